This is an optimization exercise on Yosys and OpenROAD, whose aim is small area, a short achievable clock period and few clock cycles per item, not a production implementation.
Where RTL was checked, it was by simulation tests only, not by an equivalence proof against the original.
The runs stand in the order in which they began. Some may have run side by side, so a run need not build on the results above it, and the first need not be the original design.
Some runs may be left out. An edit can pass the tests and still lose a function that they never use.
The RTL of runs 1 to 5 was laid out without a check of its function.
Power figures rest on the tool's default switching activity, not on a simulated workload.

## config.mk

```make
export PLATFORM = sky130hd
export DESIGN_NAME = dac_waveform_sequencer
export DESIGN_NICKNAME = dac_waveform_sequencer
export VERILOG_FILES = /design/flow/design.v
export SDC_FILE = /design/flow/constraint.sdc
export NUM_CORES = 4
export LEC_CHECK = 0
export CAP_MARGIN = 20
export CORE_MARGIN = 2
export CORE_UTILIZATION = 40
export SLEW_MARGIN = 20
```

## constraint.sdc

```tcl
create_clock -name core_clock -period 6.5 [get_ports {clk_i}]
set_input_delay 1.3000 -clock core_clock [delete_from_list [all_inputs] [get_ports {clk_i}]]
set_output_delay 1.3000 -clock core_clock [all_outputs]
set_load 0.01 [all_outputs]
```

## design.v

```verilog
package dws_pkg;
  localparam int SAMPLE_W     = 8;
  localparam int TIME_W       = 15;
  localparam int TICK_W       = 8;
  localparam int SEG_LIST_W   = 18;
  localparam int SEG_CODE_W   = 3;
  localparam int SEG_CODES    = 6;
  localparam int CFG_INDEX_W  = 3;
  localparam int CFG_DATA_W   = 15;
  localparam logic [TICK_W-1:0] HOLD_TICKS_RESET = 8'd18;
  localparam logic [TICK_W-1:0] UNIT_TICKS_RESET = 8'd20;
  localparam logic [1:0] OP_LOAD  = 2'd0;
  localparam logic [1:0] OP_START = 2'd1;
  localparam logic [1:0] OP_TICK  = 2'd2;
  localparam logic [1:0] OP_NOP   = 2'd3;
endpackage
module dws_store (
  input  logic                          clk_i,
  input  logic                          clr_i,
  input  logic                          we_i,
  input  logic [1:0]                    wr_tbl_i,
  input  logic [4:0]                    wr_idx_i,
  input  logic [dws_pkg::SAMPLE_W-1:0]  wr_data_i,
  input  logic [1:0]                    rd_tbl_i,
  input  logic [4:0]                    rd_idx_i,
  output logic [dws_pkg::SAMPLE_W-1:0]  rd_data_o,
  output logic [4*dws_pkg::SAMPLE_W-1:0] first_o
);
  localparam int W = dws_pkg::SAMPLE_W;
  logic [W-1:0] t0_q [10];
  logic [W-1:0] t1_q [20];
  logic [W-1:0] t2_q [20];
  logic [W-1:0] t3_q [20];
  logic [W-1:0] wd;
  assign wd = clr_i ? '0 : wr_data_i;
  for (genvar i = 0; i < 10; i++) begin : g_t0
    always_ff @(posedge clk_i) begin
      if (clr_i || (we_i && wr_tbl_i == 2'd0 && wr_idx_i == 5'(i))) t0_q[i] <= wd;
    end
  end
  for (genvar i = 0; i < 20; i++) begin : g_t123
    always_ff @(posedge clk_i) begin
      if (clr_i || (we_i && wr_tbl_i == 2'd1 && wr_idx_i == 5'(i))) t1_q[i] <= wd;
      if (clr_i || (we_i && wr_tbl_i == 2'd2 && wr_idx_i == 5'(i))) t2_q[i] <= wd;
      if (clr_i || (we_i && wr_tbl_i == 2'd3 && wr_idx_i == 5'(i))) t3_q[i] <= wd;
    end
  end
  logic [W-1:0] r0, r1, r2, r3;
  always_comb begin
    r0 = '0;
    r1 = '0;
    r2 = '0;
    r3 = '0;
    for (int i = 0; i < 10; i++) if (rd_idx_i == 5'(i)) r0 = t0_q[i];
    for (int i = 0; i < 20; i++) begin
      if (rd_idx_i == 5'(i)) begin
        r1 = t1_q[i];
        r2 = t2_q[i];
        r3 = t3_q[i];
      end
    end
    unique case (rd_tbl_i)
      2'd0:    rd_data_o = r0;
      2'd1:    rd_data_o = r1;
      2'd2:    rd_data_o = r2;
      default: rd_data_o = r3;
    endcase
  end
  assign first_o = {t3_q[0], t2_q[0], t1_q[0], t0_q[0]};
endmodule
module dws_ctrl (
  input  logic                            clk_i,
  input  logic                            rst_ni,
  input  logic                            proc_i,
  input  logic [1:0]                      op_i,
  input  logic [1:0]                      tsel_i,
  input  logic [4:0]                      idx_i,
  input  logic [dws_pkg::SAMPLE_W-1:0]    val_i,
  input  logic [dws_pkg::SEG_LIST_W-1:0]  seg_i,
  input  logic [2:0]                      tnz_i,      
  input  logic [3*dws_pkg::TIME_W-1:0]    time_i,
  input  logic [3*dws_pkg::SAMPLE_W-1:0]  amp_i,
  input  logic [dws_pkg::TICK_W-1:0]      hold_m1_i,  
  input  logic [dws_pkg::TICK_W-1:0]      unit_m1_i,  
  input  logic [dws_pkg::SAMPLE_W-1:0]    dac_prev_i,
  output logic                            we_o,
  output logic [1:0]                      wr_tbl_o,
  output logic [4:0]                      wr_idx_o,
  output logic [dws_pkg::SAMPLE_W-1:0]    wr_data_o,
  output logic [1:0]                      rd_tbl_o,
  output logic [4:0]                      rd_idx_o,
  input  logic [dws_pkg::SAMPLE_W-1:0]    rd_data_i,
  input  logic [4*dws_pkg::SAMPLE_W-1:0]  first_i,
  output logic [dws_pkg::SAMPLE_W-1:0]    dac_o,
  output logic                            busy_o,
  output logic                            done_o,
  output logic                            refused_o
);
  localparam int N  = dws_pkg::SEG_CODES;
  localparam int SW = dws_pkg::SAMPLE_W;
  localparam int TW = dws_pkg::TIME_W;
  logic            playing_q;
  logic [3*N-1:0]  act_q;       
  logic [N-1:0]    nxt_q;       
  logic            zft_q;       
  logic            flat_q;      
  logic [1:0]      id_q;        
  logic [4:0]      samp_q;
  logic [7:0]      rem_q;       
  logic [TW-1:0]   units_q;
  logic is_load, is_start, is_tick;
  assign is_load  = (op_i == dws_pkg::OP_LOAD);
  assign is_start = (op_i == dws_pkg::OP_START);
  assign is_tick  = (op_i == dws_pkg::OP_TICK);
  logic [N-1:0] s_pl, s_zf;
  always_comb begin
    for (int p = 0; p < N; p++) begin
      logic [2:0] c;
      logic fl, nz;
      c  = seg_i[3*p +: 3];
      fl = c[2] && (c[1:0] != 2'd3);
      nz = tnz_i[c[1:0]];
      s_pl[p] = (c != 3'd0) && (!fl || nz);
      s_zf[p] = fl && !nz;
    end
  end
  logic [N-1:0] s_first, s_rest, t_first, t_rest;
  logic         s_found, t_found, s_zft;
  assign s_first = s_pl & (~s_pl + N'(1));
  assign s_rest  = s_pl & ~s_first;
  assign s_found = |s_pl;
  assign t_first = nxt_q & (~nxt_q + N'(1));
  assign t_rest  = nxt_q & ~t_first;
  assign t_found = |nxt_q;
  always_comb begin
    s_zft = 1'b0;
    for (int p = 0; p < N; p++) begin
      if (s_zf[p] && ((s_pl >> (p + 1)) == '0)) s_zft = 1'b1;
    end
  end
  logic [2:0] s_code, t_code;
  always_comb begin
    s_code = '0;
    t_code = '0;
    for (int p = 0; p < N; p++) begin
      s_code = s_code | ({3{s_first[p]}} & seg_i[3*p +: 3]);
      t_code = t_code | ({3{t_first[p]}} & act_q[3*p +: 3]);
    end
  end
  logic [2:0]   e_code;
  logic         e_found;
  logic [N-1:0] e_rest;
  logic         e_flat;
  logic [1:0]   e_id;
  assign e_code  = is_start ? s_code  : t_code;
  assign e_found = is_start ? s_found : t_found;
  assign e_rest  = is_start ? s_rest  : t_rest;
  assign e_flat  = e_code[2] && (e_code[1:0] != 2'd3);
  assign e_id    = (e_code == 3'd7) ? 2'd0 : e_code[1:0];
  logic [TW-1:0] e_time;
  logic [SW-1:0] e_amp, e_first;
  always_comb begin
    unique case (e_code[1:0])
      2'd0:    begin e_time = time_i[0 +: TW];  e_amp = amp_i[0 +: SW];  end
      2'd1:    begin e_time = time_i[TW +: TW]; e_amp = amp_i[SW +: SW]; end
      default: begin e_time = time_i[2*TW +: TW]; e_amp = amp_i[2*SW +: SW]; end
    endcase
    e_first = first_i[SW*e_id +: SW];
  end
  logic exp, t_last;
  assign exp    = (rem_q == '0);
  assign t_last = flat_q ? (units_q == TW'(1))
                         : (samp_q == ((id_q == 2'd0) ? 5'd9 : 5'd19));
  assign rd_tbl_o = id_q;
  assign rd_idx_o = samp_q + 5'd1;
  assign we_o      = proc_i && is_load && !playing_q;
  assign wr_tbl_o  = tsel_i + 2'd1;
  assign wr_idx_o  = idx_i;
  assign wr_data_o = val_i;
  logic            playing_d, zft_d, flat_d;
  logic [3*N-1:0]  act_d;
  logic [N-1:0]    nxt_d;
  logic [1:0]      id_d;
  logic [4:0]      samp_d;
  logic [7:0]      rem_d;
  logic [TW-1:0]   units_d;
  always_comb begin
    logic enter;
    logic zero;
    playing_d = playing_q;
    act_d     = act_q;
    nxt_d     = nxt_q;
    zft_d     = zft_q;
    flat_d    = flat_q;
    id_d      = id_q;
    samp_d    = samp_q;
    rem_d     = rem_q;
    units_d   = units_q;
    enter     = 1'b0;
    zero      = 1'b0;
    dac_o     = dac_prev_i;
    done_o    = 1'b0;
    refused_o = (is_load || is_start) && playing_q;
    if (is_start && !playing_q) begin
      act_d = seg_i;
      zft_d = s_zft;
      enter = 1'b1;
      zero  = s_zft;
    end else if (is_tick && playing_q) begin
      if (!exp) begin
        rem_d = rem_q - 8'd1;
      end else if (!t_last) begin
        rem_d = flat_q ? unit_m1_i : hold_m1_i;
        if (flat_q) begin
          units_d = units_q - TW'(1);
        end else begin
          samp_d = samp_q + 5'd1;
          dac_o  = rd_data_i;
        end
      end else begin
        enter = 1'b1;
        zero  = flat_q || zft_q;
      end
    end
    if (enter) begin
      if (e_found) begin
        playing_d = 1'b1;
        nxt_d     = e_rest;
        flat_d    = e_flat;
        id_d      = e_id;
        samp_d    = '0;
        units_d   = e_time;
        rem_d     = e_flat ? unit_m1_i : hold_m1_i;
        dac_o     = e_flat ? e_amp : e_first;
      end else begin
        playing_d = 1'b0;
        done_o    = 1'b1;
        if (zero) dac_o = '0;
      end
    end
    busy_o = playing_d;
  end
  always_ff @(posedge clk_i or negedge rst_ni) begin
    if (!rst_ni) begin
      playing_q <= 1'b0;
    end else if (proc_i) begin
      playing_q <= playing_d;
    end
  end
  always_ff @(posedge clk_i) begin
    if (proc_i) begin
      act_q   <= act_d;
      nxt_q   <= nxt_d;
      zft_q   <= zft_d;
      flat_q  <= flat_d;
      id_q    <= id_d;
      samp_q  <= samp_d;
      rem_q   <= rem_d;
      units_q <= units_d;
    end
  end
endmodule
module dac_waveform_sequencer #(
  parameter int TABLE_DEPTH     = 20,
  parameter int SHORT_DEPTH     = 10,
  parameter int SEQUENCE_LENGTH = 6
) (
  input  logic                              clk_i,
  input  logic                              rst_ni,
  input  logic                              in_valid_i,
  output logic                              in_stall_o,
  input  logic [1:0]                        opcode_i,
  input  logic [1:0]                        table_select_i,
  input  logic [4:0]                        sample_index_i,
  input  logic [dws_pkg::SAMPLE_W-1:0]      sample_value_i,
  input  logic [dws_pkg::SEG_LIST_W-1:0]    segment_list_i,
  output logic                              out_valid_o,
  input  logic                              out_stall_i,
  output logic [dws_pkg::SAMPLE_W-1:0]      dac_value_o,
  output logic                              busy_res_o,
  output logic                              sequence_done_o,
  output logic                              refused_o,
  input  logic                              cfg_valid_i,
  output logic                              cfg_ready_o,
  input  logic [dws_pkg::CFG_INDEX_W-1:0]   cfg_index_i,
  input  logic [dws_pkg::CFG_DATA_W-1:0]    cfg_data_i
);
  localparam int SW = dws_pkg::SAMPLE_W;
  localparam int TW = dws_pkg::TIME_W;
  assign cfg_ready_o = 1'b1;
  logic [3*TW-1:0] time_q;
  logic [3*SW-1:0] amp_q;
  logic [2:0]      tnz_q;
  logic [7:0]      hold_q, unit_q;
  logic [7:0]      hold_m1, unit_m1;
  always_ff @(posedge clk_i or negedge rst_ni) begin
    if (!rst_ni) begin
      time_q <= '0;
      amp_q  <= '0;
      tnz_q  <= '0;
      hold_q <= dws_pkg::HOLD_TICKS_RESET;
      unit_q <= dws_pkg::UNIT_TICKS_RESET;
    end else if (cfg_valid_i) begin
      unique case (cfg_index_i)
        3'd0: begin time_q[0 +: TW]    <= cfg_data_i; tnz_q[0] <= |cfg_data_i; end
        3'd1: amp_q[0 +: SW]           <= cfg_data_i[7:0];
        3'd2: begin time_q[TW +: TW]   <= cfg_data_i; tnz_q[1] <= |cfg_data_i; end
        3'd3: amp_q[SW +: SW]          <= cfg_data_i[7:0];
        3'd4: begin time_q[2*TW +: TW] <= cfg_data_i; tnz_q[2] <= |cfg_data_i; end
        3'd5: amp_q[2*SW +: SW]        <= cfg_data_i[7:0];
        3'd6: hold_q                   <= cfg_data_i[7:0];
        default: unit_q                <= cfg_data_i[7:0];
      endcase
    end
  end
  assign hold_m1 = (hold_q == '0) ? '0 : hold_q - 8'd1;
  assign unit_m1 = (unit_q == '0) ? '0 : unit_q - 8'd1;
  logic                             iv_q;
  logic                             stall_q;
  logic                             ov_q;     
  logic                             full_q;   
  logic [1:0]                       op_q;
  logic [1:0]                       tsel_q;
  logic [4:0]                       idx_q;
  logic [SW-1:0]                    val_q;
  logic [dws_pkg::SEG_LIST_W-1:0]   seg_q;
  logic                             proc;
  logic                             take;
  assign proc = iv_q && !full_q;
  assign take = ov_q && !out_stall_i;
  logic iv_d, ov_d, full_d;
  always_comb begin
    iv_d = stall_q ? iv_q : in_valid_i;
    unique case ({full_q, ov_q})
      2'b00:   begin ov_d = proc;         full_d = 1'b0;          end
      2'b01:   begin ov_d = proc || !take; full_d = proc && !take; end
      default: begin ov_d = 1'b1;         full_d = !take;         end
    endcase
  end
  always_ff @(posedge clk_i or negedge rst_ni) begin
    if (!rst_ni) begin
      iv_q    <= 1'b0;
      stall_q <= 1'b0;
      ov_q    <= 1'b0;
      full_q  <= 1'b0;
    end else begin
      iv_q    <= iv_d;
      stall_q <= iv_d && full_d;
      ov_q    <= ov_d;
      full_q  <= full_d;
    end
  end
  always_ff @(posedge clk_i) begin
    if (!stall_q) begin
      op_q   <= opcode_i;
      tsel_q <= table_select_i;
      idx_q  <= sample_index_i;
      val_q  <= sample_value_i;
      seg_q  <= segment_list_i;
    end
  end
  assign in_stall_o = stall_q;
  logic               clr_q;
  logic               we;
  logic [1:0]         wr_tbl, rd_tbl;
  logic [4:0]         wr_idx, rd_idx;
  logic [SW-1:0]      wr_data, rd_data;
  logic [4*SW-1:0]    first;
  logic [SW-1:0]      res_dac;
  logic               res_busy, res_done, res_refused;
  logic [SW-1:0]      o_dac_q, f_dac_q;
  logic               o_busy_q, o_done_q, o_ref_q;
  logic               f_busy_q, f_done_q, f_ref_q;
  always_ff @(posedge clk_i or negedge rst_ni) begin
    if (!rst_ni) clr_q <= 1'b1;
    else         clr_q <= 1'b0;
  end
  dws_ctrl u_ctrl (
    .clk_i      (clk_i),
    .rst_ni     (rst_ni),
    .proc_i     (proc),
    .op_i       (op_q),
    .tsel_i     (tsel_q),
    .idx_i      (idx_q),
    .val_i      (val_q),
    .seg_i      (seg_q),
    .tnz_i      (tnz_q),
    .time_i     (time_q),
    .amp_i      (amp_q),
    .hold_m1_i  (hold_m1),
    .unit_m1_i  (unit_m1),
    .dac_prev_i (o_dac_q),
    .we_o       (we),
    .wr_tbl_o   (wr_tbl),
    .wr_idx_o   (wr_idx),
    .wr_data_o  (wr_data),
    .rd_tbl_o   (rd_tbl),
    .rd_idx_o   (rd_idx),
    .rd_data_i  (rd_data),
    .first_i    (first),
    .dac_o      (res_dac),
    .busy_o     (res_busy),
    .done_o     (res_done),
    .refused_o  (res_refused)
  );
  dws_store u_store (
    .clk_i     (clk_i),
    .clr_i     (clr_q),
    .we_i      (we),
    .wr_tbl_i  (wr_tbl),
    .wr_idx_i  (wr_idx),
    .wr_data_i (wr_data),
    .rd_tbl_i  (rd_tbl),
    .rd_idx_i  (rd_idx),
    .rd_data_o (rd_data),
    .first_o   (first)
  );
  logic load_o, shift_o, load_f;
  assign load_o  = proc && (!ov_q || take);
  assign shift_o = full_q && take;
  assign load_f  = proc && ov_q && !take;
  always_ff @(posedge clk_i or negedge rst_ni) begin
    if (!rst_ni) begin
      o_dac_q <= '0;
    end else if (load_o) begin
      o_dac_q <= res_dac;
    end else if (shift_o) begin
      o_dac_q <= f_dac_q;
    end
  end
  always_ff @(posedge clk_i) begin
    if (load_o) begin
      o_busy_q <= res_busy;
      o_done_q <= res_done;
      o_ref_q  <= res_refused;
    end else if (shift_o) begin
      o_busy_q <= f_busy_q;
      o_done_q <= f_done_q;
      o_ref_q  <= f_ref_q;
    end
    if (load_f) begin
      f_dac_q  <= res_dac;
      f_busy_q <= res_busy;
      f_done_q <= res_done;
      f_ref_q  <= res_refused;
    end
  end
  assign out_valid_o     = ov_q;
  assign dac_value_o     = o_dac_q;
  assign busy_res_o      = o_busy_q;
  assign sequence_done_o = o_done_q;
  assign refused_o       = o_ref_q;
endmodule
```

## run.sh

```bash
#!/bin/bash
# synth_recipe.tcl (not shown) runs the flow's synth.tcl, then flattens the netlist and writes it again
# the make line also repeats each setting of config.mk as NAME=value (left out here)
make -C /OpenROAD-flow-scripts/flow DESIGN_CONFIG=/design/flow/config.mk WORK_HOME=/design/flow/orfs CLKGATE_MAP_FILE= SYNTH_SCRIPT=/design/flow/synth_recipe.tcl finish
```

==> results of run 1 <==
## final cells by class
cell class | count | area, sq um | share of cell area, %
antenna | 3 | 7.507 | 0.01887
clock buffer | 99 | 2211 | 5.557
clock inverter | 54 | 674.4 | 1.695
inverter | 42 | 157.7 | 0.3962
multi-input combinational | 1704 | 11320 | 28.46
sequential | 763 | 22410 | 56.32
tap | 1144 | 1431 | 3.597
timing repair buffer | 183 | 1575 | 3.959
## cells in the mapped netlist (31+ instances only)
master	count
a211oi_1	43
nand3_1	57
o221ai_1	37
mux2_2	92
nor2_1	131
o21bai_1	54
clkbuf_1	125
edfxtp_1	661
buf_2	31
nor3_1	71
nand2_1	217
a22oi_1	51
o22ai_1	70
dfrtp_1	97
a221oi_1	41
o21ai_0	124
inv_1	40
a21oi_1	185
## critical path, cell delays in order, from the launching register on
cell	delay [ns]
edfxtp_1	0.54
ha_1	0.59
or2_1	0.20
a21boi_1	0.46
a2bb2oi_2	0.78
a2111oi_0	0.17
a2111oi_0	0.84
a2111oi_1	0.28
a2111oi_0	0.89
o2111ai_1	0.43
a32o_1	0.34
a221o_1	0.32
## final timing paths
| check | to | from | cells past startpoint |
|---|---|---|---|
| max | o_dac_q[2] | u_ctrl.samp_q[1] | 11 |
| min | o_dac_q[2] | f_dac_q[2] | 1 |
| max reg2reg | o_dac_q[2] | u_ctrl.samp_q[1] | 11 |
| min reg2reg | o_dac_q[2] | f_dac_q[2] | 1 |
| max in group asynchronous | clr_q | rst_ni | 2 |
| min in group asynchronous | time_q[44] | rst_ni | 1 |
## cells by family after synthesis
| logic type | synth area share (%) |
|---|---|
| AO/OA/AOI/OAI | 18.40 |
| flip-flops | 65.06 |
| adder cells (fa/ha/maj) | 0.3633 |
| other | 0.02180 |
| buffers and inverters | 2.696 |
| XOR/XNOR | 0.7375 |
| AND/OR/NAND/NOR | 9.453 |
| multiplexers | 3.273 |
## power by group through the flow
stage / clock network (mW) / registers (mW) / logic, mW
floorplan: 0 / 6.30 / 1.81
global placement: 0 / 6.46 / 3.27
detailed placement: 0 / 6.47 / 3.29
CTS: 5.07 / 6.38 / 3.30
global route: 5.26 / 6.44 / 3.52
finish: 5.04 / 6.40 / 3.44
## layer usage
metal	track usage [%]	routed length [um]	up-vias
li1	-	-	10930
met1	43.26	55130	13527
met2	45.65	60230	2098
met3	8.414	18530	403
met4	15.62	8084	10
met5	0	55	-
## through the flow
stage	cells	total power, mW	area, sq um	utilization (%)	hold WS, ns
2_1_floorplan	2695	8.104	34440	-	0.4244
3_3_place_gp	3834	9.725	36830	43.19	0.4750
3_5_place_dp	3835	9.762	36860	43.22	0.4771
4_1_cts	3988	14.75	39740	46.60	0.4845
5_1_grt	3989	15.22	39780	46.65	0.5138
6_report	3992	14.87	39790	46.66	0.5000
## sequential cells by signal, summed over array words and instances (netlist names), 15 cells and up
| signal | count |
|---|---|
| u_store.t1_q | 160 |
| u_store.t2_q | 160 |
| u_store.t3_q | 160 |
| u_store.t0_q | 80 |
| time_q | 45 |
| amp_q | 24 |
| seg_q | 18 |
| u_ctrl.act_q | 15 |
| u_ctrl.units_q | 15 |
## placed cells by master, fill, tap and decap left out, types with 25 or more instances in the layout
| cell type | count |
|---|---|
| edfxtp_1 | 661 |
| nand2_1 | 217 |
| a21oi_1 | 184 |
| nor2_1 | 125 |
| o21ai_0 | 124 |
| buf_4 | 110 |
| dfrtp_1 | 97 |
| mux2_2 | 92 |
| clkbuf_16 | 86 |
| clkdlybuf4s50_1 | 69 |
| nor3_1 | 68 |
| o22ai_1 | 68 |
| nand3_1 | 57 |
| a22oi_1 | 51 |
| o21bai_1 | 49 |
| a211oi_1 | 43 |
| a221oi_1 | 41 |
| inv_1 | 40 |
| o221ai_1 | 37 |
| a21o_1 | 30 |
| a221o_1 | 26 |
| and3_1 | 25 |
==> flow_summary.toml, run 1 <==
[yosys]
synth-async-reset-ratio_pct = 13.37
ys_types = 99
ys_seq_area_share_pct = 65.06
synth.net_count = 2763
synth_top_cell_by_area = "edfxtp_1"
ys_warn_count = 7
ys_seq_elements = 763
synth_flop_cell = "edfxtp_1"
yosys.area.top_type_share_pct = 57.63
synth_edf_count = 661
synth_cells = 2695
syn_area_per_cell_sq_um = 12.78
synthTopCellsByArea = "edfxtp_1 (58%), dfrtp_1 (7.0%), mux2_2 (3.0%), a21oi_1 (2.7%), nand2_1 (2.4%)"
syn_area_sq_mm = 0.03444

[critical_path]
r2r_slack_ns = 0.53
cp-end-kind = "flop"
crit_fanout = 17
crit_required_ns = 7.04
start_kind = "flop"
worstSetupPathType = "reg -> reg"
arrival_ns = 6.51

[routing]
routedWlPerCell_um = 35.58
drtIter0Drc = 4548
ant_nets = 0
vias = 26968
via_per_inst = 6.756
drt-total-wl_mm = 142.0
drt_pass1_iterations = 6
drc = 0

[pwr]
pwr_density_cell_mw_per_mm2 = 373.8
p_int_mw = 9.966
power_switching_mw = 4.907
pwr-share-clk_pct = 33.9
leakagePower_nw = 13.63
swShare_pct = 32.99
ir_drop_mv = 0.2002
power_frac_comb_pct = 23.1
power_frac_seq_pct = 43.0

[clock_tree]
numCtsBuffers = 85
cts_tree = "done"
cts_resized = 0
clockRootBuffer = "clkbuf_16"
cts_setup_buffers = 0
ctsLongestPathBuffers = 3
h-tree-depth = 3
cts_num_sinks = 763
insertion_delay_ns = 0.66
cts_hold_buf = 0
cts.reportedPaths.clkPinSlew_ns = 0.06

[placement]
gp_congestion = 1.027
hpwl_mm = 97.57
io_buffers = 70
pre_cts_ws_ns = 0.7773

[grt]
grt_max_degree = 79
grt_use_total_pct = 31.37
grt_pass1_vias = 25516
grt-ovfl-total = 0
antenna_found_initial = 9
grt_pass1_wl_mm = 198.0

[sta]
rsz0062_at_grt = "false"
final.setup_skew_ns = 0.02106
tightest_slew_ns = 1.304
max_clock_freq_mhz = 167.5
post-route-period-util_pct = 91.83
slew_violations = 0
min_period_ns = 5.969
finalWorstSetupSlack_ns = 0.5308
finalSetupViolCount = 0
relSlewSlack_pct = 11.93
finalHoldViolations = 0
tns_ns = 0

[run_status]
status = "timing/DRC/antenna clean"

[floorplan]
core_area_sq_mm = 0.08528
die_h_um = 297.4
die_x_um = 297.4
rows = 107
initial_core_util_pct = 40.39
pin_count = 72
die_area_sq_mm = 0.08847

[hold_path]
hp-class = "reg -> reg"

[flow_run]
cap_violations = 0

[cells_and_area]
syn_to_final_growth_pct = 15.52
drive_gt1_share_pct = 14.24
fin_nets = 2847
nFillCells = 7626
==> inputs of run 2 (changes only) <==
--- a/design.v
+++ b/design.v
@@ -45,26 +45,20 @@
       if (clr_i || (we_i && wr_tbl_i == 2'd3 && wr_idx_i == 5'(i))) t3_q[i] <= wd;
     end
   end
-  logic [W-1:0] r0, r1, r2, r3;
+  logic [3:0]  tsel;
+  logic [19:0] isel;
   always_comb begin
-    r0 = '0;
-    r1 = '0;
-    r2 = '0;
-    r3 = '0;
-    for (int i = 0; i < 10; i++) if (rd_idx_i == 5'(i)) r0 = t0_q[i];
+    for (int t = 0; t < 4; t++) tsel[t] = (rd_tbl_i == 2'(t));
+    for (int i = 0; i < 20; i++) isel[i] = (rd_idx_i == 5'(i));
+  end
+  always_comb begin
+    rd_data_o = '0;
+    for (int i = 0; i < 10; i++) rd_data_o = rd_data_o | ({W{tsel[0] & isel[i]}} & t0_q[i]);
     for (int i = 0; i < 20; i++) begin
-      if (rd_idx_i == 5'(i)) begin
-        r1 = t1_q[i];
-        r2 = t2_q[i];
-        r3 = t3_q[i];
-      end
+      rd_data_o = rd_data_o | ({W{tsel[1] & isel[i]}} & t1_q[i]);
+      rd_data_o = rd_data_o | ({W{tsel[2] & isel[i]}} & t2_q[i]);
+      rd_data_o = rd_data_o | ({W{tsel[3] & isel[i]}} & t3_q[i]);
     end
-    unique case (rd_tbl_i)
-      2'd0:    rd_data_o = r0;
-      2'd1:    rd_data_o = r1;
-      2'd2:    rd_data_o = r2;
-      default: rd_data_o = r3;
-    endcase
   end
   assign first_o = {t3_q[0], t2_q[0], t1_q[0], t0_q[0]};
 endmodule
--- a/config.mk
+++ b/config.mk
@@ -5,7 +5,9 @@
 export SDC_FILE = /design/flow/constraint.sdc
 export NUM_CORES = 4
 export LEC_CHECK = 0
+export ABC_CLOCK_PERIOD_IN_PS = 2500
 export CAP_MARGIN = 20
 export CORE_MARGIN = 2
 export CORE_UTILIZATION = 40
+export SETUP_SLACK_MARGIN = 3.8
 export SLEW_MARGIN = 20
==> run 2 against run 1 <==
Effect of this change: flip-flop and latch count unchanged; first-iteration DRC count down 23%; sequential share of layout area shrank 4.2 points; clock skew is 0.028 ns higher; wire length grew 4.4%; largest cell class unchanged; clock-buffer cell count grew 8.
==> flow_summary.toml, run 2 <==
[run_status]
status = "timing/DRC/antenna clean"

[cells_and_area]
nFillCells = 6810
drive_gt1_share_pct = 32.42
layout_commonest_cell = "edfxtp_1"
syn_to_final_growth_pct = 28.97
fin_nets = 2762
top_regs = "u_store.t1_q x160, u_store.t2_q x160, u_store.t3_q x160"
final_cell_mix = "edfxtp_1 (661), buf_4 (200), nor2_1 (108)"
final_cells = 3837

[critical_path]
cp-end-kind = "flop"
arrival_ns = 4.29
crit_required_ns = 7.03
crit_fanout = 5
worstSetupPathType = "reg -> reg"
start_kind = "flop"

[yosys]
synth-async-reset-ratio_pct = 13.37
yosys.area.top_type_share_pct = 59.54
post-synth-top-count-cell = "edfxtp_1"
ys_types = 97
ys_warn_count = 7
ys_seq_elements = 763
syn_area_per_cell_sq_um = 13.89
yosys-top-cells-count = "edfxtp_1 (661), nor2_1 (123), nand2_1 (121)"
synth_top_cell_by_area = "edfxtp_1"
synth_flop_cell = "edfxtp_1"
syn_area_sq_mm = 0.03334
synth.net_count = 2468
ys_seq_area_share_pct = 67.21
synthTopCellsByArea = "edfxtp_1 (60%), dfrtp_1 (7.3%), mux2_2 (3.6%), mux2i_1 (2.0%), a22oi_1 (1.8%)"
synth_edf_count = 661
synth_cells = 2400

[routing]
vias = 25566
ant_nets = 0
drtIter0Drc = 3511
drt-total-wl_mm = 148.3
drt_pass1_iterations = 6
routedWlPerCell_um = 38.64
drc = 0
via_per_inst = 6.663

[floorplan]
rows = 105
pin_count = 72
initial_core_util_pct = 40.54
die_area_sq_mm = 0.08567
die_x_um = 292.7
core_area_sq_mm = 0.08224
die_h_um = 292.7

[clock_tree]
ctsLongestPathBuffers = 3
h-tree-depth = 3
numCtsBuffers = 84
cts_hold_buf = 0
cts_tree = "done"
cts_num_sinks = 763
cts.reportedPaths.clkPinSlew_ns = 0.06
clockRootBuffer = "clkbuf_16"
insertion_delay_ns = 0.67

[grt]
grt-ovfl-total = 0
grt_use_total_pct = 33.57
antenna_found_initial = 11
grt_max_degree = 79
grt_pass1_wl_mm = 198.9
grt_pass1_vias = 24558

[sta]
max_clock_freq_mhz = 266.2
relSlewSlack_pct = 27.41
tns_ns = 0
finalHoldViolations = 0
slew_violations = 0
finalSetupViolCount = 0
tightest_slew_ns = 1.089
min_period_ns = 3.757
rsz0062_at_grt = "true"
post-route-period-util_pct = 57.80
finalWorstSetupSlack_ns = 2.743
final.setup_skew_ns = 0.04952

[pwr]
ir_drop_mv = 0.2392
pwr_density_cell_mw_per_mm2 = 339.3
leakagePower_nw = 15.36

[placement]
pre_cts_ws_ns = 1.659
io_buffers = 70
gp_congestion = 1.049
hpwl_mm = 94.34
placedCellCount = 3463

[flow_run]
cap_violations = 0

[hold_path]
hp-class = "reg -> reg"
## run 2: changes by cell type after synthesis, sizes merged, moves of 35 or more
| cell | change |
|---|---|
| a21oi | -122 |
| nand2 | -95 |
| o21ai | -80 |
| mux2i | +58 |
| o22ai | -55 |
| a21o | +36 |
| o21bai | -35 |
## run 2: worst paths after layout
kind                             startpoint  slack [ns]    endpoint  cells after the start
max                        u_ctrl.samp_q[0]        2.74  o_dac_q[6]                     13
min                                  full_q        0.50        ov_q                      2
max reg2reg                u_ctrl.samp_q[0]        2.74  o_dac_q[6]                     13
min reg2reg                          full_q        0.50        ov_q                      2
max in group asynchronous            rst_ni        4.51  o_dac_q[2]                      2
min in group asynchronous            rst_ni        0.59  time_q[24]                      1
## run 2: metal layers
layer / share of wire [%] / GRT usage (%)
met4: 7.3 / 19.74
met3: 11 / 8.172
met5: 0.057 / 0
met2: 44 / 51.27
met1: 38 / 43.60
## run 2: final cells by class
cell class | instances | area, sq um | share of cell area [%]
antenna | 3 | 7.507 | 0.01746
clock buffer | 107 | 2251 | 5.235
clock inverter | 49 | 585.6 | 1.362
inverter | 32 | 125.1 | 0.2910
multi-input combinational | 1461 | 12700 | 29.53
sequential | 763 | 22420 | 52.14
tap | 1070 | 1339 | 3.114
timing repair buffer | 352 | 3572 | 8.308
## run 2: stage by stage
stage / hold slack, ns / area [sq um] / utilization (%) / total power [mW]
final: 0.5032 / 43000 / 52.28 / 14.59
after global routing: 0.5192 / 42990 / 52.27 / 14.94
after CTS: 0.5032 / 41720 / 50.73 / 14.24
after detailed placement: 0.4874 / 35770 / 43.49 / 8.716
after global placement: 0.4829 / 35720 / 43.44 / 8.678
after floorplan: 0.4206 / 33710 / - / 7.630
## run 2: what timing repair did
item | 4_1_cts | 5_1_grt
gates resized for setup | 393 | 146
setup endpoints to repair | 619 | 493
setup buffers | 137 | 55
pin swaps | 88 | 77
gates cloned | 15 | 8
## run 2: worst max-delay path, cell delays in order, from the launching register on
cell,delay (ns)
edfxtp_1,0.45
buf_6,0.17
buf_6,0.12
ha_4,0.19
buf_12,0.15
a222oi_1,0.53
o22a_2,0.34
o32ai_4,0.12
nor4_2,0.23
nand4_1,0.19
or4_4,0.62
o211ai_1,0.10
a21bo_1,0.23
o21a_1,0.16
## run 2: where the power goes
| group | switching [mW] | internal (mW) | total (mW) |
|---|---|---|---|
| Clock | 2.05 | 2.91 | 4.96 |
| Sequential | 0.397 | 6.00 | 6.40 |
| Combinational | 2.00 | 1.24 | 3.24 |
| Total | 4.45 | 10.1 | 14.6 |
## run 2: cell families (layout without fill, tap and decap cells)
kind of cell	count (synthesis)	count (layout)	synth area share, %
fa+ha+maj	10	10	0.3753
simple gates	636	645	10.01
mux	173	173	5.607
buf+inv	186	540	2.278
flops	763	763	67.21
compound gates	606	606	13.75
other cells	2	5	0.02253
xor+xnor	24	25	0.7431
==> inputs of run 3 (changes only) <==
--- a/config.mk
+++ b/config.mk
@@ -5,9 +5,9 @@
 export SDC_FILE = /design/flow/constraint.sdc
 export NUM_CORES = 4
 export LEC_CHECK = 0
-export ABC_CLOCK_PERIOD_IN_PS = 2500
+export ABC_CLOCK_PERIOD_IN_PS = 2000
 export CAP_MARGIN = 20
 export CORE_MARGIN = 2
-export CORE_UTILIZATION = 40
-export SETUP_SLACK_MARGIN = 3.8
+export CORE_UTILIZATION = 55
+export SETUP_SLACK_MARGIN = 4.2
 export SLEW_MARGIN = 20
==> run 3 against run 2 <==
Effect of this change: global-route usage is 10 points higher; die area down 27%; final cell count decreased by 7.1%; combinational power barely moved; clock-buffer cell count is 9 lower; critical path depth increased by 1; clock skew down 0.017 ns; sequential power hardly changed; critical path type unchanged; largest power group unchanged.
==> flow_summary.toml, run 3 <==
[routing]
vias = 26152
drc = 0
drt-total-wl_mm = 140.7
via_per_inst = 7.336
drtIter0Drc = 4700
drt_pass1_iterations = 8
ant_nets = 0
routedWlPerCell_um = 39.47

[critical_path]
start_kind = "flop"
worstSetupPathType = "reg -> reg"
crit_required_ns = 6.90
endpoint = "f_dac_q[3]"
r2r_slack_ns = 2.69
reg2reg_from = "u_ctrl.samp_q[0]"
crit_start = "u_ctrl.samp_q[0]"
arrival_ns = 4.21
crit_fanout = 21
r2r_cells = 14
timing.rr.end = "f_dac_q[3]"
cp-end-kind = "flop"

[yosys]
synth-async-reset-ratio_pct = 13.37
syn_area_per_cell_sq_um = 13.89
synth_edf_count = 661
synthTopCellsByArea = "edfxtp_1 (60%), dfrtp_1 (7.3%), mux2_2 (3.6%), mux2i_1 (2.0%), a22oi_1 (1.8%)"
yosys-top-cells-count = "edfxtp_1 (661), nor2_1 (123), nand2_1 (121)"
ys_seq_area_share_pct = 67.21
synth_flop_cell = "edfxtp_1"
yosys.area_share.adder_pct = 0.3753
post-synth-top-count-cell = "edfxtp_1"
synth_top_cell_by_area = "edfxtp_1"
synth.net_count = 2468
ys_seq_elements = 763
ys_types = 97
synthMuxAreaShare_pct = 5.607
yosys.area.top_type_share_pct = 59.54
syn_area_sq_mm = 0.03334
synth_simple_gate_area_share_pct = 10.01
synth-xor-area-share_pct = 0.7431
synth_comb_area_leader = "compound AO/OA/AOI/OAI gates"
synth-compound-area-share_pct = 13.75
ys_warn_count = 7
synth_cells = 2400

[floorplan]
die_h_um = 250.2
rows = 90
initial_core_util_pct = 55.44
die_area_sq_mm = 0.06260
pin_count = 72
die_x_um = 250.2
core_area_sq_mm = 0.06013

[pwr]
p_total_mw = 14.21
ir_drop_mv = 0.4612
pwr_density_cell_mw_per_mm2 = 332.3
power_frac_seq_pct = 45.0
power_switching_mw = 4.342
p_int_mw = 9.868
pwr-share-clk_pct = 32.4
swShare_pct = 30.56
power_frac_comb_pct = 22.6
leakagePower_nw = 15.50

[grt]
grt_max_degree = 79
grt-ovfl-total = 0
grt_pass1_vias = 24681
antenna_found_initial = 8
grt_use_total_pct = 43.75
grt_pass1_wl_mm = 190.2

[placement]
placed_area_sq_mm = 0.03569
io_buffers = 70
gp_congestion = 1.066
hpwl_mm = 88.96

[cells_and_area]
nFillCells = 3881
multi_input_area_sq_mm = 0.01276
fin_nets = 2787
final_cell_mix = "edfxtp_1 (661), buf_4 (223), nand2_1 (107)"
final_area_sq_mm = 0.04276
ff_latch_area_sq_mm = 0.02242
syn_to_final_growth_pct = 28.26
layout_commonest_cell = "edfxtp_1"
post-route-util_pct = 71.11
top_regs = "u_store.t1_q x160, u_store.t2_q x160, u_store.t3_q x160"
drive_gt1_share_pct = 32.63

[sta]
max_clock_freq_mhz = 262.6
tns_ns = 0
finalHoldViolations = 0
rsz0062_at_grt = "true"
tightest_slew_ns = 1.033
whs_ns = 0.5012
slew_violations = 0
relSlewSlack_pct = 31.13
finalSetupViolCount = 0
final.setup_skew_ns = 0.03257
min_period_ns = 3.808
post-route-period-util_pct = 58.58

[clock_tree]
cts_tree = "done"
h-tree-depth = 3
cts_num_sinks = 763
insertion_delay_ns = 0.67
cts_hold_buf = 0
cts.reportedPaths.clkPinSlew_ns = 0.07
numCtsBuffers = 78
ctsLongestPathBuffers = 3
clockRootBuffer = "clkbuf_16"

[hold_path]
hp-class = "reg -> reg"

[run_status]
status = "timing/DRC/antenna clean"

[flow_run]
cap_violations = 0
[run 3: cell counts after synthesis]
Identical to the previous run, type by type.
[run 3: worst min path at each step]
stage                         start               end  slack, ns  depth (start not counted)
after floorplan           seg_q[11]  u_ctrl.act_q[11]       0.42                          0
after global placement     amp_q[8]          amp_q[8]       0.48                          1
after detailed placement  amp_q[23]         amp_q[23]       0.49                          1
after CTS                 amp_q[23]         amp_q[23]       0.50                          1
after global routing      amp_q[16]         amp_q[16]       0.52                          1
final                     amp_q[23]         amp_q[23]       0.50                          1
[run 3: layout make-up]
class / count / share of cell area (%)
sequential: 763 / 52.44
multi-input combinational: 1455 / 29.85
timing repair buffer: 389 / 9.039
clock buffer: 98 / 4.884
tap: 782 / 2.288
clock inverter: 43 / 1.194
inverter: 32 / 0.2897
antenna: 3 / 0.01756
[run 3: stage by stage]
step,instances,setup WS (ns)
after floorplan,2400,3.375
after detailed placement,3183,1.645
after CTS,3485,2.823
after global placement,3183,1.799
final,3565,2.692
after global routing,3563,2.698
[run 3: worst max-delay path, cell delays in order, from the launching register on]
cell	delay (ns)
edfxtp_1	0.42
buf_4	0.17
ha_4	0.17
and3_4	0.22
xnor2_4	0.16
buf_12	0.16
and2_4	0.17
buf_12	0.16
a222oi_1	0.56
o32ai_2	0.24
nor4_4	0.34
nand4_1	0.22
o21ai_2	0.21
a21boi_4	0.25
inv_1	0.07
[run 3: kinds of logic (layout without fill, tap and decap cells)]
family,Yosys count,after routing
flops,763,763
simple gates,636,640
compound gates,606,606
buf+inv,186,562
mux,173,173
xor+xnor,24,24
fa+ha+maj,10,10
other cells,2,5
[run 3: timing repair]
action	in CTS	in global routing
pin swaps	82	80
resized for setup	421	149
cloned	7	6
endpoints found under the setup margin	750	593
setup buffers	154	70
[run 3: per-layer routing]
metal	GRT usage [%]	wire [um]
met1	54.58	47280
met2	66.71	62540
met3	11.42	17490
met4	31.29	13390
met5	0	26
[run 3: power groups by stage]
stage               Combinational [mW]  Clock (mW)  Sequential, mW
floorplan                         1.41           0            6.30
global placement                  2.21           0            6.44
detailed placement                2.24           0            6.47
CTS                               2.80        4.59            6.36
global route                      3.28        4.79            6.43
finish                            3.22        4.60            6.39
==> inputs of run 4 (changes only) <==
--- a/design.v
+++ b/design.v
@@ -15,16 +15,17 @@
   localparam logic [1:0] OP_NOP   = 2'd3;
 endpackage
 module dws_store (
-  input  logic                          clk_i,
-  input  logic                          clr_i,
-  input  logic                          we_i,
-  input  logic [1:0]                    wr_tbl_i,
-  input  logic [4:0]                    wr_idx_i,
-  input  logic [dws_pkg::SAMPLE_W-1:0]  wr_data_i,
-  input  logic [1:0]                    rd_tbl_i,
-  input  logic [4:0]                    rd_idx_i,
-  output logic [dws_pkg::SAMPLE_W-1:0]  rd_data_o,
-  output logic [4*dws_pkg::SAMPLE_W-1:0] first_o
+  input  logic                           clk_i,
+  input  logic                           clr_i,
+  input  logic                           we_i,
+  input  logic [1:0]                     wr_tbl_i,
+  input  logic [4:0]                     wr_idx_i,
+  input  logic [dws_pkg::SAMPLE_W-1:0]   wr_data_i,
+  input  logic [1:0]                     rd_tbl_i,
+  input  logic [4:0]                     rd_idx_i,
+  output logic [dws_pkg::SAMPLE_W-1:0]   rd_data_o,
+  output logic [4*dws_pkg::SAMPLE_W-1:0] first_o,
+  output logic [4*dws_pkg::SAMPLE_W-1:0] second_o
 );
   localparam int W = dws_pkg::SAMPLE_W;
   logic [W-1:0] t0_q [10];
@@ -60,7 +61,45 @@
       rd_data_o = rd_data_o | ({W{tsel[3] & isel[i]}} & t3_q[i]);
     end
   end
-  assign first_o = {t3_q[0], t2_q[0], t1_q[0], t0_q[0]};
+  assign first_o  = {t3_q[0], t2_q[0], t1_q[0], t0_q[0]};
+  assign second_o = {t3_q[1], t2_q[1], t1_q[1], t0_q[1]};
+endmodule
+module dws_scan (
+  input  logic [dws_pkg::SEG_LIST_W-1:0] seg_i,
+  input  logic [2:0]                     tnz_i,    
+  output logic [dws_pkg::SEG_CODES-1:0]  pl_o,
+  output logic                           found_o,  
+  output logic                           zft_o,    
+  output logic [2:0]                     c1_o,     
+  output logic [2:0]                     c2_o      
+);
+  localparam int N = dws_pkg::SEG_CODES;
+  logic [N-1:0] zf, first, rest, second;
+  always_comb begin
+    for (int p = 0; p < N; p++) begin
+      logic [2:0] c;
+      logic fl, nz;
+      c  = seg_i[3*p +: 3];
+      fl = c[2] && (c[1:0] != 2'd3);
+      nz = tnz_i[c[1:0]];
+      pl_o[p] = (c != 3'd0) && (!fl || nz);
+      zf[p]   = fl && !nz;
+    end
+  end
+  assign first   = pl_o & (~pl_o + N'(1));
+  assign rest    = pl_o & ~first;
+  assign second  = rest & (~rest + N'(1));
+  assign found_o = |pl_o;
+  always_comb begin
+    zft_o = 1'b0;
+    c1_o  = '0;
+    c2_o  = '0;
+    for (int p = 0; p < N; p++) begin
+      if (zf[p] && ((pl_o >> (p + 1)) == '0)) zft_o = 1'b1;
+      c1_o = c1_o | ({3{first[p]}} & seg_i[3*p +: 3]);
+      c2_o = c2_o | ({3{second[p]}} & seg_i[3*p +: 3]);
+    end
+  end
 endmodule
 module dws_ctrl (
   input  logic                            clk_i,
@@ -71,7 +110,11 @@
   input  logic [4:0]                      idx_i,
   input  logic [dws_pkg::SAMPLE_W-1:0]    val_i,
   input  logic [dws_pkg::SEG_LIST_W-1:0]  seg_i,
-  input  logic [2:0]                      tnz_i,      
+  input  logic [dws_pkg::SEG_CODES-1:0]   s_pl_i,
+  input  logic                            s_found_i,
+  input  logic                            s_zft_i,
+  input  logic [2:0]                      s_c1_i,
+  input  logic [2:0]                      s_c2_i,
   input  logic [3*dws_pkg::TIME_W-1:0]    time_i,
   input  logic [3*dws_pkg::SAMPLE_W-1:0]  amp_i,
   input  logic [dws_pkg::TICK_W-1:0]      hold_m1_i,  
@@ -85,6 +128,7 @@
   output logic [4:0]                      rd_idx_o,
   input  logic [dws_pkg::SAMPLE_W-1:0]    rd_data_i,
   input  logic [4*dws_pkg::SAMPLE_W-1:0]  first_i,
+  input  logic [4*dws_pkg::SAMPLE_W-1:0]  second_i,
   output logic [dws_pkg::SAMPLE_W-1:0]    dac_o,
   output logic                            busy_o,
   output logic                            done_o,
@@ -96,86 +140,70 @@
   logic            playing_q;
   logic [3*N-1:0]  act_q;       
   logic [N-1:0]    nxt_q;       
+  logic [2:0]      nxc_q;       
   logic            zft_q;       
   logic            flat_q;      
   logic [1:0]      id_q;        
-  logic [4:0]      samp_q;
+  logic [4:0]      s2_q;        
+  logic [SW-1:0]   rdn_q;       
   logic [7:0]      rem_q;       
+  logic            exp_q;       
   logic [TW-1:0]   units_q;
+  logic            last_q;      
   logic is_load, is_start, is_tick;
   assign is_load  = (op_i == dws_pkg::OP_LOAD);
   assign is_start = (op_i == dws_pkg::OP_START);
   assign is_tick  = (op_i == dws_pkg::OP_TICK);
-  logic [N-1:0] s_pl, s_zf;
+  logic       hz, uz;
+  logic [2:0] tone;
+  assign hz = (hold_m1_i == '0);
+  assign uz = (unit_m1_i == '0);
   always_comb begin
-    for (int p = 0; p < N; p++) begin
-      logic [2:0] c;
-      logic fl, nz;
-      c  = seg_i[3*p +: 3];
-      fl = c[2] && (c[1:0] != 2'd3);
-      nz = tnz_i[c[1:0]];
-      s_pl[p] = (c != 3'd0) && (!fl || nz);
-      s_zf[p] = fl && !nz;
-    end
+    for (int k = 0; k < 3; k++) tone[k] = (time_i[TW*k +: TW] == TW'(1));
   end
-  logic [N-1:0] s_first, s_rest, t_first, t_rest;
-  logic         s_found, t_found, s_zft;
-  assign s_first = s_pl & (~s_pl + N'(1));
-  assign s_rest  = s_pl & ~s_first;
-  assign s_found = |s_pl;
-  assign t_first = nxt_q & (~nxt_q + N'(1));
-  assign t_rest  = nxt_q & ~t_first;
-  assign t_found = |nxt_q;
+  logic [N-1:0] t_first, t_rest, t_second, s_first;
+  logic [2:0]   t_c2;
+  assign t_first  = nxt_q & (~nxt_q + N'(1));
+  assign t_rest   = nxt_q & ~t_first;
+  assign t_second = t_rest & (~t_rest + N'(1));
+  assign s_first  = s_pl_i & (~s_pl_i + N'(1));
   always_comb begin
-    s_zft = 1'b0;
-    for (int p = 0; p < N; p++) begin
-      if (s_zf[p] && ((s_pl >> (p + 1)) == '0)) s_zft = 1'b1;
-    end
-  end
-  logic [2:0] s_code, t_code;
-  always_comb begin
-    s_code = '0;
-    t_code = '0;
-    for (int p = 0; p < N; p++) begin
-      s_code = s_code | ({3{s_first[p]}} & seg_i[3*p +: 3]);
-      t_code = t_code | ({3{t_first[p]}} & act_q[3*p +: 3]);
-    end
+    t_c2 = '0;
+    for (int p = 0; p < N; p++) t_c2 = t_c2 | ({3{t_second[p]}} & act_q[3*p +: 3]);
   end
   logic [2:0]   e_code;
   logic         e_found;
-  logic [N-1:0] e_rest;
   logic         e_flat;
   logic [1:0]   e_id;
-  assign e_code  = is_start ? s_code  : t_code;
-  assign e_found = is_start ? s_found : t_found;
-  assign e_rest  = is_start ? s_rest  : t_rest;
+  assign e_code  = is_start ? s_c1_i    : nxc_q;
+  assign e_found = is_start ? s_found_i : |nxt_q;
   assign e_flat  = e_code[2] && (e_code[1:0] != 2'd3);
   assign e_id    = (e_code == 3'd7) ? 2'd0 : e_code[1:0];
   logic [TW-1:0] e_time;
-  logic [SW-1:0] e_amp, e_first;
+  logic [SW-1:0] e_amp, e_first, e_second;
+  logic          e_one;
   always_comb begin
     unique case (e_code[1:0])
-      2'd0:    begin e_time = time_i[0 +: TW];  e_amp = amp_i[0 +: SW];  end
-      2'd1:    begin e_time = time_i[TW +: TW]; e_amp = amp_i[SW +: SW]; end
-      default: begin e_time = time_i[2*TW +: TW]; e_amp = amp_i[2*SW +: SW]; end
+      2'd0:    begin e_time = time_i[0 +: TW];    e_amp = amp_i[0 +: SW];    e_one = tone[0]; end
+      2'd1:    begin e_time = time_i[TW +: TW];   e_amp = amp_i[SW +: SW];   e_one = tone[1]; end
+      default: begin e_time = time_i[2*TW +: TW]; e_amp = amp_i[2*SW +: SW]; e_one = tone[2]; end
     endcase
-    e_first = first_i[SW*e_id +: SW];
+    e_first  = first_i[SW*e_id +: SW];
+    e_second = second_i[SW*e_id +: SW];
   end
-  logic exp, t_last;
-  assign exp    = (rem_q == '0);
-  assign t_last = flat_q ? (units_q == TW'(1))
-                         : (samp_q == ((id_q == 2'd0) ? 5'd9 : 5'd19));
   assign rd_tbl_o = id_q;
-  assign rd_idx_o = samp_q + 5'd1;
+  assign rd_idx_o = s2_q;
   assign we_o      = proc_i && is_load && !playing_q;
   assign wr_tbl_o  = tsel_i + 2'd1;
   assign wr_idx_o  = idx_i;
   assign wr_data_o = val_i;
-  logic            playing_d, zft_d, flat_d;
+  logic            playing_d, zft_d, flat_d, exp_d, last_d;
   logic [3*N-1:0]  act_d;
   logic [N-1:0]    nxt_d;
+  logic [2:0]      nxc_d;
   logic [1:0]      id_d;
-  logic [4:0]      samp_d;
+  logic [4:0]      s2_d;
+  logic [SW-1:0]   rdn_d;
   logic [7:0]      rem_d;
   logic [TW-1:0]   units_d;
   always_comb begin
@@ -184,12 +212,16 @@
     playing_d = playing_q;
     act_d     = act_q;
     nxt_d     = nxt_q;
+    nxc_d     = nxc_q;
     zft_d     = zft_q;
     flat_d    = flat_q;
     id_d      = id_q;
-    samp_d    = samp_q;
+    s2_d      = s2_q;
+    rdn_d     = rdn_q;
     rem_d     = rem_q;
+    exp_d     = exp_q;
     units_d   = units_q;
+    last_d    = last_q;
     enter     = 1'b0;
     zero      = 1'b0;
     dac_o     = dac_prev_i;
@@ -197,35 +229,55 @@
     refused_o = (is_load || is_start) && playing_q;
     if (is_start && !playing_q) begin
       act_d = seg_i;
-      zft_d = s_zft;
+      zft_d = s_zft_i;
+      nxt_d = s_pl_i & ~s_first;
+      nxc_d = s_c2_i;
       enter = 1'b1;
-      zero  = s_zft;
+      zero  = s_zft_i;
     end else if (is_tick && playing_q) begin
-      if (!exp) begin
+      if (!exp_q) begin
         rem_d = rem_q - 8'd1;
-      end else if (!t_last) begin
-        rem_d = flat_q ? unit_m1_i : hold_m1_i;
+        exp_d = (rem_q == 8'd1);
+      end else if (!last_q) begin
         if (flat_q) begin
+          rem_d   = unit_m1_i;
+          exp_d   = uz;
           units_d = units_q - TW'(1);
+          last_d  = (units_q == TW'(2));
         end else begin
-          samp_d = samp_q + 5'd1;
-          dac_o  = rd_data_i;
+          rem_d  = hold_m1_i;
+          exp_d  = hz;
+          s2_d   = s2_q + 5'd1;
+          last_d = (s2_q == ((id_q == 2'd0) ? 5'd10 : 5'd20));
+          rdn_d  = rd_data_i;
+          dac_o  = rdn_q;
         end
       end else begin
         enter = 1'b1;
         zero  = flat_q || zft_q;
+        nxt_d = t_rest;
+        nxc_d = t_c2;
       end
     end
     if (enter) begin
       if (e_found) begin
         playing_d = 1'b1;
-        nxt_d     = e_rest;
         flat_d    = e_flat;
         id_d      = e_id;
-        samp_d    = '0;
+        s2_d      = 5'd2;
         units_d   = e_time;
-        rem_d     = e_flat ? unit_m1_i : hold_m1_i;
-        dac_o     = e_flat ? e_amp : e_first;
+        if (e_flat) begin
+          rem_d  = unit_m1_i;
+          exp_d  = uz;
+          last_d = e_one;
+          dac_o  = e_amp;
+        end else begin
+          rem_d  = hold_m1_i;
+          exp_d  = hz;
+          last_d = 1'b0;
+          rdn_d  = e_second;
+          dac_o  = e_first;
+        end
       end else begin
         playing_d = 1'b0;
         done_o    = 1'b1;
@@ -245,12 +297,16 @@
     if (proc_i) begin
       act_q   <= act_d;
       nxt_q   <= nxt_d;
+      nxc_q   <= nxc_d;
       zft_q   <= zft_d;
       flat_q  <= flat_d;
       id_q    <= id_d;
-      samp_q  <= samp_d;
+      s2_q    <= s2_d;
+      rdn_q   <= rdn_d;
       rem_q   <= rem_d;
+      exp_q   <= exp_d;
       units_q <= units_d;
+      last_q  <= last_d;
     end
   end
 endmodule
@@ -318,6 +374,11 @@
   logic [4:0]                       idx_q;
   logic [SW-1:0]                    val_q;
   logic [dws_pkg::SEG_LIST_W-1:0]   seg_q;
+  logic [dws_pkg::SEG_CODES-1:0]    in_pl, s_pl_q;
+  logic                             in_found, s_found_q;
+  logic                             in_zft, s_zft_q;
+  logic [2:0]                       in_c1, s_c1_q;
+  logic [2:0]                       in_c2, s_c2_q;
   logic                             proc;
   logic                             take;
   assign proc = iv_q && !full_q;
@@ -351,15 +412,29 @@
       idx_q  <= sample_index_i;
       val_q  <= sample_value_i;
       seg_q  <= segment_list_i;
+      s_pl_q    <= in_pl;
+      s_found_q <= in_found;
+      s_zft_q   <= in_zft;
+      s_c1_q    <= in_c1;
+      s_c2_q    <= in_c2;
     end
   end
+  dws_scan u_scan (
+    .seg_i   (segment_list_i),
+    .tnz_i   (tnz_q),
+    .pl_o    (in_pl),
+    .found_o (in_found),
+    .zft_o   (in_zft),
+    .c1_o    (in_c1),
+    .c2_o    (in_c2)
+  );
   assign in_stall_o = stall_q;
   logic               clr_q;
   logic               we;
   logic [1:0]         wr_tbl, rd_tbl;
   logic [4:0]         wr_idx, rd_idx;
   logic [SW-1:0]      wr_data, rd_data;
-  logic [4*SW-1:0]    first;
+  logic [4*SW-1:0]    first, second;
   logic [SW-1:0]      res_dac;
   logic               res_busy, res_done, res_refused;
   logic [SW-1:0]      o_dac_q, f_dac_q;
@@ -378,7 +453,11 @@
     .idx_i      (idx_q),
     .val_i      (val_q),
     .seg_i      (seg_q),
-    .tnz_i      (tnz_q),
+    .s_pl_i     (s_pl_q),
+    .s_found_i  (s_found_q),
+    .s_zft_i    (s_zft_q),
+    .s_c1_i     (s_c1_q),
+    .s_c2_i     (s_c2_q),
     .time_i     (time_q),
     .amp_i      (amp_q),
     .hold_m1_i  (hold_m1),
@@ -392,6 +471,7 @@
     .rd_idx_o   (rd_idx),
     .rd_data_i  (rd_data),
     .first_i    (first),
+    .second_i   (second),
     .dac_o      (res_dac),
     .busy_o     (res_busy),
     .done_o     (res_done),
@@ -407,7 +487,8 @@
     .rd_tbl_i  (rd_tbl),
     .rd_idx_i  (rd_idx),
     .rd_data_o (rd_data),
-    .first_o   (first)
+    .first_o   (first),
+    .second_o  (second)
   );
   logic load_o, shift_o, load_f;
   assign load_o  = proc && (!ov_q || take);
--- a/config.mk
+++ b/config.mk
@@ -5,9 +5,10 @@
 export SDC_FILE = /design/flow/constraint.sdc
 export NUM_CORES = 4
 export LEC_CHECK = 0
-export ABC_CLOCK_PERIOD_IN_PS = 2000
+export ABC_CLOCK_PERIOD_IN_PS = 2500
 export CAP_MARGIN = 20
 export CORE_MARGIN = 2
-export CORE_UTILIZATION = 55
-export SETUP_SLACK_MARGIN = 4.2
+export CORE_UTILIZATION = 40
+export CTS_BUF_LIST = sky130_fd_sc_hd__clkbuf_8 sky130_fd_sc_hd__clkbuf_4
+export SETUP_SLACK_MARGIN = 4.0
 export SLEW_MARGIN = 20
==> run 4 against run 3 <==
Effect of this change: hold slack got worse by 0.082 ns; register-to-register slack improved by 0.85 ns; sequential power grew 3.3%; critical endpoint is now u_ctrl.rdn_q[3]; design area up 0.78%; first-iteration DRC count is 19% lower; final cell count rose by 13%; clock skew increased by 0.022 ns; sequential share of layout area up 0.86 points; fmax rose by 29%; still clean on timing, DRC and antenna.
==> flow_summary.toml, run 4 <==
[cells_and_area]
multi_input_area_sq_mm = 0.01290
fin_nets = 2851
ff_latch_area_sq_mm = 0.02297
layout_commonest_cell = "edfxtp_1"
nFillCells = 7133
syn_to_final_growth_pct = 26.27
top_regs = "u_store.t1_q x160, u_store.t2_q x160, u_store.t3_q x160"
drive_gt1_share_pct = 33.59
post-route-util_pct = 50.77
final_cell_mix = "edfxtp_1 (679), buf_4 (165), clkbuf_8 (147)"

[yosys]
synthTopCellsByArea = "edfxtp_1 (60%), dfrtp_1 (7.1%), a22oi_1 (3.3%), mux2_2 (3.2%), and3_1 (1.8%)"
synth_flop_cell = "edfxtp_1"
synth.net_count = 2544
ys_warn_count = 8
synth_comb_area_leader = "compound AO/OA/AOI/OAI gates"
synth_cells = 2475
synth-async-reset-ratio_pct = 13.06
ys_seq_elements = 781
yosys-top-cells-count = "edfxtp_1 (679), nor2_1 (160), a22oi_1 (148)"
yosys.area_share.adder_pct = 0.4033
synth_edf_count = 679
syn_area_per_cell_sq_um = 13.79
ys_seq_area_share_pct = 67.24
yosys.area.top_type_share_pct = 59.74
post-synth-top-count-cell = "edfxtp_1"
synth_simple_gate_area_share_pct = 11.49
synth-compound-area-share_pct = 13.36
syn_area_sq_mm = 0.03413
synthMuxAreaShare_pct = 4.392
ys_types = 91
synth-xor-area-share_pct = 0.7186
synth_top_cell_by_area = "edfxtp_1"

[grt]
antenna_found_initial = 8
grt-ovfl-total = 0
grt_pass1_vias = 24507
grt_max_degree = 79
grt_pass1_wl_mm = 175.3
grt_use_total_pct = 27.95

[clock_tree]
insertion_delay_ns = 0.84
cts.reportedPaths.clkPinSlew_ns = 0.07
clockRootBuffer = "clkbuf_8"
h-tree-depth = 4
cts_tree = "done"
cts_num_sinks = 781
ctsLongestPathBuffers = 3
numCtsBuffers = 134
cts_hold_buf = 0

[hold_path]
hold_depth = 0
hp-class = "reg -> reg"
holdPathEnd = "u_ctrl.act_q[15]"
min-delay-start = "seg_q[15]"

[critical_path]
cp_slowest_stage_delay_ns = 0.46
r2r_slack_ns = 3.55
crit_required_ns = 7.03
path_common_cell = "buf_6"
arrival_ns = 3.48
crit_family = "simple AND/OR/NAND/NOR gates"
cp_cell_sequence = "buf_6 > ha_4 > buf_6 > nand4bb_4 > nor2_4 > buf_8 > a221oi_4 > nand4_1 > nor4_2 > a211oi_1"
timing.rr.end = "u_ctrl.rdn_q[3]"
worstSetupPathType = "reg -> reg"
r2r_cells = 10
cp-end-kind = "flop"
crit_path_top_delay_cell = "nor4_2"
path_buf_inv = 3
crit_fanout = 7
reg2reg_from = "u_ctrl.s2_q[0]"
start_kind = "flop"

[sta]
min_period_ns = 2.953
whs_ns = 0.4193
final.setup_skew_ns = 0.05413
tightest_slew_ns = 1.266
post-route-period-util_pct = 45.43
finalHoldViolations = 0
relSlewSlack_pct = 15.59
finalSetupViolCount = 0
tns_ns = 0
rsz0062_at_grt = "true"
max_clock_freq_mhz = 338.6
slew_violations = 0

[routing]
drc = 0
vias = 25986
drt-total-wl_mm = 126.5
drt_pass1_iterations = 8
via_per_inst = 6.445
ant_nets = 0
drtIter0Drc = 3794
routedWlPerCell_um = 31.37

[floorplan]
die_area_sq_mm = 0.08767
die_h_um = 296.1
die_x_um = 296.1
initial_core_util_pct = 40.21
core_area_sq_mm = 0.08488
rows = 107
pin_count = 72

[flow_run]
cap_violations = 0

[pwr]
leakagePower_nw = 15.89
ir_drop_mv = 0.1903
pwr_density_cell_mw_per_mm2 = 320.5

[placement]
hpwl_mm = 79.70
gp_congestion = 1.046
io_buffers = 70

[run_status]
status = "timing/DRC/antenna clean"
-- run 4: logic make-up after synthesis --
kind of cell | Yosys count
and+or+nand+nor | 706
other | 2
adders and majority gates | 11
buffers and inverters | 181
muxes | 137
xor gates and xnor gates | 28
DFF | 781
AOI/OAI and AO/OA | 629
-- run 4: power by group --
part           total [mW]  leakage (nW)  switching [mW]  internal (mW)
combinational        2.67          6.43            1.60           1.07
sequential           6.60          8.05           0.419           6.18
clock                4.54          1.41            2.09           2.44
total                13.8          15.9            4.11           9.70
-- run 4: how the worst max path moves through the flow --
stage,from,end,depth (start not counted)
6_report,u_ctrl.s2_q[0],u_ctrl.rdn_q[3],10
2_1_floorplan,segment_list_i[7],s_c2_q[0],7
3_3_place_gp,op_q[1],u_ctrl.rdn_q[0],7
3_5_place_dp,op_q[1],f_dac_q[7],7
4_1_cts,u_ctrl.s2_q[0],u_ctrl.rdn_q[6],10
5_1_grt,u_ctrl.s2_q[0],u_ctrl.rdn_q[7],10
-- run 4: metrics by stage --
step                power (mW)  cell area [sq um]  cells  setup slack (ns)
floorplan                7.754              34380   2475             3.388
detailed placement       8.618              36350   3603             2.330
CTS                      13.47              41790   3970             3.702
finish                   13.81              43090   4032             3.547
global route             14.22              43080   4028             3.513
global placement         8.558              36340   3603             2.349
-- run 4: metal layers --
layer / share of wire, % / global-route usage, %
met2: 44 / 41.09
met1: 38 / 37.21
met3: 12 / 8.042
met4: 6.0 / 15.51
met5: 0.047 / 0
-- run 4: layout make-up --
class	count	share of cell area (%)
flip-flops and latches	781	53.30
multi-input cells	1521	29.93
repair buffers	304	6.791
clock buffers	187	5.392
well taps	1144	3.322
clock inverters	49	0.8391
inverters	39	0.3774
diodes	6	0.03484
repair inverters	1	0.01742
-- run 4: what timing repair did --
item / in CTS / in global routing
setup buffers: 124 / 47
pin swaps: 92 / 69
setup endpoints to repair: 676 / 261
resized for setup: 516 / 195
cloned: 7 / 9
-- run 4: worst register-to-register path, cell delays in order, from the launching register on --
cell	delay, ns
edfxtp_1	0.45
buf_6	0.17
ha_4	0.20
buf_6	0.15
nand4bb_4	0.14
nor2_4	0.06
buf_8	0.16
a221oi_4	0.34
nand4_1	0.36
nor4_2	0.46
a211oi_1	0.15
==> inputs of run 5 (changes only) <==
--- a/design.v
+++ b/design.v
@@ -21,8 +21,8 @@
   input  logic [1:0]                     wr_tbl_i,
   input  logic [4:0]                     wr_idx_i,
   input  logic [dws_pkg::SAMPLE_W-1:0]   wr_data_i,
-  input  logic [1:0]                     rd_tbl_i,
-  input  logic [4:0]                     rd_idx_i,
+  input  logic [3:0]                     rd_tbl_i,    
+  input  logic [19:2]                    rd_idx_i,    
   output logic [dws_pkg::SAMPLE_W-1:0]   rd_data_o,
   output logic [4*dws_pkg::SAMPLE_W-1:0] first_o,
   output logic [4*dws_pkg::SAMPLE_W-1:0] second_o
@@ -46,19 +46,13 @@
       if (clr_i || (we_i && wr_tbl_i == 2'd3 && wr_idx_i == 5'(i))) t3_q[i] <= wd;
     end
   end
-  logic [3:0]  tsel;
-  logic [19:0] isel;
-  always_comb begin
-    for (int t = 0; t < 4; t++) tsel[t] = (rd_tbl_i == 2'(t));
-    for (int i = 0; i < 20; i++) isel[i] = (rd_idx_i == 5'(i));
-  end
   always_comb begin
     rd_data_o = '0;
-    for (int i = 0; i < 10; i++) rd_data_o = rd_data_o | ({W{tsel[0] & isel[i]}} & t0_q[i]);
-    for (int i = 0; i < 20; i++) begin
-      rd_data_o = rd_data_o | ({W{tsel[1] & isel[i]}} & t1_q[i]);
-      rd_data_o = rd_data_o | ({W{tsel[2] & isel[i]}} & t2_q[i]);
-      rd_data_o = rd_data_o | ({W{tsel[3] & isel[i]}} & t3_q[i]);
+    for (int i = 2; i < 10; i++) rd_data_o = rd_data_o | ({W{rd_tbl_i[0] & rd_idx_i[i]}} & t0_q[i]);
+    for (int i = 2; i < 20; i++) begin
+      rd_data_o = rd_data_o | ({W{rd_tbl_i[1] & rd_idx_i[i]}} & t1_q[i]);
+      rd_data_o = rd_data_o | ({W{rd_tbl_i[2] & rd_idx_i[i]}} & t2_q[i]);
+      rd_data_o = rd_data_o | ({W{rd_tbl_i[3] & rd_idx_i[i]}} & t3_q[i]);
     end
   end
   assign first_o  = {t3_q[0], t2_q[0], t1_q[0], t0_q[0]};
@@ -70,11 +64,10 @@
   output logic [dws_pkg::SEG_CODES-1:0]  pl_o,
   output logic                           found_o,  
   output logic                           zft_o,    
-  output logic [2:0]                     c1_o,     
-  output logic [2:0]                     c2_o      
+  output logic [2:0]                     c1_o      
 );
   localparam int N = dws_pkg::SEG_CODES;
-  logic [N-1:0] zf, first, rest, second;
+  logic [N-1:0] zf, first;
   always_comb begin
     for (int p = 0; p < N; p++) begin
       logic [2:0] c;
@@ -87,17 +80,13 @@
     end
   end
   assign first   = pl_o & (~pl_o + N'(1));
-  assign rest    = pl_o & ~first;
-  assign second  = rest & (~rest + N'(1));
   assign found_o = |pl_o;
   always_comb begin
     zft_o = 1'b0;
     c1_o  = '0;
-    c2_o  = '0;
     for (int p = 0; p < N; p++) begin
       if (zf[p] && ((pl_o >> (p + 1)) == '0)) zft_o = 1'b1;
       c1_o = c1_o | ({3{first[p]}} & seg_i[3*p +: 3]);
-      c2_o = c2_o | ({3{second[p]}} & seg_i[3*p +: 3]);
     end
   end
 endmodule
@@ -105,7 +94,9 @@
   input  logic                            clk_i,
   input  logic                            rst_ni,
   input  logic                            proc_i,
-  input  logic [1:0]                      op_i,
+  input  logic                            load_i,    
+  input  logic                            start_i,
+  input  logic                            tick_i,
   input  logic [1:0]                      tsel_i,
   input  logic [4:0]                      idx_i,
   input  logic [dws_pkg::SAMPLE_W-1:0]    val_i,
@@ -114,7 +105,6 @@
   input  logic                            s_found_i,
   input  logic                            s_zft_i,
   input  logic [2:0]                      s_c1_i,
-  input  logic [2:0]                      s_c2_i,
   input  logic [3*dws_pkg::TIME_W-1:0]    time_i,
   input  logic [3*dws_pkg::SAMPLE_W-1:0]  amp_i,
   input  logic [dws_pkg::TICK_W-1:0]      hold_m1_i,  
@@ -124,8 +114,8 @@
   output logic [1:0]                      wr_tbl_o,
   output logic [4:0]                      wr_idx_o,
   output logic [dws_pkg::SAMPLE_W-1:0]    wr_data_o,
-  output logic [1:0]                      rd_tbl_o,
-  output logic [4:0]                      rd_idx_o,
+  output logic [3:0]                      rd_tbl_o,
+  output logic [19:2]                     rd_idx_o,
   input  logic [dws_pkg::SAMPLE_W-1:0]    rd_data_i,
   input  logic [4*dws_pkg::SAMPLE_W-1:0]  first_i,
   input  logic [4*dws_pkg::SAMPLE_W-1:0]  second_i,
@@ -143,17 +133,17 @@
   logic [2:0]      nxc_q;       
   logic            zft_q;       
   logic            flat_q;      
-  logic [1:0]      id_q;        
-  logic [4:0]      s2_q;        
+  logic [3:0]      id_q;        
+  logic [20:2]     s2_q;        
   logic [SW-1:0]   rdn_q;       
   logic [7:0]      rem_q;       
   logic            exp_q;       
   logic [TW-1:0]   units_q;
   logic            last_q;      
   logic is_load, is_start, is_tick;
-  assign is_load  = (op_i == dws_pkg::OP_LOAD);
-  assign is_start = (op_i == dws_pkg::OP_START);
-  assign is_tick  = (op_i == dws_pkg::OP_TICK);
+  assign is_load  = load_i;
+  assign is_start = start_i;
+  assign is_tick  = tick_i;
   logic       hz, uz;
   logic [2:0] tone;
   assign hz = (hold_m1_i == '0);
@@ -161,24 +151,32 @@
   always_comb begin
     for (int k = 0; k < 3; k++) tone[k] = (time_i[TW*k +: TW] == TW'(1));
   end
-  logic [N-1:0] t_first, t_rest, t_second, s_first;
-  logic [2:0]   t_c2;
+  logic [N-1:0] t_first, t_rest, t_second, s_first, s_rest, s_second;
+  logic [2:0]   t_c2, s_c2;
   assign t_first  = nxt_q & (~nxt_q + N'(1));
   assign t_rest   = nxt_q & ~t_first;
   assign t_second = t_rest & (~t_rest + N'(1));
   assign s_first  = s_pl_i & (~s_pl_i + N'(1));
+  assign s_rest   = s_pl_i & ~s_first;
+  assign s_second = s_rest & (~s_rest + N'(1));
   always_comb begin
     t_c2 = '0;
-    for (int p = 0; p < N; p++) t_c2 = t_c2 | ({3{t_second[p]}} & act_q[3*p +: 3]);
+    s_c2 = '0;
+    for (int p = 0; p < N; p++) begin
+      t_c2 = t_c2 | ({3{t_second[p]}} & act_q[3*p +: 3]);
+      s_c2 = s_c2 | ({3{s_second[p]}} & seg_i[3*p +: 3]);
+    end
   end
   logic [2:0]   e_code;
   logic         e_found;
   logic         e_flat;
   logic [1:0]   e_id;
+  logic [3:0]   e_id_oh;
   assign e_code  = is_start ? s_c1_i    : nxc_q;
   assign e_found = is_start ? s_found_i : |nxt_q;
   assign e_flat  = e_code[2] && (e_code[1:0] != 2'd3);
   assign e_id    = (e_code == 3'd7) ? 2'd0 : e_code[1:0];
+  assign e_id_oh = 4'b0001 << e_id;
   logic [TW-1:0] e_time;
   logic [SW-1:0] e_amp, e_first, e_second;
   logic          e_one;
@@ -192,7 +190,7 @@
     e_second = second_i[SW*e_id +: SW];
   end
   assign rd_tbl_o = id_q;
-  assign rd_idx_o = s2_q;
+  assign rd_idx_o = s2_q[19:2];
   assign we_o      = proc_i && is_load && !playing_q;
   assign wr_tbl_o  = tsel_i + 2'd1;
   assign wr_idx_o  = idx_i;
@@ -201,8 +199,8 @@
   logic [3*N-1:0]  act_d;
   logic [N-1:0]    nxt_d;
   logic [2:0]      nxc_d;
-  logic [1:0]      id_d;
-  logic [4:0]      s2_d;
+  logic [3:0]      id_d;
+  logic [20:2]     s2_d;
   logic [SW-1:0]   rdn_d;
   logic [7:0]      rem_d;
   logic [TW-1:0]   units_d;
@@ -230,8 +228,8 @@
     if (is_start && !playing_q) begin
       act_d = seg_i;
       zft_d = s_zft_i;
-      nxt_d = s_pl_i & ~s_first;
-      nxc_d = s_c2_i;
+      nxt_d = s_rest;
+      nxc_d = s_c2;
       enter = 1'b1;
       zero  = s_zft_i;
     end else if (is_tick && playing_q) begin
@@ -247,8 +245,8 @@
         end else begin
           rem_d  = hold_m1_i;
           exp_d  = hz;
-          s2_d   = s2_q + 5'd1;
-          last_d = (s2_q == ((id_q == 2'd0) ? 5'd10 : 5'd20));
+          s2_d   = {s2_q[19:2], 1'b0};
+          last_d = id_q[0] ? s2_q[10] : s2_q[20];
           rdn_d  = rd_data_i;
           dac_o  = rdn_q;
         end
@@ -263,8 +261,8 @@
       if (e_found) begin
         playing_d = 1'b1;
         flat_d    = e_flat;
-        id_d      = e_id;
-        s2_d      = 5'd2;
+        id_d      = e_id_oh;
+        s2_d      = 19'd1;
         units_d   = e_time;
         if (e_flat) begin
           rem_d  = unit_m1_i;
@@ -338,30 +336,34 @@
   localparam int SW = dws_pkg::SAMPLE_W;
   localparam int TW = dws_pkg::TIME_W;
   assign cfg_ready_o = 1'b1;
+  logic clr_q;
+  always_ff @(posedge clk_i or negedge rst_ni) begin
+    if (!rst_ni) clr_q <= 1'b1;
+    else         clr_q <= 1'b0;
+  end
   logic [3*TW-1:0] time_q;
   logic [3*SW-1:0] amp_q;
   logic [2:0]      tnz_q;
   logic [7:0]      hold_q, unit_q;
   logic [7:0]      hold_m1, unit_m1;
-  always_ff @(posedge clk_i or negedge rst_ni) begin
-    if (!rst_ni) begin
-      time_q <= '0;
-      amp_q  <= '0;
-      tnz_q  <= '0;
-      hold_q <= dws_pkg::HOLD_TICKS_RESET;
-      unit_q <= dws_pkg::UNIT_TICKS_RESET;
-    end else if (cfg_valid_i) begin
-      unique case (cfg_index_i)
-        3'd0: begin time_q[0 +: TW]    <= cfg_data_i; tnz_q[0] <= |cfg_data_i; end
-        3'd1: amp_q[0 +: SW]           <= cfg_data_i[7:0];
-        3'd2: begin time_q[TW +: TW]   <= cfg_data_i; tnz_q[1] <= |cfg_data_i; end
-        3'd3: amp_q[SW +: SW]          <= cfg_data_i[7:0];
-        3'd4: begin time_q[2*TW +: TW] <= cfg_data_i; tnz_q[2] <= |cfg_data_i; end
-        3'd5: amp_q[2*SW +: SW]        <= cfg_data_i[7:0];
-        3'd6: hold_q                   <= cfg_data_i[7:0];
-        default: unit_q                <= cfg_data_i[7:0];
-      endcase
-    end
+  logic [14:0] cd;    
+  logic [7:0]  cd_hold, cd_unit;
+  logic [7:0]  cwe;
+  assign cd      = clr_q ? '0 : cfg_data_i;
+  assign cd_hold = clr_q ? dws_pkg::HOLD_TICKS_RESET : cfg_data_i[7:0];
+  assign cd_unit = clr_q ? dws_pkg::UNIT_TICKS_RESET : cfg_data_i[7:0];
+  always_comb begin
+    for (int k = 0; k < 8; k++) cwe[k] = clr_q || (cfg_valid_i && cfg_index_i == 3'(k));
+  end
+  always_ff @(posedge clk_i) begin
+    if (cwe[0]) begin time_q[0 +: TW]    <= cd; tnz_q[0] <= |cd; end
+    if (cwe[1]) amp_q[0 +: SW]           <= cd[7:0];
+    if (cwe[2]) begin time_q[TW +: TW]   <= cd; tnz_q[1] <= |cd; end
+    if (cwe[3]) amp_q[SW +: SW]          <= cd[7:0];
+    if (cwe[4]) begin time_q[2*TW +: TW] <= cd; tnz_q[2] <= |cd; end
+    if (cwe[5]) amp_q[2*SW +: SW]        <= cd[7:0];
+    if (cwe[6]) hold_q                   <= cd_hold;
+    if (cwe[7]) unit_q                   <= cd_unit;
   end
   assign hold_m1 = (hold_q == '0) ? '0 : hold_q - 8'd1;
   assign unit_m1 = (unit_q == '0) ? '0 : unit_q - 8'd1;
@@ -369,7 +371,7 @@
   logic                             stall_q;
   logic                             ov_q;     
   logic                             full_q;   
-  logic [1:0]                       op_q;
+  logic                             ld_q, st_q, tk_q;   
   logic [1:0]                       tsel_q;
   logic [4:0]                       idx_q;
   logic [SW-1:0]                    val_q;
@@ -378,7 +380,6 @@
   logic                             in_found, s_found_q;
   logic                             in_zft, s_zft_q;
   logic [2:0]                       in_c1, s_c1_q;
-  logic [2:0]                       in_c2, s_c2_q;
   logic                             proc;
   logic                             take;
   assign proc = iv_q && !full_q;
@@ -407,7 +408,9 @@
   end
   always_ff @(posedge clk_i) begin
     if (!stall_q) begin
-      op_q   <= opcode_i;
+      ld_q   <= (opcode_i == dws_pkg::OP_LOAD);
+      st_q   <= (opcode_i == dws_pkg::OP_START);
+      tk_q   <= (opcode_i == dws_pkg::OP_TICK);
       tsel_q <= table_select_i;
       idx_q  <= sample_index_i;
       val_q  <= sample_value_i;
@@ -416,7 +419,6 @@
       s_found_q <= in_found;
       s_zft_q   <= in_zft;
       s_c1_q    <= in_c1;
-      s_c2_q    <= in_c2;
     end
   end
   dws_scan u_scan (
@@ -425,14 +427,14 @@
     .pl_o    (in_pl),
     .found_o (in_found),
     .zft_o   (in_zft),
-    .c1_o    (in_c1),
-    .c2_o    (in_c2)
+    .c1_o    (in_c1)
   );
   assign in_stall_o = stall_q;
-  logic               clr_q;
   logic               we;
-  logic [1:0]         wr_tbl, rd_tbl;
-  logic [4:0]         wr_idx, rd_idx;
+  logic [1:0]         wr_tbl;
+  logic [3:0]         rd_tbl;
+  logic [4:0]         wr_idx;
+  logic [19:2]        rd_idx;
   logic [SW-1:0]      wr_data, rd_data;
   logic [4*SW-1:0]    first, second;
   logic [SW-1:0]      res_dac;
@@ -440,15 +442,13 @@
   logic [SW-1:0]      o_dac_q, f_dac_q;
   logic               o_busy_q, o_done_q, o_ref_q;
   logic               f_busy_q, f_done_q, f_ref_q;
-  always_ff @(posedge clk_i or negedge rst_ni) begin
-    if (!rst_ni) clr_q <= 1'b1;
-    else         clr_q <= 1'b0;
-  end
   dws_ctrl u_ctrl (
     .clk_i      (clk_i),
     .rst_ni     (rst_ni),
     .proc_i     (proc),
-    .op_i       (op_q),
+    .load_i     (ld_q),
+    .start_i    (st_q),
+    .tick_i     (tk_q),
     .tsel_i     (tsel_q),
     .idx_i      (idx_q),
     .val_i      (val_q),
@@ -457,7 +457,6 @@
     .s_found_i  (s_found_q),
     .s_zft_i    (s_zft_q),
     .s_c1_i     (s_c1_q),
-    .s_c2_i     (s_c2_q),
     .time_i     (time_q),
     .amp_i      (amp_q),
     .hold_m1_i  (hold_m1),
==> config.mk (replaced) <==
export PLATFORM = sky130hd
export DESIGN_NAME = dac_waveform_sequencer
export DESIGN_NICKNAME = dac_waveform_sequencer
export VERILOG_FILES = /design/flow/design.v
export SDC_FILE = /design/flow/constraint.sdc
export NUM_CORES = 4
export LEC_CHECK = 0
export ABC_CLOCK_PERIOD_IN_PS = 2300
export CAP_MARGIN = 20
export CORE_MARGIN = 2
export CORE_UTILIZATION = 40
export SETUP_SLACK_MARGIN = 4.2
export SLEW_MARGIN = 20
==> run 5 against run 4 <==
Effect of this change: highest routed layer is now met4; via count fell by 11%; final cell count down 9.5%; power up 5.4%; still clean; design area down 2.3%; critical endpoint is now dac_value_o[2]; non-clock buffer count is 18 higher; largest power group unchanged.
==> flow_summary.toml, run 5 <==
[floorplan]
die_x_um = 291.0
pin_count = 72
die_h_um = 291.0
initial_core_util_pct = 40.25
rows = 105
core_area_sq_mm = 0.08185
die_area_sq_mm = 0.08467

[sta]
relSlewSlack_pct = 32.14
max_clock_freq_mhz = 393.0
final.setup_skew_ns = 0.04301
slew_violations = 0
finalSetupViolCount = 0
whs_ns = 0.4589
min_period_ns = 2.544
tightest_slew_ns = 1.018
tns_ns = 0
rsz0062_at_grt = "true"
post-route-period-util_pct = 39.14
finalHoldViolations = 0

[yosys]
ys_warn_count = 8
synth_flop_cell = "edfxtp_1"
synth.net_count = 2312
ys_seq_area_share_pct = 72.53
ys_seq_elements = 798
synth_cells = 2248
syn_area_sq_mm = 0.03294
synth_top_cell_by_area = "edfxtp_1"
synthTopCellsByArea = "edfxtp_1 (71%), a22oi_1 (3.5%), a22o_1 (2.2%), nand2_1 (1.9%), clkbuf_1 (1.4%)"
syn_area_per_cell_sq_um = 14.65
yosys-top-cells-count = "edfxtp_1 (784), nand2_1 (167), a22oi_1 (154)"
ys_types = 86
synth-async-reset-ratio_pct = 1.754
yosys.area.top_type_share_pct = 71.47
post-synth-top-count-cell = "edfxtp_1"
synth_edf_count = 784

[hold_path]
min-delay-start = "seg_q[12]"
hold_depth = 0
holdPathEnd = "u_ctrl.act_q[12]"
hp-class = "reg -> reg"

[grt]
grt_use_total_pct = 25.01
grt_pass1_wl_mm = 155.0
grt_pass1_vias = 22181
grt-ovfl-total = 0
antenna_found_initial = 1
grt_max_degree = 78

[critical_path]
crit_path_top_delay_cell = "dfrtp_1"
crit_required_ns = 5.20
start_kind = "flop"
r2r_slack_ns = 3.97
path_depth = 1
arrival_ns = 1.24
crit_family = "flip-flops"
reg2reg_from = "u_ctrl.s2_q[11]"
cp-end-kind = "output pin"
cp_cell_sequence = "buf_6"
crit_fanout = 2
cp_slowest_stage_delay_ns = 0.44
timing.rr.end = "u_ctrl.rdn_q[0]"
worstSetupPathType = "reg -> out"
r2r_cells = 8
path_buf_inv = 1

[clock_tree]
cts_tree = "done"
ctsLongestPathBuffers = 3
numCtsBuffers = 81
cts_num_sinks = 798
clockRootBuffer = "clkbuf_16"
h-tree-depth = 3
insertion_delay_ns = 0.65
cts.reportedPaths.clkPinSlew_ns = 0.06

[cells_and_area]
fin_nets = 2578
top_regs = "u_store.t1_q x160, u_store.t2_q x160, u_store.t3_q x160"
drive_gt1_share_pct = 27.54
final_cell_mix = "edfxtp_1 (784), nand2_1 (157), buf_4 (157)"
syn_to_final_growth_pct = 27.83
antennaDiodeCount = 0
layout_commonest_cell = "edfxtp_1"

[pwr]
leakagePower_nw = 15.02
pwr_density_cell_mw_per_mm2 = 345.7
ir_drop_mv = 0.2191

[routing]
drt_pass1_iterations = 6
ant_nets = 0
via_per_inst = 6.317
routedWlPerCell_um = 30.12
drtIter0Drc = 3041
drc = 0
drt-total-wl_mm = 109.9
vias = 23045

[flow_run]
cap_violations = 0

[run_status]
status = "timing/DRC/antenna clean"

[placement]
gp_congestion = 0.8960
io_buffers = 70
hpwl_mm = 60.33
-- run 5: cell count changes in the layout (fill, tap and decap cells not counted), sizes merged, moves of 31 or more --
cell / delta
and3: -80
a21o: -45
nor2: -77
a22o: +77
edfxtp: +105
clkbuf: -94
nand2: +68
o21bai: +52
dfrtp: -84
a211oi: -40
mux2: -86
nor3: -31
a221oi: +38
-- run 5: worst reg2reg max path: cells and delay by family (launching register included) --
| kind | cells | cell delay [ns] |
|---|---|---|
| AO/OA/AOI/OAI | 3 | 0.69 |
| buffers and inverters | 3 | 0.51 |
| flip-flops | 1 | 0.43 |
| AND/OR/NAND/NOR | 2 | 0.64 |
-- run 5: through the flow --
step	cell area [sq um]	instances	total power [mW]	util [%]	setup slack (ns)
after floorplan	33890	2248	8.026	-	3.452
after global placement	35640	3280	8.998	43.54	3.130
after detailed placement	35640	3280	9.049	43.54	2.991
after CTS	41060	3594	14.24	50.17	3.941
after global routing	42110	3648	14.97	51.45	3.931
final	42110	3648	14.56	51.45	3.956
-- run 5: area by class of cell --
cell class | instances | area, sq um
clock buffer | 95 | 2079
clock inverter | 52 | 529.3
fill | 6600 | 39740
inverter | 32 | 141.4
multi-input combinational | 1279 | 10360
sequential | 798 | 23910
tap | 1070 | 1339
timing repair buffer | 322 | 3749
-- run 5: worst max-delay path by stage --
stage / start / endpoint / slack (ns)
2_1_floorplan: clr_q / u_store.t0_q[0][0] / 3.45
3_3_place_gp: st_q / o_dac_q[0] / 3.13
3_5_place_dp: st_q / o_dac_q[4] / 2.99
4_1_cts: o_dac_q[5] / dac_value_o[5] / 3.94
5_1_grt: u_ctrl.s2_q[11] / u_ctrl.rdn_q[7] / 3.93
6_report: o_dac_q[2] / dac_value_o[2] / 3.96
-- run 5: cell families after synthesis --
logic type / share of synthesized area [%]
compound gates: 15.23
xor+xnor: 0.6647
fa+ha+maj: 0.2279
buf+inv: 2.093
flops: 72.53
mux: 1.219
other cells: 0.02280
simple gates: 8.011
-- run 5: routing by layer --
| layer | track usage, % | vias up | share of wire [%] |
|---|---|---|---|
| met5 | 0 | - | 0 |
| met4 | 10.81 | 0 | 5.0 |
| met3 | 4.879 | 292 | 10 |
| met2 | 38.93 | 1414 | 45 |
| met1 | 34.30 | 11720 | 39 |
| li1 | - | 9619 | - |
-- run 5: report_power, final --
part	switching, mW	total (mW)	internal (mW)
Sequential	0.329	6.67	6.34
Clock	2.03	4.62	2.59
Combinational	1.97	3.27	1.30
-- run 5: repair_timing --
item	4_1_cts	5_1_grt
setup endpoints to repair	761	397
hold endpoints to repair	0	0
gates cloned	17	6
resized for setup	285	135
hold buffers	0	0
setup buffers	150	48
pin swaps	92	71
==> inputs of run 6 (changes only) <==
--- a/design.v
+++ b/design.v
@@ -372,9 +372,6 @@
   logic                             ov_q;     
   logic                             full_q;   
   logic                             ld_q, st_q, tk_q;   
-  logic [1:0]                       tsel_q;
-  logic [4:0]                       idx_q;
-  logic [SW-1:0]                    val_q;
   logic [dws_pkg::SEG_LIST_W-1:0]   seg_q;
   logic [dws_pkg::SEG_CODES-1:0]    in_pl, s_pl_q;
   logic                             in_found, s_found_q;
@@ -411,10 +408,9 @@
       ld_q   <= (opcode_i == dws_pkg::OP_LOAD);
       st_q   <= (opcode_i == dws_pkg::OP_START);
       tk_q   <= (opcode_i == dws_pkg::OP_TICK);
-      tsel_q <= table_select_i;
-      idx_q  <= sample_index_i;
-      val_q  <= sample_value_i;
-      seg_q  <= segment_list_i;
+      seg_q  <= (opcode_i == dws_pkg::OP_LOAD)
+                ? {3'b000, table_select_i, sample_index_i, sample_value_i}
+                : segment_list_i;
       s_pl_q    <= in_pl;
       s_found_q <= in_found;
       s_zft_q   <= in_zft;
@@ -449,9 +445,9 @@
     .load_i     (ld_q),
     .start_i    (st_q),
     .tick_i     (tk_q),
-    .tsel_i     (tsel_q),
-    .idx_i      (idx_q),
-    .val_i      (val_q),
+    .tsel_i     (seg_q[14:13]),
+    .idx_i      (seg_q[12:8]),
+    .val_i      (seg_q[7:0]),
     .seg_i      (seg_q),
     .s_pl_i     (s_pl_q),
     .s_found_i  (s_found_q),
==> run 6 against run 5 <==
Effect of this change: still clean on timing, DRC and antenna; fmax decreased by 5.4%; critical path depth grew 5; sequential share of layout area up 1.4 points; wire length down 7.0%; setup slack got worse by 0.15 ns; final cell count fell by 2.8%; register-to-register slack got worse by 0.16 ns; sequential power shrank 1%; die area decreased by 0.95%; global-route usage is 1.3 points lower; hold slack better by 0.0032 ns; clock power rose by 3%; critical path type is now reg -> reg; largest cell class unchanged.
==> flow_summary.toml, run 6 <==
[cells_and_area]
top_regs = "u_store.t1_q x160, u_store.t2_q x160, u_store.t3_q x160"
multi_input_area_sq_mm = 0.009985
drive_gt1_share_pct = 23.98
layout_commonest_cell = "edfxtp_1"
ff_latch_area_sq_mm = 0.02354
fin_nets = 2483
final_cell_mix = "edfxtp_1 (772), nand2_1 (171), a22oi_1 (129)"
syn_to_final_growth_pct = 24.13
final_cells = 3546
nFillCells = 6648

[floorplan]
die_h_um = 289.6
core_area_sq_mm = 0.08068
initial_core_util_pct = 40.44
die_x_um = 289.6
pin_count = 72
die_area_sq_mm = 0.08386
rows = 104

[pwr]
ir_drop_mv = 0.2152
leakagePower_nw = 14.15
pwr_density_cell_mw_per_mm2 = 352.8

[routing]
drc = 0
drt-total-wl_mm = 102.2
drt_pass1_iterations = 6
via_per_inst = 6.227
ant_nets = 0
vias = 22082
routedWlPerCell_um = 28.83
drtIter0Drc = 3121

[grt]
grt_pass1_vias = 21137
antenna_found_initial = 1
grt_use_total_pct = 23.71
grt-ovfl-total = 0
grt_pass1_wl_mm = 144.8
grt_max_degree = 71

[yosys]
synth-async-reset-ratio_pct = 1.781
syn_area_per_cell_sq_um = 14.70
synth_top_cell_by_area = "edfxtp_1"
synth_edf_count = 772
synth.net_count = 2283
synthTopCellsByArea = "edfxtp_1 (71%), a22oi_1 (3.2%), a22o_1 (2.4%), nand2_1 (2.0%), a221oi_1 (1.4%)"
syn_area_sq_mm = 0.03262
yosys.area.top_type_share_pct = 71.06
ys_seq_elements = 786
yosys-top-cells-count = "edfxtp_1 (772), nand2_1 (178), a22oi_1 (141)"
ys_seq_area_share_pct = 72.14
ys_types = 84
ys_warn_count = 8
post-synth-top-count-cell = "edfxtp_1"
synth_cells = 2219
synth_flop_cell = "edfxtp_1"

[critical_path]
r2r_slack_ns = 3.81
crit_fanout = 5
start_kind = "flop"
crit_family = "compound AO/OA/AOI/OAI gates"
cp_slowest_stage_delay_ns = 0.68
reg2reg_from = "u_ctrl.s2_q[4]"
crit_path_top_delay_cell = "a222oi_1"
arrival_ns = 3.08
path_buf_inv = 1
cp-end-kind = "flop"
cp_cell_sequence = "buf_12 > a222oi_1 > nand2_1 > a221o_1 > a221oi_4 > a21boi_1"
timing.rr.end = "u_ctrl.rdn_q[3]"
worstSetupPathType = "reg -> reg"
crit_required_ns = 6.89
r2r_cells = 6

[clock_tree]
clockRootBuffer = "clkbuf_16"
insertion_delay_ns = 0.67
ctsLongestPathBuffers = 3
numCtsBuffers = 82
cts.reportedPaths.clkPinSlew_ns = 0.06
cts_num_sinks = 786
cts_hold_buf = 0
h-tree-depth = 3
cts_tree = "done"

[sta]
max_clock_freq_mhz = 371.8
slew_violations = 0
finalSetupViolCount = 0
rsz0062_at_grt = "true"
tns_ns = 0
final.setup_skew_ns = 0.05377
finalHoldViolations = 0
post-route-period-util_pct = 41.38
tightest_slew_ns = 0.8953
min_period_ns = 2.689
relSlewSlack_pct = 40.31

[placement]
gp_congestion = 0.9049
io_buffers = 70
placedCellCount = 3247
hpwl_mm = 59.30

[hold_path]
hp-class = "reg -> reg"
hold_depth = 0
min-delay-start = "seg_q[16]"
holdPathEnd = "u_ctrl.act_q[16]"

[flow_run]
cap_violations = 0

[run_status]
status = "timing/DRC/antenna clean"
[run 6: cells by family (layout without fill, tap and decap cells)]
kind of cell	Yosys count	count (layout)	synth area share (%)
DFF	786	786	72.14
other	2	3	0.02302
xor gates and xnor gates	24	24	0.6443
adders and majority gates	6	6	0.2301
and+or+nand+nor	497	500	7.671
buffers and inverters	170	430	2.144
AOI/OAI and AO/OA	683	683	15.39
muxes	51	54	1.764
[run 6: how the worst max path moves through the flow]
| stage | cells past startpoint | start | to | slack, ns |
|---|---|---|---|---|
| after detailed placement | 7 | segment_list_i[1] | s_c1_q[0] | 3.05 |
| after floorplan | 3 | clr_q | u_store.t0_q[0][0] | 3.45 |
| final | 6 | u_ctrl.s2_q[4] | u_ctrl.rdn_q[3] | 3.81 |
| after CTS | 1 | stall_q | in_stall_o | 3.93 |
| after global placement | 7 | segment_list_i[1] | s_c1_q[0] | 3.03 |
| after global routing | 6 | u_ctrl.s2_q[4] | u_ctrl.rdn_q[3] | 3.88 |
[run 6: metal layers]
metal | wire length (um) | global-route usage, %
met5 | 0 | 0
met4 | 4115 | 8.910
met3 | 10610 | 4.600
met2 | 46650 | 36.66
met1 | 40860 | 33.32
[run 6: through the flow]
step           setup WS (ns)  utilization (%)  cell area, sq um  power, mW  hold WS, ns
2_1_floorplan          3.452                -             33380      7.977       0.4244
3_3_place_gp           3.029            43.50             35100      8.930       0.4494
3_5_place_dp           3.045            43.51             35100      8.977       0.4498
4_1_cts                3.927            49.28             39760      14.10       0.4636
5_1_grt                3.878            50.19             40490      14.69       0.4756
6_report               3.811            50.20             40500      14.29       0.4621
[run 6: timing repair]
item / 4_1_cts / 5_1_grt
gates cloned: 6 / 4
pin swaps: 65 / 38
setup buffers: 97 / 41
resized for setup: 238 / 88
setup endpoints to repair: 674 / 539
[run 6: layout make-up]
class	count	area share, %
antenna	1	0.006179
clock buffer	101	5.243
clock inverter	49	1.520
inverter	25	0.2503
multi-input combinational	1269	24.66
sequential	786	58.13
tap	1060	3.275
timing repair buffer	255	6.921
[run 6: worst register-to-register path, cell delays in order (launching register included)]
cell	delay, ns
edfxtp_1	0.42
buf_12	0.17
a222oi_1	0.69
nand2_1	0.25
a221o_1	0.46
a221oi_4	0.32
a21boi_1	0.12
[run 6: where the power goes]
part           switching (mW)  total, mW  leakage [nW]  internal (mW)
logic                    1.83       2.92          4.86           1.09
clock network            2.03       4.78          1.33           2.76
registers               0.315       6.58          7.96           6.26
total                    4.18       14.3          14.1           10.1
Testbench counts for the RTL of run 6, summed over its fixed seeds: cycles 110,850, items 110,722.
==> inputs of run 7 (changes only) <==
--- a/config.mk
+++ b/config.mk
@@ -8,6 +8,7 @@
 export ABC_CLOCK_PERIOD_IN_PS = 2300
 export CAP_MARGIN = 20
 export CORE_MARGIN = 2
-export CORE_UTILIZATION = 40
+export CORE_UTILIZATION = 60
+export PLACE_DENSITY = 0.68
 export SETUP_SLACK_MARGIN = 4.2
 export SLEW_MARGIN = 20
==> run 7 against run 6 <==
Effect of this change: still clean on timing, DRC and antenna; wire length rose by 3.5%; clock power decreased by 4.6%; die area fell by 33%; synthesized cell count is the same; final cell count decreased by 9.5%; flip-flop and latch count unchanged; sequential share of layout area increased by 0.10 points; utilization grew 25 points; critical path depth grew 1; clock-buffer cell count down 6; combinational power increased by 9.6%; synthesized area did not move; largest power group unchanged.
==> flow_summary.toml, run 7 <==
[yosys]
ys_types = 84
yosys-top-cells-count = "edfxtp_1 (772), nand2_1 (178), a22oi_1 (141)"
synth_cells = 2219
ys_warn_count = 8
synth_flop_cell = "edfxtp_1"
syn_area_per_cell_sq_um = 14.70
synthTopCellsByArea = "edfxtp_1 (71%), a22oi_1 (3.2%), a22o_1 (2.4%), nand2_1 (2.0%), a221oi_1 (1.4%)"
synth-async-reset-ratio_pct = 1.781
synth_top_cell_by_area = "edfxtp_1"
yosys.area.top_type_share_pct = 71.06
syn_area_sq_mm = 0.03262
synth_edf_count = 772
post-synth-top-count-cell = "edfxtp_1"
synth.net_count = 2283
ys_seq_area_share_pct = 72.14
ys_seq_elements = 786

[placement]
io_buffers = 70
hpwl_mm = 58.26
gp_congestion = 0.9059
pre_cts_ws_ns = 2.970

[floorplan]
die_x_um = 237.2
die_h_um = 237.2
core_area_sq_mm = 0.05381
pin_count = 72
die_area_sq_mm = 0.05625
rows = 85
initial_core_util_pct = 60.62

[routing]
drt-total-wl_mm = 105.8
drt_pass1_iterations = 8
ant_nets = 0
via_per_inst = 7.134
vias = 22892
routedWlPerCell_um = 32.98
drtIter0Drc = 3763
drc = 0

[run_status]
status = "timing/DRC/antenna clean"

[grt]
grt_pass1_vias = 21519
antenna_found_initial = 1
grt_use_met3_pct = 9.349
top_usage_layer = "met2"
grt_max_degree = 71
grt_pass1_wl_mm = 149.2
grt_use_total_pct = 36.98
grt_use_met2_pct = 55.89
grt-ovfl-total = 0
use_met1_pct = 52.80

[cells_and_area]
post-route-util_pct = 75.12
multi_input_area_sq_mm = 0.01004
ff_latch_area_sq_mm = 0.02354
layout_commonest_cell = "edfxtp_1"
drive_gt1_share_pct = 25.53
nFillCells = 3213
fin_nets = 2511
final_cell_mix = "edfxtp_1 (772), nand2_1 (160), buf_4 (136)"
syn_to_final_growth_pct = 23.91
top_regs = "u_store.t1_q x160, u_store.t2_q x160, u_store.t3_q x160"

[sta]
slew_violations = 0
rsz0062_at_grt = "true"
final.setup_skew_ns = 0.03173
post-route-period-util_pct = 39.31
finalHoldViolations = 0
tns_ns = 0
finalWorstSetupSlack_ns = 3.945
whs_ns = 0.4774
relSlewSlack_pct = 38.50
finalSetupViolCount = 0
tightest_slew_ns = 0.9225
min_period_ns = 2.555
max_clock_freq_mhz = 391.3

[clock_tree]
cts.reportedPaths.clkPinSlew_ns = 0.06
h-tree-depth = 3
clockRootBuffer = "clkbuf_16"
ctsLongestPathBuffers = 3
insertion_delay_ns = 0.65
cts_hold_buf = 0
cts_num_sinks = 786
cts_tree = "done"
numCtsBuffers = 78

[critical_path]
worstSetupPathType = "reg -> reg"
cp-end-kind = "flop"
r2r_slack_ns = 3.94
reg2reg_from = "u_ctrl.s2_q[15]"
r2r_cells = 7
start_kind = "flop"
crit_fanout = 13
timing.rr.end = "u_ctrl.rdn_q[7]"
crit_start = "u_ctrl.s2_q[15]"
crit_required_ns = 6.88
endpoint = "u_ctrl.rdn_q[7]"
arrival_ns = 2.94

[pwr]
pwr_density_cell_mw_per_mm2 = 355.0
leakagePower_nw = 14.39
p_total_mw = 14.35
ir_drop_mv = 0.2894

[hold_path]
hp-class = "reg -> reg"

[flow_run]
cap_violations = 0
[run 7: cell counts after synthesis]
Identical to the previous run, type by type.
[run 7: area by class of cell]
cell class | count | area share [%]
clock buffers | 95 | 5.092
inverters | 25 | 0.2569
repair buffers | 290 | 8.215
multi-input cells | 1266 | 24.84
diodes | 2 | 0.01238
clock inverters | 49 | 1.204
well taps | 696 | 2.154
flip-flops and latches | 786 | 58.23
[run 7: what timing repair did]
action                     4_1_cts  5_1_grt
resized for setup              278      117
setup buffers                  112       47
cloned                          17        4
hold endpoints to repair         0        0
pin swaps                       78       49
setup endpoints to repair      720      528
[run 7: where the power goes]
group	switching (mW)	internal (mW)	leakage [nW]
Clock	1.96	2.59	1.25
Sequential	0.327	6.26	7.96
Combinational	1.96	1.24	5.18
Total	4.25	10.1	14.4
[run 7: worst min path at each step]
stage                          from               end  cells after the start
after floorplan           seg_q[13]  u_ctrl.act_q[13]                      0
after global placement    seg_q[16]  u_ctrl.act_q[16]                      0
after detailed placement  seg_q[16]  u_ctrl.act_q[16]                      0
after CTS                 seg_q[16]  u_ctrl.act_q[16]                      0
after global routing      seg_q[17]  u_ctrl.act_q[17]                      0
final                     seg_q[16]  u_ctrl.act_q[16]                      0
[run 7: cell families (layout without fill, tap and decap cells)]
kind of cell	after synthesis	in the layout	share of synthesized area, %
other	2	4	0.02302
adders and majority gates	6	6	0.2301
buffers and inverters	170	459	2.144
AOI/OAI and AO/OA	683	683	15.39
muxes	51	53	1.764
DFF	786	786	72.14
and+or+nand+nor	497	498	7.671
xor gates and xnor gates	24	24	0.6443
[run 7: worst max-delay path: stages, from the launching register on]
cell	delay (ns)
edfxtp_1	0.45
buf_12	0.20
a222oi_1	0.66
inv_1	0.13
a222oi_1	0.30
nand2_1	0.17
nor4_2	0.24
o22ai_1	0.12
[run 7: metal layers]
metal	up-vias	wire length, um
li1	9413	-
met1	11462	39590
met2	1755	48030
met3	262	14320
met4	0	3877
met5	-	0
[run 7: through the flow]
stage / area [sq um] / std cells
after floorplan: 33380 / 2219
after global placement: 34650 / 2883
after detailed placement: 34650 / 2883
after CTS: 39540 / 3156
after global routing: 40420 / 3207
final: 40420 / 3209
==> inputs of run 8 (changes only) <==
--- a/config.mk
+++ b/config.mk
@@ -5,10 +5,10 @@
 export SDC_FILE = /design/flow/constraint.sdc
 export NUM_CORES = 4
 export LEC_CHECK = 0
-export ABC_CLOCK_PERIOD_IN_PS = 2300
+export ABC_CLOCK_PERIOD_IN_PS = 2500
 export CAP_MARGIN = 20
 export CORE_MARGIN = 2
 export CORE_UTILIZATION = 60
 export PLACE_DENSITY = 0.68
-export SETUP_SLACK_MARGIN = 4.2
+export SETUP_SLACK_MARGIN = 3.95
 export SLEW_MARGIN = 20
==> run 8 against run 7 <==
Effect of this change: still clean; register-to-register slack hardly changed; first-iteration DRC count is 16% lower; synthesized cell count stayed put; setup slack worse by 0.0054 ns; sequential share of layout area is 3.3 points higher; clock skew is 0.0016 ns higher; largest cell class unchanged; highest routed layer unchanged.
==> flow_summary.toml, run 8 <==
[pwr]
pwr-share-clk_pct = 32.6
p_int_mw = 9.600
power_switching_mw = 3.879
power_frac_seq_pct = 49.0
pwr_density_cell_mw_per_mm2 = 352.2
leakagePower_nw = 13.37
power_frac_comb_pct = 18.4
swShare_pct = 28.78
p_total_mw = 13.48
ir_drop_mv = 0.2188

[yosys]
ys_seq_area_share_pct = 72.14
syn_area_sq_mm = 0.03262
post-synth-top-count-cell = "edfxtp_1"
synthTopCellsByArea = "edfxtp_1 (71%), a22oi_1 (3.2%), a22o_1 (2.4%), nand2_1 (2.0%), a221oi_1 (1.4%)"
synth_edf_count = 772
ys_seq_elements = 786
yosys-top-cells-count = "edfxtp_1 (772), nand2_1 (178), a22oi_1 (141)"
synth_cells = 2219
synth_flop_cell = "edfxtp_1"
yosys.area.top_type_share_pct = 71.06
ys_warn_count = 8
syn_area_per_cell_sq_um = 14.70
synth.net_count = 2283
synth-async-reset-ratio_pct = 1.781
ys_types = 84
synth_top_cell_by_area = "edfxtp_1"

[routing]
ant_nets = 0
drt_pass1_iterations = 6
via_per_inst = 7.003
drt-total-wl_mm = 94.86
drtIter0Drc = 3147
vias = 21666
routedWlPerCell_um = 30.66
drc = 0

[clock_tree]
clockRootBuffer = "clkbuf_16"
cts_num_sinks = 786
numCtsBuffers = 80
h-tree-depth = 3
cts_tree = "done"
ctsLongestPathBuffers = 3
cts.reportedPaths.clkPinSlew_ns = 0.06
insertion_delay_ns = 0.64

[cells_and_area]
drive_gt1_share_pct = 17.64
final_area_sq_mm = 0.03827
final_cell_mix = "edfxtp_1 (772), nand2_1 (172), a22oi_1 (138)"
fin_nets = 2399
nFillCells = 3466
top_regs = "u_store.t1_q x160, u_store.t2_q x160, u_store.t3_q x160"
antennaDiodeCount = 0
multi_input_area_sq_mm = 0.009538
layout_commonest_cell = "edfxtp_1"
final_cells = 3094
ff_latch_area_sq_mm = 0.02354
post-route-util_pct = 71.12
syn_to_final_growth_pct = 17.32

[sta]
slew_violations = 0
finalSetupViolCount = 0
rsz0062_at_grt = "true"
max_clock_freq_mhz = 390.5
tightest_slew_ns = 0.9283
tns_ns = 0
post-route-period-util_pct = 39.40
finalWorstSetupSlack_ns = 3.939
whs_ns = 0.4711
finalHoldViolations = 0
min_period_ns = 2.561
relSlewSlack_pct = 37.98
final.setup_skew_ns = 0.03334

[critical_path]
crit_fanout = 26
cp_slowest_stage_delay_ns = 0.36
arrival_ns = 2.90
crit_path_top_delay_cell = "edfxtp_1"
worstSetupPathType = "reg -> reg"
cp-end-kind = "flop"
crit_required_ns = 6.84
cp_cell_sequence = "buf_4 > a22o_1 > a221oi_1 > nand4_1 > a211oi_1 > and4_1 > o22ai_1"
start_kind = "flop"

[floorplan]
core_area_sq_mm = 0.05381
pin_count = 72
initial_core_util_pct = 60.62
die_x_um = 237.2
die_area_sq_mm = 0.05625
rows = 85
die_h_um = 237.2

[grt]
grt_pass1_vias = 20870
grt_pass1_wl_mm = 138.2
grt-ovfl-total = 0
grt_use_total_pct = 33.68
antenna_found_initial = 1
grt_max_degree = 79

[placement]
io_buffers = 70
pre_cts_ws_ns = 3.054
placed_area_sq_mm = 0.03421
placedCellCount = 2880
hpwl_mm = 57.22
gp_congestion = 0.8990

[flow_run]
cap_violations = 0

[hold_path]
hp-class = "reg -> reg"

[run_status]
status = "timing/DRC/antenna clean"
## run 8: logic make-up (layout without fill, tap and decap cells)
kind of cell / Yosys count / after routing / synth area share, %
buffers and inverters: 170 / 346 / 2.144
multiplexers: 51 / 52 / 1.764
other: 2 / 2 / 0.02302
flip-flops: 786 / 786 / 72.14
AO/OA/AOI/OAI: 683 / 683 / 15.39
AND/OR/NAND/NOR: 497 / 499 / 7.671
adder cells (fa/ha/maj): 6 / 6 / 0.2301
XOR/XNOR: 24 / 24 / 0.6443
## run 8: worst paths after layout
kind / from / endpoint / slack [ns] / depth (start not counted)
setup / recovery: u_ctrl.s2_q[17] / u_ctrl.rdn_q[0] / 3.94 / 7
hold / removal: seg_q[17] / u_ctrl.act_q[17] / 0.47 / 0
setup reg to reg: u_ctrl.s2_q[17] / u_ctrl.rdn_q[0] / 3.94 / 7
hold reg to reg: seg_q[17] / u_ctrl.act_q[17] / 0.47 / 0
max in group asynchronous: rst_ni / u_ctrl.playing_q / 4.85 / 1
min in group asynchronous: rst_ni / o_dac_q[0] / 1.12 / 1
## run 8: layout make-up
| type | instances | area share, % |
|---|---|---|
| well taps | 696 | 2.275 |
| clock buffers | 98 | 5.574 |
| flip-flops and latches | 786 | 61.51 |
| inverters | 25 | 0.2648 |
| repair buffers | 176 | 4.626 |
| clock inverters | 47 | 0.8336 |
| multi-input cells | 1266 | 24.92 |
## run 8: layer usage
metal | share of wire, % | vias up | global-route usage (%)
met2 | 48 | 1511 | 54.96
met4 | 4.1 | 0 | 12.41
met3 | 11 | 227 | 6.097
li1 | - | 9193 | -
met1 | 37 | 10735 | 45.98
met5 | 0 | - | 0
## run 8: what timing repair did
action                     CTS  global route
hold buffers                 0             0
setup endpoints to repair  632          1096
gates cloned                 3             1
resized for setup          187            73
setup buffers               53            12
pin swaps                   29            15
## run 8: critical path, delay by kind of cell, from the launching register on
family | cells | cell delay [ns]
AND/OR/NAND/NOR | 2 | 0.60
AO/OA/AOI/OAI | 4 | 0.99
flip-flops | 1 | 0.36
buffers and inverters | 1 | 0.32
## run 8: power by group through the flow
stage	clock network [mW]	registers (mW)	logic, mW
floorplan	0	6.54	1.40
global placement	0	6.70	2.14
detailed placement	0	6.71	2.18
CTS	4.40	6.58	2.38
global route	4.58	6.64	2.62
finish	4.39	6.60	2.48
==> inputs of run 9 (changes only) <==
--- a/config.mk
+++ b/config.mk
@@ -9,6 +9,8 @@
 export CAP_MARGIN = 20
 export CORE_MARGIN = 2
 export CORE_UTILIZATION = 60
+export CTS_CLUSTER_DIAMETER = 80
+export CTS_CLUSTER_SIZE = 20
 export PLACE_DENSITY = 0.68
-export SETUP_SLACK_MARGIN = 3.95
+export SETUP_SLACK_MARGIN = 4.1
 export SLEW_MARGIN = 20
==> run 9 against run 8 <==
Effect of this change: clock-buffer cell count decreased by 37; register-to-register slack worse by 0.12 ns; global-route usage is 0.45 points higher; power fell by 8.5%; synthesized cell count stayed put; setup slack got worse by 0.12 ns; critical path depth fell by 1; highest routed layer is now met5.
==> flow_summary.toml, run 9 <==
[sta]
tightest_slew_ns = 0.9700
min_period_ns = 2.679
finalHoldViolations = 0
slew_violations = 0
post-route-period-util_pct = 41.22
rsz0062_at_grt = "true"
max_clock_freq_mhz = 373.3
final.setup_skew_ns = 0.03726
relSlewSlack_pct = 35.20
finalSetupViolCount = 0
tns_ns = 0

[yosys]
yosys-top-cells-count = "edfxtp_1 (772), nand2_1 (178), a22oi_1 (141)"
post-synth-top-count-cell = "edfxtp_1"
synth_top_cell_by_area = "edfxtp_1"
synth_edf_count = 772
ys_warn_count = 8
ys_seq_area_share_pct = 72.14
ys_types = 84
yosys.area.top_type_share_pct = 71.06
syn_area_per_cell_sq_um = 14.70
syn_area_sq_mm = 0.03262
synth_cells = 2219
ys_seq_elements = 786
synthTopCellsByArea = "edfxtp_1 (71%), a22oi_1 (3.2%), a22o_1 (2.4%), nand2_1 (2.0%), a221oi_1 (1.4%)"
synth-async-reset-ratio_pct = 1.781
synth_flop_cell = "edfxtp_1"
synth.net_count = 2283

[critical_path]
worstSetupPathType = "reg -> reg"
crit_path_top_delay_cell = "a222oi_1"
crit_fanout = 7
cp_slowest_stage_delay_ns = 0.70
start_kind = "flop"
arrival_ns = 3.03
crit_required_ns = 6.86
cp_cell_sequence = "buf_12 > a222oi_1 > nand2_1 > a221o_1 > a221oi_4 > a21boi_1"
cp-end-kind = "flop"

[floorplan]
initial_core_util_pct = 60.62
core_area_sq_mm = 0.05381
die_h_um = 237.2
die_x_um = 237.2
rows = 85
die_area_sq_mm = 0.05625
pin_count = 72

[clock_tree]
cts_tree = "done"
cts.reportedPaths.clkPinSlew_ns = 0.09
cts_num_sinks = 786
insertion_delay_ns = 0.63
clockRootBuffer = "clkbuf_16"
cts_hold_buf = 0
h-tree-depth = 2
numCtsBuffers = 46
ctsLongestPathBuffers = 3

[pwr]
power_frac_comb_pct = 22.8
p_int_mw = 8.618
swShare_pct = 30.14
power_switching_mw = 3.718
leakagePower_nw = 13.30
pwr_density_cell_mw_per_mm2 = 323.2
power_frac_seq_pct = 53.2
pwr-share-clk_pct = 24.0
ir_drop_mv = 0.2988

[routing]
drc = 0
wl_met3_mm = 12.34
top_layer = "met5"
drt-total-wl_mm = 98.51
routedWlPerCell_um = 31.88
ant_nets = 0
drtIter0Drc = 3480
vias = 22075
wl_met2_mm = 44.71
m1WireLength_mm = 38.13
via_per_inst = 7.144
drt_pass1_iterations = 8

[cells_and_area]
layout_commonest_cell = "edfxtp_1"
drive_gt1_share_pct = 20.51
final_area_sq_mm = 0.03818
fin_nets = 2438
antennaDiodeCount = 0
final_cell_mix = "edfxtp_1 (772), nand2_1 (169), a22oi_1 (133)"
top_regs = "u_store.t1_q x160, u_store.t2_q x160, u_store.t3_q x160"
syn_to_final_growth_pct = 17.02
nFillCells = 3458

[hold_path]
hp-class = "reg -> reg"

[placement]
placed_area_sq_mm = 0.03456
gp_congestion = 0.9097
io_buffers = 70
hpwl_mm = 57.61

[grt]
grt_use_total_pct = 34.13
grt_max_degree = 72
grt-ovfl-total = 0
grt_pass1_wl_mm = 139.4
grt_pass1_vias = 20771
antenna_found_initial = 1

[run_status]
status = "timing/DRC/antenna clean"

[flow_run]
cap_violations = 0
run 9: cell counts after synthesis:
No cell type changed its count.
run 9: path summary, 6_finish.rpt:
path,start,to,slack [ns],depth (start not counted)
min in group asynchronous,rst_ni,o_dac_q[2],1.13,1
setup reg to reg,u_ctrl.s2_q[4],u_ctrl.rdn_q[3],3.82,6
hold / removal,seg_q[16],u_ctrl.act_q[16],0.46,0
hold reg to reg,seg_q[16],u_ctrl.act_q[16],0.46,0
setup / recovery,u_ctrl.s2_q[4],u_ctrl.rdn_q[3],3.82,6
max in group asynchronous,rst_ni,u_ctrl.playing_q,4.86,1
run 9: cells by family (layout without fill, tap and decap cells):
logic type      after synthesis  count (layout)  synth area share (%)
mux                          51              54                 1.764
xor+xnor                     24              24                0.6443
flops                       786             786                 72.14
simple gates                497             499                 7.671
other cells                   2               2               0.02302
fa+ha+maj                     6               6                0.2301
compound gates              683             684                 15.39
buf+inv                     170             339                 2.144
run 9: per-stage QoR:
step	utilization [%]	setup slack, ns	hold slack, ns	cells	power (mW)
final	70.94	3.821	0.4581	3090	12.34
after global routing	70.94	3.890	0.4774	3090	12.67
after CTS	69.30	3.955	0.4620	3033	12.06
after detailed placement	64.23	3.065	0.4498	2883	8.946
after global placement	64.23	3.086	0.4511	2883	8.902
after floorplan	-	3.452	0.4244	2219	7.965
run 9: what timing repair did:
item                                    in CTS  in global routing
pin swaps                                   48                 40
endpoints found under the setup margin     746                631
gates resized for setup                    186                107
gates cloned                                 6                  6
setup buffers                               76                 51
run 9: layout make-up:
type | instances | area, sq um | area share [%]
sequential | 786 | 23540 | 61.66
multi-input combinational | 1269 | 9742 | 25.52
timing repair buffer | 246 | 2619 | 6.860
clock buffer | 61 | 1229 | 3.219
tap | 696 | 870.8 | 2.281
inverter | 25 | 101.3 | 0.2655
clock inverter | 7 | 75.07 | 0.1967
run 9: layer usage:
| metal | vias to the layer above | track usage [%] |
|---|---|---|
| li1 | 9233 | - |
| met4 | 4 | 11.15 |
| met5 | - | 0.1732 |
| met2 | 1537 | 52.09 |
| met3 | 216 | 7.339 |
| met1 | 11085 | 49.70 |
run 9: worst max-delay path, delay by kind of cell (launching register included):
family / cells / cell delay (ns)
compound gates: 4 / 1.54
flops: 1 / 0.44
buf+inv: 1 / 0.18
simple gates: 1 / 0.21
run 9: power groups by stage:
stage | Clock (mW) | Combinational, mW | Sequential, mW
floorplan | 0 | 1.43 | 6.54
global placement | 0 | 2.22 | 6.69
detailed placement | 0 | 2.24 | 6.70
CTS | 2.97 | 2.54 | 6.55
global route | 3.12 | 2.94 | 6.61
finish | 2.96 | 2.81 | 6.57
==> inputs of run 10 (changes only) <==
--- a/config.mk
+++ b/config.mk
@@ -9,8 +9,8 @@
 export CAP_MARGIN = 20
 export CORE_MARGIN = 2
 export CORE_UTILIZATION = 60
-export CTS_CLUSTER_DIAMETER = 80
-export CTS_CLUSTER_SIZE = 20
+export CTS_CLUSTER_DIAMETER = 60
+export CTS_CLUSTER_SIZE = 24
 export PLACE_DENSITY = 0.68
 export SETUP_SLACK_MARGIN = 4.1
 export SLEW_MARGIN = 20
==> run 10 against run 9 <==
Effect of this change: synthesized cell count is the same; register-to-register slack is essentially flat; still clean on timing, DRC and antenna; power grew 1.9%; sequential power is essentially flat; hold slack gained 0.0049 ns; largest cell class unchanged; critical path type unchanged; via count grew 0.48%; critical endpoint unchanged.
==> flow_summary.toml, run 10 <==
[yosys]
ys_warn_count = 8
yosys.area_share.adder_pct = 0.2301
synth_top_cell_by_area = "edfxtp_1"
synth-xor-area-share_pct = 0.6443
synth_edf_count = 772
synthTopCellsByArea = "edfxtp_1 (71%), a22oi_1 (3.2%), a22o_1 (2.4%), nand2_1 (2.0%), a221oi_1 (1.4%)"
yosys-top-cells-count = "edfxtp_1 (772), nand2_1 (178), a22oi_1 (141)"
syn_area_per_cell_sq_um = 14.70
synth_comb_area_leader = "compound AO/OA/AOI/OAI gates"
synth-compound-area-share_pct = 15.39
synth_flop_cell = "edfxtp_1"
synth-async-reset-ratio_pct = 1.781
syn_area_sq_mm = 0.03262
yosys.area.top_type_share_pct = 71.06
synth_cells = 2219
ys_types = 84
ys_seq_elements = 786
synth_simple_gate_area_share_pct = 7.670
synthMuxAreaShare_pct = 1.764
ys_seq_area_share_pct = 72.14
post-synth-top-count-cell = "edfxtp_1"
synth.net_count = 2283

[placement]
placed_area_sq_mm = 0.03456
hpwl_mm = 57.61
gp_congestion = 0.9097
pre_cts_ws_ns = 3.065
io_buffers = 70
placedCellCount = 2883

[cells_and_area]
fin_nets = 2438
post-route-util_pct = 71.26
top_regs = "u_store.t1_q x160, u_store.t2_q x160, u_store.t3_q x160"
final_cell_mix = "edfxtp_1 (772), nand2_1 (166), a22oi_1 (130)"
final_area_sq_mm = 0.03835
nFillCells = 3468
drive_gt1_share_pct = 21.21
final_cells = 3096
syn_to_final_growth_pct = 17.55
antennaDiodeCount = 0
layout_commonest_cell = "edfxtp_1"

[grt]
grt_pass1_vias = 20596
antenna_found_initial = 0
use_met1_pct = 49.61
grt_max_degree = 72
grt_use_met3_pct = 8.025
top_usage_layer = "met2"
grt_use_met2_pct = 51.95
grt_pass1_wl_mm = 139.0
grt_use_total_pct = 34.00
grt-ovfl-total = 0

[clock_tree]
cts_num_sinks = 786
numCtsBuffers = 45
cts_tree = "done"
h-tree-depth = 2
clockRootBuffer = "clkbuf_16"
insertion_delay_ns = 0.64
ctsLongestPathBuffers = 3
cts.reportedPaths.clkPinSlew_ns = 0.09

[floorplan]
rows = 85
core_area_sq_mm = 0.05381
die_area_sq_mm = 0.05625
die_h_um = 237.2
die_x_um = 237.2
initial_core_util_pct = 60.62
pin_count = 72

[sta]
final.setup_skew_ns = 0.04859
min_period_ns = 2.666
whs_ns = 0.4630
max_clock_freq_mhz = 375.2
rsz0062_at_grt = "true"
slew_violations = 0
post-route-period-util_pct = 41.01
tightest_slew_ns = 0.9495
finalSetupViolCount = 0
relSlewSlack_pct = 36.57
finalHoldViolations = 0
finalWorstSetupSlack_ns = 3.834
tns_ns = 0

[critical_path]
r2r_cells = 6
cp-end-kind = "flop"
worstSetupPathType = "reg -> reg"
crit_required_ns = 6.85
arrival_ns = 3.02
crit_fanout = 5
start_kind = "flop"

[pwr]
p_total_mw = 12.57
leakagePower_nw = 13.38
pwr_density_cell_mw_per_mm2 = 327.8
ir_drop_mv = 0.2847

[routing]
ant_nets = 0
vias = 22182
routedWlPerCell_um = 31.95
drtIter0Drc = 3355
drt-total-wl_mm = 98.91
via_per_inst = 7.165
drt_pass1_iterations = 8
drc = 0

[hold_path]
hold_depth = 0
hp-class = "reg -> reg"

[run_status]
status = "timing/DRC/antenna clean"

[flow_run]
cap_violations = 0
run 10: worst paths after layout:
path	start	slack [ns]	end
worst max-delay path	u_ctrl.s2_q[4]	3.83	u_ctrl.rdn_q[3]
worst min-delay path	seg_q[16]	0.46	u_ctrl.act_q[16]
worst max register to register	u_ctrl.s2_q[4]	3.83	u_ctrl.rdn_q[3]
worst min register to register	seg_q[16]	0.46	u_ctrl.act_q[16]
max in group asynchronous	rst_ni	4.88	u_ctrl.playing_q
min in group asynchronous	rst_ni	1.12	o_dac_q[2]
run 10: logic make-up after synthesis:
group	count (synthesis)
AO/OA/AOI/OAI	683
XOR/XNOR	24
adder cells (fa/ha/maj)	6
buffers and inverters	170
flip-flops	786
multiplexers	51
other	2
AND/OR/NAND/NOR	497
run 10: area by class of cell:
cell class	instances	area [sq um]	share of cell area [%]
multi-input cells	1269	9762	25.46
repair buffers	247	2620	6.832
clock inverters	25	319.1	0.8320
clock buffers	48	1137	2.966
flip-flops and latches	786	23540	61.38
inverters	25	101.3	0.2643
well taps	696	870.8	2.271
run 10: what timing repair did:
action                                  in CTS  in global routing
resized for setup                          190                108
endpoints found under the setup margin     746                499
cloned                                       7                  7
pin swaps                                   41                 50
hold buffers                                 0                  0
setup buffers                               69                 57
run 10: where the power goes:
group	switching [mW]	internal, mW	leakage (nW)	total (mW)
Combinational	1.82	1.04	4.71	2.86
Sequential	0.304	6.25	7.96	6.56
Clock	1.71	1.44	0.703	3.15
run 10: routing by layer:
| metal | vias up | wire length (um) | share of wire, % |
|---|---|---|---|
| met1 | 11139 | 38170 | 39 |
| li1 | 9229 | - | - |
| met3 | 198 | 13140 | 13 |
| met4 | 0 | 2918 | 3.0 |
| met2 | 1616 | 44690 | 45 |
| met5 | - | 0 | 0 |
run 10: critical path: stages (launching register included):
cell      delay (ns)
edfxtp_1        0.44
buf_12          0.19
a222oi_1        0.73
nand2_1         0.22
a221o_1         0.42
a221oi_4        0.28
a21boi_1        0.12
==> inputs of run 11 (changes only) <==
--- a/design.v
+++ b/design.v
@@ -46,14 +46,20 @@
       if (clr_i || (we_i && wr_tbl_i == 2'd3 && wr_idx_i == 5'(i))) t3_q[i] <= wd;
     end
   end
+  logic [W-1:0] r0, r1, r2, r3;
   always_comb begin
-    rd_data_o = '0;
-    for (int i = 2; i < 10; i++) rd_data_o = rd_data_o | ({W{rd_tbl_i[0] & rd_idx_i[i]}} & t0_q[i]);
+    r0 = '0;
+    r1 = '0;
+    r2 = '0;
+    r3 = '0;
+    for (int i = 2; i < 10; i++) r0 = r0 | ({W{rd_idx_i[i]}} & t0_q[i]);
     for (int i = 2; i < 20; i++) begin
-      rd_data_o = rd_data_o | ({W{rd_tbl_i[1] & rd_idx_i[i]}} & t1_q[i]);
-      rd_data_o = rd_data_o | ({W{rd_tbl_i[2] & rd_idx_i[i]}} & t2_q[i]);
-      rd_data_o = rd_data_o | ({W{rd_tbl_i[3] & rd_idx_i[i]}} & t3_q[i]);
+      r1 = r1 | ({W{rd_idx_i[i]}} & t1_q[i]);
+      r2 = r2 | ({W{rd_idx_i[i]}} & t2_q[i]);
+      r3 = r3 | ({W{rd_idx_i[i]}} & t3_q[i]);
     end
+    rd_data_o = ({W{rd_tbl_i[0]}} & r0) | ({W{rd_tbl_i[1]}} & r1)
+              | ({W{rd_tbl_i[2]}} & r2) | ({W{rd_tbl_i[3]}} & r3);
   end
   assign first_o  = {t3_q[0], t2_q[0], t1_q[0], t0_q[0]};
   assign second_o = {t3_q[1], t2_q[1], t1_q[1], t0_q[1]};
@@ -491,23 +497,23 @@
   assign load_f  = proc && ov_q && !take;
   always_ff @(posedge clk_i or negedge rst_ni) begin
     if (!rst_ni) begin
-      o_dac_q <= '0;
+      o_dac_q  <= '0;
+      o_busy_q <= 1'b0;
+      o_done_q <= 1'b0;
+      o_ref_q  <= 1'b0;
     end else if (load_o) begin
-      o_dac_q <= res_dac;
-    end else if (shift_o) begin
-      o_dac_q <= f_dac_q;
-    end
-  end
-  always_ff @(posedge clk_i) begin
-    if (load_o) begin
+      o_dac_q  <= res_dac;
       o_busy_q <= res_busy;
       o_done_q <= res_done;
       o_ref_q  <= res_refused;
     end else if (shift_o) begin
+      o_dac_q  <= f_dac_q;
       o_busy_q <= f_busy_q;
       o_done_q <= f_done_q;
       o_ref_q  <= f_ref_q;
     end
+  end
+  always_ff @(posedge clk_i) begin
     if (load_f) begin
       f_dac_q  <= res_dac;
       f_busy_q <= res_busy;
--- a/config.mk
+++ b/config.mk
@@ -9,8 +9,8 @@
 export CAP_MARGIN = 20
 export CORE_MARGIN = 2
 export CORE_UTILIZATION = 60
-export CTS_CLUSTER_DIAMETER = 60
-export CTS_CLUSTER_SIZE = 24
+export CTS_CLUSTER_DIAMETER = 80
+export CTS_CLUSTER_SIZE = 20
 export PLACE_DENSITY = 0.68
 export SETUP_SLACK_MARGIN = 4.1
 export SLEW_MARGIN = 20
==> run 11 against run 10 <==
Effect of this change: still clean; via count shrank 5.0%; non-clock buffer count decreased by 33; flip-flop and latch count is the same; global-route usage fell by 2.4 points; synthesized area is 0.32% lower; largest power group unchanged.
==> flow_summary.toml, run 11 <==
[routing]
routedWlPerCell_um = 30.04
drtIter0Drc = 2718
ant_nets = 0
drt-total-wl_mm = 90.81
drt_pass1_iterations = 6
vias = 21064
via_per_inst = 6.968
drc = 0

[sta]
whs_ns = 0.4818
relSlewSlack_pct = 43.26
max_clock_freq_mhz = 400.8
tightest_slew_ns = 0.8511
min_period_ns = 2.495
slew_violations = 0
finalSetupViolCount = 0
rsz0062_at_grt = "true"
finalHoldViolations = 0
post-route-period-util_pct = 38.38
tns_ns = 0
final.setup_skew_ns = 0.01679

[yosys]
synth.net_count = 2262
ys_types = 88
syn_area_per_cell_sq_um = 14.80
synth_edf_count = 769
synth_top_cell_by_area = "edfxtp_1"
syn_area_sq_mm = 0.03252
synthTopCellsByArea = "edfxtp_1 (71%), a22oi_1 (4.0%), a22o_1 (1.8%), nand2_1 (1.7%), a221oi_1 (1.7%)"
post-synth-top-count-cell = "edfxtp_1"
synth-async-reset-ratio_pct = 2.163
ys_warn_count = 8
synth_cells = 2198
synth_flop_cell = "edfxtp_1"
ys_seq_elements = 786
ys_seq_area_share_pct = 72.32
yosys-top-cells-count = "edfxtp_1 (769), a22oi_1 (174), nand2_1 (145)"
yosys.area.top_type_share_pct = 71.01

[critical_path]
path_buf_inv = 1
crit_path_top_delay_cell = "dfrtp_1"
r2r_slack_ns = 4.04
cp-end-kind = "output pin"
crit_family = "flip-flops"
crit_start = "o_dac_q[6]"
arrival_ns = 1.19
endpoint = "dac_value_o[6]"
worstSetupPathType = "reg -> out"
cp_cell_sequence = "buf_2"
r2r_cells = 8
crit_fanout = 2
timing.rr.end = "u_ctrl.rdn_q[7]"
reg2reg_from = "u_ctrl.s2_q[10]"
cp_slowest_stage_delay_ns = 0.43
path_depth = 1
start_kind = "flop"
crit_required_ns = 5.20

[cells_and_area]
final_cell_mix = "edfxtp_1 (769), a22oi_1 (172), nand2_1 (138)"
ff_latch_area_sq_mm = 0.02352
drive_gt1_share_pct = 20.46
top_regs = "u_store.t1_q x160, u_store.t2_q x160, u_store.t3_q x160"
nFillCells = 3455
fin_nets = 2379
antennaDiodeCount = 0
layout_commonest_cell = "edfxtp_1"
multi_input_area_sq_mm = 0.009754
syn_to_final_growth_pct = 15.92

[grt]
grt_pass1_wl_mm = 130.0
grt_pass1_vias = 19744
grt-ovfl-total = 0
grt_max_degree = 71
antenna_found_initial = 2
grt_use_total_pct = 31.57

[flow_run]
cap_violations = 0

[floorplan]
rows = 85
die_area_sq_mm = 0.05608
die_h_um = 236.8
core_area_sq_mm = 0.05371
die_x_um = 236.8
pin_count = 72
initial_core_util_pct = 60.55

[clock_tree]
ctsLongestPathBuffers = 3
insertion_delay_ns = 0.62
cts_num_sinks = 786
cts_tree = "done"
h-tree-depth = 2
cts.reportedPaths.clkPinSlew_ns = 0.08
clockRootBuffer = "clkbuf_16"
numCtsBuffers = 46

[hold_path]
hp-class = "reg -> reg"
hold_depth = 1

[pwr]
ir_drop_mv = 0.3208
pwr_density_cell_mw_per_mm2 = 327.0
leakagePower_nw = 13.09

[placement]
gp_congestion = 0.8848
hpwl_mm = 52.95
io_buffers = 70

[run_status]
status = "timing/DRC/antenna clean"
run 11: changes by cell type after synthesis, moves of 19 or more:
cell | before | now
a222oi_1 | 22 | 3
a22o_1 | 88 | 67
a22oi_1 | 141 | 174
nand2_1 | 178 | 145
o21ai_0 | 55 | 79
o21ai_1 | 26 | 0
run 11: layout make-up:
| type | count | share of cell area (%) |
|---|---|---|
| sequential | 786 | 62.40 |
| clock buffer | 56 | 3.322 |
| timing repair inverter | 2 | 0.03983 |
| clock inverter | 4 | 0.1095 |
| multi-input combinational | 1247 | 25.87 |
| inverter | 18 | 0.1991 |
| timing repair buffer | 214 | 5.745 |
| tap | 696 | 2.310 |
run 11: where the power goes:
group	leakage [nW]	switching, mW	internal [mW]
Clock	0.630	1.58	1.37
Sequential	7.98	0.316	6.26
Combinational	4.48	1.75	1.06
Total	13.1	3.64	8.68
run 11: per-layer routing:
layer | wire length [um] | GRT usage, % | vias up
met1 | 35160 | 44.40 | 10700
li1 | - | - | 9021
met2 | 43290 | 50.65 | 1164
met5 | 0 | 0 | -
met4 | 3729 | 11.28 | 0
met3 | 8637 | 5.106 | 179
run 11: how the worst min path moves through the flow:
stage                          from               end  slack (ns)
final                      f_done_q          o_done_q        0.48
after global routing      seg_q[15]  u_ctrl.act_q[15]        0.50
after CTS                  f_done_q          o_done_q        0.48
after detailed placement  seg_q[17]  u_ctrl.act_q[17]        0.46
after global placement    seg_q[15]  u_ctrl.act_q[15]        0.46
after floorplan           seg_q[10]  u_ctrl.act_q[10]        0.42
run 11: cell families after synthesis:
logic type	Yosys count	share of synthesized area, %
other	2	0.02309
adders and majority gates	6	0.2308
xor gates and xnor gates	24	0.6464
buffers and inverters	168	2.270
AOI/OAI and AO/OA	678	15.22
and+or+nand+nor	485	7.637
DFF	786	72.32
muxes	49	1.654
run 11: worst reg2reg max path, cell delays in order (launching register included):
cell	delay (ns)
edfxtp_1	0.48
buf_6	0.18
clkbuf_16	0.17
a22o_1	0.23
a221oi_2	0.21
nand4_1	0.27
o21ai_2	0.28
nand4_1	0.18
a22o_1	0.22
run 11: through the flow:
| step | util [%] | area (sq um) | setup WS [ns] | power, mW | cells |
|---|---|---|---|---|---|
| final | 70.19 | 37700 | 4.005 | 12.33 | 3023 |
| after global routing | 70.19 | 37700 | 3.988 | 12.71 | 3023 |
| after CTS | 68.39 | 36730 | 3.994 | 12.05 | 2974 |
| after detailed placement | 64.16 | 34460 | 2.995 | 8.925 | 2852 |
| after global placement | 64.15 | 34450 | 3.031 | 8.856 | 2852 |
| after floorplan | - | 33290 | 3.452 | 8.044 | 2198 |
run 11: repair_timing:
item,4_1_cts,5_1_grt
pin swaps,29,45
cloned,6,5
setup buffers,56,44
hold buffers,0,0
endpoints found under the setup margin,1061,337
gates resized for setup,225,98
Testbench counts for the RTL of run 11, summed over its fixed seeds: cycles 110,850, items 110,722.
==> inputs of run 12 (changes only) <==
--- a/config.mk
+++ b/config.mk
@@ -9,8 +9,8 @@
 export CAP_MARGIN = 20
 export CORE_MARGIN = 2
 export CORE_UTILIZATION = 60
-export CTS_CLUSTER_DIAMETER = 80
-export CTS_CLUSTER_SIZE = 20
+export CTS_CLUSTER_DIAMETER = 60
+export CTS_CLUSTER_SIZE = 24
 export PLACE_DENSITY = 0.68
 export SETUP_SLACK_MARGIN = 4.1
 export SLEW_MARGIN = 20
==> run 12 against run 11 <==
Effect of this change: design area increased by 1.1%; global-route usage shrank 0.11 points; final cell count grew 1.2%; hold slack worse by 0.0065 ns; highest routed layer is now met5.
==> flow_summary.toml, run 12 <==
[pwr]
leakagePower_nw = 13.31
pwr_density_cell_mw_per_mm2 = 335.6
power_switching_mw = 3.867
power_frac_comb_pct = 22.2
swShare_pct = 30.23
power_frac_seq_pct = 51.4
p_int_mw = 8.924
pwr-share-clk_pct = 26.4
ir_drop_mv = 0.2320

[cells_and_area]
final_cell_mix = "edfxtp_1 (769), a22oi_1 (173), nand2_1 (137)"
syn_to_final_growth_pct = 17.21
drive_gt1_share_pct = 21.63
antennaDiodeCount = 0
fin_nets = 2390
top_regs = "u_store.t1_q x160, u_store.t2_q x160, u_store.t3_q x160"
post-route-util_pct = 70.97
layout_commonest_cell = "edfxtp_1"

[yosys]
synthTopCellsByArea = "edfxtp_1 (71%), a22oi_1 (4.0%), a22o_1 (1.8%), nand2_1 (1.7%), a221oi_1 (1.7%)"
synth_flop_cell = "edfxtp_1"
synth-async-reset-ratio_pct = 2.163
synth_simple_gate_area_share_pct = 7.637
post-synth-top-count-cell = "edfxtp_1"
ys_seq_area_share_pct = 72.32
ys_seq_elements = 786
synth_edf_count = 769
yosys.area.top_type_share_pct = 71.01
synth_top_cell_by_area = "edfxtp_1"
ys_types = 88
synth.net_count = 2262
synth_cells = 2198
yosys-top-cells-count = "edfxtp_1 (769), a22oi_1 (174), nand2_1 (145)"
syn_area_sq_mm = 0.03252
synth-xor-area-share_pct = 0.6464
synth_comb_area_leader = "compound AO/OA/AOI/OAI gates"
synth-compound-area-share_pct = 15.22
ys_warn_count = 8
syn_area_per_cell_sq_um = 14.80
yosys.area_share.adder_pct = 0.2308
synthMuxAreaShare_pct = 1.654

[routing]
drt_pass1_iterations = 5
routedWlPerCell_um = 29.81
via_per_inst = 6.914
drtIter0Drc = 2600
vias = 21149
ant_nets = 0
drt-total-wl_mm = 91.20
drc = 0

[clock_tree]
cts_hold_buf = 0
cts_tree = "done"
clockRootBuffer = "clkbuf_16"
cts_num_sinks = 786
ctsLongestPathBuffers = 3
numCtsBuffers = 48
h-tree-depth = 2
cts.reportedPaths.clkPinSlew_ns = 0.09
insertion_delay_ns = 0.63

[floorplan]
die_x_um = 236.8
die_h_um = 236.8
initial_core_util_pct = 60.55
rows = 85
core_area_sq_mm = 0.05371
die_area_sq_mm = 0.05608
pin_count = 72

[critical_path]
cp_cell_sequence = "buf_2"
r2r_cells = 8
crit_required_ns = 5.20
crit_path_top_delay_cell = "dfrtp_1"
crit_fanout = 2
path_depth = 1
cp_slowest_stage_delay_ns = 0.43
path_buf_inv = 1
worstSetupPathType = "reg -> out"
crit_family = "flip-flops"
cp-end-kind = "output pin"
arrival_ns = 1.21
start_kind = "flop"

[placement]
gp_congestion = 0.8848
io_buffers = 70
hpwl_mm = 52.95

[sta]
finalHoldViolations = 0
slew_violations = 0
max_clock_freq_mhz = 399.0
final.setup_skew_ns = 0.02255
tns_ns = 0
tightest_slew_ns = 0.8680
whs_ns = 0.4753
post-route-period-util_pct = 38.56
relSlewSlack_pct = 42.14
finalSetupViolCount = 0
rsz0062_at_grt = "true"
min_period_ns = 2.506

[grt]
top_usage_layer = "met2"
use_met1_pct = 44.23
antenna_found_initial = 1
grt_pass1_wl_mm = 129.8
grt_use_total_pct = 31.46
grt_use_met2_pct = 50.85
grt_pass1_vias = 19846
grt-ovfl-total = 0
grt_max_degree = 71
grt_use_met3_pct = 4.955

[hold_path]
hold_depth = 0
hp-class = "reg -> reg"

[flow_run]
cap_violations = 0

[run_status]
status = "timing/DRC/antenna clean"
-- run 12: cell count changes in the layout (fill, tap and decap cells not counted), moves of 5 or more --
cell and change:
buf_4 +17, buf_12 -6, inv_6 +9, inv_8 +5
-- run 12: layer usage --
| metal | wire length [um] | vias to the layer above | part of all wire (%) |
|---|---|---|---|
| met1 | 35010 | 10635 | 38 |
| met5 | 11 | - | 0.012 |
| li1 | - | 9083 | - |
| met2 | 44030 | 1235 | 48 |
| met3 | 8770 | 194 | 9.6 |
| met4 | 3374 | 2 | 3.7 |
-- run 12: through the flow --
| step | total power, mW | instance area, sq um | setup slack [ns] | instances |
|---|---|---|---|---|
| floorplan | 8.044 | 33290 | 3.452 | 2198 |
| finish | 12.79 | 38120 | 3.994 | 3059 |
| global placement | 8.856 | 34450 | 3.031 | 2852 |
| detailed placement | 8.925 | 34460 | 2.995 | 2852 |
| CTS | 12.48 | 37090 | 3.978 | 3002 |
| global route | 13.19 | 38120 | 3.970 | 3059 |
-- run 12: cell type report --
type	count	area, sq um
Sequential cell	786	23520
Fill cell	3413	15590
Multi-Input combinational cell	1246	9784
Timing Repair Buffer	224	2197
Clock buffer	54	1245
Tap cell	696	870.8
Clock inverter	33	406.6
Inverter	18	75.07
Timing Repair inverter	2	15.01
-- run 12: path summary, 6_finish.rpt --
check	startpoint	slack [ns]	end
max in group asynchronous	rst_ni	4.76	u_ctrl.playing_q
min	seg_q[17]	0.48	u_ctrl.act_q[17]
min reg2reg	seg_q[17]	0.48	u_ctrl.act_q[17]
max	o_dac_q[6]	3.99	dac_value_o[6]
max reg2reg	u_ctrl.s2_q[12]	4.00	u_ctrl.rdn_q[5]
min in group asynchronous	rst_ni	1.16	o_dac_q[0]
-- run 12: kinds of logic (layout without fill, tap and decap cells) --
logic type               Yosys count  count (layout)
multiplexers                      49              50
AND/OR/NAND/NOR                  485             486
other                              2               2
adder cells (fa/ha/maj)            6               6
flip-flops                       786             786
AO/OA/AOI/OAI                    678             678
XOR/XNOR                          24              24
buffers and inverters            168             331
-- run 12: what timing repair did --
item / 4_1_cts / 5_1_grt
resized for setup: 223 / 114
cloned: 5 / 7
setup endpoints to repair: 1060 / 348
pin swaps: 26 / 55
setup buffers: 58 / 50
-- run 12: power groups by stage --
stage | Combinational (mW) | Clock, mW | Sequential [mW]
5_1_grt | 3.00 | 3.57 | 6.62
2_1_floorplan | 1.50 | 0 | 6.55
6_report | 2.84 | 3.37 | 6.58
3_3_place_gp | 2.16 | 0 | 6.70
4_1_cts | 2.53 | 3.39 | 6.56
3_5_place_dp | 2.21 | 0 | 6.72
==> inputs of run 13 (changes only) <==
--- a/config.mk
+++ b/config.mk
@@ -9,8 +9,8 @@
 export CAP_MARGIN = 20
 export CORE_MARGIN = 2
 export CORE_UTILIZATION = 60
-export CTS_CLUSTER_DIAMETER = 60
-export CTS_CLUSTER_SIZE = 24
+export CTS_CLUSTER_DIAMETER = 80
+export CTS_CLUSTER_SIZE = 20
 export PLACE_DENSITY = 0.68
-export SETUP_SLACK_MARGIN = 4.1
+export SETUP_SLACK_MARGIN = 4.0
 export SLEW_MARGIN = 20
==> run 13 against run 12 <==
Effect of this change: final cell count decreased by 1.6%; flip-flop and latch count unchanged; setup slack got worse by 0.020 ns; clock-buffer cell count grew 1; critical path depth is 2 higher; first-iteration DRC count grew 4.5%; combinational power down 7.4%; synthesized cell count is the same; die area unchanged; fmax is 0.79% lower; critical endpoint is now u_store.t1_q[5][1]; largest power group unchanged.
==> flow_summary.toml, run 13 <==
[placement]
gp_congestion = 0.8842
placed_area_sq_mm = 0.03421
io_buffers = 70
pre_cts_ws_ns = 2.963
hpwl_mm = 53.50
placedCellCount = 2850

[yosys]
ys_seq_elements = 786
synth_cells = 2198
syn_area_sq_mm = 0.03252
post-synth-top-count-cell = "edfxtp_1"
ys_warn_count = 8
synth_flop_cell = "edfxtp_1"
yosys.area.top_type_share_pct = 71.01
synth_edf_count = 769
synth-async-reset-ratio_pct = 2.163
ys_seq_area_share_pct = 72.32
synth.net_count = 2262
ys_types = 88
syn_area_per_cell_sq_um = 14.80
synthTopCellsByArea = "edfxtp_1 (71%), a22oi_1 (4.0%), a22o_1 (1.8%), nand2_1 (1.7%), a221oi_1 (1.7%)"
yosys-top-cells-count = "edfxtp_1 (769), a22oi_1 (174), nand2_1 (145)"
synth_top_cell_by_area = "edfxtp_1"

[critical_path]
crit_path_top_delay_cell = "edfxtp_1"
crit_family = "simple AND/OR/NAND/NOR gates"
crit_fanout = 11
cp-end-kind = "flop"
cp_slowest_stage_delay_ns = 0.66
r2r_cells = 3
start_kind = "flop"
cp_cell_sequence = "nor3b_1 > nand2_1 > o21bai_4"
path_buf_inv = 0
worstSetupPathType = "reg -> reg"
reg2reg_from = "seg_q[8]"
arrival_ns = 2.80
timing.rr.end = "u_store.t1_q[5][1]"
r2r_slack_ns = 3.97
crit_required_ns = 6.77

[grt]
antenna_found_initial = 2
grt_pass1_wl_mm = 130.9
grt_use_total_pct = 31.56
grt-ovfl-total = 0
grt_max_degree = 71
grt_pass1_vias = 20276

[cells_and_area]
nFillCells = 3503
fin_nets = 2364
layout_commonest_cell = "edfxtp_1"
final_cell_mix = "edfxtp_1 (769), a22oi_1 (173), nand2_1 (141)"
final_cells = 3009
top_regs = "u_store.t1_q x160, u_store.t2_q x160, u_store.t3_q x160"
final_area_sq_mm = 0.03729
drive_gt1_share_pct = 18.43
syn_to_final_growth_pct = 14.67

[sta]
slew_violations = 0
relSlewSlack_pct = 40.94
final.setup_skew_ns = 0.02561
post-route-period-util_pct = 38.86
finalSetupViolCount = 0
rsz0062_at_grt = "true"
max_clock_freq_mhz = 395.9
min_period_ns = 2.526
tns_ns = 0
whs_ns = 0.4875
finalHoldViolations = 0
tightest_slew_ns = 0.8859
finalWorstSetupSlack_ns = 3.974

[pwr]
pwr-share-clk_pct = 23.8
pwr_density_cell_mw_per_mm2 = 324.5
swShare_pct = 29.47
power_frac_seq_pct = 54.5
power_switching_mw = 3.567
leakagePower_nw = 12.94
power_frac_comb_pct = 21.7
ir_drop_mv = 0.3030
p_int_mw = 8.534

[floorplan]
pin_count = 72
rows = 85
die_x_um = 236.8
initial_core_util_pct = 60.55
die_area_sq_mm = 0.05608
core_area_sq_mm = 0.05371
die_h_um = 236.8

[clock_tree]
clockRootBuffer = "clkbuf_16"
ctsLongestPathBuffers = 3
cts.reportedPaths.clkPinSlew_ns = 0.08
cts_num_sinks = 786
cts_tree = "done"
insertion_delay_ns = 0.63
h-tree-depth = 2
numCtsBuffers = 45

[routing]
ant_nets = 0
vias = 21046
drc = 0
drt_pass1_iterations = 7
drtIter0Drc = 2718
routedWlPerCell_um = 29.72
drt-total-wl_mm = 89.44
via_per_inst = 6.994

[flow_run]
cap_violations = 0

[run_status]
status = "timing/DRC/antenna clean"

[hold_path]
hold_depth = 0
min-delay-start = "seg_q[17]"
hp-class = "reg -> reg"
holdPathEnd = "u_ctrl.act_q[17]"
==> run 13: cell counts after synthesis <==
No cell type changed its count.
==> run 13: metal layers <==
layer / wire [um] / track usage, %
met2: 42210 / 49.30
met3: 8623 / 5.980
met4: 3282 / 12.01
met1: 35320 / 44.66
met5: 0 / 0
==> run 13: cell families after synthesis <==
group / count (synthesis) / synth area share [%]
AND/OR/NAND/NOR: 485 / 7.637
adder cells (fa/ha/maj): 6 / 0.2308
XOR/XNOR: 24 / 0.6464
multiplexers: 49 / 1.654
flip-flops: 786 / 72.32
buffers and inverters: 168 / 2.270
other: 2 / 0.02309
AO/OA/AOI/OAI: 678 / 15.22
==> run 13: power by group through the flow <==
stage / logic (mW) / clock network, mW / registers, mW
4_1_cts: 2.44 / 2.90 / 6.58
6_report: 2.63 / 2.88 / 6.59
3_3_place_gp: 2.11 / 0 / 6.73
5_1_grt: 2.78 / 3.07 / 6.64
3_5_place_dp: 2.16 / 0 / 6.75
2_1_floorplan: 1.48 / 0 / 6.55
==> run 13: final cells by class <==
class,count,area (sq um),share of cell area [%]
repair inverters,1,7.507,0.02013
well taps,696,870.8,2.335
diodes,1,2.502,0.006711
clock buffers,55,1206,3.235
multi-input cells,1249,9569,25.66
clock inverters,4,26.28,0.07046
flip-flops and latches,786,23530,63.09
repair buffers,199,2007,5.382
inverters,18,75.07,0.2013
==> run 13: worst max path at each step <==
stage,startpoint,to,slack [ns],cells past startpoint
after global placement,full_q,u_store.t3_q[17][5],3.01,7
after floorplan,clr_q,u_store.t0_q[0][0],3.45,3
after detailed placement,out_stall_i,o_dac_q[0],2.96,5
after CTS,out_stall_i,f_dac_q[5],3.97,3
final,seg_q[8],u_store.t1_q[5][1],3.97,3
after global routing,seg_q[8],u_store.t1_q[3][2],3.87,3
==> run 13: repair_timing <==
item	in CTS	in global routing
gates resized for setup	212	75
cloned	7	3
endpoints found under the hold margin	0	0
setup buffers	61	28
hold buffers	0	0
setup endpoints to repair	685	520
pin swaps	26	31
==> run 13: through the flow <==
step	utilization (%)	power [mW]
after detailed placement	63.70	8.905
after floorplan	-	8.027
after global placement	63.69	8.842
after CTS	68.23	11.91
final	69.43	12.10
after global routing	69.43	12.49
==> inputs of run 14 (changes only) <==
--- a/config.mk
+++ b/config.mk
@@ -8,9 +8,9 @@
 export ABC_CLOCK_PERIOD_IN_PS = 2500
 export CAP_MARGIN = 20
 export CORE_MARGIN = 2
-export CORE_UTILIZATION = 60
+export CORE_UTILIZATION = 70
 export CTS_CLUSTER_DIAMETER = 80
 export CTS_CLUSTER_SIZE = 20
-export PLACE_DENSITY = 0.68
-export SETUP_SLACK_MARGIN = 4.0
+export PLACE_DENSITY = 0.78
+export SETUP_SLACK_MARGIN = 4.1
 export SLEW_MARGIN = 20
==> run 14 against run 13 <==
Effect of this change: still clean; die area is 14% lower; global-route usage increased by 5.2 points; synthesized area did not move; design area grew 1.6%; first-iteration DRC count grew 30%; critical path type is now reg -> out; largest cell class unchanged.
==> flow_summary.toml, run 14 <==
[critical_path]
path_depth = 1
cp_slowest_stage_delay_ns = 0.43
cp_cell_sequence = "buf_2"
crit_required_ns = 5.20
worstSetupPathType = "reg -> out"
path_buf_inv = 1
crit_fanout = 2
arrival_ns = 1.20
r2r_cells = 7
crit_start = "o_dac_q[0]"
cp-end-kind = "output pin"
start_kind = "flop"
crit_family = "flip-flops"
r2r_slack_ns = 4.02
reg2reg_from = "u_ctrl.nxt_q[2]"
crit_path_top_delay_cell = "dfrtp_1"

[yosys]
synth_edf_count = 769
synth_top_cell_by_area = "edfxtp_1"
syn_area_per_cell_sq_um = 14.80
ys_seq_elements = 786
synth-async-reset-ratio_pct = 2.163
synth_comb_area_leader = "compound AO/OA/AOI/OAI gates"
synth.net_count = 2262
synthTopCellsByArea = "edfxtp_1 (71%), a22oi_1 (4.0%), a22o_1 (1.8%), nand2_1 (1.7%), a221oi_1 (1.7%)"
ys_types = 88
synth_simple_gate_area_share_pct = 7.637
synthMuxAreaShare_pct = 1.654
ys_seq_area_share_pct = 72.32
post-synth-top-count-cell = "edfxtp_1"
yosys.area_share.adder_pct = 0.2308
synth-compound-area-share_pct = 15.22
syn_area_sq_mm = 0.03252
yosys.area.top_type_share_pct = 71.01
yosys-top-cells-count = "edfxtp_1 (769), a22oi_1 (174), nand2_1 (145)"
synth-xor-area-share_pct = 0.6464
synth_cells = 2198
ys_warn_count = 8
synth_flop_cell = "edfxtp_1"

[floorplan]
core_area_sq_mm = 0.04558
pin_count = 72
initial_core_util_pct = 71.35
rows = 78
die_h_um = 219.5
die_area_sq_mm = 0.04820
die_x_um = 219.5

[run_status]
status = "timing/DRC/antenna clean"

[grt]
grt_max_degree = 71
antenna_found_initial = 2
grt_pass1_vias = 20485
grt-ovfl-total = 0
grt_use_total_pct = 36.78
grt_pass1_wl_mm = 128.8

[cells_and_area]
final_cells = 2960
drive_gt1_share_pct = 21.20
top_regs = "u_store.t1_q x160, u_store.t2_q x160, u_store.t3_q x160"
nFillCells = 2213
fin_nets = 2413
layout_commonest_cell = "edfxtp_1"
final_cell_mix = "edfxtp_1 (769), a22oi_1 (173), nand2_1 (138)"
syn_to_final_growth_pct = 16.45

[sta]
relSlewSlack_pct = 41.99
min_period_ns = 2.498
rsz0062_at_grt = "true"
tightest_slew_ns = 0.8702
whs_ns = 0.4621
final.setup_skew_ns = 0.02495
finalHoldViolations = 0
finalSetupViolCount = 0
max_clock_freq_mhz = 400.3
slew_violations = 0
tns_ns = 0
post-route-period-util_pct = 38.43

[routing]
routedWlPerCell_um = 31.27
ant_nets = 0
vias = 22111
drtIter0Drc = 3527
drt_pass1_iterations = 6
via_per_inst = 7.470
drc = 0
drt-total-wl_mm = 92.55

[pwr]
ir_drop_mv = 0.3320
pwr_density_cell_mw_per_mm2 = 325.6
leakagePower_nw = 13.27

[clock_tree]
insertion_delay_ns = 0.62
cts_hold_buf = 0
cts_num_sinks = 786
cts_tree = "done"
clockRootBuffer = "clkbuf_16"
numCtsBuffers = 45
cts.reportedPaths.clkPinSlew_ns = 0.08
h-tree-depth = 2
ctsLongestPathBuffers = 3

[placement]
hpwl_mm = 53.41
gp_congestion = 0.8861
io_buffers = 70
placedCellCount = 2754

[flow_run]
cap_violations = 0

[hold_path]
min-delay-start = "seg_q[16]"
hold_depth = 0
hp-class = "reg -> reg"
-- run 14: changes by cell type in the layout (fill, tap and decap cells not counted), moves of 6 or more --
cell	before	now
buf_12	25	33
o21ai_1	11	17
a221oi_2	15	23
buf_4	89	126
o21ai_2	19	12
a221oi_1	45	37
-- run 14: kinds of logic after synthesis --
family / count (synthesis)
compound gates: 678
xor+xnor: 24
fa+ha+maj: 6
buf+inv: 168
flops: 786
mux: 49
other cells: 2
simple gates: 485
-- run 14: what timing repair did --
item | 4_1_cts | 5_1_grt
gates resized for setup | 198 | 120
gates cloned | 6 | 7
pin swaps | 31 | 42
setup endpoints to repair | 691 | 576
setup buffers | 75 | 60
-- run 14: layout make-up --
type	instances	area, sq um	area share (%)
sequential	786	23520	62.12
multi-input combinational	1250	9734	25.71
timing repair buffer	247	2514	6.638
clock buffer	53	1177	3.109
tap	600	750.7	1.982
clock inverter	4	85.08	0.2247
inverter	18	75.07	0.1982
timing repair inverter	1	7.507	0.01982
antenna	1	2.502	0.006608
-- run 14: power breakdown --
| group | internal [mW] | switching (mW) | leakage, nW | total [mW] |
|---|---|---|---|---|
| sequential | 6.26 | 0.333 | 7.98 | 6.59 |
| clock | 1.36 | 1.55 | 0.614 | 2.91 |
| combinational | 1.04 | 1.78 | 4.67 | 2.82 |
-- run 14: worst register-to-register path, cell delays in order (launching register included) --
cell and delay [ns]:
edfxtp_1 0.40, or4_4 0.59, o31ai_4 0.23, buf_12 0.17, nor2_4 0.07, buf_4 0.20, a2111oi_0 0.50, a311o_1 0.19
-- run 14: final timing paths --
| path | end |
|---|---|
| min reg2reg | u_ctrl.act_q[16] |
| max | dac_value_o[0] |
| max reg2reg | u_ctrl.rem_q[6] |
| min | u_ctrl.act_q[16] |
| min in group asynchronous | stall_q |
| max in group asynchronous | o_dac_q[0] |
-- run 14: metal layers --
layer	routed length [um]	vias to the layer above	global-route usage, %	part of all wire [%]
li1	-	9099	-	-
met1	33740	10888	52.36	36
met2	42810	1852	56.55	46
met3	12570	272	9.082	14
met4	3421	0	12.50	3.7
met5	0	-	0	0
-- run 14: through the flow --
| stage | setup slack [ns] | util [%] | power (mW) | cell area (sq um) |
|---|---|---|---|---|
| 2_1_floorplan | 3.452 | - | 8.044 | 33290 |
| 3_3_place_gp | 3.045 | 75.28 | 8.821 | 34310 |
| 3_5_place_dp | 3.036 | 75.33 | 8.921 | 34330 |
| 4_1_cts | 3.997 | 80.66 | 11.93 | 36760 |
| 5_1_grt | 3.950 | 83.08 | 12.63 | 37870 |
| 6_report | 4.002 | 83.09 | 12.33 | 37870 |

what the ideal ports hide:
How much do the figures lean on ideal ports? The routed layouts below were timed once more, with nothing changed but the port constraints. Step 1 (the two cells are an assumption about what drives the block):
set clk [get_ports {clk_i}]
set_driving_cell -lib_cell sky130_fd_sc_hd__clkbuf_16 $clk
set_driving_cell -lib_cell sky130_fd_sc_hd__buf_2 [delete_from_list [all_inputs] $clk]
Step 2, shift: input delay + t, output delay - t, t = (earliest + latest rising clock arrival at the registers) / 2. This alone moves slack from input paths to output paths. Slacks: no drivers / after step 1 / after step 2; pairs: no drivers / after step 1.
run | t, ns | setup WS [ns] | worst setup path after step 2 | clock arrival spread, ns | cell pins on the clock port's net
run 1 | 0.713 | 0.531 / 0.531 / 0.531 | register to register | 0.021 / 0.022 | 1
run 2 | 0.709 | 2.743 / 2.743 / 2.743 | register to register | 0.057 / 0.057 | 1
run 3 | 0.721 | 2.692 / 2.692 / 2.692 | register to register | 0.033 / 0.034 | 1
run 4 | 0.883 | 3.547 / 3.547 / 3.116 | input to register | 0.056 / 0.056 | 1
run 5 | 0.698 | 3.956 / 3.889 / 3.538 | input to register | 0.045 / 0.044 | 1
run 6 | 0.707 | 3.811 / 3.811 / 3.570 | input to register | 0.054 / 0.054 | 1
run 7 | 0.704 | 3.945 / 3.945 / 3.561 | input to register | 0.034 / 0.034 | 1
run 8 | 0.683 | 3.939 / 3.932 / 3.302 | input to register | 0.034 / 0.034 | 1
run 9 | 0.676 | 3.821 / 3.821 / 3.450 | input to register | 0.037 / 0.037 | 1
run 10 | 0.675 | 3.834 / 3.834 / 3.481 | input to register | 0.050 / 0.050 | 1
run 11 | 0.669 | 4.005 / 3.947 / 3.476 | input to register | 0.024 / 0.024 | 1
run 12 | 0.680 | 3.994 / 3.930 / 3.444 | input to register | 0.023 / 0.023 | 1
run 13 | 0.673 | 3.974 / 3.943 / 3.401 | input to register | 0.029 / 0.029 | 1
run 14 | 0.667 | 4.002 / 3.941 / 3.403 | input to register | 0.031 / 0.031 | 1
After both steps setup and hold are still met in every run listed. For run 8, which loses most, drivers alone change the setup slack by -0.007 ns; drivers and shift together by -0.637 ns.
